Source: an optimization exercise on an open RTL-to-GDS flow (aim: small area, a short achievable clock period and few clock cycles per item). Production flows keep margins and buffers that such runs may drop.
In this exercise RTL edits were held to simulation tests only and were not proved equivalent to the original.
Order is by start time. A run may have started before the one above it ended, and the first run may already hold edits.
Some runs may be left out. An edit can pass the tests and still lose a function that they never use.
Power and IR drop assume default switching activity.

File: design/flow/design.v
package bdq_pkg;
  localparam int CAPACITY = 16;
  localparam int AW       = $clog2(CAPACITY);
  localparam int CNT_W    = $clog2(CAPACITY + 1);
  localparam int DATA_W   = 32;
  localparam int POS_W    = 8;
  localparam int LEN_W    = 5;
  localparam int CMD_W    = 2;
  localparam int STAT_W   = 2;
  localparam int IN_TDATA_W  = ((DATA_W + POS_W + 7) / 8) * 8;
  localparam int IN_PAD_W    = IN_TDATA_W - DATA_W - POS_W;
  localparam int OUT_TDATA_W = ((DATA_W + LEN_W + 7) / 8) * 8;
  localparam int OUT_PAD_W   = OUT_TDATA_W - DATA_W - LEN_W;
  typedef enum logic [CMD_W-1:0] {
    CMD_INS_FRONT = 2'd0,
    CMD_INS_BACK  = 2'd1,
    CMD_DELETE    = 2'd2,
    CMD_DUMP      = 2'd3
  } cmd_t;
  typedef enum logic [STAT_W-1:0] {
    STAT_OK    = 2'd0,
    STAT_EMPTY = 2'd1,
    STAT_RANGE = 2'd2,
    STAT_FULL  = 2'd3
  } status_t;
  typedef enum logic [1:0] {
    ST_IDLE,
    ST_SHIFT,
    ST_DUMP,
    ST_RESP
  } state_t;
  typedef struct packed {
    logic              we;
    logic [AW-1:0]     waddr;
    logic [DATA_W-1:0] wdata;
    logic              re;
    logic [AW-1:0]     raddr;
  } mem_req_t;
  typedef struct packed {
    logic                     load;
    logic signed [DATA_W-1:0] item;
    status_t                  status;
    logic [LEN_W-1:0]         length;
    logic                     last;
  } result_t;
  function automatic logic [AW-1:0] ring_idx(input logic [AW-1:0] front,
                                             input logic [CNT_W-1:0] k);
    logic [CNT_W:0] sum;
    sum = (CNT_W + 1)'(front) + (CNT_W + 1)'(k);
    if (sum >= (CNT_W + 1)'(CAPACITY)) begin
      sum = sum - (CNT_W + 1)'(CAPACITY);
    end
    ring_idx = AW'(sum);
  endfunction
endpackage
module bdq_ram #(
  parameter int WIDTH = 32,
  parameter int DEPTH = 16
) (
  input  logic                     clk,
  input  logic                     we,
  input  logic [$clog2(DEPTH)-1:0] waddr,
  input  logic [WIDTH-1:0]         wdata,
  input  logic                     re,
  input  logic [$clog2(DEPTH)-1:0] raddr,
  output logic [WIDTH-1:0]         rdata
);
  logic [WIDTH-1:0] mem [DEPTH];
  logic [WIDTH-1:0] rdata_r;
  always_ff @(posedge clk) begin
    if (we) begin
      mem[waddr] <= wdata;
    end
  end
  always_ff @(posedge clk) begin
    if (re) begin
      rdata_r <= mem[raddr];
    end
  end
  assign rdata = rdata_r;
endmodule
module bdq_out (
  input  logic                     clk,
  input  logic                     rst_n,
  input  bdq_pkg::result_t                  res,
  output logic                     out_free,
  output logic                     out_valid,
  input  logic                     out_ready,
  output logic signed [bdq_pkg::DATA_W-1:0] out_item,
  output bdq_pkg::status_t                  out_status,
  output logic [bdq_pkg::LEN_W-1:0]         out_length,
  output logic                     out_last
);
  logic                     valid_r;
  logic signed [bdq_pkg::DATA_W-1:0] item_r;
  bdq_pkg::status_t                  status_r;
  logic [bdq_pkg::LEN_W-1:0]         length_r;
  logic                     last_r;
  assign out_free = !valid_r || out_ready;
  always_ff @(posedge clk) begin
    if (!rst_n) begin
      valid_r <= 1'b0;
    end else if (res.load) begin
      valid_r <= 1'b1;
    end else if (out_ready) begin
      valid_r <= 1'b0;
    end
  end
  always_ff @(posedge clk) begin
    if (res.load) begin
      item_r   <= res.item;
      status_r <= res.status;
      length_r <= res.length;
      last_r   <= res.last;
    end
  end
  assign out_valid  = valid_r;
  assign out_item   = item_r;
  assign out_status = status_r;
  assign out_length = length_r;
  assign out_last   = last_r;
endmodule
module bdq_ctrl (
  input  logic                     clk,
  input  logic                     rst_n,
  input  logic                     in_valid,
  output logic                     in_ready,
  input  bdq_pkg::cmd_t                     in_cmd,
  input  logic signed [bdq_pkg::DATA_W-1:0] in_value,
  input  logic [bdq_pkg::POS_W-1:0]         in_pos,
  input  logic                     out_free,
  output bdq_pkg::result_t                  res,
  output bdq_pkg::mem_req_t                 mem,
  input  logic [bdq_pkg::DATA_W-1:0]        rd_data
);
  bdq_pkg::state_t           state_r, state_nxt;
  logic [bdq_pkg::AW-1:0]    front_r, front_nxt;
  logic [bdq_pkg::CNT_W-1:0] occ_r, occ_nxt;
  logic [bdq_pkg::CNT_W-1:0] k_r, k_nxt;
  logic             pend_r, pend_nxt;
  bdq_pkg::status_t          status_r, status_nxt;
  logic             empty, full, range_bad, del_shift, shift_more;
  logic             dump_load, dump_last, dump_issue;
  logic [bdq_pkg::CNT_W-1:0] pos_k;
  logic [bdq_pkg::AW-1:0]    front_dec;
  assign in_ready   = (state_r == bdq_pkg::ST_IDLE);
  assign empty      = (occ_r == '0);
  assign full       = (occ_r == bdq_pkg::CNT_W'(bdq_pkg::CAPACITY));
  assign range_bad  = (in_pos >= bdq_pkg::POS_W'(occ_r));
  assign pos_k      = bdq_pkg::CNT_W'(in_pos);
  assign del_shift  = !empty && !range_bad && ((pos_k + bdq_pkg::CNT_W'(1)) != occ_r);
  assign shift_more = ((k_r + bdq_pkg::CNT_W'(2)) < occ_r);
  assign dump_load  = pend_r && out_free;
  assign dump_last  = (k_r == occ_r);
  assign dump_issue = (k_r < occ_r) && (!pend_r || dump_load);
  assign front_dec  = (front_r == '0) ? bdq_pkg::AW'(bdq_pkg::CAPACITY - 1) : front_r - bdq_pkg::AW'(1);
  always_comb begin
    state_nxt = state_r;
    unique case (state_r)
      bdq_pkg::ST_IDLE: begin
        if (in_valid) begin
          if (in_cmd == bdq_pkg::CMD_DELETE && del_shift) begin
            state_nxt = bdq_pkg::ST_SHIFT;
          end else if (in_cmd == bdq_pkg::CMD_DUMP && !empty) begin
            state_nxt = bdq_pkg::ST_DUMP;
          end else begin
            state_nxt = bdq_pkg::ST_RESP;
          end
        end
      end
      bdq_pkg::ST_SHIFT: begin
        if (!shift_more) begin
          state_nxt = bdq_pkg::ST_RESP;
        end
      end
      bdq_pkg::ST_DUMP: begin
        if (dump_load && dump_last) begin
          state_nxt = bdq_pkg::ST_IDLE;
        end
      end
      bdq_pkg::ST_RESP: begin
        if (out_free) begin
          state_nxt = bdq_pkg::ST_IDLE;
        end
      end
      default: state_nxt = bdq_pkg::ST_IDLE;
    endcase
  end
  always_comb begin
    front_nxt  = front_r;
    occ_nxt    = occ_r;
    k_nxt      = k_r;
    pend_nxt   = pend_r;
    status_nxt = status_r;
    mem        = '0;
    res        = '0;
    res.length = bdq_pkg::LEN_W'(occ_r);
    unique case (state_r)
      bdq_pkg::ST_IDLE: begin
        if (in_valid) begin
          case (in_cmd)
            bdq_pkg::CMD_INS_FRONT, bdq_pkg::CMD_INS_BACK: begin
              if (full) begin
                status_nxt = bdq_pkg::STAT_FULL;
              end else begin
                status_nxt = bdq_pkg::STAT_OK;
                mem.we     = 1'b1;
                mem.wdata  = in_value;
                occ_nxt    = occ_r + bdq_pkg::CNT_W'(1);
                if (in_cmd == bdq_pkg::CMD_INS_FRONT) begin
                  front_nxt = front_dec;
                  mem.waddr = front_dec;
                end else begin
                  mem.waddr = bdq_pkg::ring_idx(front_r, occ_r);
                end
              end
            end
            bdq_pkg::CMD_DELETE: begin
              if (empty) begin
                status_nxt = bdq_pkg::STAT_EMPTY;
              end else if (range_bad) begin
                status_nxt = bdq_pkg::STAT_RANGE;
              end else begin
                status_nxt = bdq_pkg::STAT_OK;
                if (del_shift) begin
                  mem.re    = 1'b1;
                  mem.raddr = bdq_pkg::ring_idx(front_r, pos_k + bdq_pkg::CNT_W'(1));
                  k_nxt     = pos_k;
                end else begin
                  occ_nxt = occ_r - bdq_pkg::CNT_W'(1);
                end
              end
            end
            default: begin
              status_nxt = empty ? bdq_pkg::STAT_EMPTY : bdq_pkg::STAT_OK;
              k_nxt      = '0;
              pend_nxt   = 1'b0;
            end
          endcase
        end
      end
      bdq_pkg::ST_SHIFT: begin
        mem.we    = 1'b1;
        mem.waddr = bdq_pkg::ring_idx(front_r, k_r);
        mem.wdata = rd_data;
        if (shift_more) begin
          mem.re    = 1'b1;
          mem.raddr = bdq_pkg::ring_idx(front_r, k_r + bdq_pkg::CNT_W'(2));
          k_nxt     = k_r + bdq_pkg::CNT_W'(1);
        end else begin
          occ_nxt = occ_r - bdq_pkg::CNT_W'(1);
        end
      end
      bdq_pkg::ST_DUMP: begin
        mem.re    = dump_issue;
        mem.raddr = bdq_pkg::ring_idx(front_r, k_r);
        if (dump_issue) begin
          k_nxt    = k_r + bdq_pkg::CNT_W'(1);
          pend_nxt = 1'b1;
        end else if (dump_load) begin
          pend_nxt = 1'b0;
        end
        res.load   = dump_load;
        res.item   = rd_data;
        res.status = bdq_pkg::STAT_OK;
        res.last   = dump_last;
      end
      bdq_pkg::ST_RESP: begin
        res.load   = out_free;
        res.status = status_r;
        res.last   = 1'b1;
      end
      default: begin
      end
    endcase
  end
  always_ff @(posedge clk) begin
    if (!rst_n) begin
      state_r  <= bdq_pkg::ST_IDLE;
      front_r  <= '0;
      occ_r    <= '0;
      k_r      <= '0;
      pend_r   <= 1'b0;
      status_r <= bdq_pkg::STAT_OK;
    end else begin
      state_r  <= state_nxt;
      front_r  <= front_nxt;
      occ_r    <= occ_nxt;
      k_r      <= k_nxt;
      pend_r   <= pend_nxt;
      status_r <= status_nxt;
    end
  end
endmodule
module bounded_deque_with_indexed_delete_core (
  input  logic                   clk,
  input  logic                   rst_n,
  input  logic                   in_tvalid,
  output logic                   in_tready,
  input  logic [bdq_pkg::IN_TDATA_W-1:0]  in_tdata,    
  input  logic [bdq_pkg::CMD_W-1:0]       in_tuser,    
  output logic                   out_tvalid,
  input  logic                   out_tready,
  output logic [bdq_pkg::OUT_TDATA_W-1:0] out_tdata,   
  output logic [bdq_pkg::STAT_W-1:0]      out_tuser,   
  output logic                   out_tlast
);
  bdq_pkg::result_t                  res;
  bdq_pkg::mem_req_t                 mem;
  logic [bdq_pkg::DATA_W-1:0]        rd_data;
  logic                     out_free;
  logic signed [bdq_pkg::DATA_W-1:0] out_item;
  bdq_pkg::status_t                  out_status;
  logic [bdq_pkg::LEN_W-1:0]         out_length;
  bdq_ctrl u_ctrl (
    .clk      (clk),
    .rst_n    (rst_n),
    .in_valid (in_tvalid),
    .in_ready (in_tready),
    .in_cmd   (bdq_pkg::cmd_t'(in_tuser)),
    .in_value (in_tdata[bdq_pkg::DATA_W-1:0]),
    .in_pos   (in_tdata[bdq_pkg::DATA_W+bdq_pkg::POS_W-1:bdq_pkg::DATA_W]),
    .out_free (out_free),
    .res      (res),
    .mem      (mem),
    .rd_data  (rd_data)
  );
  bdq_ram #(
    .WIDTH (bdq_pkg::DATA_W),
    .DEPTH (bdq_pkg::CAPACITY)
  ) u_ram (
    .clk   (clk),
    .we    (mem.we),
    .waddr (mem.waddr),
    .wdata (mem.wdata),
    .re    (mem.re),
    .raddr (mem.raddr),
    .rdata (rd_data)
  );
  bdq_out u_out (
    .clk        (clk),
    .rst_n      (rst_n),
    .res        (res),
    .out_free   (out_free),
    .out_valid  (out_tvalid),
    .out_ready  (out_tready),
    .out_item   (out_item),
    .out_status (out_status),
    .out_length (out_length),
    .out_last   (out_tlast)
  );
  assign out_tdata = {{bdq_pkg::OUT_PAD_W{1'b0}}, out_length, out_item};
  assign out_tuser = out_status;
endmodule
File: design/flow/run.sh
#!/bin/bash
# synth_recipe.tcl (not shown) runs the flow's synth.tcl, then flattens the netlist and writes it again
# the make line also repeats each setting of config.mk as NAME=value (left out here)
make -C /OpenROAD-flow-scripts/flow DESIGN_CONFIG=/design/flow/config.mk WORK_HOME=/design/flow/orfs CLKGATE_MAP_FILE= SYNTH_SCRIPT=/design/flow/synth_recipe.tcl finish
File: design/flow/config.mk
export PLATFORM = sky130hd
export DESIGN_NAME = bounded_deque_with_indexed_delete_core
export DESIGN_NICKNAME = bounded_deque_with_indexed_delete_core
export VERILOG_FILES = /design/flow/design.v
export SDC_FILE = /design/flow/constraint.sdc
export NUM_CORES = 4
export LEC_CHECK = 0
export CAP_MARGIN = 20
export CORE_MARGIN = 2
export CORE_UTILIZATION = 40
export PLACE_DENSITY = 0.6
export SLEW_MARGIN = 20
File: design/flow/constraint.sdc
create_clock -name core_clock -period 5.5 [get_ports {clk}]
set_input_delay 1.1000 -clock core_clock [delete_from_list [all_inputs] [get_ports {clk}]]
set_output_delay 1.1000 -clock core_clock [all_outputs]
set_load 0.01 [all_outputs]
==> impl_results.md, run 1 <==
* Outcome: timing/DRC/antenna clean
* Top cells by area, synth: edfxtp_1 (71%), mux2i_1 (11%), o22ai_1 (3.4%), ha_1 (1.9%), dfxtp_1 (1.6%)
* Number of H-tree levels at 2
* Maxcap violations at 0
* First-pass GRT wire length at a little under 90000 microns
* Full die area at 63600 sq um
* Post-DP HPWL at 32800 microns
* Comb power frac at 26.0%
* Final clock skew at ~0.015 ns
* Worst EP required at 5.85 ns
* Initial Utilization at 40.6%
* Max_slew headroom at 38.8%
* Maximum root-to-sink buffer count at 3
* Routed wl met3 at 3090 microns
* Vias per inst at between 5 and 6
* CP Class: input pin to flop
* Post-synthesis sequential area ratio at 72.8%
* Pins Over Slew Limit at 0
* VDD IR max at 0.259 mV
* Sequential Power Share at 44.1%
* Top cell family by delay on the critical path: compound AO/OA/AOI/OAI gates
* Vias in the first global route at 13300
* Clock sinks at 604
* Root Buffer Master: clkbuf_16
* RSZ-0062 raised after global routing: no
* Final instance area at just under 30000 sq um
* Nets@finish at approximately 1700
* GP Congestion at 0.861
* P&R area growth vs syn at 17.0%
* CP bufs+invs at 3
* GRT Resource Usage Total at 19.1%
* Switching power at 4.25 mW
* Final Hold Viols at 0
* Fin Hold WS at between 0.5 and 0.6 ns
* Arr. time, crit path at 4.67 ns
* Metal1 wirelength at 27500 microns
* Die W at 252 microns
* CP Cell Sequence: clkdlybuf4s50_1 -> inv_1 -> ha_1 -> nand2b_1 -> a21o_1 -> a41oi_2 -> nand4_4 -> o32a_2 -> buf_12 -> mux2i_1 -> o22ai_1 -> or4_1
* Max FO, Critical Path at 44
* DR top layer: met4
* Synthesized flop and latch total at 604
* DRC Markers at 0
* Syn. warnings at 3
* Placement-stage cell area at roughly 27000 sq um
* WL final at 60900 microns
* Worst-skew pair later-pin latency at 0.62 ns
* N_diodes at 0
* Leakage at 11.2 nW
* Storage cell area at 17900 sq um
* Hold crit path type: flop to flop
* Sw Share at between 30% and 40%
* Period minus WS final at around 4.3 ns
* GRT overflow at 0
* Clk pwr share at 29.8%
* Setup_tns at 0 ns
* Distinct cells, synth at 58
* DRT antenna net count at 0
* CP Launch Type: input pin
* Final setup vio count at 0
* Critical Path End Type: flop
* Final worst-path cycle share at 78.6%
* Fillers at between 5000 and 6000
* I/O pin cnt at approximately 90
* Port bufs at 87
* Initial antenna violation count at 1
* Total CTS buffers at 61
* 1st-pass router iterations at 5
* Total number of vias at about 14000
* Most common cell after layout, fill and taps aside: edfxtp_1
* Syn Area/Cell at between 15 and 20 sq um
* Hold buffers post-CTS at 0
* Prevailing post-synth register cell: edfxtp_1
* DR WL met2 at around 29000 microns
* WL/cell at 25.1 microns
* Tot Pwr at 13.9 mW
* Biggest area consumer among synthesized cells: edfxtp_1
* Clock slew at reported path FFs at 0.06 ns
* Multi-input gate area at about 6300 sq um
* FFs w/ async S/R, synth at 0%
* CP peak stage delay at roughly 0.67 ns
* Post-synthesis instance total at between 1000 and 1500
* Post-synthesis instance area at 24600 sq um
* Layout cell share with drive strength beyond 1 at 10.3%
* Core area at 60600 sq um
* Largest net degree at the start of global routing at 49
* TritonCTS clock tree: done
* Die Y at 252 microns
* Top cell type's share of synthesized area at a little under three quarters
* Power density over cell area at 481 nW/um^2
* Worst-margin pin slew at 0.915 ns
* Max Fclk at 0.231 GHz
* Post-synth EDFFs at 584
* CP max-delay cell: o32a_2
* FP Rows at 90
* Commonest cells after routing, fill and taps aside: edfxtp_1 (584), mux2i_1 (261), o22ai_1 (132)
* Cts repair resizes at 0
* Post-CTS Setup Inserts at 0
* P_int at 9.61 mW
* DR iter-0 viols at 1175
==> final timing paths <==
kind / startpoint / end / slack [ns] / cells past startpoint
max reg2reg: u_ctrl.k_r[1]$_SDFFE_PN0P_ / u_ram.rdata_r[7]$_DFFE_PP_ / 1.28 / 12
max: in_tdata[32] / u_ram.rdata_r[7]$_DFFE_PP_ / 1.18 / 12
min: u_ctrl.status_r[0]$_SDFFE_PN0P_ / u_ctrl.status_r[0]$_SDFFE_PN0P_ / 0.52 / 2
min reg2reg: u_ctrl.status_r[0]$_SDFFE_PN0P_ / u_ctrl.status_r[0]$_SDFFE_PN0P_ / 0.52 / 2
==> cells in the mapped netlist, types with 3 or more instances <==
master	number
edfxtp_1	584
mux2i_1	261
o22ai_1	132
and2_1	37
ha_1	37
nand2_1	35
clkbuf_1	34
a22o_1	33
or4_1	32
nor2_1	28
a21oi_1	22
inv_1	22
buf_2	21
dfxtp_1	20
xnor2_1	18
nand3_1	15
buf_6	13
o21ai_0	13
nor2b_1	11
buf_4	10
or3_1	9
xor2_1	7
a21o_1	6
nand2b_1	5
nor3_1	5
a21boi_0	4
a31oi_1	4
fa_1	4
o211ai_1	4
o22a_1	3
o31ai_1	3
==> through the flow <==
step / utilization, % / instances / worst slack [ns]
CTS: 47.6 / 2426 / 1.22
finish: 47.6 / 2426 / 1.18
global route: 47.6 / 2426 / 0.952
floorplan: - / 1472 / 0.969
global placement: 44.3 / 2311 / 0.631
detailed placement: 44.3 / 2311 / 0.549
==> state kept, by name, summed over array words and instances, names as in the netlist <==
signal and flops:
u_ctrl.status_r 2, u_ctrl.front_r 4, u_ctrl.state_r 2, u_ram.mem 512, u_ctrl.occ_r 5, u_ram.rdata_r 32, u_out.item_r 32, u_out.length_r 5
u_ctrl.pend_r 1, u_ctrl.k_r 5, u_out.valid_r 1, u_out.status_r 2, u_out.last_r 1
==> final cells by class <==
class / instances / area share [%]
flip-flops and latches: 604 / 62.2
multi-input cells: 767 / 22.0
clock buffers: 73 / 5.60
repair buffers: 136 / 5.17
well taps: 782 / 3.39
clock inverters: 42 / 1.34
inverters: 22 / 0.287
==> cells by family (layout without fill, tap and decap cells) <==
group / after synthesis / in the layout / share of synthesized area (%)
simple gates: 187 / 187 / 4.29
flops: 604 / 604 / 72.8
xor+xnor: 26 / 26 / 0.955
compound gates: 248 / 248 / 6.84
other cells: 1 / 3 / 0.0152
mux: 262 / 262 / 10.7
fa+ha+maj: 41 / 41 / 2.21
buf+inv: 101 / 273 / 2.20
==> per-layer routing <==
metal,global-route usage (%),up-vias
li1,-,6104
met1,26.8,7013
met2,31.0,392
met3,2.97,100
met4,5.07,0
met5,0,-
==> worst reg2reg max path: cells and delay by family (launching register included) <==
family	cells	cell delay, ns
AND/OR/NAND/NOR	3	0.95
flip-flops	1	0.55
buffers and inverters	1	0.33
AO/OA/AOI/OAI	4	1.09
adder cells (fa/ha/maj)	2	0.55
XOR/XNOR	1	0.24
multiplexers	1	0.24
==> power by group through the flow <==
stage	clock, mW	sequential [mW]	combinational (mW)
after floorplan	0	6.15	2.33
after global placement	0	6.20	3.54
after detailed placement	0	6.21	3.62
after CTS	4.20	6.12	3.63
after global routing	4.38	6.15	3.93
final	4.13	6.12	3.60
Testbench counts, summed over its fixed seeds: cycles 53,211, commands 12,000.
==> inputs of run 2 (changes only) <==
==> design/flow/design.v (replaced) <==
package bdq_pkg;
  localparam int CAPACITY = 16;
  localparam int AW       = $clog2(CAPACITY);
  localparam int CNT_W    = $clog2(CAPACITY + 1);
  localparam int DATA_W   = 32;
  localparam int POS_W    = 8;
  localparam int LEN_W    = 5;
  localparam int CMD_W    = 2;
  localparam int STAT_W   = 2;
  localparam int IN_TDATA_W  = ((DATA_W + POS_W + 7) / 8) * 8;
  localparam int IN_PAD_W    = IN_TDATA_W - DATA_W - POS_W;
  localparam int OUT_TDATA_W = ((DATA_W + LEN_W + 7) / 8) * 8;
  localparam int OUT_PAD_W   = OUT_TDATA_W - DATA_W - LEN_W;
  typedef enum logic [CMD_W-1:0] {
    CMD_INS_FRONT = 2'd0,
    CMD_INS_BACK  = 2'd1,
    CMD_DELETE    = 2'd2,
    CMD_DUMP      = 2'd3
  } cmd_t;
  typedef enum logic [STAT_W-1:0] {
    STAT_OK    = 2'd0,
    STAT_EMPTY = 2'd1,
    STAT_RANGE = 2'd2,
    STAT_FULL  = 2'd3
  } status_t;
  typedef enum logic [1:0] {
    ST_IDLE,
    ST_SHIFT,
    ST_DUMP,
    ST_RESP
  } state_t;
  typedef struct packed {
    logic              we;
    logic [AW-1:0]     waddr;
    logic [DATA_W-1:0] wdata;
    logic              re;
    logic [AW-1:0]     raddr;
  } mem_req_t;
  typedef struct packed {
    logic                     load;
    logic signed [DATA_W-1:0] item;
    status_t                  status;
    logic [LEN_W-1:0]         length;
    logic                     last;
  } result_t;
  function automatic logic [AW-1:0] ring_idx(input logic [AW-1:0] front,
                                             input logic [CNT_W-1:0] k);
    logic [CNT_W:0] sum;
    sum = (CNT_W + 1)'(front) + (CNT_W + 1)'(k);
    if (sum >= (CNT_W + 1)'(CAPACITY)) begin
      sum = sum - (CNT_W + 1)'(CAPACITY);
    end
    ring_idx = AW'(sum);
  endfunction
endpackage
module bounded_deque_with_indexed_delete_core (
  input  logic                   clk,
  input  logic                   rst_n,
  input  logic                   in_tvalid,
  output logic                   in_tready,
  input  logic [bdq_pkg::IN_TDATA_W-1:0]  in_tdata,    
  input  logic [bdq_pkg::CMD_W-1:0]       in_tuser,    
  output logic                   out_tvalid,
  input  logic                   out_tready,
  output logic [bdq_pkg::OUT_TDATA_W-1:0] out_tdata,   
  output logic [bdq_pkg::STAT_W-1:0]      out_tuser,   
  output logic                   out_tlast
);
  localparam int N = 16;
  localparam int W = 32;
  logic [W-1:0] a_val;
  logic [7:0]   a_pos;
  logic [1:0]   a_cmd;
  logic         rdy_r;
  assign a_val = in_tdata[W-1:0];
  assign a_pos = in_tdata[W+7:W];
  assign a_cmd = in_tuser;
  logic [W-1:0] mem [N];
  logic [N-1:0] occ;         
  logic [4:0]   cnt;         
  logic         dumping;     
  logic [3:0]   rem;         
  logic         m_v, s_v;
  logic [W-1:0] m_item, s_item;
  logic [4:0]   m_len, s_len;
  logic [1:0]   m_st, s_st;
  logic         m_last, s_last;
  logic go, full, empty, pos_ok, del_ok;
  logic is_fr, is_bk, is_del, is_dump;
  logic fr, bk, dl, dp;
  logic dump_last;
  logic [N-1:0] ge, sn, sb, sp, hold;
  logic [W-1:0] bus;
  logic [W-1:0] r_item;
  logic [4:0]   r_len;
  logic [1:0]   r_st;
  logic         r_last;
  assign go      = (in_tvalid && rdy_r) || (dumping && !s_v);
  assign full    = occ[N-1];
  assign empty   = !occ[0];
  assign pos_ok  = (a_pos[7:4] == 4'd0);
  assign del_ok  = pos_ok && occ[a_pos[3:0]];
  assign is_fr   = !dumping && (a_cmd == 2'd0);
  assign is_bk   = !dumping && (a_cmd == 2'd1);
  assign is_del  = !dumping && (a_cmd == 2'd2);
  assign is_dump = dumping || (a_cmd == 2'd3);
  assign fr      = go && is_fr && !full;
  assign bk      = go && is_bk && !full;
  assign dl      = go && is_del && del_ok;
  assign dp      = go && is_dump && !empty;
  assign dump_last = dumping ? (rem == 4'd0) : !occ[1];
  assign bus     = dp ? mem[0] : a_val;
  always_comb begin
    for (int i = 0; i < N; i++) begin
      ge[i] = pos_ok && (4'(i) >= a_pos[3:0]);
      sp[i] = fr;
      sn[i] = (dl && ge[i]) || (dp && ((i < N - 1) ? occ[(i + 1) % N] : 1'b0));
      sb[i] = (bk && ((i == 0) ? 1'b1 : occ[(i + N - 1) % N]) && !occ[i]) ||
              (dp && occ[i] && ((i < N - 1) ? !occ[(i + 1) % N] : 1'b1));
      hold[i] = !(sp[i] || sn[i] || sb[i]);
    end
  end
  always_comb begin
    r_item = '0;
    r_last = 1'b1;
    r_st   = 2'd0;
    r_len  = cnt;
    if (is_dump) begin
      r_st   = empty ? 2'd1 : 2'd0;
      r_item = empty ? '0 : mem[0];
      r_last = empty || dump_last;
    end else if (is_del) begin
      r_st  = empty ? 2'd1 : (del_ok ? 2'd0 : 2'd2);
      r_len = del_ok ? cnt - 5'd1 : cnt;
    end else begin
      r_st  = full ? 2'd3 : 2'd0;
      r_len = full ? cnt : cnt + 5'd1;
    end
  end
  always_ff @(posedge clk) begin
    for (int i = 0; i < N; i++) begin
      mem[i] <= ({W{hold[i]}} & mem[i]) |
                ({W{sp[i]}}   & ((i == 0) ? a_val : mem[(i + N - 1) % N])) |
                ({W{sn[i]}}   & ((i < N - 1) ? mem[(i + 1) % N] : '0)) |
                ({W{sb[i]}}   & bus);
    end
  end
  logic s_v_nxt, m_v_nxt, dumping_nxt;
  logic m_free;
  assign m_free = !m_v || out_tready;
  always_comb begin
    dumping_nxt = dumping;
    if (dp) dumping_nxt = !dump_last;
    if (m_free) begin
      m_v_nxt = s_v || go;
      s_v_nxt = s_v && go;
    end else begin
      m_v_nxt = 1'b1;
      s_v_nxt = s_v || go;
    end
  end
  always_ff @(posedge clk) begin
    if (!rst_n) begin
      rdy_r   <= 1'b1;
      occ     <= '0;
      cnt     <= '0;
      dumping <= 1'b0;
      m_v     <= 1'b0;
      s_v     <= 1'b0;
    end else begin
      rdy_r   <= !dumping_nxt && !s_v_nxt;
      if (fr || bk) begin
        occ <= {occ[N-2:0], 1'b1};
        cnt <= cnt + 5'd1;
      end else if (dl) begin
        occ <= {1'b0, occ[N-1:1]};
        cnt <= cnt - 5'd1;
      end
      dumping <= dumping_nxt;
      m_v     <= m_v_nxt;
      s_v     <= s_v_nxt;
    end
  end
  always_ff @(posedge clk) begin
    if (dp) rem <= dumping ? rem - 4'd1 : 4'(cnt - 5'd2);
    if (go) begin
      s_item <= r_item;
      s_len  <= r_len;
      s_st   <= r_st;
      s_last <= r_last;
    end
    if (m_free) begin
      m_item <= s_v ? s_item : r_item;
      m_len  <= s_v ? s_len  : r_len;
      m_st   <= s_v ? s_st   : r_st;
      m_last <= s_v ? s_last : r_last;
    end
  end
  assign in_tready  = rdy_r;
  assign out_tvalid = m_v;
  assign out_tdata  = {3'b000, m_len, m_item};
  assign out_tuser  = m_st;
  assign out_tlast  = m_last;
endmodule
==> run 2 against run 1 <==
Clock skew rose by 0.0052 ns; still clean on timing, DRC and antenna; largest cell class is now multi-input combinational cells; flip-flop and latch count rose by 17; synthesized area rose by 13%.
==> impl_results.md, run 2 <==
* Layout cell share with drive strength beyond 1 at 10.6% (was 10.3%)
* Post-synth EDFFs at 84 (was 584)
* Clk pwr share at 33.7% (was 29.8%)
* Switching power at 4.00 mW (was 4.25 mW)
* Worst-skew pair later-pin latency at 0.62 ns (about the same)
* Post-synthesis sequential area ratio at 47.5% (was 72.8%)
* Clock sinks at 621 (was 604)
* VDD IR max at 0.213 mV (was 0.259 mV)
* I/O pin cnt at 91 (unchanged)
* Placement-stage cell area at 29700 sq um (was 26800 sq um)
* Top cell type's share of synthesized area at 38.5% (was 71.2%)
* Final worst-path cycle share at 74.5% (was 78.6%)
* Post-layout util at 46.6% (was 47.6%)
* Period minus WS final at 4.10 ns (was 4.32 ns)
* Syn Area/Cell at 9.54 sq um (was 16.8 sq um)
* Maximum root-to-sink buffer count at 3 (unchanged)
* Worst-margin pin slew at 1.17 ns (was 0.915 ns)
* Vias in the first global route at 23100 (was 13300)
* GRT Resource Usage Total at 24.7% (was 19.1%)
* Max Fclk at 0.244 GHz (was 0.231 GHz)
* CP Class: input pin to flop (unchanged)
* Critical Path End Type: flop (unchanged)
* Initial antenna violation count at 0 (was 1)
* Sw Share at 28.7% (was 30.6%)
* Largest net degree at the start of global routing at 124 (was 49)
* Leakage at 12.0 nW (was 11.2 nW)
* Outcome: timing/DRC/antenna clean (unchanged)
* Cts repair resizes at 0 (unchanged)
* Total number of vias at 24900 (was 13600)
* Prevailing post-synth register cell: dfxtp_1 (was edfxtp_1)
* Hold crit path type: flop to flop (unchanged)
* GP Congestion at 0.894 (was 0.861)
* Die W at 268 microns (was 252 microns)
* Distinct cells, synth at 72 (was 58)
* Full die area at 72000 sq um (was 63600 sq um)
* Placed Cells at 3758 (was 2311)
* Power density over cell area at 434 nW/um^2 (was 481 nW/um^2)
* WL final at 91100 microns (was 60900 microns)
* GRT overflow at 0 (unchanged)
* Final setup vio count at 0 (unchanged)
* 1st-pass router iterations at 7 (was 5)
* Worst hold start: mem[2][1]$_DFF_P_ (was u_ctrl.status_r[0]$_SDFFE_PN0P_)
* Commonest cells after routing, fill and taps aside: dfxtp_1 (536), nand2_1 (521), a221o_1 (385) (was edfxtp_1 (584), mux2i_1 (261), o22ai_1 (132))
* Pins Over Slew Limit at 0 (unchanged)
* CP Launch Type: input pin (unchanged)
* DRT antenna net count at 0 (unchanged)
* RSZ-0062 raised after global routing: no (unchanged)
* Root Buffer Master: clkbuf_16 (unchanged)
* P&R area growth vs syn at 14.7% (was 17.0%)
* Setup_tns at 0 ns (unchanged)
* Die Y at 268 microns (was 252 microns)
* Number of H-tree levels at 3 (was 2)
* Max_slew headroom at 19.8% (was 38.8%)
* DRC Markers at 0 (unchanged)
* Fin Hold WS at 0.485 ns (was 0.517 ns)
* Syn. warnings at 2 (was 3)
* Worst EP required at 6.04 ns (was 5.85 ns)
* R2R depth at 9 (was 12)
* Maxcap violations at 0 (unchanged)
* Port bufs at 87 (unchanged)
* WL/cell at 23.5 microns (was 25.1 microns)
* Most common cell after layout, fill and taps aside: dfxtp_1 (was edfxtp_1)
* FFs w/ async S/R, synth at 0% (unchanged)
* TritonCTS clock tree: done (unchanged)
* Post-synthesis instance area at 27900 sq um (was 24600 sq um)
* Biggest area consumer among synthesized cells: dfxtp_1 (was edfxtp_1)
* Final Hold Viols at 0 (unchanged)
* Post-DP HPWL at 59000 microns (was 32800 microns)
* Hold Path Cell Cnt at 2 (unchanged)
* Max FO, Critical Path at 33 (was 44)
* Initial Utilization at 40.6% (about the same)
* Post-CTS Setup Inserts at 0 (unchanged)
* Final clock skew at 0.0205 ns (was 0.0154 ns)
* Arr. time, crit path at 4.64 ns (was 4.67 ns)
* Worst setup path start: in_tdata[32] (unchanged)
* Critical R2R Launch: dumping$_SDFF_PN0_ (was u_ctrl.k_r[1]$_SDFFE_PN0P_)
* Top cells by area, synth: dfxtp_1 (38%), a221o_1 (14%), edfxtp_1 (9.0%), nand2_1 (7.0%), o21ai_0 (5.6%) (was edfxtp_1 (71%), mux2i_1 (11%), o22ai_1 (3.4%), ha_1 (1.9%), dfxtp_1 (1.6%))
* Total CTS buffers at 68 (was 61)
* Sequential Power Share at 51.9% (was 44.1%)
* Post-Layout Cell Count at 3881 (was 2426)
* Top cell types by occurrence after synthesis: dfxtp_1 (537), nand2_1 (521), a221o_1 (385) (was edfxtp_1 (584), mux2i_1 (261), o22ai_1 (132))
* Count leader, synth: dfxtp_1 (was edfxtp_1)
* Final instance area at 32000 sq um (was 28800 sq um)
* Post-synthesis instance total at 2929 (was 1470)
* Clock slew at reported path FFs at 0.06 ns (about the same)
* Synthesized flop and latch total at 621 (was 604)
* First-pass GRT wire length at 141000 microns (was 89000 microns)
* Largest Register: mem (was u_ram.mem)
* DR iter-0 viols at 3052 (was 1175)
* Largest regs: mem: 512 flops, m_item: 32 flops, s_item: 32 flops (was u_ram.mem: 512 flops, u_out.item_r: 32 flops, u_ram.rdata_r: 32 flops)
* Hold buffers post-CTS at 0 (unchanged)
* Max reg flops at 512 (unchanged)
* P_int at 9.92 mW (was 9.61 mW)
* Comb power frac at 14.4% (was 26.0%)
* FP Rows at 96 (was 90)
* Core area at 68800 sq um (was 60600 sq um)
* Vias per inst at 6.42 (was 5.61)
* Nets@finish at 2949 (was 1679)
run 2: changes by cell type after synthesis, sizes merged, moves of 78 or more:
| cell | delta |
|---|---|
| clkbuf | +129 |
| dfxtp | +517 |
| edfxtp | -500 |
| nand2 | +486 |
| nor2 | +78 |
| mux2i | -206 |
| o21ai | +298 |
| a221o | +385 |
| o22ai | -125 |
run 2: kinds of logic (layout without fill, tap and decap cells):
family,Yosys count,after routing,synth area share (%)
and+or+nand+nor,794,794,12.0
muxes,125,125,4.83
buffers and inverters,295,313,4.62
AOI/OAI and AO/OA,1081,1081,30.6
DFF,621,621,47.5
other,1,4,0.0134
xor gates and xnor gates,6,6,0.188
adders and majority gates,6,6,0.269
run 2: worst max-delay path, stage by stage:
cell and delay (ns):
clkdlybuf4s50_1 0.90, mux2_2 0.42, o2bb2ai_1 0.17, o21ai_2 0.57, a21oi_4 0.09, buf_4 0.33, a211oi_4 0.26, buf_4 0.51
a221o_1 0.25
run 2: worst paths after layout:
check / endpoint / slack [ns]
setup reg to reg: mem[10][15]$_DFF_P_ / 1.94
hold / removal: mem[2][1]$_DFF_P_ / 0.48
setup / recovery: mem[13][28]$_DFF_P_ / 1.40
hold reg to reg: mem[2][1]$_DFF_P_ / 0.48
run 2: metrics by stage:
stage          power, mW  worst slack (ns)
6_report            13.9              1.40
5_1_grt             14.5              1.25
4_1_cts             13.9              1.48
3_5_place_dp        9.24             0.856
3_3_place_gp        9.08             0.866
2_1_floorplan       8.41              2.26
run 2: power groups by stage:
stage               Combinational [mW]  Sequential (mW)  Clock (mW)
floorplan                         1.56             6.85           0
global placement                  1.90             7.18           0
CTS                               1.99             7.16        4.77
global route                      2.20             7.38        4.95
finish                            2.00             7.22        4.70
detailed placement                1.99             7.25           0
run 2: layout make-up:
cell class              instances  area, sq um
repair buffers                170         1590
fillers                      6346        36800
clock inverters                28          295
multi-input cells            2015        13600
clock buffers                  94         1990
flip-flops and latches        621        13300
diodes                          1         2.50
inverters                      21         78.8
well taps                     931         1160
run 2: metal layers:
layer,global-route usage (%),part of all wire [%]
met1,35.1,45
met3,5.05,9.5
met2,37.1,43
met5,0,0
met4,8.24,2.6
Testbench counts for the RTL of run 2, summed over its fixed seeds: cycles 19,754, commands 12,000.
==> inputs of run 3 (changes only) <==
--- a/design/flow/design.v
+++ b/design/flow/design.v
@@ -68,68 +68,65 @@
 );
   localparam int N = 16;
   localparam int W = 32;
+  logic         rdy_r;
+  logic         a_fr, a_bk, a_del, a_dump;    
   logic [W-1:0] a_val;
-  logic [7:0]   a_pos;
-  logic [1:0]   a_cmd;
-  logic         rdy_r;
-  assign a_val = in_tdata[W-1:0];
-  assign a_pos = in_tdata[W+7:W];
-  assign a_cmd = in_tuser;
+  logic [N-1:0] a_ge;                         
+  logic         a_v;
+  assign a_v = a_fr || a_bk || a_del || a_dump;
   logic [W-1:0] mem [N];
   logic [N-1:0] occ;         
   logic [4:0]   cnt;         
   logic         dumping;     
   logic [3:0]   rem;         
   logic         m_v, s_v;
-  logic [W-1:0] m_item, s_item;
+  logic [W-1:0] m_item;
   logic [4:0]   m_len, s_len;
   logic [1:0]   m_st, s_st;
-  logic         m_last, s_last;
-  logic go, full, empty, pos_ok, del_ok;
-  logic is_fr, is_bk, is_del, is_dump;
-  logic fr, bk, dl, dp;
-  logic dump_last;
-  logic [N-1:0] ge, sn, sb, sp, hold;
+  logic         m_last;
+  logic go, m_free, t_dump, t_other, step, push;
+  logic full, empty, del_ok;
+  logic fr, bk, dl, go_del, go_bk;
+  logic step_last;
+  logic [N-1:0] sn, sb, sp, hold;
   logic [W-1:0] bus;
-  logic [W-1:0] r_item;
   logic [4:0]   r_len;
   logic [1:0]   r_st;
   logic         r_last;
-  assign go      = (in_tvalid && rdy_r) || (dumping && !s_v);
+  assign go      = a_v && !s_v && !dumping;
+  assign m_free  = !m_v || out_tready;
   assign full    = occ[N-1];
   assign empty   = !occ[0];
-  assign pos_ok  = (a_pos[7:4] == 4'd0);
-  assign del_ok  = pos_ok && occ[a_pos[3:0]];
-  assign is_fr   = !dumping && (a_cmd == 2'd0);
-  assign is_bk   = !dumping && (a_cmd == 2'd1);
-  assign is_del  = !dumping && (a_cmd == 2'd2);
-  assign is_dump = dumping || (a_cmd == 2'd3);
-  assign fr      = go && is_fr && !full;
-  assign bk      = go && is_bk && !full;
-  assign dl      = go && is_del && del_ok;
-  assign dp      = go && is_dump && !empty;
-  assign dump_last = dumping ? (rem == 4'd0) : !occ[1];
-  assign bus     = dp ? mem[0] : a_val;
+  assign del_ok  = |(a_ge & occ);
+  assign t_dump  = go && a_dump && !empty;
+  assign t_other = go && !(a_dump && !empty);
+  assign step    = (t_dump || dumping) && m_free && !s_v;
+  assign push    = t_other || step;
+  assign fr      = go && a_fr && !full;
+  assign bk      = go && a_bk && !full;
+  assign dl      = go && a_del && del_ok;
+  assign step_last = dumping ? (rem == 4'd0) : !occ[1];
+  assign bus     = step ? mem[0] : a_val;
+  assign go_del  = go && a_del;
+  assign go_bk   = go && a_bk;
   always_comb begin
     for (int i = 0; i < N; i++) begin
-      ge[i] = pos_ok && (4'(i) >= a_pos[3:0]);
       sp[i] = fr;
-      sn[i] = (dl && ge[i]) || (dp && ((i < N - 1) ? occ[(i + 1) % N] : 1'b0));
-      sb[i] = (bk && ((i == 0) ? 1'b1 : occ[(i + N - 1) % N]) && !occ[i]) ||
-              (dp && occ[i] && ((i < N - 1) ? !occ[(i + 1) % N] : 1'b1));
+      sn[i] = (go_del && a_ge[i]) || (step && ((i < N - 1) ? occ[(i + 1) % N] : 1'b0));
+      sb[i] = (go_bk && ((i == 0) ? 1'b1 : occ[(i + N - 1) % N]) && !occ[i]) ||
+              (step && occ[i] && ((i < N - 1) ? !occ[(i + 1) % N] : 1'b1));
       hold[i] = !(sp[i] || sn[i] || sb[i]);
     end
   end
   always_comb begin
-    r_item = '0;
     r_last = 1'b1;
     r_st   = 2'd0;
     r_len  = cnt;
-    if (is_dump) begin
-      r_st   = empty ? 2'd1 : 2'd0;
-      r_item = empty ? '0 : mem[0];
-      r_last = empty || dump_last;
-    end else if (is_del) begin
+    if (step) begin
+      r_last = step_last;
+    end else if (a_dump) begin
+      r_st   = 2'd1;
+    end else if (a_del) begin
       r_st  = empty ? 2'd1 : (del_ok ? 2'd0 : 2'd2);
       r_len = del_ok ? cnt - 5'd1 : cnt;
     end else begin
@@ -145,30 +142,47 @@
                 ({W{sb[i]}}   & bus);
     end
   end
-  logic s_v_nxt, m_v_nxt, dumping_nxt;
-  logic m_free;
-  assign m_free = !m_v || out_tready;
+  logic s_v_nxt, m_v_nxt, dumping_nxt, a_v_nxt;
+  logic [3:0] rem_nxt;
   always_comb begin
     dumping_nxt = dumping;
-    if (dp) dumping_nxt = !dump_last;
+    rem_nxt     = rem;
+    if (t_dump) begin
+      dumping_nxt = !step || occ[1];
+      rem_nxt     = step ? 4'(cnt - 5'd2) : 4'(cnt - 5'd1);
+    end else if (step) begin
+      dumping_nxt = (rem != 4'd0);
+      rem_nxt     = rem - 4'd1;
+    end
     if (m_free) begin
-      m_v_nxt = s_v || go;
-      s_v_nxt = s_v && go;
+      m_v_nxt = s_v || push;
+      s_v_nxt = 1'b0;
     end else begin
       m_v_nxt = 1'b1;
-      s_v_nxt = s_v || go;
-    end
+      s_v_nxt = s_v || push;
+    end
+    a_v_nxt = rdy_r ? in_tvalid : a_v;
   end
   always_ff @(posedge clk) begin
     if (!rst_n) begin
       rdy_r   <= 1'b1;
+      a_fr    <= 1'b0;
+      a_bk    <= 1'b0;
+      a_del   <= 1'b0;
+      a_dump  <= 1'b0;
       occ     <= '0;
       cnt     <= '0;
       dumping <= 1'b0;
       m_v     <= 1'b0;
       s_v     <= 1'b0;
     end else begin
-      rdy_r   <= !dumping_nxt && !s_v_nxt;
+      rdy_r   <= !a_v_nxt || (!s_v_nxt && !dumping_nxt);
+      if (rdy_r) begin
+        a_fr   <= in_tvalid && (in_tuser == 2'd0);
+        a_bk   <= in_tvalid && (in_tuser == 2'd1);
+        a_del  <= in_tvalid && (in_tuser == 2'd2);
+        a_dump <= in_tvalid && (in_tuser == 2'd3);
+      end
       if (fr || bk) begin
         occ <= {occ[N-2:0], 1'b1};
         cnt <= cnt + 5'd1;
@@ -182,18 +196,21 @@
     end
   end
   always_ff @(posedge clk) begin
-    if (dp) rem <= dumping ? rem - 4'd1 : 4'(cnt - 5'd2);
-    if (go) begin
-      s_item <= r_item;
-      s_len  <= r_len;
-      s_st   <= r_st;
-      s_last <= r_last;
+    rem <= rem_nxt;
+    if (rdy_r) begin
+      a_val <= in_tdata[W-1:0];
+      for (int i = 0; i < N; i++)
+        a_ge[i] <= (in_tdata[W+7:W+4] == 4'd0) && (4'(i) >= in_tdata[W+3:W]);
+    end
+    if (!s_v) begin
+      s_len <= r_len;
+      s_st  <= r_st;
     end
     if (m_free) begin
-      m_item <= s_v ? s_item : r_item;
-      m_len  <= s_v ? s_len  : r_len;
-      m_st   <= s_v ? s_st   : r_st;
-      m_last <= s_v ? s_last : r_last;
+      m_item <= step ? mem[0] : '0;
+      m_len  <= s_v ? s_len : r_len;
+      m_st   <= s_v ? s_st  : r_st;
+      m_last <= s_v || r_last;
     end
   end
   assign in_tready  = rdy_r;
--- a/design/flow/config.mk
+++ b/design/flow/config.mk
@@ -8,5 +8,6 @@
 export CAP_MARGIN = 20
 export CORE_MARGIN = 2
 export CORE_UTILIZATION = 40
-export PLACE_DENSITY = 0.6
+export PLACE_DENSITY = 0.45
+export SETUP_SLACK_MARGIN = 3.3
 export SLEW_MARGIN = 20
==> run 3 against run 2 <==
Still clean; sequential share of layout area is 7.6 points lower; synthesized area decreased by 1.4%; via count increased by 7.9%; clock power grew 6.0%; non-clock buffer count up 283; hold slack worse by 0.011 ns; core utilization is 13 points higher; synthesized cell count shrank 3.7%; highest routed layer unchanged.
==> impl_results.md, run 3 <==
* Outcome: timing/DRC/antenna clean (unchanged)
* Max Fclk at 0.365 GHz (was 0.244 GHz)
* Clock sinks at 640 (was 621)
* Commonest cells after routing, fill and taps aside: dfxtp_1 (527), a221o_1 (449), nand2_1 (303) (was dfxtp_1 (536), nand2_1 (521), a221o_1 (385))
* Port bufs at 87 (unchanged)
* Prevailing post-synth register cell: dfxtp_1 (unchanged)
* GRT Resource Usage Total at 32.3% (was 24.7%)
* Final setup vio count at 0 (unchanged)
* DRT antenna net count at 0 (unchanged)
* Nets@finish at 3147 (was 2949)
* Critical R2R Launch: occ[0]$_SDFFE_PN0P_ (was dumping$_SDFF_PN0_)
* Worst setup margin at 2.76 ns (was 1.40 ns)
* Worst-margin pin slew at 0.834 ns (was 1.17 ns)
* Leakage at 16.4 nW (was 12.0 nW)
* CP peak stage delay at 0.32 ns (was 0.90 ns)
* CP Class: input pin to flop (unchanged)
* Full die area at 71000 sq um (was 72000 sq um)
* Hold Path Cell Cnt at 2 (unchanged)
* Setup_tns at 0 ns (unchanged)
* Final worst-path cycle share at 49.8% (was 74.5%)
* Critical Path End Type: flop (unchanged)
* CP Cell Sequence: buf_6 -> and2b_4 -> nor3_4 -> buf_6 -> buf_12 -> buf_12 -> buf_16 -> buf_8 -> buf_6 -> a21boi_4 -> a2111oi_4 -> buf_4 -> buf_6 -> clkbuf_16 -> a221o_1 (was clkdlybuf4s50_1 -> mux2_2 -> o2bb2ai_1 -> o21ai_2 -> a21oi_4 -> buf_4 -> a211oi_4 -> buf_4 -> a221o_1)
* GP Congestion at 0.832 (was 0.894)
* Total CTS buffers at 75 (was 68)
* Top cell by count, worst path: buf_6 (was buf_4)
* Largest net degree at the start of global routing at 168 (was 124)
* Synthesized flop and latch total at 640 (was 621)
* WL/cell at 30.4 microns (was 23.5 microns)
* WL final at 123000 microns (was 91100 microns)
* Layout cell share with drive strength beyond 1 at 40.0% (was 10.6%)
* Total number of vias at 26900 (was 24900)
* Vias in the first global route at 26400 (was 23100)
* Vias per inst at 6.66 (was 6.42)
* Initial antenna violation count at 1 (was 0)
* Max_slew headroom at 44.4% (was 19.8%)
* Maxcap violations at 0 (unchanged)
* Die W at 266 microns (was 268 microns)
* Distinct cells, synth at 64 (was 72)
* Top cell types by occurrence after synthesis: dfxtp_1 (548), nand2_1 (523), a221o_1 (449) (was dfxtp_1 (537), nand2_1 (521), a221o_1 (385))
* TritonCTS clock tree: done (unchanged)
* GRT overflow at 0 (unchanged)
* Dpl ws at 1.54 ns (was 0.856 ns)
* Period minus WS final at 2.74 ns (was 4.10 ns)
* Max FO, Critical Path at 8 (was 33)
* VDD IR max at 0.245 mV (was 0.213 mV)
* FF-to-FF End: mem[6][28]$_DFF_P_ (was mem[10][15]$_DFF_P_)
* R2R depth at 14 (was 9)
* Power density over cell area at 347 nW/um^2 (was 434 nW/um^2)
* I/O pin cnt at 91 (unchanged)
* Biggest area consumer among synthesized cells: dfxtp_1 (unchanged)
* Post-DP HPWL at 55500 microns (was 59000 microns)
* Clock slew at reported path FFs at 0.06 ns (about the same)
* Top cells by area, synth: dfxtp_1 (40%), a221o_1 (16%), edfxtp_1 (10%), nand2_1 (7.1%), o21ai_0 (4.7%) (was dfxtp_1 (38%), a221o_1 (14%), edfxtp_1 (9.0%), nand2_1 (7.0%), o21ai_0 (5.6%))
* Top cell type's share of synthesized area at 39.8% (was 38.5%)
* Storage cell area at 13800 sq um (was 13300 sq um)
* R2R Setup Slk at 2.86 ns (was 1.94 ns)
* Syn. warnings at 2 (unchanged)
* 1st-pass router iterations at 6 (was 7)
* Hold crit path type: flop to flop (unchanged)
* Worst-skew pair later-pin latency at 0.62 ns (about the same)
* Fillers at 5498 (was 6346)
* Pins Over Slew Limit at 0 (unchanged)
* RSZ-0062 raised after global routing: yes (was no)
* FFs w/ async S/R, synth at 0% (unchanged)
* Worst hold start: s_len[0]$_DFF_P_ (was mem[2][1]$_DFF_P_)
* Count leader, synth: dfxtp_1 (unchanged)
* Hold buffers post-CTS at 0 (unchanged)
* Number of H-tree levels at 3 (unchanged)
* Core area at 68300 sq um (was 68800 sq um)
* Max reg flops at 512 (unchanged)
* Post-synthesis sequential area ratio at 49.9% (was 47.5%)
* Most common cell after layout, fill and taps aside: dfxtp_1 (unchanged)
* Tot Pwr at 14.1 mW (was 13.9 mW)
* N_diodes at 0 (was 1)
* First-pass GRT wire length at 172000 microns (was 141000 microns)
* Arr. time, crit path at 3.29 ns (was 4.64 ns)
* Post-synthesis instance total at 2822 (was 2929)
* Multi-input gate area at 16200 sq um (was 13600 sq um)
* CP Launch Type: input pin (unchanged)
* Syn Area/Cell at 9.76 sq um (was 9.54 sq um)
* Final Hold Viols at 0 (unchanged)
* DR iter-0 viols at 2901 (was 3052)
* FP Rows at 96 (unchanged)
* Final clock skew at 0.0157 ns (was 0.0205 ns)
* CP max-delay cell: a2111oi_4 (was clkdlybuf4s50_1)
* Post-synth EDFFs at 92 (was 84)
* Largest regs: mem: 512 flops, a_val: 32 flops, m_item: 32 flops (was mem: 512 flops, m_item: 32 flops, s_item: 32 flops)
* Initial Utilization at 40.3% (was 40.6%)
* Worst EP required at 6.06 ns (was 6.04 ns)
* P&R area growth vs syn at 47.8% (was 14.7%)
* Die Y at 266 microns (was 268 microns)
* Maximum root-to-sink buffer count at 3 (unchanged)
* Root Buffer Master: clkbuf_16 (unchanged)
* Hold Path End: s_len[0]$_DFF_P_ (was mem[2][1]$_DFF_P_)
* DRC Markers at 0 (unchanged)
* Largest Register: mem (unchanged)
* Post-synthesis instance area at 27500 sq um (was 27900 sq um)
==> run 3: timing repair <==
item / 4_1_cts / 5_1_grt
setup endpoints to repair: 628 / 581
setup buffers: 186 / 43
cloned: 97 / 19
pin swaps: 255 / 146
gates resized for setup: 932 / 390
==> run 3: how the worst max path moves through the flow <==
stage	slack (ns)	endpoint	depth (start not counted)	start
2_1_floorplan	2.53	m_len[2]$_DFFE_PN_	6	out_tready
3_3_place_gp	1.57	mem[14][31]$_DFF_P_	7	out_tready
3_5_place_dp	1.54	mem[7][15]$_DFF_P_	9	out_tready
4_1_cts	2.84	mem[6][26]$_DFF_P_	15	out_tready
5_1_grt	2.71	mem[6][28]$_DFF_P_	15	out_tready
6_report	2.76	mem[6][8]$_DFF_P_	15	out_tready
==> run 3: area by class of cell <==
class,count,area share [%]
Clock buffer,117,5.68
Timing Repair Buffer,453,17.5
Tap cell,882,2.71
Clock inverter,19,0.270
Multi-Input combinational cell,1898,39.7
Inverter,27,0.267
Sequential cell,640,33.8
==> run 3: critical path, delay by kind of cell <==
kind            cells  cell delay (ns)
buf+inv            10             1.29
compound gates      3             0.59
simple gates        2             0.30
==> run 3: per-layer routing <==
metal / share of wire (%) / global-route usage, % / vias to the layer above
met3: 9.7 / 6.25 / 236
met2: 44 / 50.1 / 1242
li1: - / - / 11600
met4: 2.8 / 9.98 / 0
met5: 0 / 0 / -
met1: 43 / 45.5 / 13800
==> run 3: cell families after synthesis <==
logic type                 share of synthesized area (%)
DFF                                                 49.9
muxes                                               1.20
AOI/OAI and AO/OA                                   32.2
xor gates and xnor gates                           0.350
buffers and inverters                               6.08
and+or+nand+nor                                     10.1
other                                             0.0136
adders and majority gates                          0.273
==> run 3: per-stage QoR <==
step           cell area [sq um]  util, %  std cells  hold WS [ns]
2_1_floorplan              29000        -       2824         0.423
3_3_place_gp               29400     43.0       3555         0.471
4_1_cts                    38500     56.3       3974         0.482
6_report                   40700     59.6       4036         0.474
3_5_place_dp               29400     43.0       3555         0.468
5_1_grt                    40700     59.6       4036         0.516
==> run 3: report_power, final <==
| group | switching [mW] | leakage, nW | internal (mW) |
|---|---|---|---|
| clock network | 2.05 | 1.19 | 2.93 |
| registers | 1.26 | 5.56 | 5.90 |
| logic | 0.770 | 9.61 | 1.20 |
Testbench counts for the RTL of run 3, summed over its fixed seeds: cycles 19,762, commands 12,000.
==> inputs of run 4 (changes only) <==
--- a/design/flow/design.v
+++ b/design/flow/design.v
@@ -79,50 +79,46 @@
   logic [4:0]   cnt;         
   logic         dumping;     
   logic [3:0]   rem;         
+  logic         x_go;        
+  logic         x_fr;        
+  logic         x_bk;        
+  logic         x_del;       
+  logic         x_step;      
   logic         m_v, s_v;
-  logic [W-1:0] m_item;
+  logic [W-1:0] m_item, s_item;
   logic [4:0]   m_len, s_len;
   logic [1:0]   m_st, s_st;
-  logic         m_last;
-  logic go, m_free, t_dump, t_other, step, push;
-  logic full, empty, del_ok;
-  logic fr, bk, dl, go_del, go_bk;
-  logic step_last;
+  logic         m_last, s_last;
+  logic         full, empty, del_ok, push, m_free, step_last;
   logic [N-1:0] sn, sb, sp, hold;
   logic [W-1:0] bus;
+  logic [W-1:0] r_item;
   logic [4:0]   r_len;
   logic [1:0]   r_st;
   logic         r_last;
-  assign go      = a_v && !s_v && !dumping;
-  assign m_free  = !m_v || out_tready;
-  assign full    = occ[N-1];
-  assign empty   = !occ[0];
-  assign del_ok  = |(a_ge & occ);
-  assign t_dump  = go && a_dump && !empty;
-  assign t_other = go && !(a_dump && !empty);
-  assign step    = (t_dump || dumping) && m_free && !s_v;
-  assign push    = t_other || step;
-  assign fr      = go && a_fr && !full;
-  assign bk      = go && a_bk && !full;
-  assign dl      = go && a_del && del_ok;
+  assign full      = occ[N-1];
+  assign empty     = !occ[0];
+  assign del_ok    = |(a_ge & occ);
+  assign push      = x_go || x_step;
+  assign m_free    = !m_v || out_tready;
   assign step_last = dumping ? (rem == 4'd0) : !occ[1];
-  assign bus     = step ? mem[0] : a_val;
-  assign go_del  = go && a_del;
-  assign go_bk   = go && a_bk;
+  assign bus       = (dumping || a_dump) ? mem[0] : a_val;
   always_comb begin
     for (int i = 0; i < N; i++) begin
-      sp[i] = fr;
-      sn[i] = (go_del && a_ge[i]) || (step && ((i < N - 1) ? occ[(i + 1) % N] : 1'b0));
-      sb[i] = (go_bk && ((i == 0) ? 1'b1 : occ[(i + N - 1) % N]) && !occ[i]) ||
-              (step && occ[i] && ((i < N - 1) ? !occ[(i + 1) % N] : 1'b1));
+      sp[i] = x_fr;
+      sn[i] = (x_del && a_ge[i]) || (x_step && ((i < N - 1) ? occ[(i + 1) % N] : 1'b0));
+      sb[i] = (x_bk && ((i == 0) ? 1'b1 : occ[(i + N - 1) % N]) && !occ[i]) ||
+              (x_step && occ[i] && ((i < N - 1) ? !occ[(i + 1) % N] : 1'b1));
       hold[i] = !(sp[i] || sn[i] || sb[i]);
     end
   end
   always_comb begin
+    r_item = '0;
     r_last = 1'b1;
     r_st   = 2'd0;
     r_len  = cnt;
-    if (step) begin
+    if (x_step) begin
+      r_item = mem[0];
       r_last = step_last;
     end else if (a_dump) begin
       r_st   = 2'd1;
@@ -142,17 +138,31 @@
                 ({W{sb[i]}}   & bus);
     end
   end
-  logic s_v_nxt, m_v_nxt, dumping_nxt, a_v_nxt;
-  logic [3:0] rem_nxt;
+  logic         s_v_nxt, m_v_nxt, dumping_nxt;
+  logic         a_fr_nxt, a_bk_nxt, a_del_nxt, a_dump_nxt, a_v_nxt, go_nxt;
+  logic [3:0]   rem_nxt;
+  logic [N-1:0] occ_nxt;
+  logic [4:0]   cnt_nxt;
   always_comb begin
     dumping_nxt = dumping;
     rem_nxt     = rem;
-    if (t_dump) begin
-      dumping_nxt = !step || occ[1];
-      rem_nxt     = step ? 4'(cnt - 5'd2) : 4'(cnt - 5'd1);
-    end else if (step) begin
-      dumping_nxt = (rem != 4'd0);
-      rem_nxt     = rem - 4'd1;
+    if (x_step) begin
+      if (dumping) begin
+        dumping_nxt = (rem != 4'd0);
+        rem_nxt     = rem - 4'd1;
+      end else begin
+        dumping_nxt = occ[1];
+        rem_nxt     = 4'(cnt - 5'd2);
+      end
+    end
+    occ_nxt = occ;
+    cnt_nxt = cnt;
+    if (x_fr || (x_bk && !full)) begin
+      occ_nxt = {occ[N-2:0], 1'b1};
+      cnt_nxt = cnt + 5'd1;
+    end else if (x_del && del_ok) begin
+      occ_nxt = {1'b0, occ[N-1:1]};
+      cnt_nxt = cnt - 5'd1;
     end
     if (m_free) begin
       m_v_nxt = s_v || push;
@@ -161,7 +171,12 @@
       m_v_nxt = 1'b1;
       s_v_nxt = s_v || push;
     end
-    a_v_nxt = rdy_r ? in_tvalid : a_v;
+    a_fr_nxt   = rdy_r ? (in_tvalid && (in_tuser == 2'd0)) : a_fr;
+    a_bk_nxt   = rdy_r ? (in_tvalid && (in_tuser == 2'd1)) : a_bk;
+    a_del_nxt  = rdy_r ? (in_tvalid && (in_tuser == 2'd2)) : a_del;
+    a_dump_nxt = rdy_r ? (in_tvalid && (in_tuser == 2'd3)) : a_dump;
+    a_v_nxt    = rdy_r ? in_tvalid : a_v;
+    go_nxt     = a_v_nxt && !s_v_nxt && !dumping_nxt;
   end
   always_ff @(posedge clk) begin
     if (!rst_n) begin
@@ -175,24 +190,27 @@
       dumping <= 1'b0;
       m_v     <= 1'b0;
       s_v     <= 1'b0;
+      x_go    <= 1'b0;
+      x_fr    <= 1'b0;
+      x_bk    <= 1'b0;
+      x_del   <= 1'b0;
+      x_step  <= 1'b0;
     end else begin
-      rdy_r   <= !a_v_nxt || (!s_v_nxt && !dumping_nxt);
-      if (rdy_r) begin
-        a_fr   <= in_tvalid && (in_tuser == 2'd0);
-        a_bk   <= in_tvalid && (in_tuser == 2'd1);
-        a_del  <= in_tvalid && (in_tuser == 2'd2);
-        a_dump <= in_tvalid && (in_tuser == 2'd3);
-      end
-      if (fr || bk) begin
-        occ <= {occ[N-2:0], 1'b1};
-        cnt <= cnt + 5'd1;
-      end else if (dl) begin
-        occ <= {1'b0, occ[N-1:1]};
-        cnt <= cnt - 5'd1;
-      end
+      rdy_r   <= !a_v_nxt || go_nxt;
+      a_fr    <= a_fr_nxt;
+      a_bk    <= a_bk_nxt;
+      a_del   <= a_del_nxt;
+      a_dump  <= a_dump_nxt;
+      occ     <= occ_nxt;
+      cnt     <= cnt_nxt;
       dumping <= dumping_nxt;
       m_v     <= m_v_nxt;
       s_v     <= s_v_nxt;
+      x_go    <= go_nxt;
+      x_fr    <= go_nxt && a_fr_nxt && !occ_nxt[N-1];
+      x_bk    <= go_nxt && a_bk_nxt;
+      x_del   <= go_nxt && a_del_nxt;
+      x_step  <= (go_nxt && a_dump_nxt && occ_nxt[0]) || (dumping_nxt && !s_v_nxt);
     end
   end
   always_ff @(posedge clk) begin
@@ -203,14 +221,16 @@
         a_ge[i] <= (in_tdata[W+7:W+4] == 4'd0) && (4'(i) >= in_tdata[W+3:W]);
     end
     if (!s_v) begin
-      s_len <= r_len;
-      s_st  <= r_st;
+      s_item <= r_item;
+      s_len  <= r_len;
+      s_st   <= r_st;
+      s_last <= r_last;
     end
     if (m_free) begin
-      m_item <= step ? mem[0] : '0;
-      m_len  <= s_v ? s_len : r_len;
-      m_st   <= s_v ? s_st  : r_st;
-      m_last <= s_v || r_last;
+      m_item <= s_v ? s_item : r_item;
+      m_len  <= s_v ? s_len  : r_len;
+      m_st   <= s_v ? s_st   : r_st;
+      m_last <= s_v ? s_last : r_last;
     end
   end
   assign in_tready  = rdy_r;
--- a/design/flow/config.mk
+++ b/design/flow/config.mk
@@ -9,5 +9,5 @@
 export CORE_MARGIN = 2
 export CORE_UTILIZATION = 40
 export PLACE_DENSITY = 0.45
-export SETUP_SLACK_MARGIN = 3.3
+export SETUP_SLACK_MARGIN = 3.1
 export SLEW_MARGIN = 20
==> run 4 against run 3 <==
Count of clock-buffer cells in the layout rose by 2; non-clock buffer count decreased by 304; via count shrank 16%; worst setup slack better by 0.34 ns; sequential share of layout area grew 13 points; register-to-register slack gained 0.24 ns; flip-flop and latch count grew 38; combinational power down 51%; clock skew barely moved; sequential power is 8.7% lower; critical path depth down 10; core utilization is 13 points lower; critical path type is now flop to flop; critical endpoint is now mem[0][28]$_DFF_P_; largest cell class is now registers; highest routed layer unchanged.
==> impl_results.md, run 4 <==
* Outcome: timing/DRC/antenna clean (unchanged)
* Final setup vio count at 0 (unchanged)
* Worst-skew pair later-pin latency at 0.60 ns (was 0.62 ns)
* N_diodes at 0 (unchanged)
* Hold buffers post-CTS at 0 (unchanged)
* Largest net degree at the start of global routing at 203 (was 168)
* 1st-pass router iterations at 12 (was 6)
* TritonCTS clock tree: done (unchanged)
* Max Fclk at 0.417 GHz (was 0.365 GHz)
* Post-DP HPWL at 51900 microns (was 55500 microns)
* Final Hold Viols at 0 (unchanged)
* Top cells by area, synth: dfxtp_1 (43%), a222oi_1 (19%), nand2_1 (14%), edfxtp_1 (10%), clkbuf_1 (3.3%) (was dfxtp_1 (40%), a221o_1 (16%), edfxtp_1 (10%), nand2_1 (7.1%), o21ai_0 (4.7%))
* Simple-gate share of the synthesized area at 16.0% (was 10.1%)
* Total CTS buffers at 76 (was 75)
* Mux cell area share after synthesis at 1.66% (was 1.20%)
* Prevailing post-synth register cell: dfxtp_1 (unchanged)
* Routed wl met3 at 5240 microns (was 11800 microns)
* DR top layer: met4 (unchanged)
* Clock slew at reported path FFs at 0.06 ns (about the same)
* Core area at 67000 sq um (was 68300 sq um)
* Final clock skew at 0.0160 ns (was 0.0157 ns)
* CP Class: flop to flop (was input pin to flop)
* Worst EP required at 6.04 ns (was 6.06 ns)
* DR WL met2 at 33500 microns (was 54500 microns)
* Number of H-tree levels at 3 (unchanged)
* DR iter-0 viols at 3943 (was 2901)
* Setup_tns at 0 ns (unchanged)
* Post-synthesis instance area at 27100 sq um (was 27500 sq um)
* Syn Area/Cell at 9.50 sq um (was 9.76 sq um)
* FFs w/ async S/R, synth at 0% (unchanged)
* Full die area at 69800 sq um (was 71000 sq um)
* Port bufs at 87 (unchanged)
* Distinct cells, synth at 59 (was 64)
* Die W at 264 microns (was 266 microns)
* Most common cell after layout, fill and taps aside: nand2_1 (was dfxtp_1)
* GP Congestion at 0.781 (was 0.832)
* Top cell types by occurrence after synthesis: nand2_1 (992), dfxtp_1 (586), a222oi_1 (512) (was dfxtp_1 (548), nand2_1 (523), a221o_1 (449))
* RSZ-0062 raised after global routing: no (was yes)
* FP Rows at 95 (was 96)
* WL/cell at 21.6 microns (was 30.4 microns)
* Nets@finish at 2851 (was 3147)
* Biggest area consumer among synthesized cells: dfxtp_1 (unchanged)
* Syn. warnings at 2 (unchanged)
* Count leader, synth: nand2_1 (was dfxtp_1)
* Commonest cells after routing, fill and taps aside: nand2_1 (992), dfxtp_1 (581), a222oi_1 (512) (was dfxtp_1 (527), a221o_1 (449), nand2_1 (303))
* Synthesized flop and latch total at 678 (was 640)
* Dpl ws at 2.20 ns (was 1.54 ns)
* Power density over cell area at 404 nW/um^2 (was 347 nW/um^2)
* GRT Resource Usage Total at 22.2% (was 32.3%)
* Worst-margin pin slew at 1.07 ns (was 0.834 ns)
* Clock sinks at 678 (was 640)
* Initial antenna violation count at 0 (was 1)
* Period minus WS final at 2.40 ns (was 2.74 ns)
* Critical Path End Type: flop (unchanged)
* Vias per inst at 6.06 (was 6.66)
* Final worst-path cycle share at 43.6% (was 49.8%)
* Post-synthesis xor/xnor area fraction at 0.129% (was 0.350%)
* P&R area growth vs syn at 14.9% (was 47.8%)
* Pins Over Slew Limit at 0 (unchanged)
* Main combinational cell family by area after synthesis: compound AO/OA/AOI/OAI gates (unchanged)
* Root Buffer Master: clkbuf_16 (unchanged)
* Max FO, Critical Path at 202 (was 8)
* Post-synthesis adder-cell area fraction at 0.324% (was 0.273%)
* Post-synthesis sequential area ratio at 53.5% (was 49.9%)
* Initial Utilization at 40.4% (was 40.3%)
* Leakage at 13.4 nW (was 16.4 nW)
* GRT overflow at 0 (unchanged)
* WL final at 80700 microns (was 123000 microns)
* Largest Register: mem (unchanged)
* DRT antenna net count at 0 (unchanged)
* Post-synth EDFFs at 92 (unchanged)
* Die Y at 264 microns (was 266 microns)
* Max_slew headroom at 28.6% (was 44.4%)
* Complex-gate fraction of the synthesized area at 23.4% (was 32.2%)
* VDD IR max at 0.214 mV (was 0.245 mV)
* Max reg flops at 512 (unchanged)
* First-pass GRT wire length at 127000 microns (was 172000 microns)
* Maximum root-to-sink buffer count at 3 (unchanged)
* I/O pin cnt at 91 (unchanged)
* Metal1 wirelength at 40600 microns (was 52800 microns)
* Placed Cells at 3589 (was 3555)
* Post-synthesis instance total at 2850 (was 2822)
* Post-Layout Cell Count at 3731 (was 4036)
* Hold crit path type: flop to flop (unchanged)
* Fin Hold WS at 0.457 ns (was 0.474 ns)
* Vias in the first global route at 21100 (was 26400)
* Fillers at 6292 (was 5498)
* CP Launch Type: flop (was input pin)
* Maxcap violations at 0 (unchanged)
* Worst setup margin at 3.10 ns (was 2.76 ns)
* Layout cell share with drive strength beyond 1 at 8.82% (was 40.0%)
* DRC Markers at 0 (unchanged)
* Total number of vias at 22600 (was 26900)
* Arr. time, crit path at 2.93 ns (was 3.29 ns)
* Post-layout util at 46.4% (was 59.6%)
* Top cell type's share of synthesized area at 43.3% (was 39.8%)
-- run 4: final cells by class --
type	count	area [sq um]	area share, %
sequential	678	14500	46.6
multi-input combinational	1843	11500	36.9
clock inverter	19	151	0.487
timing repair buffer	149	1350	4.34
inverter	50	188	0.603
tap	873	1090	3.51
clock buffer	119	2350	7.56
-- run 4: stage by stage --
stage	total power, mW	cell area, sq um
final	12.6	31100
after global routing	13.2	31100
after CTS	12.7	31100
after detailed placement	7.61	28500
after global placement	7.53	28500
after floorplan	7.07	27100
-- run 4: path summary, 6_finish.rpt --
kind | startpoint | to | slack (ns) | cells after the start
setup / recovery | x_fr$_SDFF_PN0_ | mem[0][28]$_DFF_P_ | 3.10 | 5
hold / removal | mem[12][23]$_DFF_P_ | mem[12][23]$_DFF_P_ | 0.46 | 2
setup reg to reg | x_fr$_SDFF_PN0_ | mem[0][28]$_DFF_P_ | 3.10 | 5
hold reg to reg | mem[12][23]$_DFF_P_ | mem[12][23]$_DFF_P_ | 0.46 | 2
-- run 4: cell families (layout without fill, tap and decap cells) --
kind of cell    Yosys count  in the layout
simple gates           1104           1104
compound gates          683            684
flops                   678            678
buf+inv                 332            337
mux                      41             41
fa+ha+maj                 7              7
xor+xnor                  4              4
other cells               1              3
-- run 4: timing repair --
action | in CTS | in global routing
setup endpoints to repair | 251 | 260
resized for setup | 66 | 11
pin swaps | 1 | 1
cloned | 1 | 0
setup buffers | 1 | 2
-- run 4: worst max-delay path: stages (launching register included) --
cell and delay [ns]:
dfxtp_4 0.50, buf_16 0.30, nor3_4 0.65, buf_4 0.35, nand2_1 0.09, nand2_1 0.06
-- run 4: where the power goes --
part,internal [mW],switching (mW),leakage (nW),total [mW]
combinational,0.400,0.575,6.40,0.975
clock,3.03,2.03,1.23,5.06
sequential,5.80,0.746,5.82,6.54
total,9.22,3.35,13.4,12.6
-- run 4: routing by layer --
layer	global-route usage, %	vias up
li1	-	10900
met1	34.2	10900
met2	32.1	756
met3	3.29	82
met4	5.91	0
met5	0	-
Testbench counts for the RTL of run 4, summed over its fixed seeds: cycles 19,762, commands 12,000.
==> inputs of run 5 (changes only) <==
--- a/design/flow/config.mk
+++ b/design/flow/config.mk
@@ -8,6 +8,8 @@
 export CAP_MARGIN = 20
 export CORE_MARGIN = 2
 export CORE_UTILIZATION = 40
+export CTS_CLUSTER_DIAMETER = 120
+export CTS_CLUSTER_SIZE = 30
 export PLACE_DENSITY = 0.45
 export SETUP_SLACK_MARGIN = 3.1
 export SLEW_MARGIN = 20
==> run 5 against run 4 <==
Still clean on timing, DRC and antenna; core utilization is 2.7 points lower; design area fell by 5.7%; global-route usage shrank 0.68 points; via count fell by 1.9%; final cell count decreased by 2.7%; non-clock buffer count down 1; die area is the same; hold slack improved by 0.0091 ns; clock power decreased by 51%; synthesized area unchanged; critical endpoint is now out_tdata[34]; largest power group unchanged.
==> impl_results.md, run 5 <==
* Worst-margin pin slew at 1.03 ns (was 1.07 ns)
* Post-DP HPWL at 51900 microns (unchanged)
* Core area at 67000 sq um (unchanged)
* Top cell type's share of synthesized area at 43.3% (unchanged)
* Clock slew at reported path FFs at 0.11 ns (was 0.06 ns)
* Post-synthesis instance area at 27100 sq um (unchanged)
* DRC Markers at 0 (unchanged)
* TritonCTS clock tree: done (unchanged)
* Power density over cell area at 340 nW/um^2 (was 404 nW/um^2)
* Vias per inst at 6.11 (was 6.06)
* Post-synthesis sequential area ratio at 53.5% (unchanged)
* Post-synthesis adder-cell area fraction at 0.324% (unchanged)
* Syn. warnings at 2 (unchanged)
* Hold crit path type: flop to flop (unchanged)
* Clock sinks at 678 (unchanged)
* Worst-skew pair later-pin latency at 0.62 ns (was 0.60 ns)
* Mux cell area share after synthesis at 1.66% (unchanged)
* I/O pin cnt at 91 (unchanged)
* R2R depth at 5 (unchanged)
* CP max-delay cell: edfxtp_1 (was nor3_4)
* Cell count along the critical path at 1 (was 5)
* Worst EP required at 4.40 ns (was 6.04 ns)
* Full die area at 69800 sq um (unchanged)
* Die Y at 264 microns (unchanged)
* Distinct cells, synth at 59 (unchanged)
* FFs w/ async S/R, synth at 0% (unchanged)
* CP bufs+invs at 1 (was 2)
* Maxcap violations at 0 (unchanged)
* Final worst-path cycle share at 42.6% (was 43.6%)
* Top cell types by occurrence after synthesis: nand2_1 (992), dfxtp_1 (586), a222oi_1 (512) (unchanged)
* 1st-pass router iterations at 15 (was 12)
* Maximum root-to-sink buffer count at 3 (unchanged)
* Initial Utilization at 40.4% (unchanged)
* Post-synthesis xor/xnor area fraction at 0.129% (unchanged)
* Top cell family by delay on the critical path: flip-flops (was simple AND/OR/NAND/NOR gates)
* Initial antenna violation count at 0 (unchanged)
* Vias in the first global route at 20600 (was 21100)
* DR iter-0 viols at 3773 (was 3943)
* Max_slew headroom at 31.7% (was 28.6%)
* GP Congestion at 0.781 (unchanged)
* P&R area growth vs syn at 8.38% (was 14.9%)
* Max Fclk at 0.427 GHz (was 0.417 GHz)
* Main combinational cell family by area after synthesis: compound AO/OA/AOI/OAI gates (unchanged)
* Prevailing post-synth register cell: dfxtp_1 (unchanged)
* Simple-gate share of the synthesized area at 16.0% (unchanged)
* Final Hold Viols at 0 (unchanged)
* Final clock skew at 0.0232 ns (was 0.0160 ns)
* Outcome: timing/DRC/antenna clean (unchanged)
* Nets@finish at 2800 (was 2851)
* Final setup vio count at 0 (unchanged)
* Complex-gate fraction of the synthesized area at 23.4% (unchanged)
* CP Class: flop to primary output (was flop to flop)
* Commonest cells after routing, fill and taps aside: nand2_1 (992), dfxtp_1 (580), a222oi_1 (512) (was nand2_1 (992), dfxtp_1 (581), a222oi_1 (512))
* Total number of vias at 22200 (was 22600)
* Synthesized flop and latch total at 678 (unchanged)
* Layout cell share with drive strength beyond 1 at 6.20% (was 8.82%)
* Number of H-tree levels at 1 (was 3)
* Max reg flops at 512 (unchanged)
* WL/cell at 21.9 microns (was 21.6 microns)
* Total CTS buffers at 26 (was 76)
* Biggest area consumer among synthesized cells: dfxtp_1 (unchanged)
* N_diodes at 0 (unchanged)
* Period minus WS final at 2.34 ns (was 2.40 ns)
* Port bufs at 87 (unchanged)
* GRT Resource Usage Total at 21.5% (was 22.2%)
* DRT antenna net count at 0 (unchanged)
* Max FO, Critical Path at 1 (was 202)
* VDD IR max at 0.207 mV (was 0.214 mV)
* FP Rows at 95 (unchanged)
* Syn Area/Cell at 9.50 sq um (unchanged)
* First-pass GRT wire length at 125000 microns (was 127000 microns)
* CP peak stage delay at 0.39 ns (was 0.65 ns)
* Fillers at 6423 (was 6292)
* CP Cell Sequence: clkdlybuf4s15_1 (was buf_16 -> nor3_4 -> buf_4 -> nand2_1 -> nand2_1)
* Pins Over Slew Limit at 0 (unchanged)
* Largest Register: mem (unchanged)
* Arr. time, crit path at 1.24 ns (was 2.93 ns)
* Hold buffers post-CTS at 0 (unchanged)
* Tot Pwr at 9.98 mW (was 12.6 mW)
* WL final at 79500 microns (was 80700 microns)
* Root Buffer Master: clkbuf_16 (unchanged)
* RSZ-0062 raised after global routing: no (unchanged)
* Post-synthesis instance total at 2850 (unchanged)
* GRT overflow at 0 (unchanged)
* Top cells by area, synth: dfxtp_1 (43%), a222oi_1 (19%), nand2_1 (14%), edfxtp_1 (10%), clkbuf_1 (3.3%) (unchanged)
* CP Launch Type: flop (unchanged)
* Largest net degree at the start of global routing at 203 (unchanged)
* Leakage at 12.5 nW (was 13.4 nW)
* Count leader, synth: nand2_1 (unchanged)
* Critical Path End Type: primary output (was flop)
* Most common cell after layout, fill and taps aside: nand2_1 (unchanged)
* Setup_tns at 0 ns (unchanged)
* Hold Path Cell Cnt at 2 (unchanged)
* Post-synth EDFFs at 92 (unchanged)
* Die W at 264 microns (unchanged)
[run 5: cell counts after synthesis]
No cell type changed its count.
[run 5: report_power, final]
group          switching (mW)  total, mW  internal (mW)
sequential              0.746       6.53           5.78
clock                    1.56       2.48          0.917
combinational           0.574      0.975          0.401
[run 5: cells by family (layout without fill, tap and decap cells)]
kind of cell | Yosys count | after routing
buffers and inverters | 332 | 235
other | 1 | 3
flip-flops | 678 | 678
adder cells (fa/ha/maj) | 7 | 7
AND/OR/NAND/NOR | 1104 | 1104
multiplexers | 41 | 41
AO/OA/AOI/OAI | 683 | 684
XOR/XNOR | 4 | 4
[run 5: worst paths after layout]
kind | start | endpoint | slack, ns
min | mem[14][25]$_DFF_P_ | mem[14][25]$_DFF_P_ | 0.47
min reg2reg | mem[14][25]$_DFF_P_ | mem[14][25]$_DFF_P_ | 0.47
max reg2reg | occ[14]$_SDFFE_PN0P_ | m_len[1]$_DFFE_PP_ | 3.24
max | m_len[2]$_DFFE_PP_ | out_tdata[34] | 3.16
[run 5: final cells by class]
type,instances,area (sq um),share of cell area [%]
clock buffer,36,709,2.42
clock inverter,1,16.3,0.0554
inverter,50,188,0.640
multi-input combinational,1843,11500,39.1
sequential,678,14500,49.5
tap,873,1090,3.72
timing repair buffer,148,1350,4.59
[run 5: repair_timing]
action                     in CTS  in global routing
gates cloned                    0                  1
resized for setup              97                 22
setup endpoints to repair     276                239
pin swaps                       1                  0
setup buffers                   1                  1
[run 5: routing by layer]
metal	track usage (%)	vias up	wire length [microns]
met5	0	-	0
met4	3.44	0	1070
met3	2.14	54	4080
met2	31.8	644	33400
met1	34.2	10800	40900
li1	-	10700	-
[run 5: through the flow]
| stage | utilization (%) | setup slack, ns | hold WS [ns] | cell area [sq um] | instances |
|---|---|---|---|---|---|
| after floorplan | - | 3.14 | 0.423 | 27100 | 2852 |
| after global placement | 42.5 | 2.18 | 0.441 | 28500 | 3589 |
| after detailed placement | 42.5 | 2.20 | 0.450 | 28500 | 3589 |
| after CTS | 43.7 | 3.07 | 0.467 | 29300 | 3627 |
| after global routing | 43.8 | 3.10 | 0.482 | 29300 | 3629 |
| final | 43.8 | 3.16 | 0.466 | 29300 | 3629 |
==> inputs of run 6 (changes only) <==
--- a/design/flow/design.v
+++ b/design/flow/design.v
@@ -80,7 +80,7 @@
   logic         dumping;     
   logic [3:0]   rem;         
   logic         x_go;        
-  logic         x_fr;        
+  logic [N-1:0] x_sp;        
   logic         x_bk;        
   logic         x_del;       
   logic         x_step;      
@@ -105,7 +105,7 @@
   assign bus       = (dumping || a_dump) ? mem[0] : a_val;
   always_comb begin
     for (int i = 0; i < N; i++) begin
-      sp[i] = x_fr;
+      sp[i] = x_sp[i];
       sn[i] = (x_del && a_ge[i]) || (x_step && ((i < N - 1) ? occ[(i + 1) % N] : 1'b0));
       sb[i] = (x_bk && ((i == 0) ? 1'b1 : occ[(i + N - 1) % N]) && !occ[i]) ||
               (x_step && occ[i] && ((i < N - 1) ? !occ[(i + 1) % N] : 1'b1));
@@ -157,7 +157,7 @@
     end
     occ_nxt = occ;
     cnt_nxt = cnt;
-    if (x_fr || (x_bk && !full)) begin
+    if (x_sp[0] || (x_bk && !full)) begin
       occ_nxt = {occ[N-2:0], 1'b1};
       cnt_nxt = cnt + 5'd1;
     end else if (x_del && del_ok) begin
@@ -191,7 +191,7 @@
       m_v     <= 1'b0;
       s_v     <= 1'b0;
       x_go    <= 1'b0;
-      x_fr    <= 1'b0;
+      x_sp    <= '0;
       x_bk    <= 1'b0;
       x_del   <= 1'b0;
       x_step  <= 1'b0;
@@ -207,7 +207,8 @@
       m_v     <= m_v_nxt;
       s_v     <= s_v_nxt;
       x_go    <= go_nxt;
-      x_fr    <= go_nxt && a_fr_nxt && !occ_nxt[N-1];
+      for (int i = 0; i < N; i++)
+        x_sp[i] <= go_nxt && a_fr_nxt && !occ_nxt[N-1] && ((i == 0) ? 1'b1 : occ_nxt[(i + N - 1) % N]);
       x_bk    <= go_nxt && a_bk_nxt;
       x_del   <= go_nxt && a_del_nxt;
       x_step  <= (go_nxt && a_dump_nxt && occ_nxt[0]) || (dumping_nxt && !s_v_nxt);
--- a/design/flow/config.mk
+++ b/design/flow/config.mk
@@ -8,8 +8,6 @@
 export CAP_MARGIN = 20
 export CORE_MARGIN = 2
 export CORE_UTILIZATION = 40
-export CTS_CLUSTER_DIAMETER = 120
-export CTS_CLUSTER_SIZE = 30
 export PLACE_DENSITY = 0.45
-export SETUP_SLACK_MARGIN = 3.1
+export SETUP_SLACK_MARGIN = 3.25
 export SLEW_MARGIN = 20
==> run 6 against run 5 <==
Still clean on timing, DRC and antenna; final cell count rose by 3.6%; die area rose by 0.74%; count of clock-buffer cells in the layout rose by 77; largest cell class unchanged; highest routed layer unchanged.
==> impl_results.md, run 6 <==
* Outcome: timing/DRC/antenna clean (unchanged)
* CP max-delay cell: edfxtp_1 (unchanged)
* CP Launch Type: flop (unchanged)
* FP Rows at 95 (unchanged)
* 1st-pass router iterations at 14 (was 15)
* Number of H-tree levels at 3 (was 1)
* Full die area at 70300 sq um (was 69800 sq um)
* Leakage at 13.8 nW (was 12.5 nW)
* Mux cell area share after synthesis at 1.56% (was 1.66%)
* CP peak stage delay at 0.45 ns (was 0.39 ns)
* Complex-gate fraction of the synthesized area at 22.8% (was 23.4%)
* Power density over cell area at 352 nW/um^2 (was 340 nW/um^2)
* DRT antenna net count at 0 (unchanged)
* Vias per inst at 6.50 (was 6.11)
* DR iter-0 viols at 4392 (was 3773)
* Max Fclk at 0.433 GHz (was 0.427 GHz)
* Fillers at 6244 (was 6423)
* GP Congestion at 0.839 (was 0.781)
* Multi-input gate area at 11500 sq um (about the same)
* Post-synthesis sequential area ratio at 54.3% (was 53.5%)
* Clock slew at reported path FFs at 0.06 ns (was 0.11 ns)
* Post-synthesis adder-cell area fraction at 0.321% (was 0.324%)
* Final clock skew at 0.0239 ns (was 0.0232 ns)
* Core area at 67300 sq um (was 67000 sq um)
* Root Buffer Master: clkbuf_16 (unchanged)
* Die W at 265 microns (was 264 microns)
* P&R area growth vs syn at 16.2% (was 8.38%)
* WL/cell at 28.3 microns (was 21.9 microns)
* I/O pin cnt at 91 (unchanged)
* Syn. warnings at 2 (unchanged)
* Port bufs at 87 (unchanged)
* Post-synthesis xor/xnor area fraction at 0.289% (was 0.129%)
* CP Class: flop to primary output (unchanged)
* Critical Path End Type: primary output (unchanged)
* FFs w/ async S/R, synth at 0% (unchanged)
* Max reg flops at 512 (unchanged)
* GRT overflow at 0 (unchanged)
* VDD IR max at 0.265 mV (was 0.207 mV)
* Setup_tns at 0 ns (unchanged)
* Hold crit path type: flop to flop (unchanged)
* Top cell type's share of synthesized area at 44.1% (was 43.3%)
* Worst-margin pin slew at 1.08 ns (was 1.03 ns)
* DRC Markers at 0 (unchanged)
* Simple-gate share of the synthesized area at 16.1% (was 16.0%)
* Total CTS buffers at 77 (was 26)
* Top cell family by delay on the critical path: flip-flops (unchanged)
* Worst setup path start: m_item[6]$_DFFE_PP_ (was m_len[2]$_DFFE_PP_)
* Arr. time, crit path at 1.21 ns (was 1.24 ns)
* Initial Utilization at 40.5% (was 40.4%)
* Post-synth EDFFs at 92 (unchanged)
* Biggest area consumer among synthesized cells: dfxtp_1 (unchanged)
* Largest Register: mem (unchanged)
* Post-DP HPWL at 62500 microns (was 51900 microns)
* Top cells by area, synth: dfxtp_1 (44%), a222oi_1 (19%), nand2_1 (14%), edfxtp_1 (10%), clkbuf_1 (3.6%) (was dfxtp_1 (43%), a222oi_1 (19%), nand2_1 (14%), edfxtp_1 (10%), clkbuf_1 (3.3%))
* Pins Over Slew Limit at 0 (unchanged)
* GRT Resource Usage Total at 29.6% (was 21.5%)
* CP bufs+invs at 1 (unchanged)
* Largest net degree at the start of global routing at 50 (was 203)
* Post-synthesis instance area at 27300 sq um (was 27100 sq um)
* Post-synthesis instance total at 2853 (was 2850)
* Top cell types by occurrence after synthesis: nand2_1 (984), dfxtp_1 (601), a222oi_1 (512) (was nand2_1 (992), dfxtp_1 (586), a222oi_1 (512))
* Main combinational cell family by area after synthesis: compound AO/OA/AOI/OAI gates (unchanged)
* Worst-skew pair later-pin latency at 0.62 ns (about the same)
* N_diodes at 0 (unchanged)
* Total number of vias at 24400 (was 22200)
* Die Y at 265 microns (was 264 microns)
* Vias in the first global route at 24000 (was 20600)
* Syn Area/Cell at 9.56 sq um (was 9.50 sq um)
* Nets@finish at 2886 (was 2800)
* Initial antenna violation count at 2 (was 0)
* Commonest cells after routing, fill and taps aside: nand2_1 (982), dfxtp_1 (575), a222oi_1 (512) (was nand2_1 (992), dfxtp_1 (580), a222oi_1 (512))
* Distinct cells, synth at 56 (was 59)
* Prevailing post-synth register cell: dfxtp_1 (unchanged)
* Period minus WS final at 2.31 ns (was 2.34 ns)
* Tot Pwr at 11.2 mW (was 9.98 mW)
* Maxcap violations at 0 (unchanged)
* Final setup vio count at 0 (unchanged)
* Synthesized flop and latch total at 693 (was 678)
* Final Hold Viols at 0 (unchanged)
* Maximum root-to-sink buffer count at 3 (unchanged)
* Layout cell share with drive strength beyond 1 at 13.0% (was 6.20%)
* CP Cell Sequence: buf_6 (was clkdlybuf4s15_1)
* Clock sinks at 693 (was 678)
* Worst EP required at 4.40 ns (about the same)
* Max_slew headroom at 28.0% (was 31.7%)
* Final worst-path cycle share at 42.0% (was 42.6%)
* TritonCTS clock tree: done (unchanged)
* RSZ-0062 raised after global routing: yes (was no)
* Critical R2R Launch: s_v$_SDFF_PN0_ (was occ[14]$_SDFFE_PN0P_)
* Most common cell after layout, fill and taps aside: nand2_1 (unchanged)
* Count leader, synth: nand2_1 (unchanged)
* First-pass GRT wire length at 158000 microns (was 125000 microns)
* Worst hold start: s_st[1]$_DFF_P_ (was mem[14][25]$_DFF_P_)
* WL final at 106000 microns (was 79500 microns)
* Max FO, Critical Path at 1 (unchanged)
* Storage cell area at 14800 sq um (was 14500 sq um)
[run 6: logic make-up after synthesis]
family | after synthesis
AO/OA/AOI/OAI | 651
multiplexers | 38
XOR/XNOR | 9
adder cells (fa/ha/maj) | 7
flip-flops | 693
AND/OR/NAND/NOR | 1121
buffers and inverters | 333
other | 1
[run 6: layer usage]
layer	GRT usage (%)	part of all wire, %	wire length (microns)
met2	48.5	46	48700
met3	4.69	9.0	9590
met4	12.2	3.7	3910
met1	39.0	41	44000
met5	0	0	0
[run 6: metrics by stage]
stage / utilization, % / worst slack, ns / area [sq um] / hold slack (ns) / std cells
after detailed placement: 42.9 / 2.18 / 28900 / 0.438 / 3600
after global routing: 47.1 / 3.13 / 31700 / 0.469 / 3759
after floorplan: - / 3.04 / 27400 / 0.417 / 2855
after CTS: 46.8 / 3.08 / 31500 / 0.453 / 3751
final: 47.1 / 3.19 / 31700 / 0.449 / 3759
after global placement: 42.9 / 2.19 / 28900 / 0.443 / 3600
[run 6: worst min-delay path, stage by stage (launching register included)]
cell     delay (ns)
dfxtp_1        0.30
nand2_1        0.04
o41ai_1        0.07
[run 6: path summary, 6_finish.rpt]
kind                         endpoint  slack, ns  cells after the start
hold reg to reg       s_st[1]$_DFF_P_       0.45                      2
setup reg to reg  x_sp[15]$_SDFF_PN0_       3.28                      7
hold / removal        s_st[1]$_DFF_P_       0.45                      2
setup / recovery         out_tdata[6]       3.19                      1
[run 6: what timing repair did]
item | 4_1_cts | 5_1_grt
pin swaps | 4 | 4
hold buffers | 0 | 0
gates resized for setup | 223 | 48
setup endpoints to repair | 567 | 432
gates cloned | 5 | 1
setup buffers | 14 | 7
[run 6: power by group]
part           switching [mW]  internal (mW)  leakage, nW
Clock                    2.11           2.99         1.22
Sequential              0.236           5.36         5.92
Combinational           0.287          0.164         6.67
[run 6: final cells by class]
type / count / area share (%)
sequential: 693 / 46.8
clock buffer: 113 / 7.18
tap: 873 / 3.45
timing repair inverter: 1 / 0.0158
multi-input combinational: 1832 / 36.4
timing repair buffer: 179 / 4.95
clock inverter: 19 / 0.569
inverter: 49 / 0.592
Testbench counts for the RTL of run 6, summed over its fixed seeds: cycles 19,762, commands 12,000.
==> inputs of run 7 (changes only) <==
--- a/design/flow/config.mk
+++ b/design/flow/config.mk
@@ -8,6 +8,8 @@
 export CAP_MARGIN = 20
 export CORE_MARGIN = 2
 export CORE_UTILIZATION = 40
+export CTS_CLUSTER_DIAMETER = 100
+export CTS_CLUSTER_SIZE = 25
 export PLACE_DENSITY = 0.45
 export SETUP_SLACK_MARGIN = 3.25
 export SLEW_MARGIN = 20
==> run 7 against run 6 <==
Worst setup slack improved by 0.0032 ns; routed wire length decreased by 1.0%; power decreased by 16%; core utilization decreased by 1.9 points; hold slack improved by 0.013 ns; fmax increased by 0.14%; critical endpoint unchanged; largest power group unchanged; highest routed layer is now met5.
==> impl_results.md, run 7 <==
* Pins Over Slew Limit at 0 (unchanged)
* Port bufs at 87 (unchanged)
* Layout cell share with drive strength beyond 1 at 11.0% (was 13.0%)
* R2R Setup Slk at 3.24 ns (was 3.28 ns)
* CP Class: flop to primary output (unchanged)
* FF-to-FF End: x_sp[6]$_SDFF_PN0_ (was x_sp[15]$_SDFF_PN0_)
* Number of H-tree levels at 2 (was 3)
* N_diodes at 0 (unchanged)
* DR iter-0 viols at 4591 (was 4392)
* Cell count along the critical path at 1 (unchanged)
* Max Fclk at 0.433 GHz (about the same)
* Biggest area consumer among synthesized cells: dfxtp_1 (unchanged)
* Post-synthesis instance total at 2853 (unchanged)
* Clock sinks at 693 (unchanged)
* Post-synthesis instance area at 27300 sq um (unchanged)
* Critical Path End Type: primary output (unchanged)
* Total CTS buffers at 36 (was 77)
* Syn. warnings at 2 (unchanged)
* Commonest cells after routing, fill and taps aside: nand2_1 (983), dfxtp_1 (575), a222oi_1 (512) (was nand2_1 (982), dfxtp_1 (575), a222oi_1 (512))
* Setup_tns at 0 ns (unchanged)
* GP Congestion at 0.839 (unchanged)
* Nets@finish at 2846 (was 2886)
* CP peak stage delay at 0.46 ns (was 0.45 ns)
* Largest Register: mem (unchanged)
* Outcome: timing/DRC/antenna clean (unchanged)
* Worst-margin pin slew at 1.07 ns (was 1.08 ns)
* Post-DP HPWL at 62500 microns (unchanged)
* 1st-pass router iterations at 12 (was 14)
* Root Buffer Master: clkbuf_16 (unchanged)
* Critical R2R Launch: s_v$_SDFF_PN0_ (unchanged)
* Largest net degree at the start of global routing at 50 (unchanged)
* Worst EP required at 4.40 ns (about the same)
* Final Hold Viols at 0 (unchanged)
* Vias in the first global route at 23700 (was 24000)
* Top cells by area, synth: dfxtp_1 (44%), a222oi_1 (19%), nand2_1 (14%), edfxtp_1 (10%), clkbuf_1 (3.6%) (unchanged)
* FP Rows at 95 (unchanged)
* TritonCTS clock tree: done (unchanged)
* Post-synth EDFFs at 92 (unchanged)
* Initial antenna violation count at 1 (was 2)
* Die Y at 265 microns (unchanged)
* Leakage at 13.2 nW (was 13.8 nW)
* RSZ-0062 raised after global routing: yes (unchanged)
* Distinct cells, synth at 56 (unchanged)
* Hold Path Cell Cnt at 2 (unchanged)
* Maximum root-to-sink buffer count at 3 (unchanged)
* VDD IR max at 0.285 mV (was 0.265 mV)
* FFs w/ async S/R, synth at 0% (unchanged)
* Fin Hold WS at 0.462 ns (was 0.449 ns)
* Die W at 265 microns (unchanged)
* Final worst-path cycle share at 42.0% (about the same)
* Power density over cell area at 307 nW/um^2 (was 352 nW/um^2)
* Worst hold start: s_len[3]$_DFF_P_ (was s_st[1]$_DFF_P_)
* Hold Path End: s_len[3]$_DFF_P_ (was s_st[1]$_DFF_P_)
* CP Cell Sequence: buf_6 (unchanged)
* Max_slew headroom at 28.6% (was 28.0%)
* Tot Pwr at 9.33 mW (was 11.2 mW)
* CP Launch Type: flop (unchanged)
* Syn Area/Cell at 9.56 sq um (unchanged)
* DRC Markers at 0 (unchanged)
* Top cell type's share of synthesized area at 44.1% (unchanged)
* DRT antenna net count at 0 (unchanged)
* WL final at 105000 microns (was 106000 microns)
* Count leader, synth: nand2_1 (unchanged)
* Arr. time, crit path at 1.21 ns (about the same)
* R2R depth at 7 (unchanged)
* Period minus WS final at 2.31 ns (about the same)
* Top cell family by delay on the critical path: flip-flops (unchanged)
* Post-synthesis sequential area ratio at 54.3% (unchanged)
* Hold crit path type: flop to flop (unchanged)
* CP bufs+invs at 1 (unchanged)
* Synthesized flop and latch total at 693 (unchanged)
* Worst-skew pair later-pin latency at 0.61 ns (was 0.62 ns)
* Clock slew at reported path FFs at 0.10 ns (was 0.06 ns)
* WL/cell at 28.5 microns (was 28.3 microns)
* First-pass GRT wire length at 156000 microns (was 158000 microns)
* Maxcap violations at 0 (unchanged)
* GRT Resource Usage Total at 29.2% (was 29.6%)
* Full die area at 70300 sq um (unchanged)
* Max FO, Critical Path at 1 (unchanged)
* Prevailing post-synth register cell: dfxtp_1 (unchanged)
* GRT overflow at 0 (unchanged)
* Max reg flops at 512 (unchanged)
* Total number of vias at 24100 (was 24400)
* Top cell types by occurrence after synthesis: nand2_1 (984), dfxtp_1 (601), a222oi_1 (512) (unchanged)
* Initial Utilization at 40.5% (unchanged)
* CP max-delay cell: edfxtp_1 (unchanged)
* Most common cell after layout, fill and taps aside: nand2_1 (unchanged)
* I/O pin cnt at 91 (unchanged)
* Core area at 67300 sq um (unchanged)
* Final setup vio count at 0 (unchanged)
* Final clock skew at 0.0286 ns (was 0.0239 ns)
* P&R area growth vs syn at 11.5% (was 16.2%)
* Vias per inst at 6.54 (was 6.50)
[run 7: cell families (layout without fill, tap and decap cells)]
group | Yosys count | count (layout) | share of synthesized area, %
xor gates and xnor gates | 9 | 9 | 0.289
other | 1 | 3 | 0.0138
and+or+nand+nor | 1121 | 1124 | 16.1
buffers and inverters | 333 | 292 | 4.68
DFF | 693 | 693 | 54.3
adders and majority gates | 7 | 7 | 0.321
muxes | 38 | 38 | 1.56
AOI/OAI and AO/OA | 651 | 651 | 22.8
[run 7: area by class of cell]
type	count	area [sq um]
Clock buffer	47	983
Clock inverter	15	205
Fill cell	6342	36900
Inverter	49	188
Multi-Input combinational cell	1832	11500
Sequential cell	693	14800
Tap cell	873	1090
Timing Repair Buffer	180	1580
Timing Repair inverter	1	5.00
[run 7: layer usage]
layer,vias to the layer above,global-route usage [%],routed length [microns]
met5,-,0,13
met4,2,10.4,3550
met3,188,4.07,8360
met2,1127,48.8,49000
met1,12100,38.7,44200
li1,10700,-,-
[run 7: what timing repair did]
| action | in CTS | in global routing |
|---|---|---|
| gates cloned | 5 | 1 |
| gates resized for setup | 225 | 42 |
| pin swaps | 5 | 3 |
| hold buffers | 0 | 0 |
| setup endpoints to repair | 570 | 403 |
| endpoints found under the hold margin | 0 | 0 |
| setup buffers | 16 | 6 |
[run 7: where the power goes]
| part | internal, mW | switching [mW] |
|---|---|---|
| clock network | 1.49 | 1.80 |
| registers | 5.36 | 0.236 |
| logic | 0.164 | 0.286 |
[run 7: how the worst max path moves through the flow]
stage,start,endpoint,slack (ns)
5_1_grt,s_v$_SDFF_PN0_,x_sp[13]$_SDFF_PN0_,3.13
6_report,m_item[6]$_DFFE_PP_,out_tdata[6],3.19
3_3_place_gp,out_tready,x_sp[15]$_SDFF_PN0_,2.19
3_5_place_dp,out_tready,x_sp[15]$_SDFF_PN0_,2.18
4_1_cts,rdy_r$_SDFF_PN1_,in_tready,3.08
2_1_floorplan,out_tready,x_sp[10]$_SDFF_PN0_,3.04
[run 7: through the flow]
stage	setup slack (ns)	instance area, sq um	util [%]	std cells
finish	3.19	30400	45.2	3690
detailed placement	2.18	28900	42.9	3600
global placement	2.19	28900	42.9	3600
CTS	3.08	30300	45.0	3683
floorplan	3.04	27400	-	2855
global route	3.13	30400	45.2	3690
==> inputs of run 8 (changes only) <==
--- a/design/flow/design.v
+++ b/design/flow/design.v
@@ -80,7 +80,7 @@
   logic         dumping;     
   logic [3:0]   rem;         
   logic         x_go;        
-  logic [N-1:0] x_sp;        
+  logic         x_fr;        
   logic         x_bk;        
   logic         x_del;       
   logic         x_step;      
@@ -105,7 +105,7 @@
   assign bus       = (dumping || a_dump) ? mem[0] : a_val;
   always_comb begin
     for (int i = 0; i < N; i++) begin
-      sp[i] = x_sp[i];
+      sp[i] = x_fr;
       sn[i] = (x_del && a_ge[i]) || (x_step && ((i < N - 1) ? occ[(i + 1) % N] : 1'b0));
       sb[i] = (x_bk && ((i == 0) ? 1'b1 : occ[(i + N - 1) % N]) && !occ[i]) ||
               (x_step && occ[i] && ((i < N - 1) ? !occ[(i + 1) % N] : 1'b1));
@@ -157,7 +157,7 @@
     end
     occ_nxt = occ;
     cnt_nxt = cnt;
-    if (x_sp[0] || (x_bk && !full)) begin
+    if (x_fr || (x_bk && !full)) begin
       occ_nxt = {occ[N-2:0], 1'b1};
       cnt_nxt = cnt + 5'd1;
     end else if (x_del && del_ok) begin
@@ -191,7 +191,7 @@
       m_v     <= 1'b0;
       s_v     <= 1'b0;
       x_go    <= 1'b0;
-      x_sp    <= '0;
+      x_fr    <= 1'b0;
       x_bk    <= 1'b0;
       x_del   <= 1'b0;
       x_step  <= 1'b0;
@@ -207,8 +207,7 @@
       m_v     <= m_v_nxt;
       s_v     <= s_v_nxt;
       x_go    <= go_nxt;
-      for (int i = 0; i < N; i++)
-        x_sp[i] <= go_nxt && a_fr_nxt && !occ_nxt[N-1] && ((i == 0) ? 1'b1 : occ_nxt[(i + N - 1) % N]);
+      x_fr    <= go_nxt && a_fr_nxt && !occ_nxt[N-1];
       x_bk    <= go_nxt && a_bk_nxt;
       x_del   <= go_nxt && a_del_nxt;
       x_step  <= (go_nxt && a_dump_nxt && occ_nxt[0]) || (dumping_nxt && !s_v_nxt);
--- a/design/flow/config.mk
+++ b/design/flow/config.mk
@@ -11,5 +11,5 @@
 export CTS_CLUSTER_DIAMETER = 100
 export CTS_CLUSTER_SIZE = 25
 export PLACE_DENSITY = 0.45
-export SETUP_SLACK_MARGIN = 3.25
+export SETUP_SLACK_MARGIN = 3.2
 export SLEW_MARGIN = 20
==> run 8 against run 7 <==
Clock power shrank 8.8%; power grew 13%; flip-flop and latch count shrank 15; synthesized area shrank 0.74%; critical path depth grew 1; sequential power grew 17%; fmax grew 2.0%; via count shrank 7.2%; routed wire length shrank 23%; clock skew shrank 0.0018 ns; critical endpoint is now in_tready; highest routed layer is now met4.
==> impl_results.md, run 8 <==
* Outcome: timing/DRC/antenna clean (unchanged)
* First-pass GRT wire length at 128000 microns (was 156000 microns)
* Commonest cells after routing, fill and taps aside: nand2_1 (992), dfxtp_1 (580), a222oi_1 (512) (was nand2_1 (983), dfxtp_1 (575), a222oi_1 (512))
* Worst-skew pair later-pin latency at 0.59 ns (was 0.61 ns)
* Prevailing post-synth register cell: dfxtp_1 (unchanged)
* Maximum root-to-sink buffer count at 3 (unchanged)
* Post-synthesis sequential area ratio at 53.5% (was 54.3%)
* CP max-delay cell: dfxtp_4 (was edfxtp_1)
* N_diodes at 0 (unchanged)
* Pins Over Slew Limit at 0 (unchanged)
* Fin Hold WS at 0.463 ns (was 0.462 ns)
* Total CTS buffers at 35 (was 36)
* Worst hold start: mem[10][10]$_DFF_P_ (was s_len[3]$_DFF_P_)
* Die Y at 264 microns (was 265 microns)
* Layout cell share with drive strength beyond 1 at 8.92% (was 11.0%)
* Top cell type's share of synthesized area at 43.3% (was 44.1%)
* Max FO, Critical Path at 2 (was 1)
* TritonCTS clock tree: done (unchanged)
* Vias per inst at 6.11 (was 6.54)
* Top cells by area, synth: dfxtp_1 (43%), a222oi_1 (19%), nand2_1 (14%), edfxtp_1 (10%), clkbuf_1 (3.3%) (was dfxtp_1 (44%), a222oi_1 (19%), nand2_1 (14%), edfxtp_1 (10%), clkbuf_1 (3.6%))
* Worst setup path start: rdy_r$_SDFF_PN1_ (was m_item[6]$_DFFE_PP_)
* Clock sinks at 678 (was 693)
* Comb power frac at 9.3% (was 4.8%)
* Nets@finish at 2827 (was 2846)
* Final Hold Viols at 0 (unchanged)
* Hold crit path type: flop to flop (unchanged)
* Worst EP required at 4.40 ns (about the same)
* FP Rows at 95 (unchanged)
* Clock slew at reported path FFs at 0.10 ns (about the same)
* Post-synth EDFFs at 92 (unchanged)
* Final setup vio count at 0 (unchanged)
* GP Congestion at 0.795 (was 0.839)
* FFs w/ async S/R, synth at 0% (unchanged)
* Power density over cell area at 353 nW/um^2 (was 307 nW/um^2)
* Leakage at 12.8 nW (was 13.2 nW)
* Largest net degree at the start of global routing at 102 (was 50)
* Root Buffer Master: clkbuf_16 (unchanged)
* I/O pin cnt at 91 (unchanged)
* Port bufs at 87 (unchanged)
* Max Fclk at 0.442 GHz (was 0.433 GHz)
* Dpl ws at 2.15 ns (was 2.18 ns)
* Syn. warnings at 2 (unchanged)
* GRT Resource Usage Total at 22.4% (was 29.2%)
* Maxcap violations at 0 (unchanged)
* Vias in the first global route at 20900 (was 23700)
* Worst setup margin at 3.24 ns (was 3.19 ns)
* DR iter-0 viols at 3853 (was 4591)
* Final clock skew at 0.0268 ns (was 0.0286 ns)
* Critical Path End Type: primary output (unchanged)
* WL final at 81000 microns (was 105000 microns)
* Syn Area/Cell at 9.50 sq um (was 9.56 sq um)
* Top cell family by delay on the critical path: flip-flops (unchanged)
* Sequential Power Share at 62.1% (was 59.9%)
* CP Class: flop to primary output (unchanged)
* CP peak stage delay at 0.36 ns (was 0.46 ns)
* Die W at 264 microns (was 265 microns)
* Most common cell after layout, fill and taps aside: nand2_1 (unchanged)
* Post-synthesis instance area at 27100 sq um (was 27300 sq um)
* Period minus WS final at 2.26 ns (was 2.31 ns)
* Number of H-tree levels at 2 (unchanged)
* RSZ-0062 raised after global routing: yes (unchanged)
* DRC Markers at 0 (unchanged)
* Max reg flops at 512 (unchanged)
* Core area at 67000 sq um (was 67300 sq um)
* Synthesized flop and latch total at 678 (was 693)
* Switching power at 3.01 mW (was 2.33 mW)
* Post-synthesis instance total at 2850 (was 2853)
* P_int at 7.50 mW (was 7.01 mW)
* DRT antenna net count at 0 (unchanged)
* CP Launch Type: flop (unchanged)
* Top cell types by occurrence after synthesis: nand2_1 (992), dfxtp_1 (586), a222oi_1 (512) (was nand2_1 (984), dfxtp_1 (601), a222oi_1 (512))
* P&R area growth vs syn at 9.96% (was 11.5%)
* Biggest area consumer among synthesized cells: dfxtp_1 (unchanged)
* Arr. time, crit path at 1.16 ns (was 1.21 ns)
* Total number of vias at 22400 (was 24100)
* Post-DP HPWL at 52600 microns (was 62500 microns)
* Final worst-path cycle share at 41.2% (was 42.0%)
* Count leader, synth: nand2_1 (unchanged)
* Full die area at 69800 sq um (was 70300 sq um)
* Sw Share at 28.6% (was 24.9%)
* CP bufs+invs at 2 (was 1)
* Hold buffers post-CTS at 0 (unchanged)
* Initial Utilization at 40.4% (was 40.5%)
* Worst-margin pin slew at 1.04 ns (was 1.07 ns)
* Max_slew headroom at 30.4% (was 28.6%)
* Fillers at 6399 (was 6342)
* VDD IR max at 0.324 mV (was 0.285 mV)
* CP Cell Sequence: buf_12 -> buf_6 (was buf_6)
* WL/cell at 22.1 microns (was 28.5 microns)
* 1st-pass router iterations at 14 (was 12)
* Setup_tns at 0 ns (unchanged)
* Critical R2R Launch: occ[0]$_SDFF_PN0_ (was s_v$_SDFF_PN0_)
* Initial antenna violation count at 1 (unchanged)
* GRT overflow at 0 (unchanged)
* Clk pwr share at 28.6% (was 35.3%)
* Distinct cells, synth at 59 (was 56)
* Largest Register: mem (unchanged)
[run 8: power groups by stage]
stage / logic [mW] / registers (mW) / clock network, mW
floorplan: 0.749 / 6.33 / 0
global placement: 0.922 / 6.61 / 0
detailed placement: 0.973 / 6.63 / 0
CTS: 0.974 / 6.52 / 3.12
global route: 1.15 / 6.64 / 3.28
finish: 0.980 / 6.53 / 3.00
[run 8: logic make-up after synthesis]
logic type | share of synthesized area, %
other | 0.0139
XOR/XNOR | 0.129
flip-flops | 53.5
AO/OA/AOI/OAI | 23.4
buffers and inverters | 4.84
AND/OR/NAND/NOR | 16.0
adder cells (fa/ha/maj) | 0.324
multiplexers | 1.66
[run 8: repair_timing]
| item | CTS | global route |
|---|---|---|
| cloned | 6 | 1 |
| pin swaps | 3 | 2 |
| setup endpoints to repair | 339 | 211 |
| resized for setup | 187 | 17 |
| setup buffers | 5 | 6 |
[run 8: routing by layer]
metal | vias up | part of all wire (%) | global-route usage, % | routed length (microns)
met1 | 10800 | 50 | 35.4 | 40800
met3 | 69 | 6.0 | 2.51 | 4870
met4 | 0 | 1.5 | 4.81 | 1250
li1 | 10800 | - | - | -
met2 | 707 | 42 | 32.6 | 34100
met5 | - | 0 | 0 | 0
[run 8: final cells by class]
cell class	count	area, sq um	share of cell area [%]
tap	873	1090	3.67
clock inverter	10	149	0.500
clock buffer	44	920	3.09
multi-input combinational	1843	11500	38.7
inverter	50	191	0.643
sequential	678	14500	48.7
timing repair buffer	163	1370	4.59
timing repair inverter	3	22.5	0.0757
[run 8: per-stage QoR]
step,instances,total power [mW],utilization [%],instance area (sq um)
detailed placement,3592,7.61,42.6,28600
floorplan,2852,7.07,-,27100
global route,3664,11.1,44.4,29800
finish,3664,10.5,44.4,29800
CTS,3657,10.6,44.3,29700
global placement,3592,7.53,42.6,28600
[run 8: path summary, 6_finish.rpt]
check	end	slack, ns	cells after the start
setup / recovery	in_tready	3.24	2
hold / removal	mem[10][10]$_DFF_P_	0.46	2
setup reg to reg	m_len[4]$_DFFE_PP_	3.32	6
hold reg to reg	mem[10][10]$_DFF_P_	0.46	2
[run 8: worst min-delay path, stage by stage (launching register included)]
cell     delay, ns
dfxtp_1       0.33
nand2_1       0.06
nand2_1       0.04
Testbench counts for the RTL of run 8, summed over its fixed seeds: cycles 19,762, commands 12,000.
==> inputs of run 9 (changes only) <==
--- a/design/flow/design.v
+++ b/design/flow/design.v
@@ -74,6 +74,8 @@
   logic [N-1:0] a_ge;                         
   logic         a_v;
   assign a_v = a_fr || a_bk || a_del || a_dump;
+  logic a_ld;
+  assign a_ld = !a_v || x_go;
   logic [W-1:0] mem [N];
   logic [N-1:0] occ;         
   logic [4:0]   cnt;         
@@ -171,11 +173,11 @@
       m_v_nxt = 1'b1;
       s_v_nxt = s_v || push;
     end
-    a_fr_nxt   = rdy_r ? (in_tvalid && (in_tuser == 2'd0)) : a_fr;
-    a_bk_nxt   = rdy_r ? (in_tvalid && (in_tuser == 2'd1)) : a_bk;
-    a_del_nxt  = rdy_r ? (in_tvalid && (in_tuser == 2'd2)) : a_del;
-    a_dump_nxt = rdy_r ? (in_tvalid && (in_tuser == 2'd3)) : a_dump;
-    a_v_nxt    = rdy_r ? in_tvalid : a_v;
+    a_fr_nxt   = a_ld ? (in_tvalid && (in_tuser == 2'd0)) : a_fr;
+    a_bk_nxt   = a_ld ? (in_tvalid && (in_tuser == 2'd1)) : a_bk;
+    a_del_nxt  = a_ld ? (in_tvalid && (in_tuser == 2'd2)) : a_del;
+    a_dump_nxt = a_ld ? (in_tvalid && (in_tuser == 2'd3)) : a_dump;
+    a_v_nxt    = a_ld ? in_tvalid : a_v;
     go_nxt     = a_v_nxt && !s_v_nxt && !dumping_nxt;
   end
   always_ff @(posedge clk) begin
@@ -215,7 +217,7 @@
   end
   always_ff @(posedge clk) begin
     rem <= rem_nxt;
-    if (rdy_r) begin
+    if (a_ld) begin
       a_val <= in_tdata[W-1:0];
       for (int i = 0; i < N; i++)
         a_ge[i] <= (in_tdata[W+7:W+4] == 4'd0) && (4'(i) >= in_tdata[W+3:W]);
==> run 9 against run 8 <==
Non-clock buffer count increased by 3; still clean; synthesized cell count increased by 0.14%; core utilization increased by 0.052 points; power decreased by 6.1%; sequential share of layout area decreased by 0.14 points; sequential power decreased by 8.1%; hold slack improved by 0.0015 ns; largest cell class unchanged; die area increased by 0.32%; first-iteration DRC count increased by 9.2%; synthesized area increased by 0.32%; design area increased by 0.29%.
==> impl_results.md, run 9 <==
* Outcome: timing/DRC/antenna clean (unchanged)
* Layout cell share with drive strength beyond 1 at 9.20% (was 8.92%)
* Multi-input gate area at 11600 sq um (was 11500 sq um)
* Post-DP HPWL at 52100 microns (was 52600 microns)
* Total CTS buffers at 34 (was 35)
* Syn Area/Cell at 9.51 sq um (was 9.50 sq um)
* Final worst-path cycle share at 40.9% (was 41.2%)
* Core area at 67200 sq um (was 67000 sq um)
* WL final at 80700 microns (was 81000 microns)
* CP peak stage delay at 0.30 ns (was 0.36 ns)
* Full die area at 70000 sq um (was 69800 sq um)
* Port bufs at 87 (unchanged)
* Final clock skew at 0.0253 ns (was 0.0268 ns)
* Max reg flops at 512 (unchanged)
* Largest net degree at the start of global routing at 171 (was 102)
* Clock slew at reported path FFs at 0.09 ns (was 0.10 ns)
* Top cell type's share of synthesized area at 43.2% (was 43.3%)
* Nets@finish at 2831 (was 2827)
* Dpl ws at 2.48 ns (was 2.15 ns)
* Storage cell area at 14500 sq um (unchanged)
* Period minus WS final at 2.25 ns (was 2.26 ns)
* CP max-delay cell: dfxtp_1 (was dfxtp_4)
* Synthesized flop and latch total at 678 (unchanged)
* Leakage at 12.7 nW (was 12.8 nW)
* R2R Setup Slk at 3.32 ns (about the same)
* Biggest area consumer among synthesized cells: dfxtp_1 (unchanged)
* First-pass GRT wire length at 126000 microns (was 128000 microns)
* Worst EP required at 4.40 ns (about the same)
* N_diodes at 0 (unchanged)
* Root Buffer Master: clkbuf_16 (unchanged)
* Worst setup path start: rdy_r$_SDFF_PN1_ (unchanged)
* Initial antenna violation count at 0 (was 1)
* Setup_tns at 0 ns (unchanged)
* Prevailing post-synth register cell: dfxtp_1 (unchanged)
* Critical Path End Type: primary output (unchanged)
* Final Hold Viols at 0 (unchanged)
* Critical R2R Launch: x_del$_SDFF_PN0_ (was occ[0]$_SDFF_PN0_)
* CP Cell Sequence: dlygate4sd2_1 (was buf_12 -> buf_6)
* Top cell types by occurrence after synthesis: nand2_1 (992), dfxtp_1 (586), a222oi_1 (512) (unchanged)
* DR iter-0 viols at 4206 (was 3853)
* VDD IR max at 0.227 mV (was 0.324 mV)
* Pins Over Slew Limit at 0 (unchanged)
* Die Y at 265 microns (was 264 microns)
* Worst setup margin at 3.25 ns (was 3.24 ns)
* Power density over cell area at 331 nW/um^2 (was 353 nW/um^2)
* Vias per inst at 6.14 (was 6.11)
* Top cells by area, synth: dfxtp_1 (43%), a222oi_1 (19%), nand2_1 (14%), edfxtp_1 (10%), clkbuf_1 (3.0%) (was dfxtp_1 (43%), a222oi_1 (19%), nand2_1 (14%), edfxtp_1 (10%), clkbuf_1 (3.3%))
* WL/cell at 22.0 microns (was 22.1 microns)
* Post-synthesis instance total at 2854 (was 2850)
* Distinct cells, synth at 59 (unchanged)
* Final setup vio count at 0 (unchanged)
* Cell count along the critical path at 1 (was 2)
* Worst-skew pair later-pin latency at 0.59 ns (about the same)
* GRT Resource Usage Total at 21.9% (was 22.4%)
* Fillers at 6316 (was 6399)
* Largest Register: mem (unchanged)
* Hold buffers post-CTS at 0 (unchanged)
* TritonCTS clock tree: done (unchanged)
* Hold crit path type: flop to flop (unchanged)
* Crit path to: in_tready (unchanged)
* Die W at 265 microns (was 264 microns)
* R2R depth at 7 (was 6)
* Post-layout util at 44.4% (about the same)
* Commonest cells after routing, fill and taps aside: nand2_1 (992), dfxtp_1 (578), a222oi_1 (512) (was nand2_1 (992), dfxtp_1 (580), a222oi_1 (512))
* Worst-margin pin slew at 0.709 ns (was 1.04 ns)
* Most common cell after layout, fill and taps aside: nand2_1 (unchanged)
* GP Congestion at 0.805 (was 0.795)
* GRT overflow at 0 (unchanged)
* Arr. time, crit path at 1.15 ns (was 1.16 ns)
* FF-to-FF End: mem[10][17]$_DFF_P_ (was m_len[4]$_DFFE_PP_)
* Top cell family by delay on the critical path: flip-flops (unchanged)
* RSZ-0062 raised after global routing: no (was yes)
* Post-synth EDFFs at 92 (unchanged)
* Count leader, synth: nand2_1 (unchanged)
* I/O pin cnt at 91 (unchanged)
* Max_slew headroom at 52.7% (was 30.4%)
* P&R area growth vs syn at 9.93% (was 9.96%)
* Post-synthesis instance area at 27200 sq um (was 27100 sq um)
* CP Launch Type: flop (unchanged)
* Initial Utilization at 40.4% (about the same)
* Max FO, Critical Path at 1 (was 2)
* Post-synthesis sequential area ratio at 53.4% (was 53.5%)
* Max Fclk at 0.445 GHz (was 0.442 GHz)
* FP Rows at 95 (unchanged)
* Total number of vias at 22500 (was 22400)
* FFs w/ async S/R, synth at 0% (unchanged)
* Syn. warnings at 2 (unchanged)
* CP bufs+invs at 1 (was 2)
* DRC Markers at 0 (unchanged)
* Maximum root-to-sink buffer count at 3 (unchanged)
* DRT antenna net count at 0 (unchanged)
* Maxcap violations at 0 (unchanged)
* Clock sinks at 678 (unchanged)
* CP Class: flop to primary output (unchanged)
* 1st-pass router iterations at 15 (was 14)
* Number of H-tree levels at 2 (unchanged)
* Vias in the first global route at 20700 (was 20900)
==> run 9: repair_timing <==
item | in CTS | in global routing
endpoints found under the setup margin | 500 | 373
gates resized for setup | 180 | 24
gates cloned | 2 | 2
setup buffers | 6 | 11
pin swaps | 1 | 3
==> run 9: area by class of cell <==
cell class | instances | area share (%)
Sequential cell | 678 | 48.6
Multi-Input combinational cell | 1849 | 38.8
Timing Repair Buffer | 166 | 4.74
Tap cell | 873 | 3.66
Clock buffer | 45 | 3.27
Inverter | 49 | 0.637
Clock inverter | 7 | 0.268
==> run 9: layer usage <==
metal | routed length [microns] | vias up | GRT usage [%]
met5 | 0 | - | 0
met4 | 955 | 0 | 4.27
met3 | 5050 | 64 | 2.53
met2 | 34100 | 760 | 32.2
met1 | 40700 | 10900 | 34.2
li1 | - | 10800 | -
==> run 9: worst min-delay path by stage <==
stage,start,endpoint,cells past startpoint
2_1_floorplan,s_st[0]$_DFF_P_,s_st[0]$_DFF_P_,2
3_3_place_gp,mem[14][4]$_DFF_P_,mem[14][4]$_DFF_P_,2
3_5_place_dp,s_st[0]$_DFF_P_,s_st[0]$_DFF_P_,2
4_1_cts,mem[14][9]$_DFF_P_,mem[14][9]$_DFF_P_,2
5_1_grt,mem[13][12]$_DFF_P_,mem[13][12]$_DFF_P_,2
6_report,mem[13][12]$_DFF_P_,mem[13][12]$_DFF_P_,2
==> run 9: metrics by stage <==
| step | instance area [sq um] | hold WS [ns] | power [mW] | instances |
|---|---|---|---|---|
| 6_report | 29900 | 0.465 | 9.87 | 3667 |
| 3_3_place_gp | 28600 | 0.443 | 6.93 | 3594 |
| 5_1_grt | 29900 | 0.473 | 10.3 | 3667 |
| 4_1_cts | 29600 | 0.465 | 9.96 | 3654 |
| 3_5_place_dp | 28600 | 0.445 | 6.98 | 3594 |
| 2_1_floorplan | 27200 | 0.423 | 6.53 | 2856 |
==> run 9: report_power, final <==
| group | leakage [nW] | switching (mW) | internal [mW] | total, mW |
|---|---|---|---|---|
| Clock | 0.515 | 1.66 | 1.32 | 2.98 |
| Combinational | 6.43 | 0.586 | 0.303 | 0.889 |
| Sequential | 5.77 | 0.479 | 5.52 | 6.00 |
| Total | 12.7 | 2.73 | 7.14 | 9.87 |
==> run 9: cell families after synthesis <==
logic type,after synthesis,share of synthesized area [%]
compound gates,659,22.9
xor+xnor,4,0.129
fa+ha+maj,7,0.323
buf+inv,332,4.96
flops,678,53.4
mux,40,1.62
other cells,1,0.0138
simple gates,1133,16.6
Testbench counts for the RTL of run 9, summed over its fixed seeds: cycles 19,762, commands 12,000.
==> inputs of run 10 (changes only) <==
--- a/design/flow/design.v
+++ b/design/flow/design.v
@@ -86,6 +86,8 @@
   logic         x_bk;        
   logic         x_del;       
   logic         x_step;      
+  logic [N-1:0] x_hold;      
+  logic         x_dok;       
   logic         m_v, s_v;
   logic [W-1:0] m_item, s_item;
   logic [4:0]   m_len, s_len;
@@ -100,7 +102,7 @@
   logic         r_last;
   assign full      = occ[N-1];
   assign empty     = !occ[0];
-  assign del_ok    = |(a_ge & occ);
+  assign del_ok    = x_dok;
   assign push      = x_go || x_step;
   assign m_free    = !m_v || out_tready;
   assign step_last = dumping ? (rem == 4'd0) : !occ[1];
@@ -111,7 +113,7 @@
       sn[i] = (x_del && a_ge[i]) || (x_step && ((i < N - 1) ? occ[(i + 1) % N] : 1'b0));
       sb[i] = (x_bk && ((i == 0) ? 1'b1 : occ[(i + N - 1) % N]) && !occ[i]) ||
               (x_step && occ[i] && ((i < N - 1) ? !occ[(i + 1) % N] : 1'b1));
-      hold[i] = !(sp[i] || sn[i] || sb[i]);
+      hold[i] = x_hold[i];
     end
   end
   always_comb begin
@@ -141,7 +143,8 @@
     end
   end
   logic         s_v_nxt, m_v_nxt, dumping_nxt;
-  logic         a_fr_nxt, a_bk_nxt, a_del_nxt, a_dump_nxt, a_v_nxt, go_nxt;
+  logic         a_fr_nxt, a_bk_nxt, a_del_nxt, a_dump_nxt, a_v_nxt, go_nxt, step_nxt;
+  logic [N-1:0] a_ge_nxt;
   logic [3:0]   rem_nxt;
   logic [N-1:0] occ_nxt;
   logic [4:0]   cnt_nxt;
@@ -179,6 +182,9 @@
     a_dump_nxt = a_ld ? (in_tvalid && (in_tuser == 2'd3)) : a_dump;
     a_v_nxt    = a_ld ? in_tvalid : a_v;
     go_nxt     = a_v_nxt && !s_v_nxt && !dumping_nxt;
+    step_nxt   = (go_nxt && a_dump_nxt && occ_nxt[0]) || (dumping_nxt && !s_v_nxt);
+    for (int i = 0; i < N; i++)
+      a_ge_nxt[i] = a_ld ? ((in_tdata[W+7:W+4] == 4'd0) && (4'(i) >= in_tdata[W+3:W])) : a_ge[i];
   end
   always_ff @(posedge clk) begin
     if (!rst_n) begin
@@ -197,6 +203,8 @@
       x_bk    <= 1'b0;
       x_del   <= 1'b0;
       x_step  <= 1'b0;
+      x_hold  <= '1;
+      x_dok   <= 1'b0;
     end else begin
       rdy_r   <= !a_v_nxt || go_nxt;
       a_fr    <= a_fr_nxt;
@@ -212,15 +220,20 @@
       x_fr    <= go_nxt && a_fr_nxt && !occ_nxt[N-1];
       x_bk    <= go_nxt && a_bk_nxt;
       x_del   <= go_nxt && a_del_nxt;
-      x_step  <= (go_nxt && a_dump_nxt && occ_nxt[0]) || (dumping_nxt && !s_v_nxt);
+      x_step  <= step_nxt;
+      x_dok   <= |(a_ge_nxt & occ_nxt);
+      for (int i = 0; i < N; i++)
+        x_hold[i] <= !((go_nxt && a_fr_nxt && !occ_nxt[N-1]) ||
+                       (go_nxt && a_del_nxt && a_ge_nxt[i]) ||
+                       (step_nxt && occ_nxt[i]) ||
+                       (go_nxt && a_bk_nxt && ((i == 0) ? 1'b1 : occ_nxt[(i + N - 1) % N]) && !occ_nxt[i]));
     end
   end
   always_ff @(posedge clk) begin
     rem <= rem_nxt;
+    a_ge <= a_ge_nxt;
     if (a_ld) begin
       a_val <= in_tdata[W-1:0];
-      for (int i = 0; i < N; i++)
-        a_ge[i] <= (in_tdata[W+7:W+4] == 4'd0) && (4'(i) >= in_tdata[W+3:W]);
     end
     if (!s_v) begin
       s_item <= r_item;
--- a/design/flow/config.mk
+++ b/design/flow/config.mk
@@ -11,5 +11,5 @@
 export CTS_CLUSTER_DIAMETER = 100
 export CTS_CLUSTER_SIZE = 25
 export PLACE_DENSITY = 0.45
-export SETUP_SLACK_MARGIN = 3.2
+export SETUP_SLACK_MARGIN = 3.28
 export SLEW_MARGIN = 20
==> run 10 against run 9 <==
Still clean on timing, DRC and antenna; synthesized cell count is 13% lower; die area down 2.3%; count of clock-buffer cells in the layout stayed put; hold slack got worse by 0.0049 ns; sequential share of layout area rose by 0.68 points; worst setup slack worse by 0.0024 ns; via count decreased by 0.73%; non-clock buffer count rose by 23; highest routed layer unchanged.
==> impl_results.md, run 10 <==
* Worst EP required at 6.03 ns (was 4.40 ns)
* Clock slew at reported path FFs at 0.10 ns (was 0.09 ns)
* Critical R2R Launch: x_dok$_SDFF_PN0_ (was x_del$_SDFF_PN0_)
* Layout cell share with drive strength beyond 1 at 13.3% (was 9.20%)
* Post-synth EDFFs at 76 (was 92)
* Hold Path Cell Cnt at 2 (unchanged)
* Final clock skew at 0.0199 ns (was 0.0253 ns)
* Distinct cells, synth at 66 (was 59)
* Placed Cells at 3209 (was 3594)
* Final instance area at 29900 sq um (about the same)
* FFs w/ async S/R, synth at 0% (unchanged)
* Root Buffer Master: clkbuf_16 (unchanged)
* FF-to-FF End: x_dok$_SDFF_PN0_ (was mem[10][17]$_DFF_P_)
* Clock sinks at 695 (was 678)
* Pins Over Slew Limit at 0 (unchanged)
* Fillers at 6061 (was 6316)
* Final setup vio count at 0 (unchanged)
* Hold crit path type: flop to flop (unchanged)
* Post-Layout Cell Count at 3307 (was 3667)
* Hold Path End: s_len[4]$_DFF_P_ (was mem[13][12]$_DFF_P_)
* First-pass GRT wire length at 130000 microns (was 126000 microns)
* DRT antenna net count at 0 (unchanged)
* Critical Path End Type: flop (was primary output)
* Die W at 262 microns (was 265 microns)
* Top cell types by occurrence after synthesis: dfxtp_1 (619), o21ai_0 (542), a222oi_1 (480) (was nand2_1 (992), dfxtp_1 (586), a222oi_1 (512))
* Port bufs at 87 (unchanged)
* Outcome: timing/DRC/antenna clean (unchanged)
* Worst hold start: s_len[4]$_DFF_P_ (was mem[13][12]$_DFF_P_)
* Vias in the first global route at 19700 (was 20700)
* Largest Register: mem (unchanged)
* Initial antenna violation count at 0 (unchanged)
* Placement-stage cell area at 28100 sq um (was 28600 sq um)
* Synthesized flop and latch total at 695 (was 678)
* Period minus WS final at 2.25 ns (about the same)
* CP Class: input pin to flop (was flop to primary output)
* Maximum root-to-sink buffer count at 3 (unchanged)
* Power density over cell area at 372 nW/um^2 (was 331 nW/um^2)
* Nets@finish at 2482 (was 2831)
* Prevailing post-synth register cell: dfxtp_1 (unchanged)
* Max Fclk at 0.444 GHz (was 0.445 GHz)
* N_diodes at 0 (unchanged)
* Worst-margin pin slew at 1.12 ns (was 0.709 ns)
* Max reg flops at 512 (unchanged)
* R2R depth at 7 (unchanged)
* Most common cell after layout, fill and taps aside: dfxtp_1 (was nand2_1)
* Arr. time, crit path at 2.78 ns (was 1.15 ns)
* DR iter-0 viols at 3964 (was 4206)
* Final Hold Viols at 0 (unchanged)
* RSZ-0062 raised after global routing: yes (was no)
* Full die area at 68400 sq um (was 70000 sq um)
* GP Congestion at 0.851 (was 0.805)
* FP Rows at 94 (was 95)
* P&R area growth vs syn at 12.6% (was 9.93%)
* Initial Utilization at 40.4% (about the same)
* Largest net degree at the start of global routing at 107 (was 171)
* Total CTS buffers at 34 (unchanged)
* TritonCTS clock tree: done (unchanged)
* Top cells by area, synth: dfxtp_1 (47%), a222oi_1 (18%), o21ai_0 (10%), edfxtp_1 (8.6%), clkbuf_1 (3.7%) (was dfxtp_1 (43%), a222oi_1 (19%), nand2_1 (14%), edfxtp_1 (10%), clkbuf_1 (3.0%))
* Count leader, synth: dfxtp_1 (was nand2_1)
* GRT Resource Usage Total at 23.9% (was 21.9%)
* Post-DP HPWL at 53800 microns (was 52100 microns)
* Number of H-tree levels at 2 (unchanged)
* 1st-pass router iterations at 11 (was 15)
* I/O pin cnt at 91 (unchanged)
* Max_slew headroom at 25.0% (was 52.7%)
* Commonest cells after routing, fill and taps aside: dfxtp_1 (593), o21ai_0 (532), a222oi_1 (480) (was nand2_1 (992), dfxtp_1 (578), a222oi_1 (512))
* Top cell type's share of synthesized area at 46.7% (was 43.2%)
* Setup_tns at 0 ns (unchanged)
* Vias per inst at 6.76 (was 6.14)
* WL final at 85600 microns (was 80700 microns)
* Total number of vias at 22300 (was 22500)
* Post-synthesis instance area at 26500 sq um (was 27200 sq um)
* DRC Markers at 0 (unchanged)
* VDD IR max at 0.213 mV (was 0.227 mV)
* Maxcap violations at 0 (unchanged)
* Leakage at 10.5 nW (was 12.7 nW)
* GRT overflow at 0 (unchanged)
* Syn. warnings at 2 (unchanged)
* Worst-skew pair later-pin latency at 0.59 ns (about the same)
* WL/cell at 25.9 microns (was 22.0 microns)
* Final worst-path cycle share at 40.9% (about the same)
* R2R Setup Slk at 3.25 ns (was 3.32 ns)
* Max FO, Critical Path at 3 (was 1)
* Core area at 65700 sq um (was 67200 sq um)
* Post-synthesis sequential area ratio at 55.3% (was 53.4%)
* Post-synthesis instance total at 2481 (was 2854)
* Biggest area consumer among synthesized cells: dfxtp_1 (unchanged)
* CP Launch Type: input pin (was flop)
* Syn Area/Cell at 10.7 sq um (was 9.51 sq um)
* Die Y at 262 microns (was 265 microns)
[run 10: cell types whose count changed after synthesis, sizes merged, moves of 14 or more]
cell    change
nand2     -946
o21ai     +536
clkbuf     +51
buf        -49
mux2i      +42
dfxtp      +33
a21oi      +32
a222oi     -32
mux2       -27
a22oi      +25
nor3       -18
edfxtp     -16
inv        -14
[run 10: where the power goes]
part           switching, mW  internal, mW
logic                  0.696         0.655
clock network           1.68          1.27
registers              0.875          5.94
total                   3.26          7.86
[run 10: worst max path at each step]
| stage | to | from | cells past startpoint | slack, ns |
|---|---|---|---|---|
| after global routing | x_dok$_SDFF_PN0_ | in_tdata[38] | 7 | 3.18 |
| after global placement | x_hold[14]$_SDFF_PN1_ | out_tready | 7 | 1.88 |
| after floorplan | x_hold[13]$_SDFF_PN1_ | out_tready | 8 | 2.76 |
| final | x_dok$_SDFF_PN0_ | in_tdata[38] | 7 | 3.25 |
| after CTS | x_dok$_SDFF_PN0_ | x_dok$_SDFF_PN0_ | 7 | 3.17 |
| after detailed placement | x_hold[0]$_SDFF_PN1_ | out_tready | 7 | 1.77 |
[run 10: stage by stage]
step	util (%)	worst slack (ns)	hold WS [ns]	power [mW]
3_3_place_gp	42.7	1.88	0.445	8.08
3_5_place_dp	42.8	1.77	0.450	8.17
5_1_grt	45.5	3.18	0.500	11.6
2_1_floorplan	-	2.76	0.423	7.47
4_1_cts	44.9	3.17	0.469	11.1
6_report	45.5	3.25	0.460	11.1
[run 10: cell type report]
class,instances,area [sq um],area share (%)
Clock buffer,45,976,3.27
Inverter,35,138,0.461
Multi-Input combinational cell,1474,11300,37.8
Tap cell,864,1080,3.62
Sequential cell,695,14700,49.3
Clock inverter,5,35.0,0.117
Timing Repair Buffer,189,1630,5.46
[run 10: critical path, cell delays in order]
cell,delay [ns]
buf_8,0.09
or4_4,0.54
or3_4,0.37
o31a_1,0.30
nor2_2,0.13
a2111o_1,0.12
o31a_1,0.12
[run 10: logic make-up after synthesis]
| kind of cell | after synthesis | synth area share (%) |
|---|---|---|
| AO/OA/AOI/OAI | 1226 | 33.9 |
| XOR/XNOR | 10 | 0.330 |
| adder cells (fa/ha/maj) | 7 | 0.330 |
| buffers and inverters | 320 | 4.70 |
| flip-flops | 695 | 55.3 |
| multiplexers | 55 | 2.10 |
| other | 1 | 0.0141 |
| AND/OR/NAND/NOR | 167 | 3.31 |
[run 10: layer usage]
metal	track usage [%]	part of all wire, %	vias up
li1	-	-	10200
met1	37.9	49	11200
met2	34.4	42	934
met3	3.40	7.3	71
met4	4.37	1.3	0
met5	0	0	-
[run 10: timing repair]
| item | 4_1_cts | 5_1_grt |
|---|---|---|
| endpoints found under the setup margin | 578 | 281 |
| gates resized for setup | 262 | 64 |
| pin swaps | 18 | 14 |
| hold buffers | 0 | 0 |
| cloned | 6 | 1 |
| setup buffers | 31 | 9 |
Testbench counts for the RTL of run 10, summed over its fixed seeds: cycles 19,762, commands 12,000.
==> inputs of run 11 (changes only) <==
==> design/flow/design.v: back to that of run 4 <==
--- a/design/flow/config.mk
+++ b/design/flow/config.mk
@@ -11,5 +11,5 @@
 export CTS_CLUSTER_DIAMETER = 100
 export CTS_CLUSTER_SIZE = 25
 export PLACE_DENSITY = 0.45
-export SETUP_SLACK_MARGIN = 3.28
+export SETUP_SLACK_MARGIN = 3.3
 export SLEW_MARGIN = 20
==> run 11 against run 10 <==
Core utilization shrank 0.71 points; largest cell class unchanged; fmax shrank 0.80%; sequential power shrank 4.3%; design area grew 0.37%; critical path type is now flop to primary output.
==> impl_results.md, run 11 <==
* WL/cell at 22.1 microns (was 25.9 microns)
* Distinct cells, synth at 59 (was 66)
* Worst-skew pair later-pin latency at 0.59 ns (about the same)
* Vias in the first global route at 21000 (was 19700)
* Clk pwr share at 28.9% (was 26.5%)
* P&R area growth vs syn at 10.8% (was 12.6%)
* Maxcap violations at 0 (unchanged)
* Die Y at 264 microns (was 262 microns)
* Post-synth EDFFs at 92 (was 76)
* DRT antenna net count at 0 (unchanged)
* Top cells by area, synth: dfxtp_1 (43%), a222oi_1 (19%), nand2_1 (14%), edfxtp_1 (10%), clkbuf_1 (3.3%) (was dfxtp_1 (47%), a222oi_1 (18%), o21ai_0 (10%), edfxtp_1 (8.6%), clkbuf_1 (3.7%))
* Full die area at 69800 sq um (was 68400 sq um)
* FP Rows at 95 (was 94)
* CP Class: flop to primary output (was input pin to flop)
* Root Buffer Master: clkbuf_16 (unchanged)
* GRT overflow at 0 (unchanged)
* Core area at 67000 sq um (was 65700 sq um)
* GRT Resource Usage Total at 22.3% (was 23.9%)
* Vias per inst at 6.11 (was 6.76)
* WL final at 81200 microns (was 85600 microns)
* P_int at 7.54 mW (was 7.86 mW)
* Top cell type's share of synthesized area at 43.3% (was 46.7%)
* Top cell types by occurrence after synthesis: nand2_1 (992), dfxtp_1 (586), a222oi_1 (512) (was dfxtp_1 (619), o21ai_0 (542), a222oi_1 (480))
* Final clock skew at 0.0202 ns (was 0.0199 ns)
* Syn. warnings at 2 (unchanged)
* Setup_tns at 0 ns (unchanged)
* Max reg flops at 512 (unchanged)
* N_diodes at 0 (unchanged)
* 1st-pass router iterations at 15 (was 11)
* Sw Share at 28.7% (was 29.3%)
* Post-synthesis sequential area ratio at 53.5% (was 55.3%)
* Final Hold Viols at 0 (unchanged)
* Clock slew at reported path FFs at 0.10 ns (about the same)
* GP Congestion at 0.810 (was 0.851)
* Count leader, synth: nand2_1 (was dfxtp_1)
* Max_slew headroom at 51.7% (was 25.0%)
* Nets@finish at 2838 (was 2482)
* Critical Path End Type: primary output (was flop)
* Largest Register: mem (unchanged)
* VDD IR max at 0.190 mV (was 0.213 mV)
* Final worst-path cycle share at 41.3% (was 40.9%)
* Number of H-tree levels at 2 (unchanged)
* Layout cell share with drive strength beyond 1 at 9.59% (was 13.3%)
* Prevailing post-synth register cell: dfxtp_1 (unchanged)
* Synthesized flop and latch total at 678 (was 695)
* DRC Markers at 0 (unchanged)
* Clock sinks at 678 (was 695)
* Post-DP HPWL at 52600 microns (was 53800 microns)
* I/O pin cnt at 91 (unchanged)
* Most common cell after layout, fill and taps aside: nand2_1 (was dfxtp_1)
* Commonest cells after routing, fill and taps aside: nand2_1 (992), dfxtp_1 (575), a222oi_1 (512) (was dfxtp_1 (593), o21ai_0 (532), a222oi_1 (480))
* RSZ-0062 raised after global routing: yes (unchanged)
* Arr. time, crit path at 1.17 ns (was 2.78 ns)
* Final setup vio count at 0 (unchanged)
* Biggest area consumer among synthesized cells: dfxtp_1 (unchanged)
* Fillers at 6409 (was 6061)
* Comb power frac at 9.4% (was 12.2%)
* DR iter-0 viols at 3896 (was 3964)
* Post-synthesis instance total at 2850 (was 2481)
* Post-layout util at 44.7% (was 45.5%)
* Post-synthesis instance area at 27100 sq um (was 26500 sq um)
* Largest net degree at the start of global routing at 93 (was 107)
* Pins Over Slew Limit at 0 (unchanged)
* Total number of vias at 22500 (was 22300)
* Switching power at 3.04 mW (was 3.26 mW)
* Maximum root-to-sink buffer count at 3 (unchanged)
* Max FO, Critical Path at 2 (was 3)
* Initial antenna violation count at 0 (unchanged)
* CP Launch Type: flop (was input pin)
* Max Fclk at 0.441 GHz (was 0.444 GHz)
* Die W at 264 microns (was 262 microns)
* Port bufs at 87 (unchanged)
* Initial Utilization at 40.4% (about the same)
* Sequential Power Share at 61.7% (was 61.3%)
* R2R Setup Slk at 3.36 ns (was 3.25 ns)
* Syn Area/Cell at 9.50 sq um (was 10.7 sq um)
* Period minus WS final at 2.27 ns (was 2.25 ns)
* Worst EP required at 4.40 ns (was 6.03 ns)
* First-pass GRT wire length at 128000 microns (was 130000 microns)
* Hold buffers post-CTS at 0 (unchanged)
* Total CTS buffers at 35 (was 34)
* Leakage at 13.0 nW (was 10.5 nW)
* FFs w/ async S/R, synth at 0% (unchanged)
* Outcome: timing/DRC/antenna clean (unchanged)
* TritonCTS clock tree: done (unchanged)
* Hold crit path type: flop to flop (unchanged)
* Worst-margin pin slew at 0.725 ns (was 1.12 ns)
* Power density over cell area at 353 nW/um^2 (was 372 nW/um^2)
run 11: cell count changes after synthesis, sizes merged, moves of 27 or more:
cell / change
dfxtp: -33
o21ai: -514
mux2i: -41
mux2: +27
a222oi: +32
a21oi: -32
nand2: +946
run 11: area by class of cell:
type / instances / area, sq um / share of cell area (%)
flip-flops and latches: 678 / 14500 / 48.4
multi-input cells: 1843 / 11600 / 38.8
repair buffers: 175 / 1450 / 4.85
well taps: 873 / 1090 / 3.64
clock buffers: 46 / 981 / 3.27
inverters: 50 / 191 / 0.638
clock inverters: 10 / 114 / 0.380
repair inverters: 2 / 12.5 / 0.0417
run 11: logic make-up (layout without fill, tap and decap cells):
group	after synthesis	count (layout)	share of synthesized area, %
AOI/OAI and AO/OA	683	684	23.4
adders and majority gates	7	7	0.324
muxes	41	41	1.66
DFF	678	678	53.5
buffers and inverters	332	283	4.84
xor gates and xnor gates	4	4	0.129
other	1	3	0.0139
and+or+nand+nor	1104	1104	16.0
run 11: path summary, 6_finish.rpt:
check                           depth (start not counted)                start             endpoint
worst min register to register                          2  mem[14][19]$_DFF_P_  mem[14][19]$_DFF_P_
worst max register to register                          6    a_ge[3]$_DFFE_PP_   m_len[4]$_DFFE_PP_
worst min-delay path                                    2  mem[14][19]$_DFF_P_  mem[14][19]$_DFF_P_
worst max-delay path                                    2     rdy_r$_SDFF_PN1_            in_tready
run 11: per-layer routing:
metal	wire length [microns]	vias up	global-route usage, %
met2	33700	754	32.2
met3	5000	69	2.90
met4	1240	0	4.44
met5	0	-	0
li1	-	10800	-
met1	41300	10800	35.1
run 11: through the flow:
step / instance area, sq um / setup slack, ns / power [mW] / hold WS [ns] / std cells
after floorplan: 27100 / 3.17 / 7.07 / 0.423 / 2852
after global placement: 28600 / 2.14 / 7.53 / 0.442 / 3593
after detailed placement: 28600 / 2.06 / 7.61 / 0.449 / 3593
after CTS: 29700 / 3.09 / 10.6 / 0.464 / 3657
after global routing: 30000 / 3.18 / 11.1 / 0.474 / 3677
final: 30000 / 3.23 / 10.6 / 0.464 / 3677
run 11: worst max-delay path, stage by stage, from the launching register on:
cell,delay (ns)
dfxtp_4,0.36
buf_12,0.12
buf_6,0.11
run 11: power by group through the flow:
| stage | Sequential [mW] | Clock [mW] | Combinational, mW |
|---|---|---|---|
| floorplan | 6.33 | 0 | 0.750 |
| global placement | 6.61 | 0 | 0.923 |
| detailed placement | 6.63 | 0 | 0.973 |
| CTS | 6.51 | 3.14 | 0.969 |
| global route | 6.64 | 3.32 | 1.16 |
| finish | 6.53 | 3.05 | 0.997 |
run 11: repair_timing:
action,CTS,global route
pin swaps,2,6
hold endpoints to repair,0,0
resized for setup,193,51
cloned,3,2
endpoints found under the setup margin,486,521
setup buffers,5,18
Testbench counts for the RTL of run 11, summed over its fixed seeds: cycles 19,762, commands 12,000.

==> what the ideal ports hide <==
Ports are ideal in the flow. The routed layouts listed here were re-timed in OpenROAD. Step 1: set_driving_cell puts a clkbuf_16 on clk and a buf_2 on each other input, an assumption about the parent block. Step 2 adds t to the input delays and takes it off the output delays; t is the mean of the earliest and latest rising clock arrival at the registers after step 1. Input paths then give back, and output paths get back, about the clock's delay inside the block. Slacks: ideal ports / drivers / drivers and shift; pairs: ideal ports / drivers.
run | t (ns) | setup slack, ns | hold WS [ns] | worst data-port slew with drivers (ns) | cell pins on the clock port's net
run 1 | 0.672 | 1.177 / 1.209 / 0.537 | 0.517 / 0.517 / 0.517 | 0.04 | 1
run 2 | 0.667 | 1.404 / 1.404 / 0.737 | 0.485 / 0.485 / 0.485 | 0.07 | 1
run 3 | 0.685 | 2.763 / 2.794 / 2.109 | 0.474 / 0.474 / 0.474 | 0.11 | 1
run 4 | 0.659 | 3.103 / 3.089 / 2.750 | 0.457 / 0.457 / 0.457 | 0.04 | 1
run 5 | 0.678 | 3.159 / 3.091 / 2.771 | 0.466 / 0.466 / 0.466 | 0.04 | 1
run 6 | 0.671 | 3.189 / 3.123 / 2.599 | 0.449 / 0.449 / 0.449 | 0.15 | 1
run 7 | 0.661 | 3.192 / 3.126 / 2.647 | 0.462 / 0.462 / 0.462 | 0.13 | 1
run 8 | 0.641 | 3.237 / 3.170 / 2.710 | 0.463 / 0.463 / 0.463 | 0.04 | 1
run 9 | 0.647 | 3.251 / 3.185 / 2.651 | 0.465 / 0.465 / 0.465 | 0.04 | 1
run 10 | 0.649 | 3.248 / 3.200 / 2.622 | 0.460 / 0.460 / 0.460 | 0.05 | 1
run 11 | 0.647 | 3.230 / 3.164 / 2.712 | 0.464 / 0.464 / 0.464 | 0.05 | 1
After both steps setup and hold are still met in every run listed. The setup slack of run 2, which loses most, moves by 0.000 ns with the drivers and by -0.667 ns with both steps.
